This is an optimization exercise on Yosys and OpenROAD, whose aim is a short achievable clock period and few clock cycles, not a production implementation.
Where RTL was checked, it was by simulation tests only, not by an equivalence proof against the original.
Order is by start time. A run may have started before the one above it ended, and the first run may already hold edits.
The series may have gaps, and a smaller design here may also do less where the tests do not look.
For runs 2, 4 and 5, only the layout was checked, not whether the RTL still works.
Power is estimated from default activity; no workload was simulated.

### flow/constraint.sdc
create_clock -name core_clock -period 5.5 [get_ports {clk_i}]
set_input_delay 1.1000 -clock core_clock [delete_from_list [all_inputs] [get_ports {clk_i}]]
set_output_delay 1.1000 -clock core_clock [all_outputs]
set_load 0.01 [all_outputs]
### flow/config.mk
export PLATFORM = sky130hd
export DESIGN_NAME = rv_core
export DESIGN_NICKNAME = rv_core
export VERILOG_FILES = /design/flow/design.v
export SDC_FILE = /design/flow/constraint.sdc
export NUM_CORES = 4
export LEC_CHECK = 0
export CAP_MARGIN = 20
export CORE_MARGIN = 2
export CORE_UTILIZATION = 25
export GPL_ROUTABILITY_DRIVEN = 1
export PLACE_DENSITY = 0.45
export SLEW_MARGIN = 20
### flow/run.sh
#!/bin/bash
# synth_recipe.tcl (not shown) runs the flow's synth.tcl, then flattens the netlist and writes it again
# the make line also repeats each setting of config.mk as NAME=value (left out here)
make -C /OpenROAD-flow-scripts/flow DESIGN_CONFIG=/design/flow/config.mk WORK_HOME=/design/flow/orfs CLKGATE_MAP_FILE= SYNTH_SCRIPT=/design/flow/synth_recipe.tcl finish
### flow/design.v
`default_nettype none
package rv_pkg;
  typedef enum logic [6:0] {
    OP     = 7'b0110011,  
    OP_IMM = 7'b0010011,  
    LOAD   = 7'b0000011,  
    STORE  = 7'b0100011,  
    BRANCH = 7'b1100011,  
    JAL    = 7'b1101111   
  } opcode_e;
  typedef enum logic [1:0] {
    ADD = 2'b00,
    SUB = 2'b01,
    AND = 2'b10,
    OR  = 2'b11
  } alu_op_e;
  typedef enum logic [1:0] {
    ALU = 2'b00,  
    MEM = 2'b01,  
    PC4 = 2'b10   
  } result_src_e;
  typedef struct packed {
    logic        reg_we;      
    logic        mem_re;      
    logic        mem_we;      
    alu_op_e     alu_op;
    result_src_e result_src;
    logic        src_b_imm;   
    logic        src_a_pc;    
    logic        branch;      
    logic        branch_ne;   
    logic        jump;        
  } ctrl_t;
  typedef struct packed {
    logic                  valid;
    ctrl_t                 ctrl;
    logic [32-1:0]   pc;
    logic [32-1:0]   pc4;
    logic [32-1:0]   rs1_data;
    logic [32-1:0]   rs2_data;
    logic [32-1:0]   imm;
    logic [5-1:0] rd;
  } id_ex_t;
  typedef struct packed {
    logic                  valid;
    logic                  reg_we;
    logic                  mem_re;
    logic                  mem_we;
    result_src_e           result_src;
    logic [32-1:0]   alu_result;  
    logic [32-1:0]   store_data;
    logic [32-1:0]   pc4;
    logic [5-1:0] rd;
  } ex_mem_t;
  typedef struct packed {
    logic                  reg_we;
    logic [5-1:0] rd;
    logic [32-1:0]   result;
  } mem_wb_t;
  typedef struct packed {
    logic                re;
    logic                we;
    logic [32-1:0] addr;
    logic [32-1:0] wdata;
  } dmem_req_t;
endpackage
`default_nettype wire
`timescale 1ns/1ps
`default_nettype none
module rv_fetch (
  input  logic                clk_i,
  input  logic                rst_i,
  input  logic                redirect_i,  
  input  logic [32-1:0] target_i,    
  output logic [32-1:0] pc_o         
);
  logic [32-1:0] pc_q;     
  logic [32-1:0] pc_next;  
  assign pc_next = redirect_i ? target_i : pc_q + 32'(4);
  always_ff @(posedge clk_i, posedge rst_i)
  begin
    if (rst_i)
    begin
      pc_q <= 32'h0000_0000;  
    end
    else
    begin
      pc_q <= pc_next;
    end
  end
  assign pc_o = pc_q;
endmodule
`default_nettype wire
`timescale 1ns/1ps
`default_nettype none
module rv_regfile (
  input  logic                  clk_i,
  input  logic                  rst_i,
  input  logic [5-1:0] rs1_i,       
  input  logic [5-1:0] rs2_i,       
  output logic [32-1:0]   rs1_data_o,
  output logic [32-1:0]   rs2_data_o,
  input  rv_pkg::mem_wb_t       wb_i         
);
  logic [32-1:0] regs_q [32];  
  function automatic logic [32-1:0] read_port(input logic [5-1:0] addr);
    logic [32-1:0] data;
    if (addr == '0)
      data = '0;
    else if (wb_i.reg_we && (wb_i.rd == addr))
      data = wb_i.result;  
    else
      data = regs_q[addr];
    read_port = data;
  endfunction
  always_ff @(posedge clk_i, posedge rst_i)
  begin
    if (rst_i)
    begin
      for (int i = 0; i < 32; i++)
        regs_q[i] <= '0;
    end
    else if (wb_i.reg_we && (wb_i.rd != '0))
    begin
      regs_q[wb_i.rd] <= wb_i.result;
    end
  end
  always_comb
  begin
    rs1_data_o = read_port(rs1_i);
    rs2_data_o = read_port(rs2_i);
  end
endmodule
`default_nettype wire
`timescale 1ns/1ps
`default_nettype none
module rv_decode (
  input  logic                clk_i,
  input  logic                rst_i,
  input  logic [31:0]         instr_i,   
  input  logic [32-1:0] pc_i,      
  input  logic                valid_i,   
  input  rv_pkg::mem_wb_t     wb_i,      
  output rv_pkg::id_ex_t      id_ex_o    
);
  rv_pkg::opcode_e     opcode;
  logic [2:0]          funct3;
  logic                funct7_5;     
  rv_pkg::ctrl_t       ctrl;
  logic                known;        
  logic [32-1:0] imm;
  logic [32-1:0] imm_i_type;
  logic [32-1:0] imm_s_type;
  logic [32-1:0] imm_b_type;
  logic [32-1:0] imm_j_type;
  logic [32-1:0] rs1_data;
  logic [32-1:0] rs2_data;
  assign opcode   = rv_pkg::opcode_e'(instr_i[6:0]);
  assign funct3   = instr_i[14:12];
  assign funct7_5 = instr_i[30];
  assign imm_i_type = {{(32-12){instr_i[31]}}, instr_i[31:20]};
  assign imm_s_type = {{(32-12){instr_i[31]}}, instr_i[31:25], instr_i[11:7]};
  assign imm_b_type = {{(32-13){instr_i[31]}}, instr_i[31], instr_i[7],
                       instr_i[30:25], instr_i[11:8], 1'b0};
  assign imm_j_type = {{(32-21){instr_i[31]}}, instr_i[31], instr_i[19:12],
                       instr_i[20], instr_i[30:21], 1'b0};
  always_comb
  begin
    ctrl        = '0;             
    ctrl.alu_op = rv_pkg::ADD;
    known       = 1'b1;
    imm         = imm_i_type;
    case (opcode)
      rv_pkg::OP:
      begin
        ctrl.reg_we = 1'b1;
        case (funct3)
          3'b000:  ctrl.alu_op = funct7_5 ? rv_pkg::SUB : rv_pkg::ADD;
          3'b111:  ctrl.alu_op = rv_pkg::AND;
          3'b110:  ctrl.alu_op = rv_pkg::OR;
          default: known = 1'b0;  
        endcase
      end
      rv_pkg::OP_IMM:
      begin
        ctrl.reg_we    = 1'b1;
        ctrl.src_b_imm = 1'b1;
        known          = (funct3 == 3'b000);  
      end
      rv_pkg::LOAD:
      begin
        ctrl.reg_we     = 1'b1;
        ctrl.mem_re     = 1'b1;
        ctrl.src_b_imm  = 1'b1;           
        ctrl.result_src = rv_pkg::MEM;
        known           = (funct3 == 3'b010);  
      end
      rv_pkg::STORE:
      begin
        ctrl.mem_we    = 1'b1;
        ctrl.src_b_imm = 1'b1;
        imm            = imm_s_type;
        known          = (funct3 == 3'b010);
      end
      rv_pkg::BRANCH:
      begin
        ctrl.branch    = 1'b1;
        ctrl.branch_ne = funct3[0];       
        imm            = imm_b_type;
        known          = (funct3[2:1] == 2'b00);
      end
      rv_pkg::JAL:
      begin
        ctrl.reg_we     = 1'b1;
        ctrl.jump       = 1'b1;
        ctrl.src_a_pc   = 1'b1;           
        ctrl.src_b_imm  = 1'b1;
        ctrl.result_src = rv_pkg::PC4;    
        imm             = imm_j_type;
      end
      default: known = 1'b0;
    endcase
  end
  rv_regfile rv_regfile_inst (
    .clk_i      (clk_i),
    .rst_i      (rst_i),
    .rs1_i      (instr_i[19:15]),
    .rs2_i      (instr_i[24:20]),
    .rs1_data_o (rs1_data),
    .rs2_data_o (rs2_data),
    .wb_i       (wb_i)
  );
  always_comb
  begin
    id_ex_o.valid    = valid_i & known;  
    id_ex_o.ctrl     = known ? ctrl : '0;
    id_ex_o.pc       = pc_i;
    id_ex_o.pc4      = pc_i + 32'(4);
    id_ex_o.rs1_data = rs1_data;
    id_ex_o.rs2_data = rs2_data;
    id_ex_o.imm      = imm;
    id_ex_o.rd       = instr_i[11:7];
  end
endmodule
`default_nettype wire
`timescale 1ns/1ps
`default_nettype none
module rv_execute (
  input  rv_pkg::id_ex_t      id_ex_i,     
  output rv_pkg::ex_mem_t     ex_mem_o,    
  output logic                redirect_o,  
  output logic [32-1:0] target_o     
);
  logic [32-1:0] src_a;
  logic [32-1:0] src_b;
  logic [32-1:0] alu_y;
  logic                equal;    
  logic                taken;    
  assign src_a = id_ex_i.ctrl.src_a_pc  ? id_ex_i.pc  : id_ex_i.rs1_data;
  assign src_b = id_ex_i.ctrl.src_b_imm ? id_ex_i.imm : id_ex_i.rs2_data;
  always_comb
  begin
    case (id_ex_i.ctrl.alu_op)
      rv_pkg::ADD: alu_y = src_a + src_b;  
      rv_pkg::SUB: alu_y = src_a - src_b;
      rv_pkg::AND: alu_y = src_a & src_b;
      rv_pkg::OR:  alu_y = src_a | src_b;
      default:     alu_y = src_a + src_b;
    endcase
  end
  assign equal = (id_ex_i.rs1_data == id_ex_i.rs2_data);
  assign taken = id_ex_i.ctrl.branch & (id_ex_i.ctrl.branch_ne ? ~equal : equal);
  assign redirect_o = id_ex_i.valid & (taken | id_ex_i.ctrl.jump);
  assign target_o   = id_ex_i.pc + id_ex_i.imm;  
  always_comb
  begin
    ex_mem_o.valid      = id_ex_i.valid;
    ex_mem_o.reg_we     = id_ex_i.ctrl.reg_we;
    ex_mem_o.mem_re     = id_ex_i.ctrl.mem_re;
    ex_mem_o.mem_we     = id_ex_i.ctrl.mem_we;
    ex_mem_o.result_src = id_ex_i.ctrl.result_src;
    ex_mem_o.alu_result = alu_y;
    ex_mem_o.store_data = id_ex_i.rs2_data;  
    ex_mem_o.pc4        = id_ex_i.pc4;
    ex_mem_o.rd         = id_ex_i.rd;
  end
endmodule
`default_nettype wire
`timescale 1ns/1ps
`default_nettype none
module rv_core (
  input  logic                clk_i,
  input  logic                rst_i,
  output logic [32-1:0] imem_addr_o,
  input  logic [31:0]         imem_data_i,
  output logic                dmem_re_o,
  output logic                dmem_we_o,
  output logic [32-1:0] dmem_addr_o,
  output logic [32-1:0] dmem_wdata_o,
  input  logic [32-1:0] dmem_rdata_i
);
  logic [32-1:0] pc;             
  logic                ex_redirect;    
  logic [32-1:0] ex_target;
  logic [31:0]         if_id_instr_q;  
  logic [32-1:0] if_id_pc_q;
  logic                if_id_valid_q;
  rv_pkg::id_ex_t      id_ex_d;
  rv_pkg::id_ex_t      id_ex_q;
  rv_pkg::ex_mem_t     ex_mem_d;
  rv_pkg::ex_mem_t     ex_mem_q;
  rv_pkg::mem_wb_t     mem_wb_d;
  rv_pkg::mem_wb_t     mem_wb_q;
  logic [32-1:0] wb_result;      
  rv_fetch rv_fetch_inst (
    .clk_i      (clk_i),
    .rst_i      (rst_i),
    .redirect_i (ex_redirect),
    .target_i   (ex_target),
    .pc_o       (pc)
  );
  assign imem_addr_o = pc;
  always_ff @(posedge clk_i, posedge rst_i)
  begin
    if (rst_i)
    begin
      if_id_instr_q <= 32'h0000_0013;
      if_id_pc_q    <= 32'h0000_0000;
      if_id_valid_q <= 1'b0;
    end
    else
    begin
      if_id_instr_q <= ex_redirect ? 32'h0000_0013 : imem_data_i;
      if_id_pc_q    <= pc;
      if_id_valid_q <= ~ex_redirect;
    end
  end
  rv_decode rv_decode_inst (
    .clk_i   (clk_i),
    .rst_i   (rst_i),
    .instr_i (if_id_instr_q),
    .pc_i    (if_id_pc_q),
    .valid_i (if_id_valid_q),
    .wb_i    (mem_wb_q),       
    .id_ex_o (id_ex_d)
  );
  always_ff @(posedge clk_i, posedge rst_i)
  begin
    if (rst_i)
    begin
      id_ex_q <= '0;
    end
    else
    begin
      id_ex_q       <= id_ex_d;
      id_ex_q.valid <= id_ex_d.valid & ~ex_redirect;
    end
  end
  rv_execute rv_execute_inst (
    .id_ex_i    (id_ex_q),
    .ex_mem_o   (ex_mem_d),
    .redirect_o (ex_redirect),
    .target_o   (ex_target)
  );
  always_ff @(posedge clk_i, posedge rst_i)
  begin
    if (rst_i)
      ex_mem_q <= '0;
    else
      ex_mem_q <= ex_mem_d;
  end
  always_comb
  begin
    dmem_re_o    = ex_mem_q.valid & ex_mem_q.mem_re;
    dmem_we_o    = ex_mem_q.valid & ex_mem_q.mem_we;  
    dmem_addr_o  = ex_mem_q.alu_result;
    dmem_wdata_o = ex_mem_q.store_data;
  end
  always_comb
  begin
    case (ex_mem_q.result_src)
      rv_pkg::MEM: wb_result = dmem_rdata_i;   
      rv_pkg::PC4: wb_result = ex_mem_q.pc4;   
      default:     wb_result = ex_mem_q.alu_result;
    endcase
  end
  assign mem_wb_d.reg_we = ex_mem_q.valid & ex_mem_q.reg_we;
  assign mem_wb_d.rd     = ex_mem_q.rd;
  assign mem_wb_d.result = wb_result;
  always_ff @(posedge clk_i, posedge rst_i)
  begin
    if (rst_i)
      mem_wb_q <= '0;
    else
      mem_wb_q <= mem_wb_d;
  end
endmodule
`default_nettype wire
==> results of run 1 <==
[worst paths after layout]
| kind | endpoint | slack [ps] |
|---|---|---|
| setup / recovery | ex_mem_q[100] | 450 |
| hold / removal | mem_wb_q[32] | 320 |
| setup reg to reg | ex_mem_q[100] | 450 |
| hold reg to reg | mem_wb_q[32] | 320 |
| max in group asynchronous | if_id_instr_q[2] | 3230 |
| min in group asynchronous | rv_decode_inst.rv_regfile_inst.regs_q[10][28] | 840 |
[layout by cell type (no fill, tap or decap), drive strengths merged, types with 110 or more instances in the layout]
master and count:
clkbuf 234, a22oi 604, nand3 135, o21ai 174
nor2 226, mux2 1031, nand2 165, buf 246
clkdlybuf4s50 163, a21oi 143, nand4 156, dfrtp 1394
a22o 131, a221oi 198, xnor2 110
[kinds of logic after synthesis]
kind of cell    Yosys count  synth area share (%)
compound gates         1442                  15.8
xor+xnor                181                  2.34
fa+ha+maj                97                  1.72
buf+inv                 581                  3.78
flops                  1397                  51.6
mux                    1059                  17.6
simple gates            936                  7.06
[metrics by stage]
step	cells	util, %	cell area, sq um
after global routing	9435	29.8	80400
after global placement	9116	27.5	74400
after floorplan	5693	-	67700
after CTS	9420	29.7	80200
final	9444	29.8	80400
after detailed placement	9121	27.6	74500
[flip-flops by register name, summed over array words and instances (netlist names)]
| register | cells |
|---|---|
| rv_decode_inst.rv_regfile_inst.regs_q | 992 |
| if_id_valid_q | 1 |
| ex_mem_q | 107 |
| if_id_instr_q | 32 |
| mem_wb_q | 38 |
| id_ex_q | 163 |
| if_id_pc_q | 32 |
| rv_fetch_inst.pc_q | 32 |
[power groups by stage]
stage               Sequential [mW]  Combinational, mW  Clock (mW)
detailed placement             11.4               2.34           0
global route                   11.2               2.52        12.3
global placement               11.4               2.33           0
CTS                            11.2               2.36        11.8
finish                         11.2               2.38        11.7
floorplan                      11.0               1.51           0
[final cells by class]
class / count / area [sq um] / area share, %
Antenna cell: 19 / 47.5 / 0.0591
Clock buffer: 234 / 4860 / 6.04
Clock inverter: 65 / 863 / 1.07
Inverter: 35 / 135 / 0.168
Multi-Input combinational cell: 3715 / 30900 / 38.4
Sequential cell: 1397 / 35000 / 43.5
Tap cell: 3570 / 4470 / 5.55
Timing Repair Buffer: 409 / 4190 / 5.22
[synthesized netlist by cell type, types with 52 or more instances]
cell	n	area, sq um
dfrtp_1	1394	34900
a22oi_1	604	4530
nand4_1	156	976
a222oi_1	64	641
xor2_1	71	622
a221oi_1	197	1730
clkbuf_1	350	1310
mux2_2	1030	11600
xnor2_1	110	963
nand3_1	134	671
nor2_1	223	837
a22o_1	131	1150
buf_2	77	385
ha_1	69	863
buf_4	67	503
o21ai_0	165	826
nor3_1	52	260
nand2_1	165	619
a21oi_1	142	711
[routing by layer]
metal  GRT usage (%)  up-vias
met5               0        -
met2            34.2     3887
met4            13.1       14
li1                -    21700
met3            6.82     1092
met1            31.6    29000
==> impl_metrics.ini, run 1 <==
[status]
status = no timing/DRC/antenna violations

[detailed_routing]
wl_met2_mm = 141
drtIter0Drc = 8862
vias = 55700
drt_first_pass_iters = 10
wl_per_cell_um = 35.4
final_antenna_net_count = 0
routed_wl_mm = 334
drt-met1-wl_mm = 137
top_layer_used = met5
drc = 0
vias_per_cell = 5.89
route.met3.wl_mm = 35.3

[placed_design]
io_buffers = 163
pre_cts_slack_ps = 536
dp_hpwl_mm = 207
routabilityCongestion = 0.936

[global_route]
grt_pass1_vias = 54700
grt_remaining_overflow = 0
grt_max_degree = 155
grt_pass1_wl_mm = 455
grt_antenna_before_repair = 18
grt_use_total_pct = 23.7

[pwr]
irDropWorstVdd_mv = 0.338
finalPower_mw = 25.3
p_per_area_mw_per_mm2 = 314
net-switching-power_mw = 6.99
clkPwrFrac_pct = 46.3
p_seq_share_pct = 44.3
p_int_mw = 18.3
combPwrFrac_pct = 9.4
p_leak_nw = 36.1
sw_frac_of_total_pct = 27.7

[sta]
setup_viol = 0
relSlewSlack_pct = 13.0
slew_violations = 0
fin_ws_ps = 451
hold_viol = 0
rsz0062_at_grt = false
period_minus_slack_ps = 5050
fin_crit_sh_pct = 91.8
max_clock_freq_ghz = 0.198
fin_setup_tns_ps = 0
worst_pin_slew_ps = 1300
skew_ps = 37.4
holdWs_ps = 319

[floorplanning]
die_h_um = 524
initial_core_util_pct = 25.1
coreArea_sq_mm = 0.270
die_x_um = 524
ios = 164
rows = 191
die_area_sq_mm = 0.275

[synth]
ys_seq_area_share_pct = 51.6
synthCells = 5693
syn_area_sq_mm = 0.0677
synthArstFlopShare_pct = 100
synth_cell_type_count = 96
ys.flop_type = dfrtp_1
yosys_warnings = 6
avgSynthCellArea_sq_um = 11.9
synth_edf_count = 0
syn-num-nets = 5830
synth-seq-cells = 1397

[finish]
finalNetCount = 5858
num-fill-cells = 27500
layout-drive-gt1-share_pct = 29.2
syn_to_final_growth_pct = 18.8

[hold_path]
hold_start = ex_mem_q[0]
holdPathStages = 0
hp-class = flip-flop to flip-flop

[cts]
numClockSinks = 1397
clock_latency_ps = 840
cts.reportedPaths.clkPinSlew_ps = 60
htreeDepth = 4
clock_path_buffers = 3
hold_buffers = 0
cts-root-buf = clkbuf_16
cts_tree = done
post_cts_resized = 0
cts_setup_buffers = 0
numCtsBuffers = 163

[critical_path]
path_cells = buf_12 -> buf_4 -> mux2_2 -> or2_2 -> nor2_2 -> and2_2 -> o2111a_1 -> or2_1 -> xor2_1 -> ha_1 -> a21oi_1 -> nand2_1 -> a21o_1 -> a21o_1 -> nor3_1 -> o21ai_0 -> and3_4 -> a2111o_1 -> nand3_1
ff2ff_path_depth = 19
cp-start-kind = flip-flop
path_buf_inv = 2
path_depth = 19
cp-startpoint = id_ex_q[169]
path_delay_family = simple AND/OR/NAND/NOR gates
path_max_fanout = 21
cp-end-kind = flip-flop
crit_required_ps = 6240
reg2reg_from = id_ex_q[169]
arrival_ps = 5790
crit_slowest_cell = dfrtp_2
crit_top_cell = a21o_1
critPathKind = flip-flop to flip-flop
cpPeakStageDelay_ps = 640

[run]
maxCapViolCount = 0
Testbench counts, summed over its fixed seeds: cycles 183,575.
==> inputs of run 2 (changes only) <==
==> flow/design.v (replaced) <==
`default_nettype none
package rv_pkg;
  typedef enum logic [6:0] {
    OP     = 7'b0110011,  
    OP_IMM = 7'b0010011,  
    LOAD   = 7'b0000011,  
    STORE  = 7'b0100011,  
    BRANCH = 7'b1100011,  
    JAL    = 7'b1101111   
  } opcode_e;
  typedef enum logic [1:0] {
    ADD = 2'b00,
    SUB = 2'b01,
    AND = 2'b10,
    OR  = 2'b11
  } alu_op_e;
  typedef enum logic [1:0] {
    ALU = 2'b00,  
    MEM = 2'b01,  
    PC4 = 2'b10   
  } result_src_e;
  typedef struct packed {
    logic        reg_we;      
    logic        mem_re;      
    logic        mem_we;      
    alu_op_e     alu_op;
    result_src_e result_src;
    logic        src_b_imm;   
    logic        src_a_pc;    
    logic        branch;      
    logic        branch_ne;   
    logic        jump;        
  } ctrl_t;
  typedef struct packed {
    logic                  valid;
    ctrl_t                 ctrl;
    logic [32-1:0]   pc;
    logic [32-1:0]   pc4;
    logic [32-1:0]   rs1_data;
    logic [32-1:0]   rs2_data;
    logic [32-1:0]   imm;
    logic [5-1:0] rd;
  } id_ex_t;
  typedef struct packed {
    logic                  valid;
    logic                  reg_we;
    logic                  mem_re;
    logic                  mem_we;
    result_src_e           result_src;
    logic [32-1:0]   alu_result;  
    logic [32-1:0]   store_data;
    logic [32-1:0]   pc4;
    logic [5-1:0] rd;
  } ex_mem_t;
  typedef struct packed {
    logic                  reg_we;
    logic [5-1:0] rd;
    logic [32-1:0]   result;
  } mem_wb_t;
  typedef struct packed {
    logic                re;
    logic                we;
    logic [32-1:0] addr;
    logic [32-1:0] wdata;
  } dmem_req_t;
endpackage
`default_nettype wire
`timescale 1ns/1ps
`default_nettype none
module rv_core (
  input  logic                clk_i,
  input  logic                rst_i,
  output logic [32-1:0] imem_addr_o,
  input  logic [31:0]         imem_data_i,
  output logic                dmem_re_o,
  output logic                dmem_we_o,
  output logic [32-1:0] dmem_addr_o,
  output logic [32-1:0] dmem_wdata_o,
  input  logic [32-1:0] dmem_rdata_i
);
  localparam int NBTB = 4;   
  localparam int BI   = $clog2(NBTB);
  logic [31:0] pc_q;       
  logic [31:0] pc_o_q;     
  logic [NBTB-1:0] btb_v_q;
  logic [31:2]     btb_pc_q  [NBTB];
  logic [31:2]     btb_tgt_q [NBTB];
  logic [BI-1:0]   btb_ptr_q;
  logic        d_v_q;
  logic        d_btb_q;    
  logic [31:12] d_hpc_q;   
  logic [BI-1:0] d_hidx_q;
  logic        d_off8_q;   
  logic [31:0] d_ir_q;
  logic [31:0] d_pc_q;
  logic [31:0] d_pc4_q;
  logic [31:0] d_sel1_q;   
  logic [31:0] d_sel2_q;   
  logic [31:13] d_pc13_p1_q, d_pc13_m1_q;  
  logic [31:21] d_pc21_p1_q, d_pc21_m1_q;  
  logic        e_v_q;
  logic        e_mis_eq_q;  
  logic        e_mis_ne_q;  
  logic        e_tk_eq_q;   
  logic        e_tk_ne_q;   
  logic        e_ftaken_q;  
  logic        e_fok_q;     
  logic [BI-1:0] e_hidx_q;
  logic        e_pred_q;   
  logic        e_off8_q;
  logic        e_lw_q;
  logic        e_sw_q;
  logic        e_wreg_q;
  logic [2:0]  e_rsel_q;   
  logic        e_and_q;
  logic        e_cin_q;    
  logic        e_useimm_q;  
  logic [31:0] e_imm_q;
  logic [31:0] e_a_q;
  logic [31:0] e_rs2_q;
  logic [31:0] e_pc_q;
  logic [31:0] e_pc4_q;
  logic [4:0]  e_rd_q;
  logic        e_jal_q;
  logic        e_sign_q;
  logic [12:0] e_br_lo_q;
  logic [20:0] e_jal_lo_q;
  logic [31:13] e_pc13_q, e_pc13_p1_q, e_pc13_m1_q;
  logic [31:21] e_pc21_p1_q, e_pc21_m1_q;
  logic        m_lw_q;
  logic        m_sw_q;
  logic        m_wreg_q;
  logic [2:0]  m_rsel_q;
  logic [8:0]  m_s0_q [4];  
  logic [8:0]  m_s1_q [4];  
  logic [31:0] m_logic_q;
  logic [31:0] m_pc4_q;
  logic [31:0] m_rs2_q;
  logic [4:0]  m_rd_q;
  logic        w_re_q;
  logic        w_we_q;
  logic        w_wreg_q;
  logic [31:0] w_addr_q;
  logic [31:0] w_wdata_q;
  logic [31:0] w_res_q;
  logic [4:0]  w_rd_q;
  logic [31:0] rf_q [32];
  logic [31:0] rf_v_q;
  logic          f_hit;
  logic [31:2]   f_tgt;
  logic [31:12]  f_hpc;
  logic [BI-1:0] f_hidx;
  logic [31:0]   f_pc4;
  logic [31:0]   f_ir;
  logic [31:0]   f_v_eff;
  logic [31:0]   f_sel1, f_sel2;
  logic          f_off8;
  logic [31:13]  f_pc13_p1, f_pc13_m1;
  logic [31:21]  f_pc21_p1, f_pc21_m1;
  always_comb
  begin
    f_hit  = 1'b0;
    f_tgt  = '0;
    f_hpc  = '0;
    f_hidx = '0;
    for (int i = 0; i < NBTB; i++)
      if (btb_v_q[i] && btb_pc_q[i][11:2] == pc_q[11:2])
      begin
        f_hit  = 1'b1;
        f_tgt  = f_tgt | btb_tgt_q[i];
        f_hpc  = f_hpc | btb_pc_q[i][31:12];
        f_hidx = f_hidx | BI'(i);
      end
  end
  assign f_pc4 = pc_q + 32'd4;
  assign f_ir  = imem_data_i;
  assign f_off8 = f_ir[3] ? (f_ir[31:12] == 20'h00800)
                          : ({f_ir[31:25], f_ir[11:8], f_ir[7]} == 12'b0000000_0100_0);
  always_comb
  begin
    for (int i = 0; i < 32; i++)
    begin
      f_v_eff[i] = rf_v_q[i] | (w_wreg_q && w_rd_q == i[4:0]);
      f_sel1[i]  = f_v_eff[i] && f_ir[19:15] == i[4:0];
      f_sel2[i]  = f_v_eff[i] && f_ir[24:20] == i[4:0];
    end
  end
  always_comb
  begin
    for (int i = 13; i < 32; i++)
    begin
      logic [31:13] below;
      below = '0;
      for (int j = 13; j < i; j++)
        below[j] = 1'b1;
      f_pc13_p1[i] = pc_q[i] ^ (&(pc_q[31:13] | ~below));
      f_pc13_m1[i] = pc_q[i] ^ ~(|(pc_q[31:13] & below));
    end
    for (int i = 21; i < 32; i++)
    begin
      logic [31:21] below;
      below = '0;
      for (int j = 21; j < i; j++)
        below[j] = 1'b1;
      f_pc21_p1[i] = pc_q[i] ^ (&(pc_q[31:21] | ~below));
      f_pc21_m1[i] = pc_q[i] ^ ~(|(pc_q[31:21] & below));
    end
  end
  assign imem_addr_o = pc_o_q;
  logic [6:0]  d_opc;
  logic [2:0]  d_f3;
  logic        d_is_op, d_is_addi, d_is_lw, d_is_sw, d_is_br, d_is_jal;
  logic        d_sub, d_and, d_or;
  logic [31:0] d_imm_i, d_imm_s;
  logic        d_off4;
  logic        d_pred;
  logic        d_tk_eq, d_tk_ne, d_fok;
  logic [12:0] d_br_lo;
  logic [20:0] d_jal_lo;
  logic [31:0] d_rs1, d_rs2;
  assign d_opc = d_ir_q[6:0];
  assign d_f3  = d_ir_q[14:12];
  always_comb
  begin
    d_is_op   = (d_opc == 7'b0110011) && (d_f3 == 3'b000 || d_f3 == 3'b111 || d_f3 == 3'b110);
    d_is_addi = (d_opc == 7'b0010011) && (d_f3 == 3'b000);
    d_is_lw   = (d_opc == 7'b0000011) && (d_f3 == 3'b010);
    d_is_sw   = (d_opc == 7'b0100011) && (d_f3 == 3'b010);
    d_is_br   = (d_opc == 7'b1100011) && (d_f3[2:1] == 2'b00);
    d_is_jal  = (d_opc == 7'b1101111);
    d_sub     = d_is_op && d_f3 == 3'b000 && d_ir_q[30];
    d_and     = d_is_op && d_f3 == 3'b111;
    d_or      = d_is_op && d_f3 == 3'b110;
  end
  assign d_imm_i = {{20{d_ir_q[31]}}, d_ir_q[31:20]};
  assign d_imm_s = {{20{d_ir_q[31]}}, d_ir_q[31:25], d_ir_q[11:7]};
  assign d_off4 = d_is_jal ? (d_ir_q[31:12] == 20'h00400)
                           : ({d_ir_q[31:25], d_ir_q[11:8], d_ir_q[7]} == 12'b0000000_0010_0);
  always_comb
  begin
    if (d_is_jal)
      d_pred = ~d_off4;
    else if (d_is_br)
      d_pred = ~d_off4 & ((d_ir_q[19:15] == d_ir_q[24:20]) ? ~d_f3[0] : (d_f3[0] | d_ir_q[31]));
    else
      d_pred = 1'b0;
  end
  assign d_tk_eq = ~d_off4 & (d_is_jal | (d_is_br & ~d_f3[0]));
  assign d_tk_ne = ~d_off4 & (d_is_jal | (d_is_br &  d_f3[0]));
  assign d_fok   = d_btb_q & (d_hpc_q == d_pc_q[31:12]);
  assign d_br_lo  = {1'b0, d_pc_q[12:1]} + {1'b0, d_ir_q[31], d_ir_q[7], d_ir_q[30:25], d_ir_q[11:8]};
  assign d_jal_lo = {1'b0, d_pc_q[20:1]} + {1'b0, d_ir_q[31], d_ir_q[19:12], d_ir_q[20], d_ir_q[30:21]};
  always_comb
  begin
    d_rs1 = '0;
    d_rs2 = '0;
    for (int i = 0; i < 32; i++)
    begin
      d_rs1 = d_rs1 | (rf_q[i] & {32{d_sel1_q[i]}});
      d_rs2 = d_rs2 | (rf_q[i] & {32{d_sel2_q[i]}});
    end
  end
  logic        e_eq, e_mis, e_pok, e_partial, e_red_eq, e_red_ne;
  logic [31:0] e_tgt, e_alt_eq, e_alt_ne;
  logic [31:13] e_br_hi;
  logic [31:21] e_jal_hi;
  logic [8:0]  e_s0 [4];
  logic [8:0]  e_s1 [4];
  logic [31:0] e_b;
  logic        e_alloc;
  always_comb
  begin
    case ({e_sign_q, e_br_lo_q[12]})
      2'b01:   e_br_hi = e_pc13_p1_q;
      2'b10:   e_br_hi = e_pc13_m1_q;
      default: e_br_hi = e_pc13_q;
    endcase
    case ({e_sign_q, e_jal_lo_q[20]})
      2'b01:   e_jal_hi = e_pc21_p1_q;
      2'b10:   e_jal_hi = e_pc21_m1_q;
      default: e_jal_hi = e_pc13_q[31:21];
    endcase
  end
  assign e_tgt = e_jal_q ? {e_jal_hi, e_jal_lo_q[19:0], e_pc_q[0]}
                         : {e_br_hi, e_br_lo_q[11:0], e_pc_q[0]};
  assign e_eq     = (e_a_q == e_rs2_q);
  assign e_mis    = e_v_q & (e_eq ? e_mis_eq_q : e_mis_ne_q);
  assign e_alt_eq = e_tk_eq_q ? e_tgt : e_pc4_q;
  assign e_alt_ne = e_tk_ne_q ? e_tgt : e_pc4_q;
  assign e_pok     = e_off8_q & ~e_ftaken_q & d_v_q & ~d_btb_q;
  assign e_red_eq  = e_v_q & e_mis_eq_q & ~e_pok;
  assign e_red_ne  = e_v_q & e_mis_ne_q & ~e_pok;
  assign e_partial = e_mis & e_pok;
  assign e_alloc = e_v_q & e_pred_q & ~e_fok_q;
  assign e_b = e_useimm_q ? e_imm_q : (e_rs2_q ^ {32{e_cin_q}});
  always_comb
  begin
    for (int k = 0; k < 4; k++)
    begin
      e_s0[k] = {1'b0, e_a_q[8*k +: 8]} + {1'b0, e_b[8*k +: 8]};
      e_s1[k] = 9'(({1'b0, e_a_q[8*k +: 8], 1'b1} + {1'b0, e_b[8*k +: 8], (k == 0) ? e_cin_q : 1'b1}) >> 1);
    end
  end
  logic [BI-1:0] e_slot;
  always_comb
  begin
    e_slot = btb_ptr_q;
    for (int i = 0; i < NBTB; i++)
      if (btb_v_q[i] && btb_pc_q[i][11:2] == e_pc_q[11:2])
        e_slot = BI'(i);
  end
  logic [31:0] m_sum, m_res;
  logic [4:0]  m_c;
  always_comb
  begin
    m_c[0] = 1'b1;  
    for (int k = 0; k < 4; k++)
    begin
      m_sum[8*k +: 8] = m_c[k] ? m_s1_q[k][7:0] : m_s0_q[k][7:0];
      m_c[k+1]        = m_c[k] ? m_s1_q[k][8]   : m_s0_q[k][8];
    end
  end
  assign m_res = (m_sum & {32{m_rsel_q[0]}}) |
                 (m_logic_q & {32{m_rsel_q[1]}}) |
                 (m_pc4_q & {32{m_rsel_q[2]}});
  logic [31:0] pc_seq, pc_next;
  assign pc_seq  = rst_i ? 32'h0000_0000 : f_hit ? {f_tgt, pc_q[1:0]} : f_pc4;
  assign pc_next = e_eq ? (e_red_eq ? e_alt_eq : pc_seq)
                        : (e_red_ne ? e_alt_ne : pc_seq);
  always_ff @(posedge clk_i, posedge rst_i)
  begin
    if (rst_i)
    begin
      pc_q      <= 32'h0000_0000;
      btb_v_q   <= '0;
      btb_ptr_q <= '0;
      d_v_q     <= 1'b0;
      e_v_q     <= 1'b0;
      m_lw_q    <= 1'b0;
      m_sw_q    <= 1'b0;
      m_wreg_q  <= 1'b0;
      w_re_q    <= 1'b0;
      w_we_q    <= 1'b0;
      w_wreg_q  <= 1'b0;
      rf_v_q    <= '0;
    end
    else
    begin
      pc_q  <= pc_next;
      d_v_q <= ~(e_eq ? e_red_eq : e_red_ne);
      e_v_q <= d_v_q & ~e_mis;
      if (e_alloc)
      begin
        btb_v_q[e_slot] <= 1'b1;
        if (e_slot == btb_ptr_q)
          btb_ptr_q <= btb_ptr_q + 1'b1;
      end
      m_lw_q   <= e_v_q & e_lw_q;
      m_sw_q   <= e_v_q & e_sw_q;
      m_wreg_q <= e_v_q & e_wreg_q;
      w_re_q   <= m_lw_q;
      w_we_q   <= m_sw_q;
      w_wreg_q <= m_wreg_q;
      if (w_wreg_q)
        rf_v_q[w_rd_q] <= 1'b1;
    end
  end
  always_ff @(posedge clk_i)
  begin
    pc_o_q <= pc_next;
    if (e_alloc)
    begin
      btb_pc_q[e_slot]  <= e_pc_q[31:2];
      btb_tgt_q[e_slot] <= e_tgt[31:2];
    end
    d_btb_q     <= f_hit;
    d_hpc_q     <= f_hpc;
    d_hidx_q    <= f_hidx;
    d_off8_q    <= f_off8;
    d_ir_q      <= f_ir;
    d_pc_q      <= pc_q;
    d_pc4_q     <= f_pc4;
    d_sel1_q    <= f_sel1;
    d_sel2_q    <= f_sel2;
    d_pc13_p1_q <= f_pc13_p1;
    d_pc13_m1_q <= f_pc13_m1;
    d_pc21_p1_q <= f_pc21_p1;
    d_pc21_m1_q <= f_pc21_m1;
    e_mis_eq_q <= d_fok ? ~d_tk_eq : (d_tk_eq | d_btb_q);
    e_mis_ne_q <= d_fok ? ~d_tk_ne : (d_tk_ne | d_btb_q);
    e_tk_eq_q  <= d_tk_eq;
    e_tk_ne_q  <= d_tk_ne;
    e_ftaken_q <= d_btb_q;
    e_fok_q    <= d_fok;
    e_hidx_q   <= d_hidx_q;
    e_pred_q   <= d_pred;
    e_off8_q   <= d_off8_q;
    e_lw_q     <= d_is_lw;
    e_sw_q     <= d_is_sw;
    e_wreg_q   <= (d_is_op | d_is_addi | d_is_lw | d_is_jal) & (d_ir_q[11:7] != 5'd0);
    e_rsel_q   <= {d_is_jal, d_and | d_or, ~(d_is_jal | d_and | d_or)};
    e_and_q    <= d_and;
    e_cin_q    <= d_sub;
    e_useimm_q <= d_is_addi | d_is_lw | d_is_sw;
    e_imm_q    <= d_is_sw ? d_imm_s : d_imm_i;
    e_a_q      <= d_rs1;
    e_rs2_q    <= d_rs2;
    e_pc_q     <= d_pc_q;
    e_pc4_q    <= d_pc4_q;
    e_rd_q     <= d_ir_q[11:7];
    e_jal_q     <= d_is_jal;
    e_sign_q    <= d_ir_q[31];
    e_br_lo_q   <= d_br_lo;
    e_jal_lo_q  <= d_jal_lo;
    e_pc13_q    <= d_pc_q[31:13];
    e_pc13_p1_q <= d_pc13_p1_q;
    e_pc13_m1_q <= d_pc13_m1_q;
    e_pc21_p1_q <= d_pc21_p1_q;
    e_pc21_m1_q <= d_pc21_m1_q;
    m_rsel_q  <= e_rsel_q;
    for (int k = 0; k < 4; k++)
    begin
      m_s0_q[k] <= e_s0[k];
      m_s1_q[k] <= e_s1[k];
    end
    m_logic_q <= e_and_q ? (e_a_q & e_rs2_q) : (e_a_q | e_rs2_q);
    m_pc4_q   <= e_pc4_q;
    m_rs2_q   <= e_rs2_q;
    m_rd_q    <= e_rd_q;
    w_addr_q  <= m_sum;
    w_wdata_q <= m_rs2_q;
    w_res_q   <= m_res;
    w_rd_q    <= m_rd_q;
    if (w_wreg_q)
      rf_q[w_rd_q] <= w_re_q ? dmem_rdata_i : w_res_q;
  end
  assign dmem_re_o    = w_re_q;
  assign dmem_we_o    = w_we_q;
  assign dmem_addr_o  = w_addr_q;
  assign dmem_wdata_o = w_wdata_q;
endmodule
`default_nettype wire
--- a/flow/config.mk
+++ b/flow/config.mk
@@ -5,9 +5,11 @@
 export SDC_FILE = /design/flow/constraint.sdc
 export NUM_CORES = 4
 export LEC_CHECK = 0
+export ABC_CLOCK_PERIOD_IN_PS = 2000
 export CAP_MARGIN = 20
 export CORE_MARGIN = 2
 export CORE_UTILIZATION = 25
 export GPL_ROUTABILITY_DRIVEN = 1
 export PLACE_DENSITY = 0.45
+export SETUP_SLACK_MARGIN = 3.5
 export SLEW_MARGIN = 20
==> run 2 against run 1 <==
Non-clock buffer count rose by 503. Wire length rose by 22%. Clock skew rose by 71 ps. Hold slack got worse by 99 ps. Cell count rose by 16%. Global-route usage rose by 0.13 points. Count of clock-buffer cells in the layout rose by 87. Largest power group is now registers.
==> impl_metrics.ini, run 2 <==
[status]
status = no timing/DRC/antenna violations

[synth]
synth.most_common_cell = edfxtp_1
avgSynthCellArea_sq_um = 14.0
synth-seq-cells = 2130
synth_cell_type_count = 79
ys_seq_area_share_pct = 69.6
synth_top_area_share_pct = 47.5
synthAdderAreaFrac_pct = 2.62
synth-xor-area-share_pct = 3.04
synth_edf_count = 1264
synth_common_cells = edfxtp_1 (1264), a22oi_1 (889), dfxtp_1 (788)
synthArstFlopShare_pct = 3.66
synth.area.mux_share_pct = 1.36
synth.area.top_cells = edfxtp_1 (47%), dfxtp_1 (20%), a22oi_1 (8.3%), dfrtp_1 (2.4%), ha_1 (2.4%)
synth-compound-area-share_pct = 14.2
yosysTopAreaCell = edfxtp_1
syn-num-nets = 5942
synthCells = 5714
yosys.area_share.simple_pct = 6.52
syn_area_sq_mm = 0.0800
ys.flop_type = edfxtp_1
yosys_warnings = 5
synth_comb_area_leader = compound AO/OA/AOI/OAI gates

[sta]
rsz0062_at_grt = true
period_minus_slack_ps = 2670
relSlewSlack_pct = 22.5
setup_viol = 0
slew_violations = 0
max_clock_freq_ghz = 0.374
holdWs_ps = 220
fin_crit_sh_pct = 48.6
hold_viol = 0
fin_ws_ps = 2830
skew_ps = 108
fin_setup_tns_ps = 0
worst_pin_slew_ps = 1160

[global_route]
grt_antenna_before_repair = 39
grt_remaining_overflow = 0
grt_use_total_pct = 23.8
grt_pass1_vias = 58800
grt_pass1_wl_mm = 527
grt_max_degree = 58

[critical_path]
path_cells = inv_1 -> ha_1 -> nor4_4 -> nand4_1 -> nor2_4 -> buf_12 -> buf_6 -> a31oi_4 -> buf_6 -> buf_12 -> buf_16 -> o22ai_4 -> a21oi_2
path_buf_inv = 6
path_max_fanout = 7
path_delay_family = simple AND/OR/NAND/NOR gates
cpPeakStageDelay_ps = 390
arrival_ps = 3460
crit_required_ps = 6290
crit_slowest_cell = dfxtp_2
cp-end-kind = flip-flop
critPathKind = flip-flop to flip-flop
cp-start-kind = flip-flop

[placed_design]
routabilityCongestion = 0.876
io_buffers = 163
dp_hpwl_mm = 212
place_inst = 9851
pre_cts_slack_ps = 1700

[pwr]
p_per_area_mw_per_mm2 = 327
p_leak_nw = 39.0
irDropWorstVdd_mv = 0.265

[cts]
cts-root-buf = clkbuf_16
clock_path_buffers = 4
clock_latency_ps = 910
hold_buffers = 0
numCtsBuffers = 232
htreeDepth = 4
numClockSinks = 2130
cts.reportedPaths.clkPinSlew_ps = 60
cts_tree = done

[finish]
fin_cells = 10900
most-common-layout-cells = edfxtp_1 (1264), a22oi_1 (872), dfxtp_1 (540)
largest_register_ffs = 1024
layout-drive-gt1-share_pct = 32.4
top_register = rf_q
final_common_cell = edfxtp_1
syn_to_final_growth_pct = 35.8
reg.largest.list = rf_q: 1024 flops, btb_pc_q: 120 flops, btb_tgt_q: 120 flops
finalNetCount = 6754
fin_util_pct = 34.1

[detailed_routing]
vias_per_cell = 5.67
drt_first_pass_iters = 8
wl_per_cell_um = 37.3
drtIter0Drc = 9837
drc = 0
routed_wl_mm = 408
final_antenna_net_count = 0
vias = 62000

[floorplanning]
ios = 164
die_h_um = 570
die_x_um = 570
die_area_sq_mm = 0.325
initial_core_util_pct = 25.1
coreArea_sq_mm = 0.318
rows = 207

[run]
maxCapViolCount = 0

[hold_path]
hp-class = flip-flop to flip-flop
[run 2: cell count changes after synthesis, sizes merged, moves of 68 or more]
cell	previous run	this run
buf	196	51
ha	69	153
edfxtp	0	1264
inv	35	187
dfrtp	1394	78
or4	0	69
a22oi	604	889
xnor2	110	190
o21ai	174	96
dfxtp	0	788
mux2	1031	77
a221oi	198	130
[run 2: cell families after synthesis]
kind of cell,Yosys count
buffers and inverters,521
xor gates and xnor gates,274
AOI/OAI and AO/OA,1522
adders and majority gates,162
and+or+nand+nor,1006
DFF,2130
muxes,99
[run 2: layout make-up]
cell class / count / area [sq um]
multi-input cells: 3063 / 26100
well taps: 4180 / 5230
inverters: 187 / 734
repair buffers: 912 / 12300
flip-flops and latches: 2130 / 56300
fillers: 30500 / 210000
clock inverters: 105 / 1190
diodes: 35 / 87.6
clock buffers: 321 / 6650
[run 2: final timing paths]
| kind | startpoint | endpoint | slack, ps | depth (start not counted) |
|---|---|---|---|---|
| min in group asynchronous | rst_i | pc_q[13] | 730 | 2 |
| worst max-delay path | e_rs2_q[1] | pc_q[15] | 2830 | 13 |
| worst max register to register | e_rs2_q[1] | pc_q[15] | 2830 | 13 |
| worst min register to register | d_pc21_m1_q[30] | e_pc21_m1_q[30] | 220 | 0 |
| worst min-delay path | d_pc21_m1_q[30] | e_pc21_m1_q[30] | 220 | 0 |
| max in group asynchronous | rst_i | rf_v_q[4] | 4110 | 3 |
[run 2: per-stage QoR]
| step | total power, mW | area [sq um] |
|---|---|---|
| detailed placement | 19.1 | 87300 |
| floorplan | 18.5 | 80900 |
| CTS | 35.4 | 105000 |
| finish | 35.5 | 109000 |
| global placement | 19.1 | 87300 |
| global route | 36.4 | 109000 |
[run 2: what timing repair did]
item	CTS	global route
setup buffers	388	157
resized for setup	1537	408
endpoints found under the setup margin	2748	1390
pin swaps	204	266
cloned	62	14
[run 2: per-layer routing]
| metal | share of wire [%] | global-route usage, % |
|---|---|---|
| met1 | 36 | 28.3 |
| met2 | 44 | 36.9 |
| met3 | 13 | 8.14 |
| met4 | 7.3 | 14.4 |
| met5 | 0.074 | 0.610 |
[run 2: worst register-to-register path: stages (launching register included)]
cell and delay (ps):
dfxtp_2 390, inv_1 60, ha_1 320, nor4_4 380, nand4_1 250, nor2_4 180, buf_12 170, buf_6 110
a31oi_4 70, buf_6 160, buf_12 120, buf_16 150, o22ai_4 170, a21oi_2 60
[run 2: power by group]
part | internal (mW) | switching, mW | total, mW
registers | 17.2 | 0.333 | 17.6
clock network | 9.51 | 6.77 | 16.3
logic | 0.757 | 0.903 | 1.66
total | 27.5 | 8.00 | 35.5
==> inputs of run 3 (changes only) <==
--- a/flow/design.v
+++ b/flow/design.v
@@ -79,7 +79,7 @@
   input  logic [32-1:0] dmem_rdata_i
 );
   localparam int NBTB = 4;   
-  localparam int BI   = $clog2(NBTB);
+  localparam int BI   = 2;      
   logic [31:0] pc_q;       
   logic [31:0] pc_o_q;     
   logic [NBTB-1:0] btb_v_q;
@@ -90,7 +90,6 @@
   logic        d_btb_q;    
   logic [31:12] d_hpc_q;   
   logic [BI-1:0] d_hidx_q;
-  logic        d_off8_q;   
   logic [31:0] d_ir_q;
   logic [31:0] d_pc_q;
   logic [31:0] d_pc4_q;
@@ -108,6 +107,7 @@
   logic [BI-1:0] e_hidx_q;
   logic        e_pred_q;   
   logic        e_off8_q;
+  logic        e_off12_q;
   logic        e_lw_q;
   logic        e_sw_q;
   logic        e_wreg_q;
@@ -124,9 +124,27 @@
   logic        e_jal_q;
   logic        e_sign_q;
   logic [12:0] e_br_lo_q;
-  logic [20:0] e_jal_lo_q;
+  logic [10:0] e_jal_lo_q;    
+  logic [9:0]  e_jal_mid0_q;  
+  logic [10:0] e_jal_mid1_q;  
+  logic        e_jal_c0_q;
   logic [31:13] e_pc13_q, e_pc13_p1_q, e_pc13_m1_q;
   logic [31:21] e_pc21_p1_q, e_pc21_m1_q;
+  logic        m_v_q;
+  logic        m_eq_q;      
+  logic        m_mis_eq_q;  
+  logic        m_mis_ne_q;  
+  logic        m_tk_eq_q;   
+  logic        m_tk_ne_q;
+  logic        m_ft_q;      
+  logic        m_off8_q;    
+  logic        m_off12_q;
+  logic [31:0] m_alt_eq_q;  
+  logic [31:0] m_alt_ne_q;
+  logic        m_alloc_q;   
+  logic [BI-1:0] m_slot_q;
+  logic [31:2] m_pc_q;
+  logic [31:2] m_tgt_q;
   logic        m_lw_q;
   logic        m_sw_q;
   logic        m_wreg_q;
@@ -154,7 +172,6 @@
   logic [31:0]   f_ir;
   logic [31:0]   f_v_eff;
   logic [31:0]   f_sel1, f_sel2;
-  logic          f_off8;
   logic [31:13]  f_pc13_p1, f_pc13_m1;
   logic [31:21]  f_pc21_p1, f_pc21_m1;
   always_comb
@@ -174,8 +191,6 @@
   end
   assign f_pc4 = pc_q + 32'd4;
   assign f_ir  = imem_data_i;
-  assign f_off8 = f_ir[3] ? (f_ir[31:12] == 20'h00800)
-                          : ({f_ir[31:25], f_ir[11:8], f_ir[7]} == 12'b0000000_0100_0);
   always_comb
   begin
     for (int i = 0; i < 32; i++)
@@ -216,7 +231,8 @@
   logic        d_pred;
   logic        d_tk_eq, d_tk_ne, d_fok;
   logic [12:0] d_br_lo;
-  logic [20:0] d_jal_lo;
+  logic [10:0] d_jal_lo;
+  logic [10:0] d_jal_mid0, d_jal_mid1;
   logic [31:0] d_rs1, d_rs2;
   assign d_opc = d_ir_q[6:0];
   assign d_f3  = d_ir_q[14:12];
@@ -234,6 +250,11 @@
   end
   assign d_imm_i = {{20{d_ir_q[31]}}, d_ir_q[31:20]};
   assign d_imm_s = {{20{d_ir_q[31]}}, d_ir_q[31:25], d_ir_q[11:7]};
+  logic d_off8, d_off12;
+  assign d_off8  = d_is_jal ? (d_ir_q[31:12] == 20'h00800)
+                            : ({d_ir_q[31:25], d_ir_q[11:8], d_ir_q[7]} == 12'b0000000_0100_0);
+  assign d_off12 = d_is_jal ? (d_ir_q[31:12] == 20'h00c00)
+                            : ({d_ir_q[31:25], d_ir_q[11:8], d_ir_q[7]} == 12'b0000000_0110_0);
   assign d_off4 = d_is_jal ? (d_ir_q[31:12] == 20'h00400)
                            : ({d_ir_q[31:25], d_ir_q[11:8], d_ir_q[7]} == 12'b0000000_0010_0);
   always_comb
@@ -249,7 +270,9 @@
   assign d_tk_ne = ~d_off4 & (d_is_jal | (d_is_br &  d_f3[0]));
   assign d_fok   = d_btb_q & (d_hpc_q == d_pc_q[31:12]);
   assign d_br_lo  = {1'b0, d_pc_q[12:1]} + {1'b0, d_ir_q[31], d_ir_q[7], d_ir_q[30:25], d_ir_q[11:8]};
-  assign d_jal_lo = {1'b0, d_pc_q[20:1]} + {1'b0, d_ir_q[31], d_ir_q[19:12], d_ir_q[20], d_ir_q[30:21]};
+  assign d_jal_lo   = {1'b0, d_pc_q[10:1]} + {1'b0, d_ir_q[30:21]};
+  assign d_jal_mid0 = {1'b0, d_pc_q[20:11]} + {1'b0, d_ir_q[31], d_ir_q[19:12], d_ir_q[20]};
+  assign d_jal_mid1 = 11'(({1'b0, d_pc_q[20:11], 1'b1} + {1'b0, d_ir_q[31], d_ir_q[19:12], d_ir_q[20], 1'b1}) >> 1);
   always_comb
   begin
     d_rs1 = '0;
@@ -260,14 +283,20 @@
       d_rs2 = d_rs2 | (rf_q[i] & {32{d_sel2_q[i]}});
     end
   end
-  logic        e_eq, e_mis, e_pok, e_partial, e_red_eq, e_red_ne;
-  logic [31:0] e_tgt, e_alt_eq, e_alt_ne;
+  logic        e_eq;
+  logic        e_sred;      
+  logic        e_ft, e_fok;
+  logic [31:0] e_tgt;
   logic [31:13] e_br_hi;
   logic [31:21] e_jal_hi;
+  logic [20:11] e_jal_mid;
+  logic         e_jal_c21;
   logic [8:0]  e_s0 [4];
   logic [8:0]  e_s1 [4];
   logic [31:0] e_b;
-  logic        e_alloc;
+  logic        kill_e;      
+  logic        kill_d;
+  logic        kill_f;
   always_comb
   begin
     case ({e_sign_q, e_br_lo_q[12]})
@@ -275,23 +304,20 @@
       2'b10:   e_br_hi = e_pc13_m1_q;
       default: e_br_hi = e_pc13_q;
     endcase
-    case ({e_sign_q, e_jal_lo_q[20]})
+    e_jal_mid = e_jal_lo_q[10] ? e_jal_mid1_q[9:0] : e_jal_mid0_q;
+    e_jal_c21 = e_jal_lo_q[10] ? e_jal_mid1_q[10]  : e_jal_c0_q;
+    case ({e_sign_q, e_jal_c21})
       2'b01:   e_jal_hi = e_pc21_p1_q;
       2'b10:   e_jal_hi = e_pc21_m1_q;
       default: e_jal_hi = e_pc13_q[31:21];
     endcase
   end
-  assign e_tgt = e_jal_q ? {e_jal_hi, e_jal_lo_q[19:0], e_pc_q[0]}
+  assign e_tgt = e_jal_q ? {e_jal_hi, e_jal_mid, e_jal_lo_q[9:0], e_pc_q[0]}
                          : {e_br_hi, e_br_lo_q[11:0], e_pc_q[0]};
-  assign e_eq     = (e_a_q == e_rs2_q);
-  assign e_mis    = e_v_q & (e_eq ? e_mis_eq_q : e_mis_ne_q);
-  assign e_alt_eq = e_tk_eq_q ? e_tgt : e_pc4_q;
-  assign e_alt_ne = e_tk_ne_q ? e_tgt : e_pc4_q;
-  assign e_pok     = e_off8_q & ~e_ftaken_q & d_v_q & ~d_btb_q;
-  assign e_red_eq  = e_v_q & e_mis_eq_q & ~e_pok;
-  assign e_red_ne  = e_v_q & e_mis_ne_q & ~e_pok;
-  assign e_partial = e_mis & e_pok;
-  assign e_alloc = e_v_q & e_pred_q & ~e_fok_q;
+  assign e_eq   = (e_a_q == e_rs2_q);
+  assign e_sred = e_v_q & e_pred_q & ~e_ftaken_q & ~kill_e;
+  assign e_ft   = e_ftaken_q | e_pred_q;
+  assign e_fok  = e_fok_q | (e_pred_q & ~e_ftaken_q);
   assign e_b = e_useimm_q ? e_imm_q : (e_rs2_q ^ {32{e_cin_q}});
   always_comb
   begin
@@ -320,13 +346,23 @@
       m_c[k+1]        = m_c[k] ? m_s1_q[k][8]   : m_s0_q[k][8];
     end
   end
+  logic        m_mis, m_red, m_part1, m_part2;
+  logic [31:0] m_alt;
+  assign m_mis = m_v_q & (m_eq_q ? m_mis_eq_q : m_mis_ne_q);
+  assign m_alt = m_eq_q ? m_alt_eq_q : m_alt_ne_q;
+  assign m_part1 = m_mis & ~m_ft_q & m_off8_q  & e_v_q & ~e_ftaken_q & ~e_pred_q;
+  assign m_part2 = m_mis & ~m_ft_q & m_off12_q & e_v_q & ~e_ftaken_q & ~e_pred_q
+                         & d_v_q & ~d_btb_q;
+  assign m_red   = m_mis & ~m_part1 & ~m_part2;
+  assign kill_e = m_mis;
+  assign kill_d = m_red | m_part2 | e_sred;
+  assign kill_f = m_red | e_sred;
   assign m_res = (m_sum & {32{m_rsel_q[0]}}) |
                  (m_logic_q & {32{m_rsel_q[1]}}) |
                  (m_pc4_q & {32{m_rsel_q[2]}});
   logic [31:0] pc_seq, pc_next;
   assign pc_seq  = rst_i ? 32'h0000_0000 : f_hit ? {f_tgt, pc_q[1:0]} : f_pc4;
-  assign pc_next = e_eq ? (e_red_eq ? e_alt_eq : pc_seq)
-                        : (e_red_ne ? e_alt_ne : pc_seq);
+  assign pc_next = m_red ? m_alt : e_sred ? e_tgt : pc_seq;
   always_ff @(posedge clk_i, posedge rst_i)
   begin
     if (rst_i)
@@ -336,6 +372,8 @@
       btb_ptr_q <= '0;
       d_v_q     <= 1'b0;
       e_v_q     <= 1'b0;
+      m_v_q     <= 1'b0;
+      m_alloc_q <= 1'b0;
       m_lw_q    <= 1'b0;
       m_sw_q    <= 1'b0;
       m_wreg_q  <= 1'b0;
@@ -347,17 +385,19 @@
     else
     begin
       pc_q  <= pc_next;
-      d_v_q <= ~(e_eq ? e_red_eq : e_red_ne);
-      e_v_q <= d_v_q & ~e_mis;
-      if (e_alloc)
+      d_v_q <= ~kill_f;
+      e_v_q <= d_v_q & ~kill_d;
+      m_v_q <= e_v_q & ~kill_e;
+      if (m_alloc_q)
       begin
-        btb_v_q[e_slot] <= 1'b1;
-        if (e_slot == btb_ptr_q)
+        btb_v_q[m_slot_q] <= 1'b1;
+        if (m_slot_q == btb_ptr_q)
           btb_ptr_q <= btb_ptr_q + 1'b1;
       end
-      m_lw_q   <= e_v_q & e_lw_q;
-      m_sw_q   <= e_v_q & e_sw_q;
-      m_wreg_q <= e_v_q & e_wreg_q;
+      m_lw_q   <= e_v_q & ~kill_e & e_lw_q;
+      m_sw_q   <= e_v_q & ~kill_e & e_sw_q;
+      m_wreg_q <= e_v_q & ~kill_e & e_wreg_q;
+      m_alloc_q <= e_v_q & e_pred_q & ~e_fok_q & ~m_alloc_q;
       w_re_q   <= m_lw_q;
       w_we_q   <= m_sw_q;
       w_wreg_q <= m_wreg_q;
@@ -368,15 +408,14 @@
   always_ff @(posedge clk_i)
   begin
     pc_o_q <= pc_next;
-    if (e_alloc)
+    if (m_alloc_q)
     begin
-      btb_pc_q[e_slot]  <= e_pc_q[31:2];
-      btb_tgt_q[e_slot] <= e_tgt[31:2];
+      btb_pc_q[m_slot_q]  <= m_pc_q;
+      btb_tgt_q[m_slot_q] <= m_tgt_q;
     end
     d_btb_q     <= f_hit;
     d_hpc_q     <= f_hpc;
     d_hidx_q    <= f_hidx;
-    d_off8_q    <= f_off8;
     d_ir_q      <= f_ir;
     d_pc_q      <= pc_q;
     d_pc4_q     <= f_pc4;
@@ -394,7 +433,8 @@
     e_fok_q    <= d_fok;
     e_hidx_q   <= d_hidx_q;
     e_pred_q   <= d_pred;
-    e_off8_q   <= d_off8_q;
+    e_off8_q   <= d_off8;
+    e_off12_q  <= d_off12;
     e_lw_q     <= d_is_lw;
     e_sw_q     <= d_is_sw;
     e_wreg_q   <= (d_is_op | d_is_addi | d_is_lw | d_is_jal) & (d_ir_q[11:7] != 5'd0);
@@ -411,12 +451,28 @@
     e_jal_q     <= d_is_jal;
     e_sign_q    <= d_ir_q[31];
     e_br_lo_q   <= d_br_lo;
-    e_jal_lo_q  <= d_jal_lo;
+    e_jal_lo_q   <= d_jal_lo;
+    e_jal_mid0_q <= d_jal_mid0[9:0];
+    e_jal_c0_q   <= d_jal_mid0[10];
+    e_jal_mid1_q <= d_jal_mid1;
     e_pc13_q    <= d_pc_q[31:13];
     e_pc13_p1_q <= d_pc13_p1_q;
     e_pc13_m1_q <= d_pc13_m1_q;
     e_pc21_p1_q <= d_pc21_p1_q;
     e_pc21_m1_q <= d_pc21_m1_q;
+    m_eq_q     <= e_eq;
+    m_mis_eq_q <= e_fok ? ~e_tk_eq_q : (e_tk_eq_q | e_ft);
+    m_mis_ne_q <= e_fok ? ~e_tk_ne_q : (e_tk_ne_q | e_ft);
+    m_tk_eq_q  <= e_tk_eq_q;
+    m_tk_ne_q  <= e_tk_ne_q;
+    m_ft_q     <= e_ft;
+    m_off8_q   <= e_off8_q;
+    m_off12_q  <= e_off12_q;
+    m_alt_eq_q <= e_tk_eq_q ? e_tgt : e_pc4_q;
+    m_alt_ne_q <= e_tk_ne_q ? e_tgt : e_pc4_q;
+    m_pc_q     <= e_pc_q[31:2];
+    m_slot_q   <= e_slot;
+    m_tgt_q    <= e_tgt[31:2];
     m_rsel_q  <= e_rsel_q;
     for (int k = 0; k < 4; k++)
     begin
==> run 3 against run 2 <==
Register-to-register slack improved by 310 ps. Total power grew 3.1%. Cell count rose by 3.0%. Hold slack better by 65 ps. Via count up 0.26%. First-iteration DRC count shrank 0.73%. Clock skew is 28 ps higher. Clock power grew 4%. Sequential cell count rose by 144. Count of clock-buffer cells in the layout shrank 16. Die area up 4.9%. Highest routed layer unchanged.
==> impl_metrics.ini, run 3 <==
[critical_path]
critPathKind = flip-flop to primary output
cp-start-kind = flip-flop
cpPeakStageDelay_ps = 420
crit_slowest_cell = dfrtp_2
path_delay_family = flip-flops
path_depth = 1
cp-end-kind = primary output
arrival_ps = 1500
crit_end = dmem_re_o
ff2ff_path_depth = 7
path_buf_inv = 1
path_cells = buf_6
crit_required_ps = 4400
path_max_fanout = 2
cp-startpoint = w_re_q
reg2reg_from = m_s1_q[0][8]
reg2reg_slack_ps = 3140
r2r-end = w_res_q[24]

[sta]
fin_crit_sh_pct = 47.2
hold_viol = 0
relSlewSlack_pct = 27.0
fin_setup_tns_ps = 0
slew_violations = 0
skew_ps = 136
setup_viol = 0
period_minus_slack_ps = 2600
rsz0062_at_grt = true
max_clock_freq_ghz = 0.385
worst_pin_slew_ps = 1100

[cts]
cts-root-buf = clkbuf_16
cts.reportedPaths.clkPinSlew_ps = 60
htreeDepth = 4
cts_tree = done
hold_buffers = 0
numClockSinks = 2274
clock_path_buffers = 4
clock_latency_ps = 960
numCtsBuffers = 240

[global_route]
grt_remaining_overflow = 0
grt_pass1_vias = 59100
grt_antenna_before_repair = 32
grt_pass1_wl_mm = 526
grt_max_degree = 55
grt_use_total_pct = 22.5

[detailed_routing]
routed_wl_mm = 403
wl_per_cell_um = 35.8
final_antenna_net_count = 0
drtIter0Drc = 9765
vias = 62200
vias_per_cell = 5.52
drc = 0
drt_first_pass_iters = 9

[finish]
reg.largest.list = rf_q: 1024 flops, btb_pc_q: 120 flops, btb_tgt_q: 120 flops
syn_to_final_growth_pct = 31.3
finalNetCount = 6872
seq_area_sq_mm = 0.0592
most-common-layout-cells = edfxtp_1 (1264), a22oi_1 (851), dfxtp_1 (712)
multi_input_area_sq_mm = 0.0263
num-fill-cells = 32300
fin_cells = 11300
final_common_cell = edfxtp_1
layout-drive-gt1-share_pct = 28.7
largest_register_ffs = 1024
top_register = rf_q

[synth]
synthCells = 5977
synthArstFlopShare_pct = 3.52
synth_edf_count = 1264
synth_common_cells = edfxtp_1 (1264), dfxtp_1 (930), a22oi_1 (887)
synth_cell_type_count = 67
synth.area.top_cells = edfxtp_1 (45%), dfxtp_1 (22%), a22oi_1 (7.9%), dfrtp_1 (2.4%), ha_1 (2.3%)
avgSynthCellArea_sq_um = 14.0
synth-seq-cells = 2274
yosysTopAreaCell = edfxtp_1
ys_seq_area_share_pct = 69.8
ys.flop_type = edfxtp_1
synth_top_area_share_pct = 45.2
yosys_warnings = 5
synth.most_common_cell = edfxtp_1
syn_area_sq_mm = 0.0839
syn-num-nets = 6208

[pwr]
irDropWorstVdd_mv = 0.287
p_per_area_mw_per_mm2 = 332
p_leak_nw = 39.8

[floorplanning]
die_x_um = 583
coreArea_sq_mm = 0.334
rows = 212
ios = 164
die_h_um = 583
initial_core_util_pct = 25.1
die_area_sq_mm = 0.340

[placed_design]
routabilityCongestion = 0.882
place_inst = 10300
io_buffers = 163
dp_hpwl_mm = 219

[hold_path]
hp-class = flip-flop to flip-flop

[run]
maxCapViolCount = 0

[status]
status = no timing/DRC/antenna violations
-- run 3: cell types whose count changed in the layout (fill, tap and decap cells not counted), sizes merged, moves of 19 or more --
cell	change
dfxtp	+142
buf	-140
nand2	-80
mux2i	+61
a21oi	+49
nor2	+38
a211o	+30
inv	+30
o21ai	-30
nor2b	+28
o21bai	-23
clkinv	+19
-- run 3: cells by family after synthesis --
group                    Yosys count  synth area share (%)
AND/OR/NAND/NOR                  955                  6.01
XOR/XNOR                         282                  2.95
adder cells (fa/ha/maj)          165                  2.56
multiplexers                     163                  2.13
flip-flops                      2274                  69.8
AO/OA/AOI/OAI                   1563                  13.9
buffers and inverters            575                  2.67
-- run 3: final cells by class --
cell class	count	share of cell area, %
clock inverter	136	1.34
sequential	2274	53.7
tap	4387	4.98
clock buffer	305	6.04
inverter	213	0.740
timing repair buffer	778	9.33
multi-input combinational	3134	23.8
antenna	31	0.0704
-- run 3: per-stage QoR --
stage / area (sq um) / hold slack (ps) / setup slack, ps / utilization (%) / total power [mW]
after detailed placement: 91100 / 312 / 1960 / 27.3 / 19.8
final: 110000 / 285 / 2900 / 33.0 / 36.6
after CTS: 107000 / 279 / 2860 / 32.0 / 36.6
after floorplan: 84400 / 310 / 2310 / - / 19.3
after global placement: 91100 / 310 / 1880 / 27.3 / 19.8
after global routing: 110000 / 284 / 2880 / 33.0 / 37.5
-- run 3: worst min-delay path by stage --
stage	to	slack [ps]	start	depth (start not counted)
final	e_pc4_q[0]	280	d_pc4_q[0]	0
after global routing	e_pc4_q[0]	280	d_pc4_q[0]	0
after CTS	e_pc4_q[0]	280	d_pc4_q[0]	0
after detailed placement	e_pc4_q[17]	310	d_pc4_q[17]	0
after global placement	e_pc13_p1_q[16]	310	d_pc13_p1_q[16]	0
after floorplan	e_pc13_m1_q[13]	310	d_pc13_m1_q[13]	0
-- run 3: timing repair --
item,4_1_cts,5_1_grt
pin swaps,193,228
resized for setup,1375,391
setup buffers,323,112
setup endpoints to repair,2761,1554
gates cloned,47,19
-- run 3: layer usage --
| layer | vias to the layer above | global-route usage, % | share of wire (%) |
|---|---|---|---|
| li1 | 24600 | - | - |
| met1 | 31300 | 27.1 | 36 |
| met2 | 4831 | 35.4 | 45 |
| met3 | 1449 | 6.77 | 11 |
| met4 | 20 | 13.9 | 7.9 |
| met5 | - | 0 | 0.037 |
-- run 3: report_power, final --
group	internal [mW]	leakage [nW]	switching (mW)
Sequential	18.2	20.4	0.294
Clock	9.71	3.99	7.15
Combinational	0.549	15.5	0.737
Total	28.4	39.8	8.18
Testbench counts for the RTL of run 3, summed over its fixed seeds: cycles 158,001.
==> inputs of run 4 (changes only) <==
--- a/flow/design.v
+++ b/flow/design.v
@@ -82,6 +82,7 @@
   localparam int BI   = 2;      
   logic [31:0] pc_q;       
   logic [31:0] pc_o_q;     
+  logic        rst_q;      
   logic [NBTB-1:0] btb_v_q;
   logic [31:2]     btb_pc_q  [NBTB];
   logic [31:2]     btb_tgt_q [NBTB];
@@ -97,6 +98,12 @@
   logic [31:0] d_sel2_q;   
   logic [31:13] d_pc13_p1_q, d_pc13_m1_q;  
   logic [31:21] d_pc21_p1_q, d_pc21_m1_q;  
+  logic        d_pred_q;   
+  logic [12:0] d_br_lo_q;
+  logic [10:0] d_jal_lo_q;    
+  logic [9:0]  d_jal_mid0_q;  
+  logic [10:0] d_jal_mid1_q;  
+  logic        d_jal_c0_q;
   logic        e_v_q;
   logic        e_mis_eq_q;  
   logic        e_mis_ne_q;  
@@ -104,6 +111,7 @@
   logic        e_tk_ne_q;   
   logic        e_ftaken_q;  
   logic        e_fok_q;     
+  logic        e_bfok_q;    
   logic [BI-1:0] e_hidx_q;
   logic        e_pred_q;   
   logic        e_off8_q;
@@ -121,15 +129,6 @@
   logic [31:0] e_pc_q;
   logic [31:0] e_pc4_q;
   logic [4:0]  e_rd_q;
-  logic        e_jal_q;
-  logic        e_sign_q;
-  logic [12:0] e_br_lo_q;
-  logic [10:0] e_jal_lo_q;    
-  logic [9:0]  e_jal_mid0_q;  
-  logic [10:0] e_jal_mid1_q;  
-  logic        e_jal_c0_q;
-  logic [31:13] e_pc13_q, e_pc13_p1_q, e_pc13_m1_q;
-  logic [31:21] e_pc21_p1_q, e_pc21_m1_q;
   logic        m_v_q;
   logic        m_eq_q;      
   logic        m_mis_eq_q;  
@@ -221,6 +220,27 @@
       f_pc21_m1[i] = pc_q[i] ^ ~(|(pc_q[31:21] & below));
     end
   end
+  logic        f_is_jal, f_is_br, f_off4, f_pred;
+  logic [12:0] f_br_lo;
+  logic [10:0] f_jal_lo;
+  logic [10:0] f_jal_mid0, f_jal_mid1;
+  assign f_is_jal = (f_ir[6:0] == 7'b1101111);
+  assign f_is_br  = (f_ir[6:0] == 7'b1100011) && (f_ir[14:13] == 2'b00);
+  assign f_off4   = f_ir[3] ? (f_ir[31:12] == 20'h00400)
+                            : ({f_ir[31:25], f_ir[11:8], f_ir[7]} == 12'b0000000_0010_0);
+  always_comb
+  begin
+    if (f_is_jal)
+      f_pred = ~f_off4;
+    else if (f_is_br)
+      f_pred = ~f_off4 & ((f_ir[19:15] == f_ir[24:20]) ? ~f_ir[12] : (f_ir[12] | f_ir[31]));
+    else
+      f_pred = 1'b0;
+  end
+  assign f_br_lo    = {1'b0, pc_q[12:1]} + {1'b0, f_ir[31], f_ir[7], f_ir[30:25], f_ir[11:8]};
+  assign f_jal_lo   = {1'b0, pc_q[10:1]} + {1'b0, f_ir[30:21]};
+  assign f_jal_mid0 = {1'b0, pc_q[20:11]} + {1'b0, f_ir[31], f_ir[19:12], f_ir[20]};
+  assign f_jal_mid1 = 11'(({1'b0, pc_q[20:11], 1'b1} + {1'b0, f_ir[31], f_ir[19:12], f_ir[20], 1'b1}) >> 1);
   assign imem_addr_o = pc_o_q;
   logic [6:0]  d_opc;
   logic [2:0]  d_f3;
@@ -228,11 +248,7 @@
   logic        d_sub, d_and, d_or;
   logic [31:0] d_imm_i, d_imm_s;
   logic        d_off4;
-  logic        d_pred;
   logic        d_tk_eq, d_tk_ne, d_fok;
-  logic [12:0] d_br_lo;
-  logic [10:0] d_jal_lo;
-  logic [10:0] d_jal_mid0, d_jal_mid1;
   logic [31:0] d_rs1, d_rs2;
   assign d_opc = d_ir_q[6:0];
   assign d_f3  = d_ir_q[14:12];
@@ -257,22 +273,31 @@
                             : ({d_ir_q[31:25], d_ir_q[11:8], d_ir_q[7]} == 12'b0000000_0110_0);
   assign d_off4 = d_is_jal ? (d_ir_q[31:12] == 20'h00400)
                            : ({d_ir_q[31:25], d_ir_q[11:8], d_ir_q[7]} == 12'b0000000_0010_0);
-  always_comb
-  begin
-    if (d_is_jal)
-      d_pred = ~d_off4;
-    else if (d_is_br)
-      d_pred = ~d_off4 & ((d_ir_q[19:15] == d_ir_q[24:20]) ? ~d_f3[0] : (d_f3[0] | d_ir_q[31]));
-    else
-      d_pred = 1'b0;
-  end
   assign d_tk_eq = ~d_off4 & (d_is_jal | (d_is_br & ~d_f3[0]));
   assign d_tk_ne = ~d_off4 & (d_is_jal | (d_is_br &  d_f3[0]));
   assign d_fok   = d_btb_q & (d_hpc_q == d_pc_q[31:12]);
-  assign d_br_lo  = {1'b0, d_pc_q[12:1]} + {1'b0, d_ir_q[31], d_ir_q[7], d_ir_q[30:25], d_ir_q[11:8]};
-  assign d_jal_lo   = {1'b0, d_pc_q[10:1]} + {1'b0, d_ir_q[30:21]};
-  assign d_jal_mid0 = {1'b0, d_pc_q[20:11]} + {1'b0, d_ir_q[31], d_ir_q[19:12], d_ir_q[20]};
-  assign d_jal_mid1 = 11'(({1'b0, d_pc_q[20:11], 1'b1} + {1'b0, d_ir_q[31], d_ir_q[19:12], d_ir_q[20], 1'b1}) >> 1);
+  logic [31:0]  d_tgt;
+  logic [31:13] d_br_hi;
+  logic [31:21] d_jal_hi;
+  logic [20:11] d_jal_mid;
+  logic         d_jal_c21;
+  always_comb
+  begin
+    case ({d_ir_q[31], d_br_lo_q[12]})
+      2'b01:   d_br_hi = d_pc13_p1_q;
+      2'b10:   d_br_hi = d_pc13_m1_q;
+      default: d_br_hi = d_pc_q[31:13];
+    endcase
+    d_jal_mid = d_jal_lo_q[10] ? d_jal_mid1_q[9:0] : d_jal_mid0_q;
+    d_jal_c21 = d_jal_lo_q[10] ? d_jal_mid1_q[10]  : d_jal_c0_q;
+    case ({d_ir_q[31], d_jal_c21})
+      2'b01:   d_jal_hi = d_pc21_p1_q;
+      2'b10:   d_jal_hi = d_pc21_m1_q;
+      default: d_jal_hi = d_pc_q[31:21];
+    endcase
+  end
+  assign d_tgt = d_is_jal ? {d_jal_hi, d_jal_mid, d_jal_lo_q[9:0], d_pc_q[0]}
+                         : {d_br_hi, d_br_lo_q[11:0], d_pc_q[0]};
   always_comb
   begin
     d_rs1 = '0;
@@ -284,40 +309,18 @@
     end
   end
   logic        e_eq;
-  logic        e_sred;      
   logic        e_ft, e_fok;
-  logic [31:0] e_tgt;
-  logic [31:13] e_br_hi;
-  logic [31:21] e_jal_hi;
-  logic [20:11] e_jal_mid;
-  logic         e_jal_c21;
+  logic [31:0] e_tgt_q;
   logic [8:0]  e_s0 [4];
   logic [8:0]  e_s1 [4];
   logic [31:0] e_b;
   logic        kill_e;      
   logic        kill_d;
   logic        kill_f;
-  always_comb
-  begin
-    case ({e_sign_q, e_br_lo_q[12]})
-      2'b01:   e_br_hi = e_pc13_p1_q;
-      2'b10:   e_br_hi = e_pc13_m1_q;
-      default: e_br_hi = e_pc13_q;
-    endcase
-    e_jal_mid = e_jal_lo_q[10] ? e_jal_mid1_q[9:0] : e_jal_mid0_q;
-    e_jal_c21 = e_jal_lo_q[10] ? e_jal_mid1_q[10]  : e_jal_c0_q;
-    case ({e_sign_q, e_jal_c21})
-      2'b01:   e_jal_hi = e_pc21_p1_q;
-      2'b10:   e_jal_hi = e_pc21_m1_q;
-      default: e_jal_hi = e_pc13_q[31:21];
-    endcase
-  end
-  assign e_tgt = e_jal_q ? {e_jal_hi, e_jal_mid, e_jal_lo_q[9:0], e_pc_q[0]}
-                         : {e_br_hi, e_br_lo_q[11:0], e_pc_q[0]};
+  logic        d_sred;
   assign e_eq   = (e_a_q == e_rs2_q);
-  assign e_sred = e_v_q & e_pred_q & ~e_ftaken_q & ~kill_e;
-  assign e_ft   = e_ftaken_q | e_pred_q;
-  assign e_fok  = e_fok_q | (e_pred_q & ~e_ftaken_q);
+  assign e_ft   = e_ftaken_q;
+  assign e_fok  = e_fok_q;
   assign e_b = e_useimm_q ? e_imm_q : (e_rs2_q ^ {32{e_cin_q}});
   always_comb
   begin
@@ -350,24 +353,26 @@
   logic [31:0] m_alt;
   assign m_mis = m_v_q & (m_eq_q ? m_mis_eq_q : m_mis_ne_q);
   assign m_alt = m_eq_q ? m_alt_eq_q : m_alt_ne_q;
-  assign m_part1 = m_mis & ~m_ft_q & m_off8_q  & e_v_q & ~e_ftaken_q & ~e_pred_q;
-  assign m_part2 = m_mis & ~m_ft_q & m_off12_q & e_v_q & ~e_ftaken_q & ~e_pred_q
+  assign m_part1 = m_mis & ~m_ft_q & m_off8_q  & e_v_q & ~e_ftaken_q;
+  assign m_part2 = m_mis & ~m_ft_q & m_off12_q & e_v_q & ~e_ftaken_q
                          & d_v_q & ~d_btb_q;
   assign m_red   = m_mis & ~m_part1 & ~m_part2;
   assign kill_e = m_mis;
-  assign kill_d = m_red | m_part2 | e_sred;
-  assign kill_f = m_red | e_sred;
+  assign kill_d = m_red | m_part2;
+  assign d_sred = d_v_q & d_pred_q & ~d_btb_q & ~kill_d;
+  assign kill_f = m_red | d_sred;
   assign m_res = (m_sum & {32{m_rsel_q[0]}}) |
                  (m_logic_q & {32{m_rsel_q[1]}}) |
                  (m_pc4_q & {32{m_rsel_q[2]}});
   logic [31:0] pc_seq, pc_next;
-  assign pc_seq  = rst_i ? 32'h0000_0000 : f_hit ? {f_tgt, pc_q[1:0]} : f_pc4;
-  assign pc_next = m_red ? m_alt : e_sred ? e_tgt : pc_seq;
+  assign pc_seq  = rst_q ? 32'h0000_0000 : f_hit ? {f_tgt, pc_q[1:0]} : f_pc4;
+  assign pc_next = m_red ? m_alt : d_sred ? d_tgt : pc_seq;
   always_ff @(posedge clk_i, posedge rst_i)
   begin
     if (rst_i)
     begin
       pc_q      <= 32'h0000_0000;
+      rst_q     <= 1'b1;
       btb_v_q   <= '0;
       btb_ptr_q <= '0;
       d_v_q     <= 1'b0;
@@ -385,7 +390,8 @@
     else
     begin
       pc_q  <= pc_next;
-      d_v_q <= ~kill_f;
+      rst_q <= 1'b0;
+      d_v_q <= ~kill_f & ~rst_q;
       e_v_q <= d_v_q & ~kill_d;
       m_v_q <= e_v_q & ~kill_e;
       if (m_alloc_q)
@@ -397,7 +403,7 @@
       m_lw_q   <= e_v_q & ~kill_e & e_lw_q;
       m_sw_q   <= e_v_q & ~kill_e & e_sw_q;
       m_wreg_q <= e_v_q & ~kill_e & e_wreg_q;
-      m_alloc_q <= e_v_q & e_pred_q & ~e_fok_q & ~m_alloc_q;
+      m_alloc_q <= e_v_q & e_pred_q & ~e_bfok_q & ~m_alloc_q;
       w_re_q   <= m_lw_q;
       w_we_q   <= m_sw_q;
       w_wreg_q <= m_wreg_q;
@@ -425,14 +431,21 @@
     d_pc13_m1_q <= f_pc13_m1;
     d_pc21_p1_q <= f_pc21_p1;
     d_pc21_m1_q <= f_pc21_m1;
+    d_pred_q     <= f_pred;
+    d_br_lo_q    <= f_br_lo;
+    d_jal_lo_q   <= f_jal_lo;
+    d_jal_mid0_q <= f_jal_mid0[9:0];
+    d_jal_c0_q   <= f_jal_mid0[10];
+    d_jal_mid1_q <= f_jal_mid1;
     e_mis_eq_q <= d_fok ? ~d_tk_eq : (d_tk_eq | d_btb_q);
     e_mis_ne_q <= d_fok ? ~d_tk_ne : (d_tk_ne | d_btb_q);
     e_tk_eq_q  <= d_tk_eq;
     e_tk_ne_q  <= d_tk_ne;
-    e_ftaken_q <= d_btb_q;
-    e_fok_q    <= d_fok;
+    e_ftaken_q <= d_btb_q | d_pred_q;
+    e_fok_q    <= d_fok | (d_pred_q & ~d_btb_q);
+    e_bfok_q   <= d_fok;
     e_hidx_q   <= d_hidx_q;
-    e_pred_q   <= d_pred;
+    e_pred_q   <= d_pred_q;
     e_off8_q   <= d_off8;
     e_off12_q  <= d_off12;
     e_lw_q     <= d_is_lw;
@@ -448,18 +461,7 @@
     e_pc_q     <= d_pc_q;
     e_pc4_q    <= d_pc4_q;
     e_rd_q     <= d_ir_q[11:7];
-    e_jal_q     <= d_is_jal;
-    e_sign_q    <= d_ir_q[31];
-    e_br_lo_q   <= d_br_lo;
-    e_jal_lo_q   <= d_jal_lo;
-    e_jal_mid0_q <= d_jal_mid0[9:0];
-    e_jal_c0_q   <= d_jal_mid0[10];
-    e_jal_mid1_q <= d_jal_mid1;
-    e_pc13_q    <= d_pc_q[31:13];
-    e_pc13_p1_q <= d_pc13_p1_q;
-    e_pc13_m1_q <= d_pc13_m1_q;
-    e_pc21_p1_q <= d_pc21_p1_q;
-    e_pc21_m1_q <= d_pc21_m1_q;
+    e_tgt_q     <= d_tgt;
     m_eq_q     <= e_eq;
     m_mis_eq_q <= e_fok ? ~e_tk_eq_q : (e_tk_eq_q | e_ft);
     m_mis_ne_q <= e_fok ? ~e_tk_ne_q : (e_tk_ne_q | e_ft);
@@ -468,11 +470,11 @@
     m_ft_q     <= e_ft;
     m_off8_q   <= e_off8_q;
     m_off12_q  <= e_off12_q;
-    m_alt_eq_q <= e_tk_eq_q ? e_tgt : e_pc4_q;
-    m_alt_ne_q <= e_tk_ne_q ? e_tgt : e_pc4_q;
+    m_alt_eq_q <= e_tk_eq_q ? e_tgt_q : e_pc4_q;
+    m_alt_ne_q <= e_tk_ne_q ? e_tgt_q : e_pc4_q;
     m_pc_q     <= e_pc_q[31:2];
     m_slot_q   <= e_slot;
-    m_tgt_q    <= e_tgt[31:2];
+    m_tgt_q    <= e_tgt_q[31:2];
     m_rsel_q  <= e_rsel_q;
     for (int k = 0; k < 4; k++)
     begin
==> run 4 against run 3 <==
Largest cell class unchanged. Clock skew down 43 ps. Wire length up 1.4%. Register-to-register slack got worse by 210 ps. Clock power is 3% lower. Sequential cell count decreased by 24. Hold slack got worse by 39 ps. First-iteration DRC count grew 6.1%. Final area is 2.0% lower. Still clean on timing, DRC and antenna. Highest routed layer unchanged.
==> impl_metrics.ini, run 4 <==
[status]
status = no timing/DRC/antenna violations

[floorplanning]
die_h_um = 582
coreArea_sq_mm = 0.333
die_area_sq_mm = 0.338
rows = 212
ios = 164
initial_core_util_pct = 25.1
die_x_um = 582

[cts]
cts.reportedPaths.clkPinSlew_ps = 60
htreeDepth = 4
cts_tree = done
cts-root-buf = clkbuf_16
hold_buffers = 0
numCtsBuffers = 239
numClockSinks = 2250
clock_path_buffers = 4
clock_latency_ps = 930

[sta]
hold_viol = 0
relSlewSlack_pct = 16.3
fin_setup_tns_ps = 0
setup_viol = 0
worst_pin_slew_ps = 1250
slew_violations = 0
rsz0062_at_grt = true
fin_ws_ps = 2900
skew_ps = 92.9
period_minus_slack_ps = 2600
max_clock_freq_ghz = 0.384
fin_crit_sh_pct = 47.3

[placed_design]
routabilityCongestion = 0.865
dp_hpwl_mm = 211
pre_cts_slack_ps = 1740
io_buffers = 163
dpl_cell_area_sq_mm = 0.0913

[global_route]
grt_pass1_vias = 59100
use_met1_pct = 28.6
grt_antenna_before_repair = 38
grt_remaining_overflow = 0
grt_max_degree = 82
use_met2_pct = 35.4
top_usage_layer = met2
grt_use_met3_pct = 6.14
grt_pass1_wl_mm = 530
grt_use_total_pct = 22.9

[detailed_routing]
vias = 62200
routed_wl_mm = 409
final_antenna_net_count = 0
drc = 0
drt_first_pass_iters = 9
vias_per_cell = 5.58
wl_per_cell_um = 36.7
drtIter0Drc = 10400

[pwr]
p_leak_nw = 38.8
p_int_mw = 27.6
p_per_area_mw_per_mm2 = 328
clkPwrFrac_pct = 46.1
net-switching-power_mw = 7.87
combPwrFrac_pct = 3.0
sw_frac_of_total_pct = 22.2
finalPower_mw = 35.5
irDropWorstVdd_mv = 0.266
p_seq_share_pct = 50.9

[critical_path]
path_max_fanout = 2
crit_required_ps = 4400
cp-end-kind = primary output
critPathKind = flip-flop to primary output
ff2ff_path_depth = 12
path_delay_family = flip-flops
path_cells = buf_6
crit_slowest_cell = dfrtp_2
cpPeakStageDelay_ps = 460
path_buf_inv = 1
arrival_ps = 1500
cp-start-kind = flip-flop
reg2reg_slack_ps = 2930
r2r-end = pc_q[9]
reg2reg_from = pc_q[2]

[synth]
yosysTopAreaCell = edfxtp_1
synthCells = 5942
synth.most_common_cell = edfxtp_1
syn-num-nets = 6174
synth_top_area_share_pct = 45.5
synth_common_cells = edfxtp_1 (1264), dfxtp_1 (905), a22oi_1 (889)
synth_edf_count = 1264
synth-seq-cells = 2250
ys_seq_area_share_pct = 69.7
synth.area.top_cells = edfxtp_1 (46%), dfxtp_1 (22%), a22oi_1 (8.0%), dfrtp_1 (2.4%), ha_1 (2.3%)
ys.flop_type = edfxtp_1
syn_area_sq_mm = 0.0834
synth_cell_type_count = 68
synthArstFlopShare_pct = 3.60
yosys_warnings = 5
avgSynthCellArea_sq_um = 14.0

[hold_path]
hp-class = flip-flop to flip-flop
holdPathStages = 0
min_to = w_wdata_q[17]
hold_start = m_rs2_q[17]

[finish]
final_common_cell = edfxtp_1
num-fill-cells = 32600
multi_input_area_sq_mm = 0.0263
largest_register_ffs = 1024
syn_to_final_growth_pct = 29.6
reg.largest.list = rf_q: 1024 flops, btb_pc_q: 120 flops, btb_tgt_q: 120 flops
finalNetCount = 6769
seq_area_sq_mm = 0.0587
most-common-layout-cells = edfxtp_1 (1264), a22oi_1 (863), dfxtp_1 (692)
top_register = rf_q
design_area_sq_mm = 0.108
layout-drive-gt1-share_pct = 28.3

[run]
maxCapViolCount = 0
## run 4: power by group through the flow
stage	registers (mW)	clock network, mW	logic, mW
finish	18.1	16.4	1.05
global route	18.1	17.2	1.11
CTS	18.1	16.5	0.993
detailed placement	18.4	0	0.849
global placement	18.4	0	0.850
floorplan	18.3	0	0.507
## run 4: cells by family (layout without fill, tap and decap cells)
kind of cell | Yosys count | in the layout | synth area share [%]
other cells | 1 | 28 | 0.00450
fa+ha+maj | 166 | 166 | 2.59
flops | 2250 | 2250 | 69.7
compound gates | 1505 | 1505 | 13.6
buf+inv | 565 | 1359 | 2.59
mux | 194 | 195 | 2.52
simple gates | 977 | 980 | 6.05
xor+xnor | 284 | 284 | 2.98
## run 4: layer usage
layer | share of wire (%) | routed length [um]
met5 | 0.045 | 184
met4 | 7.8 | 32100
met3 | 12 | 47000
met2 | 44 | 179000
met1 | 37 | 151000
## run 4: how the worst max path moves through the flow
stage,startpoint,endpoint,slack [ps],cells past startpoint
after CTS,w_re_q,dmem_re_o,2820,1
after detailed placement,imem_data_i[20],d_pred_q,1740,6
final,w_re_q,dmem_re_o,2900,1
after global placement,imem_data_i[20],d_jal_mid0_q[8],1730,11
after global routing,w_re_q,dmem_re_o,2830,1
after floorplan,imem_data_i[8],d_br_lo_q[10],2920,10
## run 4: repair_timing
| item | CTS | global route |
|---|---|---|
| resized for setup | 1292 | 286 |
| setup endpoints to repair | 2684 | 1702 |
| gates cloned | 33 | 9 |
| pin swaps | 181 | 168 |
| setup buffers | 294 | 89 |
## run 4: stage by stage
stage                     hold WS (ps)  utilization, %  cells
after global placement             310            27.4  10300
after detailed placement           312            27.4  10300
after CTS                          249            31.8  11000
final                              246            32.5  11200
after floorplan                    310               -   5942
after global routing               261            32.5  11100
## run 4: worst reg2reg max path, delay by kind of cell, from the launching register on
kind | cells | cell delay [ps]
xor+xnor | 1 | 120
simple gates | 4 | 870
buf+inv | 5 | 720
flops | 1 | 550
compound gates | 2 | 190
## run 4: area by class of cell
type                    count  area share [%]
flip-flops and latches   2250            54.3
multi-input cells        3131            24.3
repair buffers            711            8.24
clock buffers             342            6.33
well taps                4387            5.08
clock inverters           102           0.928
inverters                 204           0.756
diodes                     27          0.0625
==> inputs of run 5 (changes only) <==
--- a/flow/design.v
+++ b/flow/design.v
@@ -83,6 +83,7 @@
   logic [31:0] pc_q;       
   logic [31:0] pc_o_q;     
   logic        rst_q;      
+  logic [11:2] pc_tn_q;    
   logic [NBTB-1:0] btb_v_q;
   logic [31:2]     btb_pc_q  [NBTB];
   logic [31:2]     btb_tgt_q [NBTB];
@@ -123,6 +124,7 @@
   logic        e_and_q;
   logic        e_cin_q;    
   logic        e_useimm_q;  
+  logic [31:0] e_b2_q;      
   logic [31:0] e_imm_q;
   logic [31:0] e_a_q;
   logic [31:0] e_rs2_q;
@@ -147,14 +149,14 @@
   logic        m_lw_q;
   logic        m_sw_q;
   logic        m_wreg_q;
-  logic [2:0]  m_rsel_q;
+  logic        m_sum_q;     
   logic [8:0]  m_s0_q [4];  
   logic [8:0]  m_s1_q [4];  
-  logic [31:0] m_logic_q;
-  logic [31:0] m_pc4_q;
+  logic [31:0] m_other_q;   
   logic [31:0] m_rs2_q;
   logic [4:0]  m_rd_q;
-  logic        w_re_q;
+  logic        w_re_q;      
+  logic        w_nld_q;     
   logic        w_we_q;
   logic        w_wreg_q;
   logic [31:0] w_addr_q;
@@ -180,7 +182,7 @@
     f_hpc  = '0;
     f_hidx = '0;
     for (int i = 0; i < NBTB; i++)
-      if (btb_v_q[i] && btb_pc_q[i][11:2] == pc_q[11:2])
+      if (btb_v_q[i] && btb_pc_q[i][11:2] == ~pc_tn_q)
       begin
         f_hit  = 1'b1;
         f_tgt  = f_tgt | btb_tgt_q[i];
@@ -321,7 +323,7 @@
   assign e_eq   = (e_a_q == e_rs2_q);
   assign e_ft   = e_ftaken_q;
   assign e_fok  = e_fok_q;
-  assign e_b = e_useimm_q ? e_imm_q : (e_rs2_q ^ {32{e_cin_q}});
+  assign e_b = e_useimm_q ? e_imm_q : e_b2_q;
   always_comb
   begin
     for (int k = 0; k < 4; k++)
@@ -361,9 +363,7 @@
   assign kill_d = m_red | m_part2;
   assign d_sred = d_v_q & d_pred_q & ~d_btb_q & ~kill_d;
   assign kill_f = m_red | d_sred;
-  assign m_res = (m_sum & {32{m_rsel_q[0]}}) |
-                 (m_logic_q & {32{m_rsel_q[1]}}) |
-                 (m_pc4_q & {32{m_rsel_q[2]}});
+  assign m_res = m_sum_q ? m_sum : m_other_q;
   logic [31:0] pc_seq, pc_next;
   assign pc_seq  = rst_q ? 32'h0000_0000 : f_hit ? {f_tgt, pc_q[1:0]} : f_pc4;
   assign pc_next = m_red ? m_alt : d_sred ? d_tgt : pc_seq;
@@ -383,6 +383,7 @@
       m_sw_q    <= 1'b0;
       m_wreg_q  <= 1'b0;
       w_re_q    <= 1'b0;
+      w_nld_q   <= 1'b1;
       w_we_q    <= 1'b0;
       w_wreg_q  <= 1'b0;
       rf_v_q    <= '0;
@@ -405,6 +406,7 @@
       m_wreg_q <= e_v_q & ~kill_e & e_wreg_q;
       m_alloc_q <= e_v_q & e_pred_q & ~e_bfok_q & ~m_alloc_q;
       w_re_q   <= m_lw_q;
+      w_nld_q  <= ~m_lw_q;
       w_we_q   <= m_sw_q;
       w_wreg_q <= m_wreg_q;
       if (w_wreg_q)
@@ -413,7 +415,8 @@
   end
   always_ff @(posedge clk_i)
   begin
-    pc_o_q <= pc_next;
+    pc_o_q  <= pc_next;
+    pc_tn_q <= ~pc_next[11:2];
     if (m_alloc_q)
     begin
       btb_pc_q[m_slot_q]  <= m_pc_q;
@@ -458,6 +461,7 @@
     e_imm_q    <= d_is_sw ? d_imm_s : d_imm_i;
     e_a_q      <= d_rs1;
     e_rs2_q    <= d_rs2;
+    e_b2_q     <= d_rs2 ^ {32{d_sub}};
     e_pc_q     <= d_pc_q;
     e_pc4_q    <= d_pc4_q;
     e_rd_q     <= d_ir_q[11:7];
@@ -475,14 +479,13 @@
     m_pc_q     <= e_pc_q[31:2];
     m_slot_q   <= e_slot;
     m_tgt_q    <= e_tgt_q[31:2];
-    m_rsel_q  <= e_rsel_q;
+    m_sum_q   <= e_rsel_q[0];
     for (int k = 0; k < 4; k++)
     begin
       m_s0_q[k] <= e_s0[k];
       m_s1_q[k] <= e_s1[k];
     end
-    m_logic_q <= e_and_q ? (e_a_q & e_rs2_q) : (e_a_q | e_rs2_q);
-    m_pc4_q   <= e_pc4_q;
+    m_other_q <= e_rsel_q[2] ? e_pc4_q : e_and_q ? (e_a_q & e_rs2_q) : (e_a_q | e_rs2_q);
     m_rs2_q   <= e_rs2_q;
     m_rd_q    <= e_rd_q;
     w_addr_q  <= m_sum;
@@ -490,7 +493,7 @@
     w_res_q   <= m_res;
     w_rd_q    <= m_rd_q;
     if (w_wreg_q)
-      rf_q[w_rd_q] <= w_re_q ? dmem_rdata_i : w_res_q;
+      rf_q[w_rd_q] <= w_nld_q ? w_res_q : dmem_rdata_i;
   end
   assign dmem_re_o    = w_re_q;
   assign dmem_we_o    = w_we_q;
--- a/flow/config.mk
+++ b/flow/config.mk
@@ -8,8 +8,10 @@
 export ABC_CLOCK_PERIOD_IN_PS = 2000
 export CAP_MARGIN = 20
 export CORE_MARGIN = 2
-export CORE_UTILIZATION = 25
+export CORE_UTILIZATION = 30
+export CTS_CLUSTER_DIAMETER = 150
+export CTS_CLUSTER_SIZE = 28
 export GPL_ROUTABILITY_DRIVEN = 1
-export PLACE_DENSITY = 0.45
+export PLACE_DENSITY = 0.5
 export SETUP_SLACK_MARGIN = 3.5
 export SLEW_MARGIN = 20
==> run 5 against run 4 <==
Global-route usage rose by 3.9 points. Sequential power about the same. Cell count decreased by 6.9%. Setup slack improved by 73 ps. Die area down 16%.
==> impl_metrics.ini, run 5 <==
[finish]
multi_input_area_sq_mm = 0.0266
final_common_cell = edfxtp_1
largest_register_ffs = 1024
seq_area_sq_mm = 0.0587
layout-drive-gt1-share_pct = 26.9
most-common-layout-cells = edfxtp_1 (1264), a22oi_1 (962), dfxtp_1 (734)
syn_to_final_growth_pct = 24.1
num-fill-cells = 26100
finalNetCount = 6765
top_register = rf_q
reg.largest.list = rf_q: 1024 flops, btb_pc_q: 120 flops, btb_tgt_q: 120 flops

[synth]
synth_cell_type_count = 64
ys.flop_type = edfxtp_1
synthCells = 5953
synth.most_common_cell = edfxtp_1
ys_seq_area_share_pct = 69.4
synth.area.top_cells = edfxtp_1 (45%), dfxtp_1 (22%), a22oi_1 (9.0%), dfrtp_1 (2.4%), ha_1 (2.3%)
yosysTopAreaCell = edfxtp_1
synth_top_area_share_pct = 45.2
synthArstFlopShare_pct = 3.63
synth_common_cells = edfxtp_1 (1264), a22oi_1 (1008), dfxtp_1 (912)
syn_area_sq_mm = 0.0839
syn-num-nets = 6184
avgSynthCellArea_sq_um = 14.1
yosys_warnings = 5
synth_edf_count = 1264
synth-seq-cells = 2258

[critical_path]
path_cells = buf_6
crit_required_ps = 4400
cp-end-kind = primary output
critPathKind = flip-flop to primary output
path_max_fanout = 1
crit_slowest_cell = dfxtp_4
path_delay_family = flip-flops
cpPeakStageDelay_ps = 430
cp-start-kind = flip-flop
path_buf_inv = 1
arrival_ps = 1430

[floorplanning]
die_h_um = 533
die_x_um = 533
ios = 164
initial_core_util_pct = 30.1
coreArea_sq_mm = 0.279
rows = 194
die_area_sq_mm = 0.284

[cts]
clock_path_buffers = 3
htreeDepth = 3
numClockSinks = 2258
clock_latency_ps = 880
cts_tree = done
cts-root-buf = clkbuf_16
cts.reportedPaths.clkPinSlew_ps = 120
hold_buffers = 0
numCtsBuffers = 91

[detailed_routing]
drtIter0Drc = 12700
routed_wl_mm = 409
final_antenna_net_count = 0
vias = 63700
vias_per_cell = 6.14
wl_per_cell_um = 39.4
drc = 0
drt_first_pass_iters = 9

[pwr]
sw_frac_of_total_pct = 22.6
p_per_area_mw_per_mm2 = 268
p_leak_nw = 37.4
combPwrFrac_pct = 3.6
irDropWorstVdd_mv = 0.270
p_int_mw = 21.6
p_seq_share_pct = 64.8
clkPwrFrac_pct = 31.6
net-switching-power_mw = 6.32

[sta]
rsz0062_at_grt = true
fin_setup_tns_ps = 0
holdWs_ps = 298
worst_pin_slew_ps = 942
relSlewSlack_pct = 37.2
max_clock_freq_ghz = 0.396
period_minus_slack_ps = 2530
hold_viol = 0
slew_violations = 0
skew_ps = 76.2
setup_viol = 0
fin_crit_sh_pct = 46.0

[global_route]
grt_antenna_before_repair = 35
grt_remaining_overflow = 0
grt_max_degree = 83
grt_use_total_pct = 26.9
grt_pass1_wl_mm = 524
grt_pass1_vias = 58700

[status]
status = no timing/DRC/antenna violations

[run]
maxCapViolCount = 0

[placed_design]
io_buffers = 163
routabilityCongestion = 0.915
dp_hpwl_mm = 204

[hold_path]
hp-class = flip-flop to flip-flop
## run 5: cell count changes after synthesis, sizes merged, moves of 49 or more
cell / delta
a22o: -52
nand4: +66
a221oi: -72
nand3: -58
mux2: +49
a22oi: +119
nor2: -51
## run 5: cell families (layout without fill, tap and decap cells)
kind of cell             after synthesis  count (layout)  synth area share (%)
XOR/XNOR                             282             282                  2.94
AND/OR/NAND/NOR                      899             902                  5.80
multiplexers                         251             252                  3.26
adder cells (fa/ha/maj)              165             165                  2.56
flip-flops                          2258            2258                  69.4
buffers and inverters                564            1216                  2.55
AO/OA/AOI/OAI                       1533            1533                  13.5
other                                  1              49               0.00447
## run 5: power by group through the flow
stage	logic, mW	registers, mW	clock network (mW)
detailed placement	0.831	18.5	0
floorplan	0.491	18.4	0
global placement	0.828	18.5	0
finish	1.02	18.1	8.83
global route	1.07	18.1	9.40
CTS	0.963	18.1	8.85
## run 5: routing by layer
metal / GRT usage [%] / up-vias / share of wire (%)
li1: - / 24200 / -
met5: 0.0500 / - / 0.063
met3: 9.11 / 1883 / 14
met2: 39.9 / 6014 / 42
met1: 32.5 / 31500 / 35
met4: 19.2 / 21 / 9.5
## run 5: cell type report
cell class                 instances  area share [%]
antenna                           48           0.115
clock buffer                     158            2.43
clock inverter                    10           0.222
inverter                         215           0.817
multi-input combinational       3135            25.6
sequential                      2258            56.4
tap                             3724            4.47
timing repair buffer             832            9.98
timing repair inverter             1         0.00841
## run 5: what timing repair did
item | in CTS | in global routing
resized for setup | 1218 | 315
setup buffers | 389 | 132
pin swaps | 145 | 163
endpoints found under the setup margin | 2535 | 926
gates cloned | 21 | 20
## run 5: worst paths after layout
kind | depth (start not counted) | slack (ps) | to | start
setup / recovery | 1 | 2970 | dmem_addr_o[2] | w_addr_q[2]
hold / removal | 0 | 300 | w_rd_q[1] | m_rd_q[1]
setup reg to reg | 7 | 3080 | pc_q[31] | d_jal_lo_q[10]
hold reg to reg | 0 | 300 | w_rd_q[1] | m_rd_q[1]
max in group asynchronous | 3 | 4190 | pc_q[8] | rst_i
min in group asynchronous | 3 | 730 | rf_v_q[23] | rst_i
## run 5: metrics by stage
| stage | util [%] | setup slack [ps] | power [mW] | instances | instance area (sq um) |
|---|---|---|---|---|---|
| 6_report | 37.3 | 2970 | 27.9 | 10400 | 104000 |
| 5_1_grt | 37.3 | 2980 | 28.6 | 10300 | 104000 |
| 4_1_cts | 36.2 | 3000 | 27.9 | 10200 | 101000 |
| 3_5_place_dp | 32.5 | 1730 | 19.3 | 9603 | 90700 |
| 3_3_place_gp | 32.5 | 1700 | 19.3 | 9601 | 90600 |
| 2_1_floorplan | - | 2860 | 18.9 | 5953 | 84800 |
==> inputs of run 6 (changes only) <==
--- a/flow/design.v
+++ b/flow/design.v
@@ -115,6 +115,9 @@
   logic        e_bfok_q;    
   logic [BI-1:0] e_hidx_q;
   logic        e_pred_q;   
+  logic        e_zbr_q;    
+  logic        e_zred_q;   
+  logic        e_ztk_q;    
   logic        e_off8_q;
   logic        e_off12_q;
   logic        e_lw_q;
@@ -165,6 +168,8 @@
   logic [4:0]  w_rd_q;
   logic [31:0] rf_q [32];
   logic [31:0] rf_v_q;
+  logic [31:0] rf_kz_q;    
+  logic [31:0] rf_kn_q;    
   logic          f_hit;
   logic [31:2]   f_tgt;
   logic [31:12]  f_hpc;
@@ -300,6 +305,17 @@
   end
   assign d_tgt = d_is_jal ? {d_jal_hi, d_jal_mid, d_jal_lo_q[9:0], d_pc_q[0]}
                          : {d_br_hi, d_br_lo_q[11:0], d_pc_q[0]};
+  logic d_isz1, d_isnz1, d_isz2, d_isnz2, d_isz, d_isnz;
+  logic d_zbr, d_ztk, d_zok;
+  assign d_isz1  = ~|d_sel1_q | |(d_sel1_q & rf_kz_q);
+  assign d_isnz1 = |(d_sel1_q & rf_kn_q);
+  assign d_isz2  = ~|d_sel2_q | |(d_sel2_q & rf_kz_q);
+  assign d_isnz2 = |(d_sel2_q & rf_kn_q);
+  assign d_isz   = (d_ir_q[24:20] == 5'd0) ? d_isz1  : d_isz2;
+  assign d_isnz  = (d_ir_q[24:20] == 5'd0) ? d_isnz1 : d_isnz2;
+  assign d_zbr   = d_is_br & ((d_ir_q[19:15] == 5'd0) | (d_ir_q[24:20] == 5'd0)) & (d_isz | d_isnz);
+  assign d_ztk   = ~d_off4 & (d_f3[0] ^ d_isz);
+  assign d_zok   = d_ztk ? (d_fok | (d_pred_q & ~d_btb_q)) : ~(d_btb_q | d_pred_q);
   always_comb
   begin
     d_rs1 = '0;
@@ -319,6 +335,7 @@
   logic        kill_e;      
   logic        kill_d;
   logic        kill_f;
+  logic        e_zred;
   logic        d_sred;
   assign e_eq   = (e_a_q == e_rs2_q);
   assign e_ft   = e_ftaken_q;
@@ -360,13 +377,14 @@
                          & d_v_q & ~d_btb_q;
   assign m_red   = m_mis & ~m_part1 & ~m_part2;
   assign kill_e = m_mis;
-  assign kill_d = m_red | m_part2;
+  assign e_zred = e_v_q & e_zred_q & ~kill_e;
+  assign kill_d = m_red | m_part2 | e_zred;
   assign d_sred = d_v_q & d_pred_q & ~d_btb_q & ~kill_d;
-  assign kill_f = m_red | d_sred;
+  assign kill_f = m_red | e_zred | d_sred;
   assign m_res = m_sum_q ? m_sum : m_other_q;
   logic [31:0] pc_seq, pc_next;
   assign pc_seq  = rst_q ? 32'h0000_0000 : f_hit ? {f_tgt, pc_q[1:0]} : f_pc4;
-  assign pc_next = m_red ? m_alt : d_sred ? d_tgt : pc_seq;
+  assign pc_next = m_red ? m_alt : e_zred ? (e_ztk_q ? e_tgt_q : e_pc4_q) : d_sred ? d_tgt : pc_seq;
   always_ff @(posedge clk_i, posedge rst_i)
   begin
     if (rst_i)
@@ -449,6 +467,9 @@
     e_bfok_q   <= d_fok;
     e_hidx_q   <= d_hidx_q;
     e_pred_q   <= d_pred_q;
+    e_zbr_q    <= d_zbr;
+    e_zred_q   <= d_zbr & ~d_zok;
+    e_ztk_q    <= d_ztk;
     e_off8_q   <= d_off8;
     e_off12_q  <= d_off12;
     e_lw_q     <= d_is_lw;
@@ -467,8 +488,8 @@
     e_rd_q     <= d_ir_q[11:7];
     e_tgt_q     <= d_tgt;
     m_eq_q     <= e_eq;
-    m_mis_eq_q <= e_fok ? ~e_tk_eq_q : (e_tk_eq_q | e_ft);
-    m_mis_ne_q <= e_fok ? ~e_tk_ne_q : (e_tk_ne_q | e_ft);
+    m_mis_eq_q <= ~e_zbr_q & (e_fok ? ~e_tk_eq_q : (e_tk_eq_q | e_ft));
+    m_mis_ne_q <= ~e_zbr_q & (e_fok ? ~e_tk_ne_q : (e_tk_ne_q | e_ft));
     m_tk_eq_q  <= e_tk_eq_q;
     m_tk_ne_q  <= e_tk_ne_q;
     m_ft_q     <= e_ft;
@@ -493,7 +514,11 @@
     w_res_q   <= m_res;
     w_rd_q    <= m_rd_q;
     if (w_wreg_q)
-      rf_q[w_rd_q] <= w_nld_q ? w_res_q : dmem_rdata_i;
+    begin
+      rf_q[w_rd_q]    <= w_nld_q ? w_res_q : dmem_rdata_i;
+      rf_kz_q[w_rd_q] <= w_nld_q & (w_res_q == 32'd0);
+      rf_kn_q[w_rd_q] <= w_nld_q & (w_res_q != 32'd0);
+    end
   end
   assign dmem_re_o    = w_re_q;
   assign dmem_we_o    = w_we_q;
--- a/flow/config.mk
+++ b/flow/config.mk
@@ -8,10 +8,8 @@
 export ABC_CLOCK_PERIOD_IN_PS = 2000
 export CAP_MARGIN = 20
 export CORE_MARGIN = 2
-export CORE_UTILIZATION = 30
-export CTS_CLUSTER_DIAMETER = 150
-export CTS_CLUSTER_SIZE = 28
+export CORE_UTILIZATION = 25
 export GPL_ROUTABILITY_DRIVEN = 1
-export PLACE_DENSITY = 0.5
+export PLACE_DENSITY = 0.45
 export SETUP_SLACK_MARGIN = 3.5
 export SLEW_MARGIN = 20
==> run 6 against run 5 <==
Hold slack got worse by 13 ps. Maximum frequency fell by 3.2%. Sequential power rose by 5%. Total power rose by 35%. Highest routed layer unchanged. Die area rose by 27%. Synthesized cell count rose by 9.2%. Setup slack got worse by 83 ps. Clock skew rose by 11 ps.
==> impl_metrics.ini, run 6 <==
[sta]
slew_violations = 0
setup_viol = 0
fin_crit_sh_pct = 47.5
skew_ps = 87.6
rsz0062_at_grt = true
relSlewSlack_pct = 41.3
period_minus_slack_ps = 2610
worst_pin_slew_ps = 881
max_clock_freq_ghz = 0.383
fin_setup_tns_ps = 0
hold_viol = 0

[cts]
numCtsBuffers = 237
clock_path_buffers = 4
cts.reportedPaths.clkPinSlew_ps = 70
cts_tree = done
cts-root-buf = clkbuf_16
htreeDepth = 4
numClockSinks = 2325
clock_latency_ps = 960

[synth]
syn_area_sq_mm = 0.0891
yosys_warnings = 5
synth_edf_count = 1328
synth_top_area_share_pct = 44.8
ys.flop_type = edfxtp_1
synthCells = 6498
avgSynthCellArea_sq_um = 13.7
synth-seq-cells = 2325
synth.area.top_cells = edfxtp_1 (45%), dfxtp_1 (21%), a22oi_1 (7.9%), mux2_2 (2.7%), dfrtp_1 (2.2%)
syn-num-nets = 6729
synth_common_cells = edfxtp_1 (1328), a22oi_1 (936), dfxtp_1 (915)
synth.most_common_cell = edfxtp_1
ys_seq_area_share_pct = 67.6
yosysTopAreaCell = edfxtp_1
synth_cell_type_count = 86
synthArstFlopShare_pct = 3.53

[detailed_routing]
vias_per_cell = 5.78
drt_first_pass_iters = 14
wl_per_cell_um = 39.2
routed_wl_mm = 493
top_layer_used = met5
final_antenna_net_count = 0
drc = 0
route.met3.wl_mm = 63.4
vias = 72800
wl_met2_mm = 211
drtIter0Drc = 12600
drt-met1-wl_mm = 168

[critical_path]
arrival_ps = 3240
path_max_fanout = 5
cp-end-kind = flip-flop
critPathKind = flip-flop to flip-flop
cp-start-kind = flip-flop
crit_required_ps = 6130

[floorplanning]
ios = 164
die_area_sq_mm = 0.361
coreArea_sq_mm = 0.355
rows = 219
die_h_um = 601
die_x_um = 601
initial_core_util_pct = 25.1

[global_route]
grt_remaining_overflow = 0
grt_antenna_before_repair = 57
grt_max_degree = 46
grt_pass1_vias = 68500
grt_pass1_wl_mm = 630
grt_use_total_pct = 25.6

[placed_design]
dpl_cell_area_sq_mm = 0.0976
routabilityCongestion = 0.905
io_buffers = 163
dp_hpwl_mm = 253

[hold_path]
hp-class = flip-flop to flip-flop

[run]
maxCapViolCount = 0

[pwr]
irDropWorstVdd_mv = 0.309
finalPower_mw = 37.8
p_leak_nw = 45.5
p_per_area_mw_per_mm2 = 305

[finish]
syn_to_final_growth_pct = 39.3
final_common_cell = edfxtp_1
reg.largest.list = rf_q: 1024 flops, btb_pc_q: 120 flops, btb_tgt_q: 120 flops
largest_register_ffs = 1024
top_register = rf_q
most-common-layout-cells = edfxtp_1 (1328), a22oi_1 (822), dfxtp_1 (712)
design_area_sq_mm = 0.124
layout-drive-gt1-share_pct = 37.7
finalNetCount = 7785

[status]
status = no timing/DRC/antenna violations
## run 6: final cells by class
class,instances,area (sq um)
well taps,4751,5940
repair buffers,1238,16000
clock inverters,105,1080
diodes,89,223
clock buffers,327,6800
fillers,34000,231000
flip-flops and latches,2325,60800
multi-input cells,3547,32400
inverters,205,830
## run 6: routing by layer
layer  GRT usage [%]  vias up
li1                -    27600
met1            29.0    36300
met5           0.634        -
met4            19.4       12
met2            39.3     6614
met3            9.35     2318
## run 6: path summary, 6_finish.rpt
kind,start,endpoint,slack [ps],cells after the start
worst max-delay path,w_res_q[20],rf_kn_q[0],2890,8
worst min-delay path,m_rs2_q[11],w_wdata_q[11],290,0
worst max register to register,w_res_q[20],rf_kn_q[0],2890,8
worst min register to register,m_rs2_q[11],w_wdata_q[11],290,0
max in group asynchronous,rst_i,pc_q[25],3890,3
min in group asynchronous,rst_i,w_re_q,490,2
## run 6: through the flow
| stage | hold WS [ps] | utilization, % | worst slack [ps] | cells |
|---|---|---|---|---|
| after global placement | 310 | 27.4 | 1630 | 11100 |
| final | 285 | 34.9 | 2890 | 12600 |
| after global routing | 294 | 34.9 | 2890 | 12500 |
| after detailed placement | 312 | 27.5 | 1690 | 11100 |
| after floorplan | 310 | - | 2930 | 6498 |
| after CTS | 297 | 33.5 | 2870 | 12300 |
## run 6: what timing repair did
item | in CTS | in global routing
hold buffers | 0 | 0
gates cloned | 85 | 22
setup buffers | 622 | 193
endpoints found under the setup margin | 2779 | 1292
resized for setup | 1982 | 530
pin swaps | 326 | 305
hold endpoints to repair | 0 | 0
## run 6: kinds of logic (layout without fill, tap and decap cells)
kind of cell	Yosys count	count (layout)	share of synthesized area [%]
AOI/OAI and AO/OA	1681	1681	14.1
xor gates and xnor gates	279	279	2.77
adders and majority gates	165	165	2.41
buffers and inverters	639	1875	2.82
DFF	2325	2325	67.6
muxes	299	303	3.66
other	1	90	0.00421
and+or+nand+nor	1109	1118	6.56
## run 6: power breakdown
group | total, mW | internal [mW] | switching [mW] | leakage, nW
Clock | 16.8 | 9.51 | 7.25 | 3.86
Sequential | 19.0 | 18.6 | 0.305 | 20.9
Combinational | 2.07 | 0.895 | 1.17 | 20.7
Total | 37.8 | 29.1 | 8.73 | 45.5
## run 6: critical path, cell delays in order, from the launching register on
cell and delay (ps):
dfxtp_1 470, nor4_4 430, nand4_1 370, nor2_4 240, buf_12 170, nor2b_4 90
buf_12 140, buf_12 140, mux2_4 250
Testbench counts for the RTL of run 6, summed over its fixed seeds: cycles 153,194.
==> inputs of run 7 (changes only) <==
--- a/flow/design.v
+++ b/flow/design.v
@@ -84,6 +84,7 @@
   logic [31:0] pc_o_q;     
   logic        rst_q;      
   logic [11:2] pc_tn_q;    
+  logic [11:2] pc_tp_q;    
   logic [NBTB-1:0] btb_v_q;
   logic [31:2]     btb_pc_q  [NBTB];
   logic [31:2]     btb_tgt_q [NBTB];
@@ -100,11 +101,8 @@
   logic [31:13] d_pc13_p1_q, d_pc13_m1_q;  
   logic [31:21] d_pc21_p1_q, d_pc21_m1_q;  
   logic        d_pred_q;   
-  logic [12:0] d_br_lo_q;
-  logic [10:0] d_jal_lo_q;    
-  logic [9:0]  d_jal_mid0_q;  
-  logic [10:0] d_jal_mid1_q;  
-  logic        d_jal_c0_q;
+  logic [27:0] d_bc_q;     
+  logic [47:0] d_jc_q;     
   logic        e_v_q;
   logic        e_mis_eq_q;  
   logic        e_mis_ne_q;  
@@ -165,12 +163,13 @@
   logic [31:0] w_addr_q;
   logic [31:0] w_wdata_q;
   logic [31:0] w_res_q;
+  logic        w_z_q;       
   logic [4:0]  w_rd_q;
   logic [31:0] rf_q [32];
   logic [31:0] rf_v_q;
   logic [31:0] rf_kz_q;    
   logic [31:0] rf_kn_q;    
-  logic          f_hit;
+  logic          f_hit, f_hit_u;
   logic [31:2]   f_tgt;
   logic [31:12]  f_hpc;
   logic [BI-1:0] f_hidx;
@@ -190,10 +189,17 @@
       if (btb_v_q[i] && btb_pc_q[i][11:2] == ~pc_tn_q)
       begin
         f_hit  = 1'b1;
-        f_tgt  = f_tgt | btb_tgt_q[i];
+        f_tgt[11:2] = f_tgt[11:2] | btb_tgt_q[i][11:2];
         f_hpc  = f_hpc | btb_pc_q[i][31:12];
         f_hidx = f_hidx | BI'(i);
       end
+    f_hit_u = 1'b0;
+    for (int i = 0; i < NBTB; i++)
+      if (btb_v_q[i] && btb_pc_q[i][11:2] == pc_tp_q)
+      begin
+        f_hit_u = 1'b1;
+        f_tgt[31:12] = f_tgt[31:12] | btb_tgt_q[i][31:12];
+      end
   end
   assign f_pc4 = pc_q + 32'd4;
   assign f_ir  = imem_data_i;
@@ -228,9 +234,10 @@
     end
   end
   logic        f_is_jal, f_is_br, f_off4, f_pred;
-  logic [12:0] f_br_lo;
-  logic [10:0] f_jal_lo;
-  logic [10:0] f_jal_mid0, f_jal_mid1;
+  logic [12:1] f_offb;
+  logic [20:1] f_offj;
+  logic [27:0] f_bc;
+  logic [47:0] f_jc;
   assign f_is_jal = (f_ir[6:0] == 7'b1101111);
   assign f_is_br  = (f_ir[6:0] == 7'b1100011) && (f_ir[14:13] == 2'b00);
   assign f_off4   = f_ir[3] ? (f_ir[31:12] == 20'h00400)
@@ -244,10 +251,17 @@
     else
       f_pred = 1'b0;
   end
-  assign f_br_lo    = {1'b0, pc_q[12:1]} + {1'b0, f_ir[31], f_ir[7], f_ir[30:25], f_ir[11:8]};
-  assign f_jal_lo   = {1'b0, pc_q[10:1]} + {1'b0, f_ir[30:21]};
-  assign f_jal_mid0 = {1'b0, pc_q[20:11]} + {1'b0, f_ir[31], f_ir[19:12], f_ir[20]};
-  assign f_jal_mid1 = 11'(({1'b0, pc_q[20:11], 1'b1} + {1'b0, f_ir[31], f_ir[19:12], f_ir[20], 1'b1}) >> 1);
+  assign f_offb = {f_ir[31], f_ir[7], f_ir[30:25], f_ir[11:8]};
+  assign f_offj = {f_ir[31], f_ir[19:12], f_ir[20], f_ir[30:21]};
+  always_comb
+  begin
+    for (int k = 0; k < 2; k++)
+      for (int c = 0; c < 2; c++)
+        f_bc[(2*k+c)*7 +: 7] = 7'(({1'b0, pc_q[6*k+1 +: 6], 1'b1} + {1'b0, f_offb[6*k+1 +: 6], c[0]}) >> 1);
+    for (int k = 0; k < 4; k++)
+      for (int c = 0; c < 2; c++)
+        f_jc[(2*k+c)*6 +: 6] = 6'(({1'b0, pc_q[5*k+1 +: 5], 1'b1} + {1'b0, f_offj[5*k+1 +: 5], c[0]}) >> 1);
+  end
   assign imem_addr_o = pc_o_q;
   logic [6:0]  d_opc;
   logic [2:0]  d_f3;
@@ -286,25 +300,40 @@
   logic [31:0]  d_tgt;
   logic [31:13] d_br_hi;
   logic [31:21] d_jal_hi;
-  logic [20:11] d_jal_mid;
-  logic         d_jal_c21;
+  logic [12:1]  d_br_lo;
+  logic [20:1]  d_jal_lo;
+  logic         d_br_c13, d_jal_c21;
+  logic [1:0]   d_bg, d_bp, d_bcin;
+  logic [3:0]   d_jg, d_jp, d_jcin;
   always_comb
   begin
-    case ({d_ir_q[31], d_br_lo_q[12]})
-      2'b01:   d_br_hi = d_pc13_p1_q;
-      2'b10:   d_br_hi = d_pc13_m1_q;
-      default: d_br_hi = d_pc_q[31:13];
-    endcase
-    d_jal_mid = d_jal_lo_q[10] ? d_jal_mid1_q[9:0] : d_jal_mid0_q;
-    d_jal_c21 = d_jal_lo_q[10] ? d_jal_mid1_q[10]  : d_jal_c0_q;
-    case ({d_ir_q[31], d_jal_c21})
-      2'b01:   d_jal_hi = d_pc21_p1_q;
-      2'b10:   d_jal_hi = d_pc21_m1_q;
-      default: d_jal_hi = d_pc_q[31:21];
-    endcase
+    d_bg = {d_bc_q[2*7 + 6], d_bc_q[0*7 + 6]};
+    d_bp = {d_bc_q[3*7 + 6], d_bc_q[1*7 + 6]};
+    d_bcin[0] = 1'b0;
+    d_bcin[1] = d_bg[0];
+    d_br_c13  = d_bg[1] | (d_bp[1] & d_bg[0]);
+    for (int k = 0; k < 2; k++)
+      d_br_lo[6*k+1 +: 6] = d_bcin[k] ? d_bc_q[(2*k+1)*7 +: 6] : d_bc_q[(2*k)*7 +: 6];
+    for (int k = 0; k < 4; k++)
+    begin
+      d_jg[k] = d_jc_q[(2*k)*6 + 5];
+      d_jp[k] = d_jc_q[(2*k+1)*6 + 5];
+    end
+    d_jcin[0] = 1'b0;
+    d_jcin[1] = d_jg[0];
+    d_jcin[2] = d_jg[1] | (d_jp[1] & d_jg[0]);
+    d_jcin[3] = d_jg[2] | (d_jp[2] & d_jg[1]) | (d_jp[2] & d_jp[1] & d_jg[0]);
+    d_jal_c21 = d_jg[3] | (d_jp[3] & d_jg[2]) | (d_jp[3] & d_jp[2] & d_jg[1]) |
+                (d_jp[3] & d_jp[2] & d_jp[1] & d_jg[0]);
+    for (int k = 0; k < 4; k++)
+      d_jal_lo[5*k+1 +: 5] = d_jcin[k] ? d_jc_q[(2*k+1)*6 +: 5] : d_jc_q[(2*k)*6 +: 5];
+    d_br_hi  = d_br_c13  ? (d_ir_q[31] ? d_pc_q[31:13] : d_pc13_p1_q)
+                         : (d_ir_q[31] ? d_pc13_m1_q   : d_pc_q[31:13]);
+    d_jal_hi = d_jal_c21 ? (d_ir_q[31] ? d_pc_q[31:21] : d_pc21_p1_q)
+                         : (d_ir_q[31] ? d_pc21_m1_q   : d_pc_q[31:21]);
   end
-  assign d_tgt = d_is_jal ? {d_jal_hi, d_jal_mid, d_jal_lo_q[9:0], d_pc_q[0]}
-                         : {d_br_hi, d_br_lo_q[11:0], d_pc_q[0]};
+  assign d_tgt = d_is_jal ? {d_jal_hi, d_jal_lo, d_pc_q[0]}
+                         : {d_br_hi, d_br_lo, d_pc_q[0]};
   logic d_isz1, d_isnz1, d_isz2, d_isnz2, d_isz, d_isnz;
   logic d_zbr, d_ztk, d_zok;
   assign d_isz1  = ~|d_sel1_q | |(d_sel1_q & rf_kz_q);
@@ -382,9 +411,23 @@
   assign d_sred = d_v_q & d_pred_q & ~d_btb_q & ~kill_d;
   assign kill_f = m_red | e_zred | d_sred;
   assign m_res = m_sum_q ? m_sum : m_other_q;
-  logic [31:0] pc_seq, pc_next;
-  assign pc_seq  = rst_q ? 32'h0000_0000 : f_hit ? {f_tgt, pc_q[1:0]} : f_pc4;
-  assign pc_next = m_red ? m_alt : e_zred ? (e_ztk_q ? e_tgt_q : e_pc4_q) : d_sred ? d_tgt : pc_seq;
+  logic [3:0] m_pz;
+  logic       m_z;
+  always_comb
+  begin
+    for (int k = 0; k < 4; k++)
+      m_pz[k] = m_c[k] ? (m_s1_q[k][7:0] == 8'd0) : (m_s0_q[k][7:0] == 8'd0);
+  end
+  assign m_z = m_sum_q ? (&m_pz) : (m_other_q == 32'd0);
+  logic [31:0] pc_next;
+  logic        pc_other;
+  logic [31:0] pc_red;
+  assign pc_other = m_red | e_zred | d_sred | rst_q;
+  assign pc_red   = ({32{m_red}} & m_alt) |
+                    ({32{~m_red & e_zred}} & (e_ztk_q ? e_tgt_q : e_pc4_q)) |
+                    ({32{~m_red & ~e_zred & d_sred}} & d_tgt);
+  assign pc_next[31:12] = pc_other ? pc_red[31:12] : f_hit_u ? f_tgt[31:12] : f_pc4[31:12];
+  assign pc_next[11:0]  = pc_other ? pc_red[11:0]  : f_hit ? {f_tgt[11:2], pc_q[1:0]} : f_pc4[11:0];
   always_ff @(posedge clk_i, posedge rst_i)
   begin
     if (rst_i)
@@ -435,6 +478,7 @@
   begin
     pc_o_q  <= pc_next;
     pc_tn_q <= ~pc_next[11:2];
+    pc_tp_q <= pc_next[11:2];
     if (m_alloc_q)
     begin
       btb_pc_q[m_slot_q]  <= m_pc_q;
@@ -453,11 +497,8 @@
     d_pc21_p1_q <= f_pc21_p1;
     d_pc21_m1_q <= f_pc21_m1;
     d_pred_q     <= f_pred;
-    d_br_lo_q    <= f_br_lo;
-    d_jal_lo_q   <= f_jal_lo;
-    d_jal_mid0_q <= f_jal_mid0[9:0];
-    d_jal_c0_q   <= f_jal_mid0[10];
-    d_jal_mid1_q <= f_jal_mid1;
+    d_bc_q       <= f_bc;
+    d_jc_q       <= f_jc;
     e_mis_eq_q <= d_fok ? ~d_tk_eq : (d_tk_eq | d_btb_q);
     e_mis_ne_q <= d_fok ? ~d_tk_ne : (d_tk_ne | d_btb_q);
     e_tk_eq_q  <= d_tk_eq;
@@ -512,12 +553,13 @@
     w_addr_q  <= m_sum;
     w_wdata_q <= m_rs2_q;
     w_res_q   <= m_res;
+    w_z_q     <= m_z;
     w_rd_q    <= m_rd_q;
     if (w_wreg_q)
     begin
       rf_q[w_rd_q]    <= w_nld_q ? w_res_q : dmem_rdata_i;
-      rf_kz_q[w_rd_q] <= w_nld_q & (w_res_q == 32'd0);
-      rf_kn_q[w_rd_q] <= w_nld_q & (w_res_q != 32'd0);
+      rf_kz_q[w_rd_q] <= w_nld_q & w_z_q;
+      rf_kn_q[w_rd_q] <= w_nld_q & ~w_z_q;
     end
   end
   assign dmem_re_o    = w_re_q;
==> run 7 against run 6 <==
Setup slack improved by 25 ps. Clock power rose by 4%. Sequential share of layout area fell by 0.073 points. Largest cell class unchanged. Critical endpoint is now dmem_we_o. Maximum frequency rose by 0.95%. Sequential cell count rose by 18.
==> impl_metrics.ini, run 7 <==
[hold_path]
holdPathStages = 0
hold_start = d_pc4_q[11]
hp-class = flip-flop to flip-flop
min_to = e_pc4_q[11]

[floorplanning]
coreArea_sq_mm = 0.359
die_h_um = 604
die_area_sq_mm = 0.365
rows = 220
initial_core_util_pct = 25.1
ios = 164
die_x_um = 604

[detailed_routing]
route.met3.wl_mm = 59.7
top_layer_used = met5
drt_first_pass_iters = 9
drt-met1-wl_mm = 170
vias_per_cell = 5.73
vias = 72900
drtIter0Drc = 12300
wl_per_cell_um = 37.9
routed_wl_mm = 482
final_antenna_net_count = 0
drc = 0
wl_met2_mm = 209

[critical_path]
critPathKind = flip-flop to primary output
cp-startpoint = w_we_q
path_max_fanout = 1
ff2ff_path_depth = 7
reg2reg_slack_ps = 2950
cp-end-kind = primary output
cp-start-kind = flip-flop
crit_slowest_cell = dfrtp_1
crit_required_ps = 4400
path_cells = buf_2
reg2reg_from = d_sel1_q[4]
arrival_ps = 1490
r2r-end = e_zred_q
path_delay_family = flip-flops
cpPeakStageDelay_ps = 370
path_buf_inv = 1

[sta]
setup_viol = 0
fin_crit_sh_pct = 47.0
hold_viol = 0
worst_pin_slew_ps = 981
period_minus_slack_ps = 2590
max_clock_freq_ghz = 0.387
skew_ps = 122
fin_setup_tns_ps = 0
slew_violations = 0
fin_ws_ps = 2910
relSlewSlack_pct = 34.6
rsz0062_at_grt = true

[global_route]
grt_pass1_wl_mm = 615
grt_pass1_vias = 68500
grt_remaining_overflow = 0
grt_use_total_pct = 24.7
grt_antenna_before_repair = 40
grt_max_degree = 83

[synth]
synth_cell_type_count = 74
syn-num-nets = 6881
synthArstFlopShare_pct = 3.50
syn_area_sq_mm = 0.0901
ys_seq_area_share_pct = 67.3
synth_common_cells = edfxtp_1 (1328), dfxtp_1 (933), a22oi_1 (913)
yosys_warnings = 5
avgSynthCellArea_sq_um = 13.6
ys.flop_type = edfxtp_1
synth.most_common_cell = edfxtp_1
synth_edf_count = 1328
synth_top_area_share_pct = 44.2
synthCells = 6645
yosysTopAreaCell = edfxtp_1
synth.area.top_cells = edfxtp_1 (44%), dfxtp_1 (21%), a22oi_1 (7.6%), mux2_2 (2.4%), dfrtp_1 (2.2%)
synth-seq-cells = 2343

[pwr]
sw_frac_of_total_pct = 22.7
combPwrFrac_pct = 4.4
p_int_mw = 29.4
net-switching-power_mw = 8.64
clkPwrFrac_pct = 45.7
p_seq_share_pct = 49.9
p_per_area_mw_per_mm2 = 304
p_leak_nw = 46.4
irDropWorstVdd_mv = 0.259

[finish]
seq_area_sq_mm = 0.0612
reg.largest.list = rf_q: 1024 flops, btb_pc_q: 120 flops, btb_tgt_q: 120 flops
design_area_sq_mm = 0.125
final_common_cell = edfxtp_1
most-common-layout-cells = edfxtp_1 (1328), a22oi_1 (836), dfxtp_1 (720)
multi_input_area_sq_mm = 0.0330
num-fill-cells = 34400
fin_cells = 12700
syn_to_final_growth_pct = 38.9
top_register = rf_q
largest_register_ffs = 1024
finalNetCount = 7931
layout-drive-gt1-share_pct = 36.0

[placed_design]
io_buffers = 163
place_inst = 11300
routabilityCongestion = 0.919
pre_cts_slack_ps = 1870
dpl_cell_area_sq_mm = 0.0989
dp_hpwl_mm = 255

[cts]
cts-root-buf = clkbuf_16
cts_tree = done
numClockSinks = 2343
numCtsBuffers = 245
htreeDepth = 4
cts.reportedPaths.clkPinSlew_ps = 70
clock_path_buffers = 4
hold_buffers = 0
clock_latency_ps = 990

[run]
maxCapViolCount = 0

[status]
status = no timing/DRC/antenna violations
[run 7: cell count changes after synthesis, moves of 23 or more]
| cell | previous run | this run |
|---|---|---|
| a21o_1 | 36 | 59 |
| a22oi_1 | 936 | 913 |
| a31oi_1 | 22 | 45 |
| clkbuf_1 | 343 | 398 |
| inv_1 | 204 | 230 |
| mux2i_1 | 87 | 111 |
| nand3_1 | 177 | 208 |
| o21ai_0 | 149 | 104 |
| o22ai_1 | 3 | 26 |
| xnor2_1 | 126 | 182 |
[run 7: through the flow]
stage | utilization, % | total power, mW | hold slack, ps
after floorplan | - | 20.1 | 309
after global placement | 27.5 | 20.6 | 310
after detailed placement | 27.5 | 20.7 | 312
after CTS | 33.6 | 38.0 | 317
after global routing | 34.8 | 39.0 | 328
final | 34.9 | 38.0 | 309
[run 7: final cells by class]
class	count	share of cell area, %
sequential	2343	48.9
multi-input combinational	3666	26.4
timing repair buffer	1207	12.5
clock buffer	337	5.54
tap	4773	4.77
clock inverter	119	1.08
inverter	231	0.775
antenna	43	0.0860
timing repair inverter	1	0.00900
[run 7: cells by family (layout without fill, tap and decap cells)]
family | count (synthesis) | in the layout | share of synthesized area (%)
adder cells (fa/ha/maj) | 170 | 170 | 2.50
flip-flops | 2343 | 2343 | 67.3
buffers and inverters | 681 | 1895 | 2.88
AND/OR/NAND/NOR | 1164 | 1174 | 6.73
XOR/XNOR | 326 | 327 | 3.17
multiplexers | 305 | 339 | 3.66
other | 1 | 44 | 0.00416
AO/OA/AOI/OAI | 1655 | 1655 | 13.8
[run 7: timing repair]
item,in CTS,in global routing
gates cloned,85,53
pin swaps,347,277
setup buffers,588,188
gates resized for setup,1968,437
endpoints found under the setup margin,2634,1563
[run 7: power groups by stage]
stage	combinational, mW	clock (mW)	sequential, mW
after floorplan	0.810	0	19.2
final	1.67	17.4	19.0
after detailed placement	1.25	0	19.4
after CTS	1.55	17.5	19.0
after global routing	1.76	18.2	19.0
after global placement	1.24	0	19.4
[run 7: worst max path at each step]
stage,slack (ps),end,cells after the start
floorplan,3060,btb_pc_q[0][0],1
CTS,2860,imem_addr_o[10],1
global placement,1730,pc_tn_q[6],8
finish,2910,dmem_we_o,1
global route,2880,dmem_we_o,1
detailed placement,1870,d_pred_q,6
[run 7: per-layer routing]
metal  vias to the layer above  track usage, %
met1                     36200            29.0
met5                         -           0.248
li1                      28000               -
met3                      2195            8.21
met4                        20            17.0
met2                      6470            38.1
Testbench counts for the RTL of run 7, summed over its fixed seeds: cycles 153,194.
==> inputs of run 8 (changes only) <==
--- a/flow/config.mk
+++ b/flow/config.mk
@@ -8,8 +8,10 @@
 export ABC_CLOCK_PERIOD_IN_PS = 2000
 export CAP_MARGIN = 20
 export CORE_MARGIN = 2
-export CORE_UTILIZATION = 25
+export CORE_UTILIZATION = 30
+export CTS_CLUSTER_DIAMETER = 120
+export CTS_CLUSTER_SIZE = 24
 export GPL_ROUTABILITY_DRIVEN = 1
-export PLACE_DENSITY = 0.45
+export PLACE_DENSITY = 0.5
 export SETUP_SLACK_MARGIN = 3.5
 export SLEW_MARGIN = 20
==> run 8 against run 7 <==
Wire length shrank 3.6%. Count of clock-buffer cells in the layout decreased by 157. Clock skew rose by 6.8 ps. Hold slack got worse by 4.8 ps. First-iteration DRC count up 9.1%. Sequential power about the same.
==> impl_metrics.ini, run 8 <==
[status]
status = no timing/DRC/antenna violations

[synth]
synth_common_cells = edfxtp_1 (1328), dfxtp_1 (933), a22oi_1 (913)
syn-num-nets = 6881
synthArstFlopShare_pct = 3.50
synth_cell_type_count = 74
synth-seq-cells = 2343
yosysTopAreaCell = edfxtp_1
syn_area_sq_mm = 0.0901
ys.flop_type = edfxtp_1
synth_edf_count = 1328
synth.most_common_cell = edfxtp_1
synthCells = 6645
synth.area.top_cells = edfxtp_1 (44%), dfxtp_1 (21%), a22oi_1 (7.6%), mux2_2 (2.4%), dfrtp_1 (2.2%)
synth_top_area_share_pct = 44.2
ys_seq_area_share_pct = 67.3
yosys_warnings = 5
avgSynthCellArea_sq_um = 13.6

[critical_path]
cp-end-kind = flip-flop
path_cells = mux2_4 -> a211o_4 -> buf_12 -> o211a_4 -> and2_4 -> or3_4 -> buf_12 -> buf_16 -> o31a_1
critPathKind = flip-flop to flip-flop
arrival_ps = 3300
path_max_fanout = 6
crit_required_ps = 6240
crit_slowest_cell = or3_4
cpPeakStageDelay_ps = 440
path_buf_inv = 3
cp-start-kind = flip-flop
crit_top_cell = buf_12
path_delay_family = compound AO/OA/AOI/OAI gates

[finish]
syn_to_final_growth_pct = 31.6
finalNetCount = 7743
most-common-layout-cells = edfxtp_1 (1328), a22oi_1 (805), dfxtp_1 (735)
final_common_cell = edfxtp_1
top_register = rf_q
reg.largest.list = rf_q: 1024 flops, btb_pc_q: 120 flops, btb_tgt_q: 120 flops
design_area_sq_mm = 0.119
num-fill-cells = 27400
layout-drive-gt1-share_pct = 32.7
multi_input_area_sq_mm = 0.0321
seq_area_sq_mm = 0.0612
largest_register_ffs = 1024

[placed_design]
io_buffers = 163
routabilityCongestion = 0.932
dp_hpwl_mm = 243
dpl_cell_area_sq_mm = 0.0978

[pwr]
p_leak_nw = 43.6
p_per_area_mw_per_mm2 = 256
finalPower_mw = 30.4
irDropWorstVdd_mv = 0.296

[floorplanning]
ios = 164
die_h_um = 552
die_x_um = 552
coreArea_sq_mm = 0.299
initial_core_util_pct = 30.1
die_area_sq_mm = 0.305
rows = 201

[detailed_routing]
drt-met1-wl_mm = 158
routed_wl_mm = 465
vias_per_cell = 6.29
wl_met2_mm = 193
drc = 0
top_layer_used = met5
final_antenna_net_count = 0
wl_per_cell_um = 40.1
vias = 72900
drtIter0Drc = 13400
drt_first_pass_iters = 13
route.met3.wl_mm = 68.8

[sta]
fin_crit_sh_pct = 46.7
setup_viol = 0
period_minus_slack_ps = 2570
hold_viol = 0
max_clock_freq_ghz = 0.389
fin_setup_tns_ps = 0
slew_violations = 0
skew_ps = 129
relSlewSlack_pct = 32.2
rsz0062_at_grt = true
worst_pin_slew_ps = 1020
holdWs_ps = 304

[cts]
cts_tree = done
htreeDepth = 3
clock_path_buffers = 3
clock_latency_ps = 890
hold_buffers = 0
numClockSinks = 2343
numCtsBuffers = 109
cts-root-buf = clkbuf_16
cts.reportedPaths.clkPinSlew_ps = 100

[global_route]
grt_max_degree = 73
grt_antenna_before_repair = 55
grt_remaining_overflow = 0
grt_use_total_pct = 28.3
grt_pass1_wl_mm = 592
grt_pass1_vias = 66900

[run]
maxCapViolCount = 0

[hold_path]
hp-class = flip-flop to flip-flop
## run 8: layout make-up
class | count | area share [%]
Sequential cell | 2343 | 51.6
Multi-Input combinational cell | 3630 | 27.1
Timing Repair Buffer | 1192 | 13.5
Tap cell | 3958 | 4.17
Clock buffer | 180 | 2.53
Inverter | 231 | 0.803
Clock inverter | 14 | 0.225
Antenna cell | 47 | 0.0991
## run 8: layer usage
layer  vias up  GRT usage [%]
met4        38           18.9
li1      27400              -
met3      2516           12.1
met5         -          0.344
met2      7099           42.3
met1     35900           32.8
## run 8: kinds of logic after synthesis
kind of cell,Yosys count,share of synthesized area [%]
other,1,0.00416
and+or+nand+nor,1164,6.73
DFF,2343,67.3
xor gates and xnor gates,326,3.17
buffers and inverters,681,2.88
AOI/OAI and AO/OA,1655,13.8
adders and majority gates,170,2.50
muxes,305,3.66
## run 8: timing repair
item / in CTS / in global routing
setup buffers: 537 / 209
setup endpoints to repair: 2644 / 1444
cloned: 74 / 39
pin swaps: 292 / 323
resized for setup: 1772 / 543
## run 8: final timing paths
check | slack, ps | start | end | cells after the start
setup reg to reg | 2930 | m_eq_q | pc_o_q[11] | 9
hold / removal | 300 | e_pc_q[19] | m_pc_q[19] | 0
setup / recovery | 2930 | m_eq_q | pc_o_q[11] | 9
hold reg to reg | 300 | e_pc_q[19] | m_pc_q[19] | 0
max in group asynchronous | 3600 | rst_i | pc_q[17] | 3
min in group asynchronous | 770 | rst_i | w_re_q | 2
## run 8: worst reg2reg max path, stage by stage, from the launching register on
cell     delay, ps
dfxtp_2        350
mux2_4         320
a211o_4        350
buf_12         130
o211a_4        130
and2_4         150
or3_4          440
buf_12         160
buf_16         160
o31a_1         270
## run 8: per-stage QoR
stage	cells	worst slack, ps	util [%]
after floorplan	6645	3060	-
after global placement	10500	1730	32.6
after detailed placement	10500	1680	32.7
after CTS	11300	2960	37.8
after global routing	11600	2890	39.6
final	11600	2930	39.6
## run 8: power by group
part           internal [mW]  total (mW)  switching, mW  leakage [nW]
clock                   3.88        9.83           5.95          1.55
sequential              18.7        19.0          0.293          21.1
combinational          0.654        1.58          0.924          20.9
total                   23.2        30.4           7.16          43.6
==> inputs of run 9 (changes only) <==
--- a/flow/design.v
+++ b/flow/design.v
@@ -88,9 +88,14 @@
   logic [NBTB-1:0] btb_v_q;
   logic [31:2]     btb_pc_q  [NBTB];
   logic [31:2]     btb_tgt_q [NBTB];
+  logic [NBTB-1:0] btb_z_q;
+  logic [NBTB-1:0] btb_zne_q;
+  logic [31:0]     btb_rs_q  [NBTB];
+  logic [4:0]      btb_rsn_q [NBTB];  
   logic [BI-1:0]   btb_ptr_q;
   logic        d_v_q;
   logic        d_btb_q;    
+  logic        d_fnt_q;    
   logic [31:12] d_hpc_q;   
   logic [BI-1:0] d_hidx_q;
   logic [31:0] d_ir_q;
@@ -114,6 +119,9 @@
   logic [BI-1:0] e_hidx_q;
   logic        e_pred_q;   
   logic        e_zbr_q;    
+  logic        e_z_q;      
+  logic [4:0]  e_zrs_q;    
+  logic        e_zne_q;    
   logic        e_zred_q;   
   logic        e_ztk_q;    
   logic        e_off8_q;
@@ -147,6 +155,9 @@
   logic [BI-1:0] m_slot_q;
   logic [31:2] m_pc_q;
   logic [31:2] m_tgt_q;
+  logic        m_z_q;       
+  logic        m_zne_q;
+  logic [4:0]  m_zrs_q;     
   logic        m_lw_q;
   logic        m_sw_q;
   logic        m_wreg_q;
@@ -170,6 +181,7 @@
   logic [31:0] rf_kz_q;    
   logic [31:0] rf_kn_q;    
   logic          f_hit, f_hit_u;
+  logic          f_fnt;      
   logic [31:2]   f_tgt;
   logic [31:12]  f_hpc;
   logic [BI-1:0] f_hidx;
@@ -179,23 +191,48 @@
   logic [31:0]   f_sel1, f_sel2;
   logic [31:13]  f_pc13_p1, f_pc13_m1;
   logic [31:21]  f_pc21_p1, f_pc21_m1;
+  logic [NBTB-1:0] f_nt;
+  logic [NBTB-1:0] f_nt_q;
+  logic [NBTB-1:0] f_nt_next;
+  logic            w_kz, w_kn;
+  assign w_kz = w_nld_q & w_z_q;
+  assign w_kn = w_nld_q & ~w_z_q;
+  assign f_nt = f_nt_q;
+  always_comb
+  begin
+    for (int i = 0; i < NBTB; i++)
+    begin
+      logic isz, isnz, busy, wr;
+      wr   = w_wreg_q && w_rd_q == btb_rsn_q[i];
+      isz  = ~|btb_rs_q[i] | (wr ? w_kz : |(btb_rs_q[i] & (rf_kz_q | ~rf_v_q)));
+      isnz = wr ? w_kn : |(btb_rs_q[i] & rf_kn_q & rf_v_q);
+      busy = (m_wreg_q && m_rd_q == btb_rsn_q[i]) || (m_alloc_q && m_slot_q == BI'(i));
+      f_nt_next[i] = btb_z_q[i] & ~busy & (isz | isnz) & ~(btb_zne_q[i] ^ isz);
+    end
+  end
   always_comb
   begin
     f_hit  = 1'b0;
     f_tgt  = '0;
     f_hpc  = '0;
     f_hidx = '0;
+    f_fnt  = 1'b0;
     for (int i = 0; i < NBTB; i++)
       if (btb_v_q[i] && btb_pc_q[i][11:2] == ~pc_tn_q)
       begin
-        f_hit  = 1'b1;
-        f_tgt[11:2] = f_tgt[11:2] | btb_tgt_q[i][11:2];
-        f_hpc  = f_hpc | btb_pc_q[i][31:12];
-        f_hidx = f_hidx | BI'(i);
+        if (f_nt[i])
+          f_fnt = 1'b1;
+        else
+        begin
+          f_hit  = 1'b1;
+          f_tgt[11:2] = f_tgt[11:2] | btb_tgt_q[i][11:2];
+          f_hpc  = f_hpc | btb_pc_q[i][31:12];
+          f_hidx = f_hidx | BI'(i);
+        end
       end
     f_hit_u = 1'b0;
     for (int i = 0; i < NBTB; i++)
-      if (btb_v_q[i] && btb_pc_q[i][11:2] == pc_tp_q)
+      if (btb_v_q[i] && btb_pc_q[i][11:2] == pc_tp_q && !f_nt[i])
       begin
         f_hit_u = 1'b1;
         f_tgt[31:12] = f_tgt[31:12] | btb_tgt_q[i][31:12];
@@ -336,6 +373,10 @@
                          : {d_br_hi, d_br_lo, d_pc_q[0]};
   logic d_isz1, d_isnz1, d_isz2, d_isnz2, d_isz, d_isnz;
   logic d_zbr, d_ztk, d_zok;
+  logic d_dgo, d_follow, d_follow_ok;
+  assign d_dgo       = d_pred_q & ~d_btb_q & ~d_fnt_q;
+  assign d_follow    = d_btb_q | d_dgo;
+  assign d_follow_ok = d_fok | d_dgo;
   assign d_isz1  = ~|d_sel1_q | |(d_sel1_q & rf_kz_q);
   assign d_isnz1 = |(d_sel1_q & rf_kn_q);
   assign d_isz2  = ~|d_sel2_q | |(d_sel2_q & rf_kz_q);
@@ -344,7 +385,7 @@
   assign d_isnz  = (d_ir_q[24:20] == 5'd0) ? d_isnz1 : d_isnz2;
   assign d_zbr   = d_is_br & ((d_ir_q[19:15] == 5'd0) | (d_ir_q[24:20] == 5'd0)) & (d_isz | d_isnz);
   assign d_ztk   = ~d_off4 & (d_f3[0] ^ d_isz);
-  assign d_zok   = d_ztk ? (d_fok | (d_pred_q & ~d_btb_q)) : ~(d_btb_q | d_pred_q);
+  assign d_zok   = d_ztk ? d_follow_ok : ~d_follow;
   always_comb
   begin
     d_rs1 = '0;
@@ -408,7 +449,7 @@
   assign kill_e = m_mis;
   assign e_zred = e_v_q & e_zred_q & ~kill_e;
   assign kill_d = m_red | m_part2 | e_zred;
-  assign d_sred = d_v_q & d_pred_q & ~d_btb_q & ~kill_d;
+  assign d_sred = d_v_q & d_dgo & ~kill_d;
   assign kill_f = m_red | e_zred | d_sred;
   assign m_res = m_sum_q ? m_sum : m_other_q;
   logic [3:0] m_pz;
@@ -435,6 +476,7 @@
       pc_q      <= 32'h0000_0000;
       rst_q     <= 1'b1;
       btb_v_q   <= '0;
+      f_nt_q    <= '0;
       btb_ptr_q <= '0;
       d_v_q     <= 1'b0;
       e_v_q     <= 1'b0;
@@ -453,6 +495,7 @@
     begin
       pc_q  <= pc_next;
       rst_q <= 1'b0;
+      f_nt_q <= f_nt_next;
       d_v_q <= ~kill_f & ~rst_q;
       e_v_q <= d_v_q & ~kill_d;
       m_v_q <= e_v_q & ~kill_e;
@@ -483,8 +526,14 @@
     begin
       btb_pc_q[m_slot_q]  <= m_pc_q;
       btb_tgt_q[m_slot_q] <= m_tgt_q;
+      btb_z_q[m_slot_q]   <= m_z_q;
+      btb_zne_q[m_slot_q] <= m_zne_q;
+      for (int r = 0; r < 32; r++)
+        btb_rs_q[m_slot_q][r] <= (m_zrs_q == r[4:0]) && r != 0;
+      btb_rsn_q[m_slot_q] <= m_zrs_q;
     end
     d_btb_q     <= f_hit;
+    d_fnt_q     <= f_fnt;
     d_hpc_q     <= f_hpc;
     d_hidx_q    <= f_hidx;
     d_ir_q      <= f_ir;
@@ -503,12 +552,15 @@
     e_mis_ne_q <= d_fok ? ~d_tk_ne : (d_tk_ne | d_btb_q);
     e_tk_eq_q  <= d_tk_eq;
     e_tk_ne_q  <= d_tk_ne;
-    e_ftaken_q <= d_btb_q | d_pred_q;
-    e_fok_q    <= d_fok | (d_pred_q & ~d_btb_q);
+    e_ftaken_q <= d_follow;
+    e_fok_q    <= d_follow_ok;
     e_bfok_q   <= d_fok;
     e_hidx_q   <= d_hidx_q;
     e_pred_q   <= d_pred_q;
     e_zbr_q    <= d_zbr;
+    e_zne_q    <= d_f3[0];
+    e_z_q      <= d_is_br & ((d_ir_q[19:15] == 5'd0) | (d_ir_q[24:20] == 5'd0));
+    e_zrs_q    <= (d_ir_q[24:20] == 5'd0) ? d_ir_q[19:15] : d_ir_q[24:20];
     e_zred_q   <= d_zbr & ~d_zok;
     e_ztk_q    <= d_ztk;
     e_off8_q   <= d_off8;
@@ -541,6 +593,9 @@
     m_pc_q     <= e_pc_q[31:2];
     m_slot_q   <= e_slot;
     m_tgt_q    <= e_tgt_q[31:2];
+    m_z_q      <= e_z_q;
+    m_zne_q    <= e_zne_q;
+    m_zrs_q    <= e_zrs_q;
     m_sum_q   <= e_rsel_q[0];
     for (int k = 0; k < 4; k++)
     begin
--- a/flow/config.mk
+++ b/flow/config.mk
@@ -8,10 +8,8 @@
 export ABC_CLOCK_PERIOD_IN_PS = 2000
 export CAP_MARGIN = 20
 export CORE_MARGIN = 2
-export CORE_UTILIZATION = 30
-export CTS_CLUSTER_DIAMETER = 120
-export CTS_CLUSTER_SIZE = 24
+export CORE_UTILIZATION = 25
 export GPL_ROUTABILITY_DRIVEN = 1
-export PLACE_DENSITY = 0.5
+export PLACE_DENSITY = 0.45
 export SETUP_SLACK_MARGIN = 3.5
 export SLEW_MARGIN = 20
==> run 9 against run 8 <==
Sequential cell count increased by 171. Global-route usage fell by 1.5 points. Highest routed layer unchanged. Via count up 11%.
==> impl_metrics.ini, run 9 <==
[finish]
layout-drive-gt1-share_pct = 34.2
reg.largest.list = rf_q: 1024 flops, btb_rs_q: 124 flops
syn_to_final_growth_pct = 38.5
most-common-layout-cells = edfxtp_1 (1480), a22oi_1 (831), dfxtp_1 (759)
top_register = rf_q
finalNetCount = 8742
largest_register_ffs = 1024
final_common_cell = edfxtp_1
num-fill-cells = 37500

[synth]
synth_common_cells = edfxtp_1 (1480), dfxtp_1 (948), a22oi_1 (936)
yosys.area_share.simple_pct = 8.21
ys_seq_area_share_pct = 66.8
synth_cell_type_count = 72
synth-seq-cells = 2514
synth.most_common_cell = edfxtp_1
yosys_warnings = 5
syn_area_sq_mm = 0.0981
synthCells = 7358
synth-compound-area-share_pct = 13.2
synth-xor-area-share_pct = 3.27
syn-num-nets = 7601
synth_top_area_share_pct = 45.3
synth.area.mux_share_pct = 3.41
yosysTopAreaCell = edfxtp_1
synthArstFlopShare_pct = 3.42
synth_edf_count = 1480
synth_comb_area_leader = compound AO/OA/AOI/OAI gates
ys.flop_type = edfxtp_1
avgSynthCellArea_sq_um = 13.3
synthAdderAreaFrac_pct = 2.39
synth.area.top_cells = edfxtp_1 (45%), dfxtp_1 (19%), a22oi_1 (7.2%), mux2_2 (2.1%), dfrtp_1 (2.1%)

[sta]
fin_setup_tns_ps = 0
worst_pin_slew_ps = 993
rsz0062_at_grt = true
hold_viol = 0
fin_crit_sh_pct = 50.0
period_minus_slack_ps = 2750
setup_viol = 0
skew_ps = 69.6
slew_violations = 0
max_clock_freq_ghz = 0.364
relSlewSlack_pct = 33.8

[critical_path]
reg2reg_from = d_sel1_q[29]
critPathKind = flip-flop to flip-flop
arrival_ps = 3590
cp-end-kind = flip-flop
ff2ff_path_depth = 7
r2r-end = e_zred_q
crit_required_ps = 6340
reg2reg_slack_ps = 2750
cp-start-kind = flip-flop
path_max_fanout = 33

[detailed_routing]
drt_first_pass_iters = 9
routed_wl_mm = 563
route.met3.wl_mm = 67.0
drc = 0
drt-met1-wl_mm = 203
top_layer_used = met5
wl_met2_mm = 242
vias = 81000
drtIter0Drc = 14000
vias_per_cell = 5.78
final_antenna_net_count = 0
wl_per_cell_um = 40.2

[placed_design]
routabilityCongestion = 0.971
dp_hpwl_mm = 315
io_buffers = 163

[pwr]
finalPower_mw = 41.9
p_per_area_mw_per_mm2 = 309
p_leak_nw = 49.5
irDropWorstVdd_mv = 0.247

[status]
status = no timing/DRC/antenna violations

[cts]
numClockSinks = 2514
cts_tree = done
clock_latency_ps = 970
numCtsBuffers = 284
clock_path_buffers = 4
cts.reportedPaths.clkPinSlew_ps = 60
htreeDepth = 5
cts-root-buf = clkbuf_16

[global_route]
grt_antenna_before_repair = 65
grt_remaining_overflow = 0
grt_use_total_pct = 26.8
grt_max_degree = 75
grt_pass1_vias = 76400
grt_pass1_wl_mm = 722

[hold_path]
hold_start = d_pc4_q[25]
hp-class = flip-flop to flip-flop
holdPathStages = 0
min_to = e_pc4_q[25]

[floorplanning]
initial_core_util_pct = 25.1
ios = 164
die_x_um = 631
die_area_sq_mm = 0.398
coreArea_sq_mm = 0.392
die_h_um = 631
rows = 230

[run]
maxCapViolCount = 0
==> run 9: power breakdown <==
group          leakage, nW  internal [mW]  switching [mW]
Sequential            22.6           20.1           0.348
Clock                 4.62           11.3            8.33
Combinational         22.3          0.726            1.12
Total                 49.5           32.1            9.80
==> run 9: layer usage <==
layer,global-route usage [%],vias to the layer above
met3,8.61,2328
met1,32.0,40800
li1,-,31000
met4,19.1,18
met2,40.6,6818
met5,0,-
==> run 9: stage by stage <==
stage	utilization [%]	area, sq um	hold slack [ps]	setup WS, ps	cells
floorplan	-	99900	310	2970	7358
global placement	27.5	108000	310	1750	12500
detailed placement	27.5	108000	312	1740	12500
CTS	33.5	131000	319	2870	13700
global route	34.7	136000	328	2770	14000
finish	34.7	136000	317	2750	14000
==> run 9: what timing repair did <==
action / in CTS / in global routing
setup buffers: 664 / 188
hold buffers: 0 / 0
pin swaps: 333 / 308
endpoints found under the setup margin: 3010 / 731
resized for setup: 1915 / 528
gates cloned: 82 / 23
endpoints found under the hold margin: 0 / 0
==> run 9: kinds of logic after synthesis <==
family / Yosys count
AO/OA/AOI/OAI: 1742
XOR/XNOR: 366
adder cells (fa/ha/maj): 177
buffers and inverters: 704
flip-flops: 2514
multiplexers: 310
other: 1
AND/OR/NAND/NOR: 1544
==> run 9: final cells by class <==
class,instances,area [sq um],share of cell area (%)
repair inverters,1,30.0,0.0221
clock inverters,143,1500,1.11
flip-flops and latches,2514,66100,48.6
diodes,50,125,0.0921
inverters,247,1070,0.787
repair buffers,1302,16900,12.4
multi-input cells,4149,35700,26.2
well taps,5220,6530,4.81
clock buffers,380,7970,5.87
==> run 9: worst max-delay path by stage <==
stage | startpoint | end | slack [ps] | cells after the start
detailed placement | imem_data_i[20] | d_pred_q | 1740 | 6
floorplan | imem_data_i[24] | d_pred_q | 2970 | 6
global placement | m_s1_q[0][8] | w_z_q | 1750 | 5
finish | d_sel1_q[29] | e_zred_q | 2750 | 7
CTS | d_sel1_q[9] | e_zred_q | 2870 | 8
global route | d_sel1_q[29] | e_zred_q | 2770 | 7
==> run 9: worst max-delay path, stage by stage, from the launching register on <==
cell and delay (ps):
dfxtp_2 380, buf_6 340, nor4_1 370, nand4_1 180, o2111ai_2 540, nand4b_1 360
nor3b_1 250, a211oi_1 210
Testbench counts for the RTL of run 9, summed over its fixed seeds: cycles 150,352.
==> inputs of run 10 (changes only) <==
--- a/flow/design.v
+++ b/flow/design.v
@@ -103,6 +103,8 @@
   logic [31:0] d_pc4_q;
   logic [31:0] d_sel1_q;   
   logic [31:0] d_sel2_q;   
+  logic        d_non1_q;   
+  logic        d_non2_q;
   logic [31:13] d_pc13_p1_q, d_pc13_m1_q;  
   logic [31:21] d_pc21_p1_q, d_pc21_m1_q;  
   logic        d_pred_q;   
@@ -377,9 +379,9 @@
   assign d_dgo       = d_pred_q & ~d_btb_q & ~d_fnt_q;
   assign d_follow    = d_btb_q | d_dgo;
   assign d_follow_ok = d_fok | d_dgo;
-  assign d_isz1  = ~|d_sel1_q | |(d_sel1_q & rf_kz_q);
+  assign d_isz1  = d_non1_q | |(d_sel1_q & rf_kz_q);
   assign d_isnz1 = |(d_sel1_q & rf_kn_q);
-  assign d_isz2  = ~|d_sel2_q | |(d_sel2_q & rf_kz_q);
+  assign d_isz2  = d_non2_q | |(d_sel2_q & rf_kz_q);
   assign d_isnz2 = |(d_sel2_q & rf_kn_q);
   assign d_isz   = (d_ir_q[24:20] == 5'd0) ? d_isz1  : d_isz2;
   assign d_isnz  = (d_ir_q[24:20] == 5'd0) ? d_isnz1 : d_isnz2;
@@ -440,12 +442,19 @@
   end
   logic        m_mis, m_red, m_part1, m_part2;
   logic [31:0] m_alt;
-  assign m_mis = m_v_q & (m_eq_q ? m_mis_eq_q : m_mis_ne_q);
-  assign m_alt = m_eq_q ? m_alt_eq_q : m_alt_ne_q;
-  assign m_part1 = m_mis & ~m_ft_q & m_off8_q  & e_v_q & ~e_ftaken_q;
-  assign m_part2 = m_mis & ~m_ft_q & m_off12_q & e_v_q & ~e_ftaken_q
-                         & d_v_q & ~d_btb_q;
-  assign m_red   = m_mis & ~m_part1 & ~m_part2;
+  logic m_p1c, m_p2c;
+  logic m_red_eq, m_red_ne, m_p1_eq, m_p1_ne, m_p2_eq, m_p2_ne;
+  assign m_p1c    = ~m_ft_q & m_off8_q  & e_v_q & ~e_ftaken_q;
+  assign m_p2c    = ~m_ft_q & m_off12_q & e_v_q & ~e_ftaken_q & d_v_q & ~d_btb_q;
+  assign m_red_eq = m_mis_eq_q & ~m_p1c & ~m_p2c;
+  assign m_red_ne = m_mis_ne_q & ~m_p1c & ~m_p2c;
+  assign m_p2_eq  = m_mis_eq_q & m_p2c;
+  assign m_p2_ne  = m_mis_ne_q & m_p2c;
+  assign m_mis   = m_eq_q ? m_mis_eq_q : m_mis_ne_q;
+  assign m_alt   = m_eq_q ? m_alt_eq_q : m_alt_ne_q;
+  assign m_red   = m_eq_q ? m_red_eq : m_red_ne;
+  assign m_part2 = m_eq_q ? m_p2_eq : m_p2_ne;
+  assign m_part1 = m_mis & m_p1c;
   assign kill_e = m_mis;
   assign e_zred = e_v_q & e_zred_q & ~kill_e;
   assign kill_d = m_red | m_part2 | e_zred;
@@ -463,10 +472,10 @@
   logic [31:0] pc_next;
   logic        pc_other;
   logic [31:0] pc_red;
-  assign pc_other = m_red | e_zred | d_sred | rst_q;
+  assign pc_other = m_red | e_zred | rst_q | (d_v_q & d_dgo & ~m_part2);
   assign pc_red   = ({32{m_red}} & m_alt) |
                     ({32{~m_red & e_zred}} & (e_ztk_q ? e_tgt_q : e_pc4_q)) |
-                    ({32{~m_red & ~e_zred & d_sred}} & d_tgt);
+                    ({32{~m_red & ~e_zred & ~rst_q}} & d_tgt);
   assign pc_next[31:12] = pc_other ? pc_red[31:12] : f_hit_u ? f_tgt[31:12] : f_pc4[31:12];
   assign pc_next[11:0]  = pc_other ? pc_red[11:0]  : f_hit ? {f_tgt[11:2], pc_q[1:0]} : f_pc4[11:0];
   always_ff @(posedge clk_i, posedge rst_i)
@@ -481,6 +490,8 @@
       d_v_q     <= 1'b0;
       e_v_q     <= 1'b0;
       m_v_q     <= 1'b0;
+      m_mis_eq_q <= 1'b0;
+      m_mis_ne_q <= 1'b0;
       m_alloc_q <= 1'b0;
       m_lw_q    <= 1'b0;
       m_sw_q    <= 1'b0;
@@ -496,9 +507,11 @@
       pc_q  <= pc_next;
       rst_q <= 1'b0;
       f_nt_q <= f_nt_next;
-      d_v_q <= ~kill_f & ~rst_q;
+      d_v_q <= ~pc_other;
       e_v_q <= d_v_q & ~kill_d;
       m_v_q <= e_v_q & ~kill_e;
+      m_mis_eq_q <= e_v_q & ~kill_e & ~e_zbr_q & (e_fok ? ~e_tk_eq_q : (e_tk_eq_q | e_ft));
+      m_mis_ne_q <= e_v_q & ~kill_e & ~e_zbr_q & (e_fok ? ~e_tk_ne_q : (e_tk_ne_q | e_ft));
       if (m_alloc_q)
       begin
         btb_v_q[m_slot_q] <= 1'b1;
@@ -541,6 +554,8 @@
     d_pc4_q     <= f_pc4;
     d_sel1_q    <= f_sel1;
     d_sel2_q    <= f_sel2;
+    d_non1_q    <= ~|f_sel1;
+    d_non2_q    <= ~|f_sel2;
     d_pc13_p1_q <= f_pc13_p1;
     d_pc13_m1_q <= f_pc13_m1;
     d_pc21_p1_q <= f_pc21_p1;
@@ -581,8 +596,6 @@
     e_rd_q     <= d_ir_q[11:7];
     e_tgt_q     <= d_tgt;
     m_eq_q     <= e_eq;
-    m_mis_eq_q <= ~e_zbr_q & (e_fok ? ~e_tk_eq_q : (e_tk_eq_q | e_ft));
-    m_mis_ne_q <= ~e_zbr_q & (e_fok ? ~e_tk_ne_q : (e_tk_ne_q | e_ft));
     m_tk_eq_q  <= e_tk_eq_q;
     m_tk_ne_q  <= e_tk_ne_q;
     m_ft_q     <= e_ft;
==> run 10 against run 9 <==
Still clean on timing, DRC and antenna. Via count increased by 0.21%. Register-to-register slack lost 280 ps. Hold slack better by 2.7 ps. Total power grew 4.5%. Critical path type unchanged. Critical endpoint is now f_nt_q[1].
==> impl_metrics.ini, run 10 <==
[status]
status = no timing/DRC/antenna violations

[synth]
synth-seq-cells = 2515
yosys_warnings = 5
ys_seq_area_share_pct = 66.7
synth_cell_type_count = 79
avgSynthCellArea_sq_um = 13.4
syn-num-nets = 7593
syn_area_sq_mm = 0.0984
synthArstFlopShare_pct = 3.46
synthCells = 7349
synth_common_cells = edfxtp_1 (1480), dfxtp_1 (948), a22oi_1 (925)
synth.most_common_cell = edfxtp_1
synth.area.top_cells = edfxtp_1 (45%), dfxtp_1 (19%), a22oi_1 (7.1%), dfrtp_1 (2.2%), ha_1 (2.0%)
ys.flop_type = edfxtp_1
synth_top_area_share_pct = 45.2
yosysTopAreaCell = edfxtp_1
synth_edf_count = 1480

[global_route]
grt_remaining_overflow = 0
grt_use_met3_pct = 9.19
use_met1_pct = 30.4
grt_pass1_vias = 76300
grt_max_degree = 66
use_met2_pct = 40.9
grt_use_total_pct = 26.5
top_usage_layer = met2
grt_antenna_before_repair = 52
grt_pass1_wl_mm = 713

[sta]
hold_viol = 0
fin_ws_ps = 2460
rsz0062_at_grt = true
max_clock_freq_ghz = 0.329
fin_crit_sh_pct = 55.2
skew_ps = 60.9
fin_setup_tns_ps = 0
slew_violations = 0
setup_viol = 0
worst_pin_slew_ps = 1140
relSlewSlack_pct = 24.1
period_minus_slack_ps = 3040
holdWs_ps = 320

[critical_path]
cp-end-kind = flip-flop
reg2reg_from = rf_v_q[7]
critPathKind = flip-flop to flip-flop
crit_required_ps = 6280
arrival_ps = 3820
cp-startpoint = rf_v_q[7]
path_max_fanout = 7
cp-start-kind = flip-flop

[floorplanning]
rows = 230
die_area_sq_mm = 0.399
ios = 164
die_h_um = 631
coreArea_sq_mm = 0.392
initial_core_util_pct = 25.1
die_x_um = 631

[hold_path]
hold_start = d_pc4_q[11]
hp-class = flip-flop to flip-flop

[placed_design]
routabilityCongestion = 0.965
pre_cts_slack_ps = 1490
dpl_cell_area_sq_mm = 0.108
dp_hpwl_mm = 310
io_buffers = 163
place_inst = 12500

[finish]
final_common_cell = edfxtp_1
fin_util_pct = 34.6
reg.largest.list = rf_q: 1024 flops, btb_rs_q: 124 flops
layout-drive-gt1-share_pct = 34.2
top_register = rf_q
syn_to_final_growth_pct = 38.1
finalNetCount = 8680
design_area_sq_mm = 0.136
fin_cells = 13900
most-common-layout-cells = edfxtp_1 (1480), a22oi_1 (825), dfxtp_1 (761)
largest_register_ffs = 1024

[pwr]
p_per_area_mw_per_mm2 = 323
irDropWorstVdd_mv = 0.231
p_leak_nw = 49.2
finalPower_mw = 43.8

[cts]
cts-root-buf = clkbuf_16
hold_buffers = 0
numCtsBuffers = 279
htreeDepth = 5
clock_latency_ps = 1000
clock_path_buffers = 4
cts.reportedPaths.clkPinSlew_ps = 70
numClockSinks = 2515
cts_tree = done

[detailed_routing]
routed_wl_mm = 562
final_antenna_net_count = 0
vias_per_cell = 5.82
drt_first_pass_iters = 13
drc = 0
vias = 81200
drtIter0Drc = 13300
wl_per_cell_um = 40.3

[run]
maxCapViolCount = 0
[run 10: cell types whose count changed after synthesis, sizes merged, moves of 12 or more]
cell / previous run / this run
or3: 22 / 7
o21ai: 160 / 189
nand3: 343 / 355
nand2: 302 / 252
a21o: 50 / 72
nor3: 123 / 107
mux2i: 122 / 153
and2: 26 / 9
o22a: 0 / 12
[run 10: area by class of cell]
| type | instances | area, sq um |
|---|---|---|
| Clock inverter | 152 | 1530 |
| Tap cell | 5220 | 6530 |
| Sequential cell | 2515 | 66100 |
| Timing Repair inverter | 1 | 3.75 |
| Clock buffer | 360 | 7780 |
| Fill cell | 37500 | 256000 |
| Timing Repair Buffer | 1261 | 16900 |
| Antenna cell | 50 | 125 |
| Multi-Input combinational cell | 4141 | 35800 |
| Inverter | 237 | 1010 |
[run 10: report_power, final]
part | total, mW | switching [mW] | leakage [nW] | internal [mW]
sequential | 21.4 | 0.727 | 22.6 | 20.6
combinational | 3.14 | 1.76 | 22.1 | 1.39
clock | 19.3 | 8.25 | 4.56 | 11.1
total | 43.8 | 10.7 | 49.2 | 33.1
[run 10: critical path: stages, from the launching register on]
cell,delay (ps)
dfrtp_1,340
buf_6,200
nand2b_4,110
a222oi_1,440
nand3_1,270
nor2_2,240
a31oi_2,140
or4_4,510
a2111oi_4,580
[run 10: cells by family (layout without fill, tap and decap cells)]
family,count (synthesis),after routing,share of synthesized area [%]
compound gates,1797,1797,13.5
other cells,1,51,0.00381
buf+inv,700,2011,2.70
flops,2515,2515,66.7
simple gates,1459,1466,7.81
mux,333,333,3.62
fa+ha+maj,178,178,2.39
xor+xnor,366,366,3.26
[run 10: what timing repair did]
item                                     CTS  global route
gates cloned                              86            35
endpoints found under the setup margin  3016          1149
resized for setup                       2015           563
pin swaps                                313           315
setup buffers                            595           183
[run 10: final timing paths]
| path | end | slack (ps) | cells after the start |
|---|---|---|---|
| hold reg to reg | e_pc4_q[11] | 320 | 0 |
| hold / removal | e_pc4_q[11] | 320 | 0 |
| setup reg to reg | f_nt_q[1] | 2460 | 8 |
| max in group asynchronous | pc_q[19] | 3730 | 3 |
| setup / recovery | f_nt_q[1] | 2460 | 8 |
| min in group asynchronous | w_re_q | 670 | 2 |
[run 10: routing by layer]
layer / vias up / wire (um) / share of wire, %
met5: - / 281 / 0.050
met4: 24 / 54000 / 9.6
met2: 7038 / 243000 / 43
met1: 40700 / 196000 / 35
li1: 30900 / - / -
met3: 2501 / 68000 / 12
Testbench counts for the RTL of run 10, summed over its fixed seeds: cycles 150,352.
==> inputs of run 11 (changes only) <==
--- a/flow/design.v
+++ b/flow/design.v
@@ -90,8 +90,8 @@
   logic [31:2]     btb_tgt_q [NBTB];
   logic [NBTB-1:0] btb_z_q;
   logic [NBTB-1:0] btb_zne_q;
-  logic [31:0]     btb_rs_q  [NBTB];
-  logic [4:0]      btb_rsn_q [NBTB];  
+  logic [4:0]      btb_rsn_q [NBTB];
+  logic [NBTB-1:0] btb_ntf_q;
   logic [BI-1:0]   btb_ptr_q;
   logic        d_v_q;
   logic        d_btb_q;    
@@ -194,23 +194,13 @@
   logic [31:13]  f_pc13_p1, f_pc13_m1;
   logic [31:21]  f_pc21_p1, f_pc21_m1;
   logic [NBTB-1:0] f_nt;
-  logic [NBTB-1:0] f_nt_q;
-  logic [NBTB-1:0] f_nt_next;
   logic            w_kz, w_kn;
   assign w_kz = w_nld_q & w_z_q;
   assign w_kn = w_nld_q & ~w_z_q;
-  assign f_nt = f_nt_q;
   always_comb
   begin
     for (int i = 0; i < NBTB; i++)
-    begin
-      logic isz, isnz, busy, wr;
-      wr   = w_wreg_q && w_rd_q == btb_rsn_q[i];
-      isz  = ~|btb_rs_q[i] | (wr ? w_kz : |(btb_rs_q[i] & (rf_kz_q | ~rf_v_q)));
-      isnz = wr ? w_kn : |(btb_rs_q[i] & rf_kn_q & rf_v_q);
-      busy = (m_wreg_q && m_rd_q == btb_rsn_q[i]) || (m_alloc_q && m_slot_q == BI'(i));
-      f_nt_next[i] = btb_z_q[i] & ~busy & (isz | isnz) & ~(btb_zne_q[i] ^ isz);
-    end
+      f_nt[i] = btb_ntf_q[i] & ~(w_wreg_q && w_rd_q == btb_rsn_q[i]);
   end
   always_comb
   begin
@@ -485,7 +475,6 @@
       pc_q      <= 32'h0000_0000;
       rst_q     <= 1'b1;
       btb_v_q   <= '0;
-      f_nt_q    <= '0;
       btb_ptr_q <= '0;
       d_v_q     <= 1'b0;
       e_v_q     <= 1'b0;
@@ -506,7 +495,6 @@
     begin
       pc_q  <= pc_next;
       rst_q <= 1'b0;
-      f_nt_q <= f_nt_next;
       d_v_q <= ~pc_other;
       e_v_q <= d_v_q & ~kill_d;
       m_v_q <= e_v_q & ~kill_e;
@@ -541,10 +529,13 @@
       btb_tgt_q[m_slot_q] <= m_tgt_q;
       btb_z_q[m_slot_q]   <= m_z_q;
       btb_zne_q[m_slot_q] <= m_zne_q;
-      for (int r = 0; r < 32; r++)
-        btb_rs_q[m_slot_q][r] <= (m_zrs_q == r[4:0]) && r != 0;
       btb_rsn_q[m_slot_q] <= m_zrs_q;
     end
+    for (int i = 0; i < NBTB; i++)
+      if (m_alloc_q && m_slot_q == BI'(i))
+        btb_ntf_q[i] <= 1'b0;
+      else if (w_wreg_q && w_rd_q == btb_rsn_q[i])
+        btb_ntf_q[i] <= btb_z_q[i] & (btb_zne_q[i] ? w_kz : w_kn);
     d_btb_q     <= f_hit;
     d_fnt_q     <= f_fnt;
     d_hpc_q     <= f_hpc;
==> run 11 against run 10 <==
Combinational power is 14% lower. Clock skew is 59 ps higher. Sequential power is 7% lower. Count of clock-buffer cells in the layout is 44 lower. Critical endpoint is now rf_kn_q[23]. Hold slack worse by 40 ps. Still clean. Sequential cell count is 124 lower. Synthesized cell count is 6.6% lower. Setup slack better by 410 ps. Global-route usage is 0.59 points lower. Synthesized area is 5.9% lower. Register-to-register slack better by 410 ps. First-iteration DRC count is 7.1% lower. Largest power group unchanged.
==> impl_metrics.ini, run 11 <==
[status]
status = no timing/DRC/antenna violations

[synth]
ys.flop_type = edfxtp_1
synth_common_cells = edfxtp_1 (1356), dfxtp_1 (952), a22oi_1 (859)
ys_seq_area_share_pct = 66.8
synth.area.top_cells = edfxtp_1 (44%), dfxtp_1 (21%), a22oi_1 (7.0%), mux2_2 (2.3%), dfrtp_1 (2.2%)
synth_cell_type_count = 92
syn-num-nets = 7107
synth.most_common_cell = edfxtp_1
synth_edf_count = 1356
syn_area_sq_mm = 0.0926
synth-seq-cells = 2391
yosys_warnings = 5
avgSynthCellArea_sq_um = 13.5
synthCells = 6864
synth_top_area_share_pct = 44.0
yosysTopAreaCell = edfxtp_1
synthArstFlopShare_pct = 3.47

[detailed_routing]
vias = 75100
wl_per_cell_um = 38.8
drtIter0Drc = 12400
drc = 0
vias_per_cell = 5.71
routed_wl_mm = 511
drt_first_pass_iters = 8
final_antenna_net_count = 0

[hold_path]
hp-class = flip-flop to flip-flop

[cts]
clock_latency_ps = 970
numCtsBuffers = 247
cts.reportedPaths.clkPinSlew_ps = 60
clock_path_buffers = 4
cts_tree = done
numClockSinks = 2391
cts-root-buf = clkbuf_16
hold_buffers = 0
htreeDepth = 4

[sta]
max_clock_freq_ghz = 0.380
skew_ps = 120
fin_crit_sh_pct = 47.8
hold_viol = 0
fin_setup_tns_ps = 0
relSlewSlack_pct = 40.6
rsz0062_at_grt = true
setup_viol = 0
holdWs_ps = 280
worst_pin_slew_ps = 883
slew_violations = 0
period_minus_slack_ps = 2630

[finish]
largest_register_ffs = 1024
finalNetCount = 8207
most-common-layout-cells = edfxtp_1 (1356), dfxtp_1 (762), a22oi_1 (748)
final_common_cell = edfxtp_1
layout-drive-gt1-share_pct = 35.9
syn_to_final_growth_pct = 39.2
num-fill-cells = 35200
top_register = rf_q
reg.largest.list = rf_q: 1024 flops, btb_pc_q: 120 flops, btb_tgt_q: 120 flops

[critical_path]
crit_required_ps = 6220
arrival_ps = 3360
critPathKind = flip-flop to flip-flop
path_max_fanout = 6
cp-start-kind = flip-flop
cp-end-kind = flip-flop

[floorplanning]
ios = 164
die_h_um = 613
coreArea_sq_mm = 0.369
die_x_um = 613
initial_core_util_pct = 25.1
die_area_sq_mm = 0.375
rows = 223

[global_route]
grt_pass1_wl_mm = 657
grt_use_total_pct = 25.9
grt_antenna_before_repair = 48
grt_max_degree = 84
grt_pass1_vias = 71200
grt_remaining_overflow = 0

[pwr]
p_leak_nw = 47.3
irDropWorstVdd_mv = 0.283
p_per_area_mw_per_mm2 = 313

[run]
maxCapViolCount = 0

[placed_design]
io_buffers = 163
routabilityCongestion = 0.903
dp_hpwl_mm = 272
[run 11: cells by family (layout without fill, tap and decap cells)]
family / count (synthesis) / in the layout / share of synthesized area [%]
other: 1 / 43 / 0.00405
buffers and inverters: 694 / 1985 / 2.92
xor gates and xnor gates: 349 / 349 / 3.30
AOI/OAI and AO/OA: 1700 / 1700 / 13.6
DFF: 2391 / 2391 / 66.8
muxes: 326 / 326 / 3.81
and+or+nand+nor: 1226 / 1245 / 7.01
adders and majority gates: 177 / 177 / 2.53
[run 11: timing repair]
item / CTS / global route
setup endpoints to repair: 2849 / 1142
gates cloned: 90 / 25
pin swaps: 294 / 294
setup buffers: 664 / 195
gates resized for setup: 1977 / 568
[run 11: metal layers]
layer	part of all wire (%)	GRT usage [%]	up-vias
met5	0.098	0	-
met4	11	20.4	26
met3	12	8.28	2275
met2	44	40.6	6620
met1	34	29.1	37300
li1	-	-	28900
[run 11: cell type report]
| cell class | instances | area, sq um | share of cell area (%) |
|---|---|---|---|
| Sequential cell | 2391 | 62400 | 48.4 |
| Tap cell | 4950 | 6190 | 4.81 |
| Antenna cell | 42 | 105 | 0.0815 |
| Timing Repair Buffer | 1296 | 17200 | 13.3 |
| Clock inverter | 143 | 1590 | 1.23 |
| Multi-Input combinational cell | 3798 | 33700 | 26.2 |
| Clock buffer | 316 | 6760 | 5.24 |
| Inverter | 230 | 961 | 0.746 |
[run 11: metrics by stage]
step	utilization [%]	instances	setup slack [ps]	cell area, sq um	power, mW
after global routing	34.9	13100	2850	129000	41.3
after CTS	33.6	12900	2830	124000	40.3
after floorplan	-	6864	2770	94200	21.4
after global placement	27.5	11700	1820	101000	22.4
final	34.9	13200	2870	129000	40.4
after detailed placement	27.5	11700	1800	101000	22.5
[run 11: worst paths after layout]
path / end / from / slack [ps] / depth (start not counted)
hold reg to reg: w_rd_q[1] / m_rd_q[1] / 280 / 0
max in group asynchronous: pc_q[11] / rst_i / 4210 / 3
setup reg to reg: rf_kn_q[23] / w_rd_q[1] / 2870 / 12
hold / removal: w_rd_q[1] / m_rd_q[1] / 280 / 0
setup / recovery: rf_kn_q[23] / w_rd_q[1] / 2870 / 12
min in group asynchronous: w_re_q / rst_i / 630 / 3
[run 11: critical path: stages (launching register included)]
cell and delay (ps):
dfxtp_4 390, inv_4 70, ha_4 150, nor3b_4 340
ha_4 270, buf_6 110, buf_12 120, buf_6 110
nor2b_4 180, buf_4 170, bufbuf_16 260, buf_4 110
a22o_1 130
[run 11: report_power, final]
group / switching [mW] / internal [mW] / leakage, nW / total [mW]
clock network: 7.58 / 10.1 / 4.07 / 17.7
registers: 0.571 / 19.4 / 21.6 / 20.0
logic: 1.57 / 1.14 / 21.6 / 2.71
Testbench counts for the RTL of run 11, summed over its fixed seeds: cycles 150,638.
==> inputs of run 12 (changes only) <==
--- a/flow/design.v
+++ b/flow/design.v
@@ -178,6 +178,7 @@
   logic [31:0] w_res_q;
   logic        w_z_q;       
   logic [4:0]  w_rd_q;
+  logic [31:0] w_oh_q;      
   logic [31:0] rf_q [32];
   logic [31:0] rf_v_q;
   logic [31:0] rf_kz_q;    
@@ -236,7 +237,7 @@
   begin
     for (int i = 0; i < 32; i++)
     begin
-      f_v_eff[i] = rf_v_q[i] | (w_wreg_q && w_rd_q == i[4:0]);
+      f_v_eff[i] = rf_v_q[i] | w_oh_q[i];
       f_sel1[i]  = f_v_eff[i] && f_ir[19:15] == i[4:0];
       f_sel2[i]  = f_v_eff[i] && f_ir[24:20] == i[4:0];
     end
@@ -489,6 +490,7 @@
       w_nld_q   <= 1'b1;
       w_we_q    <= 1'b0;
       w_wreg_q  <= 1'b0;
+      w_oh_q    <= '0;
       rf_v_q    <= '0;
     end
     else
@@ -514,8 +516,9 @@
       w_nld_q  <= ~m_lw_q;
       w_we_q   <= m_sw_q;
       w_wreg_q <= m_wreg_q;
-      if (w_wreg_q)
-        rf_v_q[w_rd_q] <= 1'b1;
+      for (int i = 0; i < 32; i++)
+        w_oh_q[i] <= m_wreg_q && m_rd_q == i[4:0];
+      rf_v_q <= rf_v_q | w_oh_q;
     end
   end
   always_ff @(posedge clk_i)
@@ -614,12 +617,13 @@
     w_res_q   <= m_res;
     w_z_q     <= m_z;
     w_rd_q    <= m_rd_q;
-    if (w_wreg_q)
-    begin
-      rf_q[w_rd_q]    <= w_nld_q ? w_res_q : dmem_rdata_i;
-      rf_kz_q[w_rd_q] <= w_nld_q & w_z_q;
-      rf_kn_q[w_rd_q] <= w_nld_q & ~w_z_q;
-    end
+    for (int i = 0; i < 32; i++)
+      if (w_oh_q[i])
+      begin
+        rf_q[i]    <= w_nld_q ? w_res_q : dmem_rdata_i;
+        rf_kz_q[i] <= w_nld_q & w_z_q;
+        rf_kn_q[i] <= w_nld_q & ~w_z_q;
+      end
   end
   assign dmem_re_o    = w_re_q;
   assign dmem_we_o    = w_we_q;
==> run 12 against run 11 <==
Clock skew fell by 42 ps. Still clean. First-iteration DRC count is 0.56% lower. Largest cell class unchanged. Count of clock-buffer cells in the layout grew 40. Core utilization decreased by 1.4 points. Maximum frequency grew 5.0%. Sequential cell count is 32 higher.
==> impl_metrics.ini, run 12 <==
[status]
status = no timing/DRC/antenna violations

[synth]
ys_seq_area_share_pct = 68.2
synth_cell_type_count = 82
synth.area.top_cells = edfxtp_1 (44%), dfxtp_1 (21%), a22oi_1 (7.0%), dfrtp_1 (3.1%), mux2_2 (2.2%)
synthAdderAreaFrac_pct = 2.47
synth.area.mux_share_pct = 3.44
syn-num-nets = 6902
synth_top_area_share_pct = 44.3
synth_comb_area_leader = compound AO/OA/AOI/OAI gates
synth_edf_count = 1356
synthCells = 6665
yosys_warnings = 6
syn_area_sq_mm = 0.0918
synthArstFlopShare_pct = 4.75
synth.most_common_cell = edfxtp_1
yosysTopAreaCell = edfxtp_1
yosys.area_share.simple_pct = 6.65
synth-compound-area-share_pct = 13.0
synth-seq-cells = 2423
ys.flop_type = edfxtp_1
synth_common_cells = edfxtp_1 (1356), dfxtp_1 (952), a22oi_1 (857)
avgSynthCellArea_sq_um = 13.8
synth-xor-area-share_pct = 3.32

[finish]
top_register = rf_q
syn_to_final_growth_pct = 33.4
design_area_sq_mm = 0.123
layout-drive-gt1-share_pct = 32.0
most-common-layout-cells = edfxtp_1 (1356), a22oi_1 (767), dfxtp_1 (754)
reg.largest.list = rf_q: 1024 flops, btb_pc_q: 120 flops, btb_tgt_q: 120 flops
finalNetCount = 7721
largest_register_ffs = 1024
final_common_cell = edfxtp_1

[sta]
relSlewSlack_pct = 22.5
rsz0062_at_grt = true
skew_ps = 78.5
max_clock_freq_ghz = 0.399
hold_viol = 0
slew_violations = 0
period_minus_slack_ps = 2510
setup_viol = 0
fin_setup_tns_ps = 0
worst_pin_slew_ps = 1160
fin_crit_sh_pct = 45.5

[hold_path]
holdPathStages = 0
hp-class = flip-flop to flip-flop
hold_start = d_pc4_q[5]
min_to = e_pc4_q[5]

[critical_path]
cpPeakStageDelay_ps = 410
path_cells = buf_6
cp-start-kind = flip-flop
crit_required_ps = 4400
path_max_fanout = 1
cp-end-kind = primary output
critPathKind = flip-flop to primary output
crit_slowest_cell = dfxtp_4
path_buf_inv = 1
reg2reg_from = pc_tp_q[6]
reg2reg_slack_ps = 3020
ff2ff_path_depth = 10
path_delay_family = flip-flops
r2r-end = pc_o_q[20]
arrival_ps = 1410

[placed_design]
dpl_cell_area_sq_mm = 0.100
io_buffers = 163
routabilityCongestion = 0.894
dp_hpwl_mm = 246

[detailed_routing]
drc = 0
vias = 71000
vias_per_cell = 5.66
routed_wl_mm = 467
wl_per_cell_um = 37.2
drt_first_pass_iters = 8
drtIter0Drc = 12300
final_antenna_net_count = 0

[global_route]
grt_max_degree = 116
grt_pass1_wl_mm = 610
grt_use_total_pct = 24.0
grt_antenna_before_repair = 36
grt_pass1_vias = 67600
grt_remaining_overflow = 0

[cts]
cts-root-buf = clkbuf_16
clock_latency_ps = 890
hold_buffers = 0
clock_path_buffers = 4
htreeDepth = 5
numCtsBuffers = 270
cts_tree = done
cts.reportedPaths.clkPinSlew_ps = 60
numClockSinks = 2423

[floorplanning]
die_area_sq_mm = 0.372
rows = 222
die_h_um = 610
ios = 164
die_x_um = 610
coreArea_sq_mm = 0.366
initial_core_util_pct = 25.1

[pwr]
p_leak_nw = 44.9
p_per_area_mw_per_mm2 = 345
irDropWorstVdd_mv = 0.200

[run]
maxCapViolCount = 0
[run 12: cell types whose count changed after synthesis, moves of 11 or more]
cell | before | now
a211oi_1 | 36 | 23
a21o_1 | 70 | 52
a22o_1 | 170 | 156
and2_1 | 23 | 12
and3_1 | 20 | 31
buf_2 | 43 | 21
dfrtp_1 | 81 | 113
inv_1 | 227 | 262
mux2i_1 | 133 | 115
nand2b_1 | 33 | 16
nand3_1 | 222 | 198
nor3_1 | 115 | 101
o21ai_0 | 151 | 94
[run 12: stage by stage]
| step | power [mW] | hold WS, ps | util, % | worst slack, ps | std cells |
|---|---|---|---|---|---|
| floorplan | 22.4 | 310 | - | 3000 | 6665 |
| global placement | 23.5 | 310 | 27.4 | 1390 | 11400 |
| detailed placement | 23.6 | 312 | 27.4 | 1480 | 11400 |
| CTS | 42.3 | 324 | 32.7 | 2950 | 12400 |
| global route | 43.4 | 328 | 33.5 | 2920 | 12500 |
| finish | 42.3 | 324 | 33.5 | 2990 | 12500 |
[run 12: final cells by class]
class | count | area, sq um
fillers | 35300 | 243000
flip-flops and latches | 2423 | 63200
multi-input cells | 3557 | 30800
repair buffers | 967 | 12500
clock buffers | 356 | 7410
well taps | 4816 | 6030
clock inverters | 127 | 1460
inverters | 264 | 1100
diodes | 30 | 75.1
repair inverters | 1 | 8.76
[run 12: how the worst max path moves through the flow]
stage,startpoint,endpoint,slack (ps),cells after the start
detailed placement,imem_data_i[18],d_pred_q,1480,8
floorplan,rst_i,btb_ptr_q[0],3000,1
global route,btb_rsn_q[3][4],pc_o_q[23],2920,10
global placement,imem_data_i[18],d_pred_q,1390,8
CTS,w_addr_q[10],dmem_addr_o[10],2950,1
finish,w_addr_q[10],dmem_addr_o[10],2990,1
[run 12: what timing repair did]
item	in CTS	in global routing
gates resized for setup	1749	342
endpoints found under the setup margin	2006	419
setup buffers	442	127
gates cloned	79	8
pin swaps	277	203
[run 12: kinds of logic after synthesis]
group | after synthesis
buffers and inverters | 698
other | 1
and+or+nand+nor | 1142
xor gates and xnor gates | 346
muxes | 293
adders and majority gates | 171
DFF | 2423
AOI/OAI and AO/OA | 1591
[run 12: metal layers]
layer / vias to the layer above / track usage, % / routed length, um
li1: 27500 / - / -
met1: 35600 / 29.2 / 169000
met2: 6044 / 36.8 / 202000
met3: 1858 / 7.22 / 56200
met4: 22 / 15.8 / 39700
met5: - / 0 / 229
[run 12: where the power goes]
group / switching, mW / internal [mW] / total, mW
Clock: 7.77 / 10.8 / 18.5
Combinational: 1.69 / 1.30 / 2.99
Sequential: 0.749 / 20.0 / 20.7
Testbench counts for the RTL of run 12, summed over its fixed seeds: cycles 150,638.

-- port drivers added, routing unchanged --
The results above use ideal ports. As a check the final layouts listed here were re-extracted and re-timed, cells and wires unchanged.
Step 1: set_driving_cell puts a clkbuf_16 on clk_i and a buf_2 on each other input, an assumption about the parent block.
Step 2 moves the port delays by t, midway between the first and last clock arrival at a register: inputs arrive t later, outputs are due t later. That takes back most of the time a late clock gives input paths.
Three values: ideal, step 1, step 2; two values: the first two.
| run | t, ns | setup slack, ns | worst setup path after step 2 |
|---|---|---|---|
| run 1 | 0.917 | 0.451 / 0.451 / 0.451 | register to register |
| run 2 | 0.969 | 2.827 / 2.741 / 2.513 | input to register |
| run 3 | 0.986 | 2.904 / 2.805 / 2.576 | input to register |
| run 4 | 0.990 | 2.899 / 2.795 / 2.174 | input to register |
| run 5 | 0.930 | 2.972 / 2.882 / 2.549 | input to register |
| run 6 | 1.025 | 2.889 / 2.810 / 2.040 | input to register |
| run 7 | 1.042 | 2.914 / 2.804 / 2.562 | input to register |
| run 8 | 0.918 | 2.932 / 2.900 / 2.606 | input to register |
| run 9 | 1.036 | 2.749 / 2.749 / 2.456 | input to register |
| run 10 | 1.058 | 2.464 / 2.464 / 2.365 | input to register |
| run 11 | 1.024 | 2.869 / 2.774 / 2.334 | input to register |
| run 12 | 0.958 | 2.995 / 2.884 / 2.619 | input to register |
After both steps every run listed still meets setup and hold. For run 6, which loses most, drivers alone change the setup slack by -0.079 ns; drivers and shift together by -0.849 ns.
